Context: an optimization exercise on an open-source flow, tuned for small area, a short achievable clock period and few clock cycles per item. The choices shown serve that exercise and are no tape-out recipe.
RTL that was checked went through simulation tests only; none was proved equivalent to the original.
Order is by start time. A run may have started before the one above it ended, and the first run may already hold edits.
Not every run is shown, and edits may drop behaviour that the tests do not exercise.
No functional check of the RTL was part of runs 2, 3, 8, 11 and 12.
Power figures rest on the tool's default switching activity, not on a simulated workload.

### flow/constraint.sdc
create_clock -name core_clock -period 8.0 [get_ports {clk}]
set_input_delay 1.6000 -clock core_clock [delete_from_list [all_inputs] [get_ports {clk}]]
set_output_delay 1.6000 -clock core_clock [all_outputs]
set_load 0.01 [all_outputs]
### flow/design.v
package fft_pkg;
  localparam int ROUND_TRUNC  = 0;
  localparam int ROUND_HALFUP = 1;
  localparam int SAT_WRAP     = 0;
  localparam int SAT_CLAMP    = 1;
  localparam int FX_MAX_WL = 32;
  localparam int FX_SUM_W  = 2*FX_MAX_WL + 2;
  typedef logic signed [FX_SUM_W-1:0] fx_sum_t;
  typedef logic [FX_MAX_WL:0]         fx_res_t;
  function automatic fx_res_t fx_rescale(input fx_sum_t sum, input int wl,
                                         input int rnd, input int sat);
    fx_sum_t biased;
    fx_sum_t shifted;
    fx_sum_t vmax;
    fx_sum_t vmin;
    fx_sum_t val;
    logic    ovf;
    fx_res_t res;
    int      k;
    biased = sum;
    if (rnd == ROUND_HALFUP)
      biased = sum + (fx_sum_t'(1) <<< (wl-2));
    shifted = biased >>> (wl-1);
    vmax    = (fx_sum_t'(1) <<< (wl-1)) - fx_sum_t'(1);
    vmin    = -(fx_sum_t'(1) <<< (wl-1));
    ovf     = (shifted > vmax) || (shifted < vmin);
    val     = shifted;
    if ((sat == SAT_CLAMP) && ovf)
      val = (shifted > vmax) ? vmax : vmin;
    res = '0;
    res[FX_MAX_WL] = ovf;
    for (k = 0; k < FX_MAX_WL; k = k + 1)
      if (k < wl) res[k] = val[k];
    fx_rescale = res;
  endfunction
endpackage
module cmult_rescale
#(
  parameter int WL    = 16,
  parameter int ROUND = fft_pkg::ROUND_HALFUP,
  parameter int SAT   = fft_pkg::SAT_CLAMP
) (
  input  logic signed [2*WL:0]  i_sum,
  output logic signed [WL-1:0]  o_val,
  output logic                  o_ovf
);
  fft_pkg::fx_sum_t w_sum;
  assign w_sum = fft_pkg::fx_sum_t'(i_sum);
  assign o_val = WL'(fft_pkg::fx_rescale(w_sum, WL, ROUND, SAT));
  assign o_ovf = 1'(fft_pkg::fx_rescale(w_sum, WL, ROUND, SAT) >> fft_pkg::FX_MAX_WL);
endmodule
module complex_mult_pipe
#(
  parameter int WL    = 16,
  parameter int ROUND = fft_pkg::ROUND_HALFUP,
  parameter int SAT   = fft_pkg::SAT_CLAMP
) (
  input  logic                 clk,
  input  logic                 rst,
  input  logic                 in_valid,
  output logic                 in_ready,
  input  logic signed [WL-1:0] a_r,
  input  logic signed [WL-1:0] a_i,
  input  logic signed [WL-1:0] b_r,
  input  logic signed [WL-1:0] b_i,
  input  logic                 conj_b,
  output logic                 out_valid,
  input  logic                 out_ready,
  output logic signed [WL-1:0] out_r,
  output logic signed [WL-1:0] out_i,
  output logic                 out_ovf
);
  logic w_en;
  logic r_vld_p1;
  logic r_vld_p2;
  logic r_vld_p3;
  logic signed [WL-1:0]   r_ar_p1, r_ai_p1, r_br_p1, r_bi_p1;
  logic                   r_conj_p1;
  logic signed [2*WL-1:0] r_rr_p2, r_ii_p2, r_ri_p2, r_ir_p2;
  logic                   r_conj_p2;
  logic signed [2*WL:0]   r_re_p3, r_im_p3;
  logic signed [2*WL-1:0] w_ar_x, w_ai_x, w_br_x, w_bi_x;
  logic signed [2*WL:0]   w_rr_x, w_ii_x, w_ri_x, w_ir_x;
  logic signed [WL-1:0]   w_re_q, w_im_q;
  logic                   w_re_ovf, w_im_ovf;
  assign w_en     = out_ready || !out_valid;
  assign in_ready = w_en;
  always_ff @(posedge clk) begin
    if (rst) begin
      r_vld_p1  <= 1'b0;
      r_vld_p2  <= 1'b0;
      r_vld_p3  <= 1'b0;
      out_valid <= 1'b0;
      out_r     <= '0;
      out_i     <= '0;
      out_ovf   <= 1'b0;
    end else if (w_en) begin
      r_vld_p1  <= in_valid;
      r_vld_p2  <= r_vld_p1;
      r_vld_p3  <= r_vld_p2;
      out_valid <= r_vld_p3;
      out_r     <= w_re_q;
      out_i     <= w_im_q;
      out_ovf   <= w_re_ovf | w_im_ovf;
    end
  end
  always_ff @(posedge clk) begin
    if (w_en) begin
      r_ar_p1   <= a_r;
      r_ai_p1   <= a_i;
      r_br_p1   <= b_r;
      r_bi_p1   <= b_i;
      r_conj_p1 <= conj_b;
    end
  end
  assign w_ar_x = $signed({{WL{r_ar_p1[WL-1]}}, r_ar_p1});
  assign w_ai_x = $signed({{WL{r_ai_p1[WL-1]}}, r_ai_p1});
  assign w_br_x = $signed({{WL{r_br_p1[WL-1]}}, r_br_p1});
  assign w_bi_x = $signed({{WL{r_bi_p1[WL-1]}}, r_bi_p1});
  always_ff @(posedge clk) begin
    if (w_en) begin
      r_rr_p2   <= w_ar_x * w_br_x;
      r_ii_p2   <= w_ai_x * w_bi_x;
      r_ri_p2   <= w_ar_x * w_bi_x;
      r_ir_p2   <= w_ai_x * w_br_x;
      r_conj_p2 <= r_conj_p1;
    end
  end
  assign w_rr_x = $signed({r_rr_p2[2*WL-1], r_rr_p2});
  assign w_ii_x = $signed({r_ii_p2[2*WL-1], r_ii_p2});
  assign w_ri_x = $signed({r_ri_p2[2*WL-1], r_ri_p2});
  assign w_ir_x = $signed({r_ir_p2[2*WL-1], r_ir_p2});
  always_ff @(posedge clk) begin
    if (w_en) begin
      if (r_conj_p2) begin
        r_re_p3 <= w_rr_x + w_ii_x;
        r_im_p3 <= w_ir_x - w_ri_x;
      end else begin
        r_re_p3 <= w_rr_x - w_ii_x;
        r_im_p3 <= w_ri_x + w_ir_x;
      end
    end
  end
  cmult_rescale #(.WL(WL), .ROUND(ROUND), .SAT(SAT)) u_rescale_re (
    .i_sum (r_re_p3),
    .o_val (w_re_q),
    .o_ovf (w_re_ovf)
  );
  cmult_rescale #(.WL(WL), .ROUND(ROUND), .SAT(SAT)) u_rescale_im (
    .i_sum (r_im_p3),
    .o_val (w_im_q),
    .o_ovf (w_im_ovf)
  );
endmodule
### flow/run.sh
#!/bin/bash
# synth_recipe.tcl (not shown) runs the flow's synth.tcl, then flattens the netlist and writes it again
# the make line also repeats each setting of config.mk as NAME=value (left out here)
make -C /OpenROAD-flow-scripts/flow DESIGN_CONFIG=/design/flow/config.mk WORK_HOME=/design/flow/orfs CLKGATE_MAP_FILE= SYNTH_SCRIPT=/design/flow/synth_recipe.tcl finish
### flow/config.mk
export PLATFORM = sky130hd
export DESIGN_NAME = complex_mult_pipe
export DESIGN_NICKNAME = complex_mult_pipe
export VERILOG_FILES = /design/flow/design.v
export SDC_FILE = /design/flow/constraint.sdc
export NUM_CORES = 4
export LEC_CHECK = 0
export CAP_MARGIN = 20
export CORE_MARGIN = 2
export CORE_UTILIZATION = 40
export SLEW_MARGIN = 20
==> results of run 1 <==
flip-flops by register name (all words and copies together), names as in the netlist, 19 cells and up:
| register | count |
|---|---|
| r_re_p3 | 19 |
| r_rr_p2 | 32 |
| r_ir_p2 | 32 |
| r_ii_p2 | 32 |
| r_im_p3 | 19 |
| r_ri_p2 | 32 |
routing by layer:
metal | vias to the layer above | part of all wire
met5 | - | 0.00018
met4 | 4 | 0.034
met3 | 128 | 0.055
met2 | 838 | 0.47
met1 | 18180 | 0.44
li1 | 16220 | -
synthesized netlist by cell type (19+ instances only):
master / instances / area (µm²)
a211oi_1: 28 / 210.2
a21o_1: 59 / 442.9
a21oi_1: 156 / 780.8
and2_1: 507 / 3172
and3_1: 19 / 118.9
clkbuf_1: 200 / 750.7
dfxtp_1: 37 / 740.7
edfxtp_1: 232 / 6967
fa_1: 1048 / 20980
ha_1: 394 / 4930
inv_1: 1174 / 4407
nand2_1: 561 / 2106
nand2b_1: 31 / 193.9
nand3_1: 35 / 175.2
nor2_1: 195 / 732.0
nor2b_1: 25 / 156.4
nor3_1: 41 / 205.2
o21a_1: 27 / 202.7
o21ai_0: 71 / 355.3
o21bai_1: 26 / 195.2
xnor2_1: 180 / 1577
xor2_1: 81 / 709.4
worst max-delay path by stage:
stage / end / slack, ns / depth (start not counted) / start
detailed placement: r_ir_p2[31]$_DFFE_PP_ / 0.83 / 20 / r_ai_p1[15]$_DFFE_PP_
finish: r_ii_p2[30]$_DFFE_PP_ / 0.71 / 22 / r_bi_p1[2]$_DFFE_PP_
CTS: r_ir_p2[31]$_DFFE_PP_ / 0.79 / 20 / r_ai_p1[15]$_DFFE_PP_
floorplan: in_ready / 1.09 / 4 / out_ready
global placement: r_ri_p2[31]$_DFFE_PP_ / 0.89 / 22 / r_bi_p1[2]$_DFFE_PP_
global route: r_ir_p2[31]$_DFFE_PP_ / 0.32 / 20 / r_ai_p1[15]$_DFFE_PP_
per-stage QoR:
| step | hold WS [ns] | std cells | worst slack, ns | util |
|---|---|---|---|---|
| after floorplan | 0.4003 | 5323 | 1.088 | - |
| after global placement | 0.4284 | 6977 | 0.8903 | 0.4281 |
| after detailed placement | 0.4147 | 6977 | 0.8323 | 0.4281 |
| after CTS | 0.4542 | 7054 | 0.7946 | 0.4391 |
| after global routing | 0.4596 | 7054 | 0.3223 | 0.4391 |
| final | 0.4525 | 7056 | 0.7094 | 0.4392 |
worst max-delay path, stage by stage (launching register included):
cell and delay, ns:
edfxtp_1 1.09, nand2_1 0.23, fa_1 0.56, fa_1 0.52
fa_1 0.51, inv_1 0.05, fa_1 0.50, fa_1 0.49
inv_1 0.05, fa_1 0.47, inv_1 0.04, ha_1 0.48
nand2_1 0.08, o21ai_0 0.38, a211oi_1 0.14, or2_2 0.37
a31oi_1 0.18, buf_4 0.15, o31ai_1 0.11, o31ai_1 0.33
o21ai_0 0.13, nand2b_1 0.09, xor2_1 0.06
cell type report:
type | count | share of cell area
Multi-Input combinational cell | 3666 | 0.6892
Sequential cell | 269 | 0.1373
Inverter | 1174 | 0.07862
Tap cell | 1662 | 0.03704
Timing Repair Buffer | 206 | 0.03258
Clock buffer | 54 | 0.02026
Clock inverter | 23 | 0.004903
Antenna cell | 2 | 0.00008914
cells in the final DEF, fill, tap and decap left out, types with 7 or more instances in the layout:
master           instances
o21bai_1                26
nor4_1                   9
and2_1                 507
and3_1                  19
a21o_1                  59
nor2b_1                 25
xnor2_1                180
o22ai_1                 16
o31ai_1                  7
o21ai_0                 71
a211oi_1                28
clkdlybuf4s50_1        103
fa_1                  1048
buf_4                  101
clkbuf_1                 9
nand2b_1                31
nand3_1                 35
edfxtp_1               232
inv_1                 1173
dfxtp_1                 37
nor3_1                  41
clkbuf_16               43
a21oi_1                155
a31oi_1                 13
or2_2                    9
ha_1                   394
nand2_1                561
or3_1                   13
nor2_1                 195
xor2_1                  81
nand4_1                 17
o21a_1                  27
nor3b_1                  7
cell families (layout without fill, tap and decap cells):
family                     Yosys count  after routing  share of synthesized area
DFF                                269            269                     0.1493
adders and majority gates         1442           1442                     0.5019
AOI/OAI and AO/OA                  468            468                    0.05882
buffers and inverters             1388           1457                     0.1012
and+or+nand+nor                   1491           1491                     0.1438
other                                0              2                          0
xor gates and xnor gates           261            261                    0.04428
muxes                                4              4                  0.0007998
==> reports/results.tsv, run 1 <==
stage	metric	value	unit
synthesis	synth_edf_count	232	
place	port_buffers	103	
min_path	hp-start	out_r[15]$_SDFFE_PP0P_	
timing	fmax	0.1372	GHz
clock_tree	cts_buffers	42	
timing	maxSlewViolCount	0	
synthesis	synth_area_per_cell	9.699	µm²
place	dpl_cell_area	0.05473	mm²
synthesis	ys_types	77	
clock_tree	cts_root_buf	clkbuf_16	
timing	setup_viol	0	
drt	drt_iter0_drc	2210	
drt	drc	0	
timing	worstMarginPinSlew	1.151	ns
drt	dr.pass1.iters	5	
clock_tree	cts_num_sinks	269	
timing	setup_tns	0	ns
clock_tree	post_cts_resized	0	
timing	period_needed	7.291	ns
critical_path	r2r-start	r_bi_p1[2]$_DFFE_PP_	
global_route	grt_pass1_vias	37330	
finish	final_net_count	6870	
critical_path	cp_data_arrival_time	7.64	ns
synthesis	ys_ff_latch	269	
synthesis	synthArstFlopShare	0	
finish	drive_above_1_share	0.03858	
place	place_congestion	0.9055	
synthesis	synth_cells	5323	
min_path	worstHoldPathType	reg -> reg	
drt	antenna_left	0	
critical_path	crit_fanout	24	
global_route	grt_use_met3	0.02929	
finish	regArea	0.007707	mm²
drt	routedWlPerCell	18.27	µm
drt	routed_via_density	5.013	
global_route	grt_util_met1	0.2849	
place	dp_hpwl	106700	µm
critical_path	start_kind	register	
floorplan	start_util	0.4038	
critical_path	reg2reg_depth	22	
global_route	antenna_found_initial	12	
global_route	grt_pass1_wl	209600	µm
synthesis	ys.flop_type	edfxtp_1	
global_route	grtUsageMet2	0.3308	
critical_path	path_class	reg -> reg	
critical_path	worstPathRequired	8.35	ns
floorplan	die_area	0.1320	mm²
clock_tree	cts_hold_buf	0	
finish	final_area	0.05615	mm²
synthesis	yosys_warnings	2	
clock_tree	clkTransAtPathRegs	0.05	ns
global_route	grt_start_max_net_pins	120	
clock_tree	clk_latency	0.62	ns
min_path	whs_endpoint	out_r[15]$_SDFFE_PP0P_	
timing	hold_violations	0	
drt	dr_total_vias	35370	
global_route	grt_usage	0.2047	
clock_tree	cts_buffer_depth	3	
timing	timing.slew.headroom	0.2328	
finish	area_growth_syn_to_layout	8.759	%
clock_tree	cts_tree	done	
floorplan	core	0.1278	mm²
synthesis	ys_seq_area_frac	0.1493	
clock_tree	htreeDepth	2	
floorplan	rows	131	
floorplan	dieWidth	363.3	µm
critical_path	worstReg2RegEnd	r_ii_p2[30]$_DFFE_PP_	
outcome	status	complete, no violations	
finish	nFillCells	12350	
synthesis	syn_area	0.05163	mm²
global_route	grt-ovfl-total	0	
drt	totalWireLength	128900	µm
floorplan	io_pins	104	
flow_run	cap_violations	0	
global_route	top_usage_layer	met2	
timing	rsz0062_at_grt	false	
floorplan	die_y	363.3	µm
timing	fin_crit_sh	0.9113	
finish	multiInputGateArea	0.03870	mm²
critical_path	r2r_setup_slack	0.71	ns
clock_tree	cts_setup_buffers	0	
timing	final.setup_skew	0.02374	ns
min_path	min_path_cells	2	
critical_path	end_kind	register	
Testbench counts, summed over its fixed seeds: cycles 4,128, items 4,096.
Power of run 1 is left out: the tool's default activity adds up to more than one toggle a clock period on the data nets, which glitch-free logic cannot reach.
==> run 2: too many edits to list; what changed since run 1 <==
flow/design.v: 154 -> 3779 lines; modules unchanged: 0
  cmult_rescale: edited, 15 -> 8 lines
  complex_mult_pipe: edited, 103 -> 3765 lines, shown in part
  code outside the modules changed too, not shown
==> module cmult_rescale as of run 2 <==
module cmult_rescale (
  input  logic [17:0]        i_t,
  output logic signed [15:0] o_val,
  output logic               o_ovf
);
  assign o_ovf = (i_t[17:15] != 3'b000) && (i_t[17:15] != 3'b111);
  assign o_val = o_ovf ? {i_t[17], {15{~i_t[17]}}} : i_t[15:0];
endmodule
==> module complex_mult_pipe, changes in run 2, first 59 of 3815 lines <==
@@ -19,85 +19,3747 @@
   output logic signed [WL-1:0] out_i,
   output logic                 out_ovf
 );
-  logic w_en;
-  logic r_vld_p1;
-  logic r_vld_p2;
-  logic r_vld_p3;
-  logic signed [WL-1:0]   r_ar_p1, r_ai_p1, r_br_p1, r_bi_p1;
-  logic                   r_conj_p1;
-  logic signed [2*WL-1:0] r_rr_p2, r_ii_p2, r_ri_p2, r_ir_p2;
-  logic                   r_conj_p2;
-  logic signed [2*WL:0]   r_re_p3, r_im_p3;
-  logic signed [2*WL-1:0] w_ar_x, w_ai_x, w_br_x, w_bi_x;
-  logic signed [2*WL:0]   w_rr_x, w_ii_x, w_ri_x, w_ir_x;
-  logic signed [WL-1:0]   w_re_q, w_im_q;
-  logic                   w_re_ovf, w_im_ovf;
-  assign w_en     = out_ready || !out_valid;
-  assign in_ready = w_en;
+  logic v1, v2, sk_v, en, s3_ld, sk_ld;
+  assign en       = ~sk_v;
+  assign in_ready = ~sk_v;
+  assign s3_ld    = out_ready | ~out_valid;
+  assign sk_ld    = en & v2 & ~s3_ld;
   always_ff @(posedge clk) begin
     if (rst) begin
-      r_vld_p1  <= 1'b0;
-      r_vld_p2  <= 1'b0;
-      r_vld_p3  <= 1'b0;
+      v1        <= 1'b0;
+      v2        <= 1'b0;
       out_valid <= 1'b0;
-      out_r     <= '0;
-      out_i     <= '0;
-      out_ovf   <= 1'b0;
-    end else if (w_en) begin
-      r_vld_p1  <= in_valid;
-      r_vld_p2  <= r_vld_p1;
-      r_vld_p3  <= r_vld_p2;
-      out_valid <= r_vld_p3;
-      out_r     <= w_re_q;
-      out_i     <= w_im_q;
-      out_ovf   <= w_re_ovf | w_im_ovf;
+      sk_v      <= 1'b0;
+    end else begin
+      if (en) begin
+        v1 <= in_valid;
+        v2 <= v1;
+      end
+      if (s3_ld)
+        out_valid <= sk_v | (en & v2);
+      if (sk_v)
+        sk_v <= ~s3_ld;
+      else
+        sk_v <= sk_ld;
     end
   end
+  logic [15:0] r_ar, r_ai;
+  logic [7:0] br_one, br_two, br_neg, bi_one, bi_two, bi_nre, bi_nim;
==> run 2 against run 1 <==
Compared with the run above: clock skew is 0.023 ns higher; critical path type unchanged; setup slack better by 2.7 ns; synthesized cell count is 32% lower; first-iteration DRC count is 38% higher; fmax is 60% higher.
==> reports/results.tsv, run 2 <==
stage	metric	value	unit	change
outcome	status	complete, no violations		unchanged
critical_path	cp_data_arrival_time	4.87	ns	was 7.64 ns
clock_tree	cts_buffer_depth	3		unchanged
timing	hold_violations	0		unchanged
global_route	grt_pass1_wl	178700	µm	was 209600 µm
global_route	grt-ovfl-total	0		unchanged
critical_path	critPathTopFamily	adder cells		unchanged
timing	rsz0062_at_grt	false		unchanged
floorplan	dieWidth	314.8	µm	was 363.3 µm
place	port_buffers	103		unchanged
critical_path	end_kind	register		unchanged
clock_tree	cts_hold_buf	0		unchanged
timing	worstMarginPinSlew	1.112	ns	was 1.151 ns
critical_path	critPathLaunch	br_neg[4]$_DFFE_PN_		was r_bi_p1[2]$_DFFE_PP_
global_route	grt_usage	0.2392		was 0.2047
floorplan	io_pins	104		unchanged
floorplan	die_y	314.8	µm	was 363.3 µm
synthesis	yosysMostFrequentCell	inv_1		unchanged
synthesis	synthArstFlopShare	0		unchanged
finish	area_growth_syn_to_layout	9.472	%	was 8.759%
synthesis	ys_top_cells_by_count	625 x inv_1, 481 x a22oi_1, 454 x fa_1		was 1174 x inv_1, 1048 x fa_1, 561 x nand2_1
timing	timing.slew.headroom	0.2585		was 0.2328
min_path	hp-start	v1$_SDFFE_PP0N_		was out_r[15]$_SDFFE_PP0P_
timing	period_needed	4.544	ns	was 7.291 ns
global_route	grt_util_met1	0.3075		was 0.2849
synthesis	yosys_warnings	1		was 2
critical_path	critPathMaxStageDelay	0.96	ns	was 1.09 ns
timing	setup_tns	0	ns	unchanged
critical_path	r2r-start	br_neg[4]$_DFFE_PN_		was r_bi_p1[2]$_DFFE_PP_
synthesis	synth_area_per_cell	10.61	µm²	was 9.699 µm²
synthesis	ys_seq_area_frac	0.3123		was 0.1493
clock_tree	cts_num_sinks	403		was 269
global_route	top_usage_layer	met2		unchanged
floorplan	start_util	0.4053		was 0.4038
drt	antenna_left	0		unchanged
synthesis	ys_types	82		was 77
timing	maxSlewViolCount	0		unchanged
min_path	worstHoldPathType	reg -> reg		unchanged
flow_run	cap_violations	0		unchanged
synthesis	synth.area.top_cells	edfxtp_1 31%, fa_1 24%, a22oi_1 9.3%, xnor2_1 8.9%, inv_1 6.1%		was fa_1 41%, edfxtp_1 13%, ha_1 9.5%, inv_1 8.5%, and2_1 6.1%
finish	final_net_count	4213		was 6870
clock_tree	htreeDepth	2		unchanged
place	dp_hpwl	75950	µm	was 106700 µm
clock_tree	post_cts_resized	0		unchanged
drt	totalWireLength	117900	µm	was 128900 µm
finish	antenna_cells	0		was 2
floorplan	rows	113		was 131
synthesis	yosys.area.top_type	edfxtp_1		was fa_1
synthesis	ys_ff_latch	403		was 269
finish	drive_above_1_share	0.05840		was 0.03858
drt	routedWlPerCell	24.16	µm	was 18.27 µm
place	place_congestion	0.8955		was 0.9055
synthesis	synth_edf_count	399		was 232
clock_tree	cts_tree	done		unchanged
clock_tree	clkTransAtPathRegs	0.06	ns	was 0.05 ns
finish	layout_commonest_cell	inv_1		unchanged
timing	fmax	0.2201	GHz	was 0.1372 GHz
finish	nFillCells	8997		was 12.35k
clock_tree	clk_latency	0.63	ns	was 0.62 ns
global_route	grtUsageMet2	0.3802		was 0.3308
timing	setup_viol	0		unchanged
clock_tree	cts_setup_buffers	0		unchanged
synthesis	synth_cells	3640		was 5323
clock_tree	cts_root_buf	clkbuf_16		unchanged
global_route	grt_pass1_vias	28660		was 37.33k
critical_path	path_cells	inv_2, xnor2_1, fa_1, fa_1, fa_1, inv_1, fa_1		was nand2_1, fa_1, fa_1, fa_1, inv_1, fa_1, fa_1, inv_1, fa_1, inv_1, ha_1, nand2_1, o21ai_0, a211oi_1, or2_2, a31oi_1, buf_4, o31ai_1, o31ai_1, o21ai_0, nand2b_1, xor2_1
drt	drt_iter0_drc	3045		was 2210
clock_tree	cts_buffers	48		was 42
global_route	antenna_found_initial	1		was 12
finish	final_cell_mix	624 x inv_1, 481 x a22oi_1, 454 x fa_1		was 1173 x inv_1, 1048 x fa_1, 561 x nand2_1
timing	holdWs	0.4990	ns	was 0.4525 ns
critical_path	path_class	reg -> reg		unchanged
global_route	grt_start_max_net_pins	84		was 120
synthesis	post-synth-top-area-fraction	0.3102		was 0.4064
floorplan	die_area	0.09907	mm²	was 0.1320 mm²
synthesis	syn_area	0.03863	mm²	was 0.05163 mm²
drt	drc	0		unchanged
drt	dr_total_vias	27530		was 35.37k
timing	fin_crit_sh	0.5680		was 0.9113
global_route	grt_use_met3	0.05920		was 0.02929
drt	routed_via_density	5.643		was 5.013
synthesis	ys.flop_type	edfxtp_1		unchanged
drt	dr.pass1.iters	6		was 5
critical_path	path_common_cell	fa_1		unchanged
timing	final.setup_skew	0.04703	ns	was 0.02374 ns
floorplan	core	0.09529	mm²	was 0.1278 mm²
critical_path	start_kind	register		unchanged
critical_path	crit_fanout	27		was 24
critical_path	cp_slowest_cell	edfxtp_1		unchanged
critical_path	worstPathRequired	8.32	ns	was 8.35 ns
critical_path	crit_buf_inv	2		was 4
## run 2: cell types whose count changed in the layout (fill, tap and decap cells not counted), sizes merged, moves of 32 or more
cell    before  now
edfxtp     232  399
nor2       195  129
a22oi        0  481
xor2        81  202
and2       508    3
dfxtp       37    4
xnor2      180  391
a21o        60   23
ha         394  114
a21oi      159   92
fa        1048  454
inv       1176  632
nor3        43   11
nand2      561  123
## run 2: cell type report
type | instances | area [µm²] | share of cell area
clock buffer | 63 | 1319 | 0.03119
clock inverter | 24 | 249.0 | 0.005888
inverter | 635 | 2391 | 0.05655
multi-input combinational | 2296 | 22980 | 0.5435
sequential | 403 | 12060 | 0.2853
tap | 1265 | 1583 | 0.03743
timing repair buffer | 192 | 1699 | 0.04018
## run 2: metrics by stage
stage / instance area, µm² / util / setup slack, ns / cells
global placement: 40710 / 0.4272 / 3.659 / 4791
CTS: 42280 / 0.4437 / 3.581 / 4878
global route: 42280 / 0.4437 / 3.428 / 4878
finish: 42280 / 0.4437 / 3.456 / 4878
detailed placement: 40720 / 0.4273 / 3.603 / 4791
floorplan: 38630 / - / 1.303 / 3640
## run 2: routing by layer
metal  share of wire  wire [µm]
met5         0.00011         13
met4           0.049       5815
met3            0.10      12100
met2            0.45      53360
met1            0.40      46580
## run 2: cell families (layout without fill, tap and decap cells)
kind of cell / after synthesis / count (layout) / share of synthesized area
multiplexers: 25 / 25 / 0.007191
AO/OA/AOI/OAI: 755 / 755 / 0.1390
XOR/XNOR: 593 / 593 / 0.1345
AND/OR/NAND/NOR: 355 / 355 / 0.04179
adder cells (fa/ha/maj): 568 / 568 / 0.2722
buffers and inverters: 941 / 914 / 0.09306
flip-flops: 403 / 403 / 0.3123
## run 2: path summary, 6_finish.rpt
path,cells after the start,endpoint,slack [ns]
setup / recovery,7,m_re_15_3$_DFFE_PN_,3.46
hold / removal,2,v1$_SDFFE_PP0N_,0.50
setup reg to reg,7,m_re_15_3$_DFFE_PN_,3.46
hold reg to reg,2,v1$_SDFFE_PP0N_,0.50
## run 2: worst reg2reg max path, delay by kind of cell (launching register included)
| kind | cells | cell delay (ns) |
|---|---|---|
| XOR/XNOR | 1 | 0.43 |
| buffers and inverters | 2 | 0.74 |
| flip-flops | 1 | 0.96 |
| adder cells (fa/ha/maj) | 4 | 2.12 |
Power of run 2 is left out for the same reason.
--- run 3: outline of the changes from run 2 ---
flow/design.v: 3779 -> 3267 lines; modules unchanged: 1
  cm_fa: new, 10 lines
  cm_ha: new, 9 lines
  complex_mult_pipe: edited, 3765 -> 3234 lines, shown in part
==> module cm_fa as of run 3 <==
module cm_fa (
  input  logic a,
  input  logic b,
  input  logic c,
  output logic s,
  output logic co
);
  assign s  = a ^ b ^ c;
  assign co = (a & b) | (c & (a ^ b));
endmodule
==> module cm_ha as of run 3 <==
module cm_ha (
  input  logic a,
  input  logic b,
  output logic s,
  output logic co
);
  assign s  = a ^ b;
  assign co = a & b;
endmodule
==> module complex_mult_pipe, changes in run 3, first 56 of 3263 lines <==
@@ -19,91 +19,60 @@
   output logic signed [WL-1:0] out_i,
   output logic                 out_ovf
 );
-  logic v1, v2, sk_v, en, s3_ld, sk_ld;
-  assign en       = ~sk_v;
-  assign in_ready = ~sk_v;
-  assign s3_ld    = out_ready | ~out_valid;
-  assign sk_ld    = en & v2 & ~s3_ld;
+  logic       v1, vm, vt, rdy, ins;
+  logic [3:0] qv, qv_n;
+  logic       v1_n, vm_n, vt_n;
+  assign in_ready  = rdy;
+  assign out_valid = qv[0];
+  assign ins       = vt;
+  assign v1_n = rdy ? in_valid : v1;
+  assign vm_n = rdy & v1;
+  assign vt_n = vm;
+  logic [3:0] qv_keep, qv_take;
+  logic       rdy_keep, rdy_take;
+  always_comb begin
+    qv_keep = ins ? {qv[2:0], 1'b1} : qv;
+    qv_take = qv[0] ? (ins ? qv : {1'b0, qv[3:1]}) : qv_keep;
+  end
+  assign rdy_keep = ~v1_n | (({2'b00, qv_keep[0]} + {2'b00, qv_keep[1]} + {2'b00, qv_keep[2]}
+                              + {2'b00, qv_keep[3]} + {2'b00, vm_n} + {2'b00, vt_n}) <= 3'd3);
+  assign rdy_take = ~v1_n | (({2'b00, qv_take[0]} + {2'b00, qv_take[1]} + {2'b00, qv_take[2]}
+                              + {2'b00, qv_take[3]} + {2'b00, vm_n} + {2'b00, vt_n}) <= 3'd3);
+  assign qv_n = out_ready ? qv_take : qv_keep;
   always_ff @(posedge clk) begin
     if (rst) begin
-      v1        <= 1'b0;
-      v2        <= 1'b0;
-      out_valid <= 1'b0;
-      sk_v      <= 1'b0;
+      v1  <= 1'b0;
+      vm  <= 1'b0;
+      vt  <= 1'b0;
+      qv  <= 4'd0;
+      rdy <= 1'b1;
     end else begin
-      if (en) begin
-        v1 <= in_valid;
-        v2 <= v1;
-      end
-      if (s3_ld)
-        out_valid <= sk_v | (en & v2);
-      if (sk_v)
-        sk_v <= ~s3_ld;
-      else
-        sk_v <= sk_ld;
+      v1  <= v1_n;
+      vm  <= vm_n;
+      vt  <= vt_n;
+      qv  <= qv_n;
+      rdy <= out_ready ? rdy_take : rdy_keep;
--- a/flow/config.mk
+++ b/flow/config.mk
@@ -7,5 +7,8 @@
 export LEC_CHECK = 0
 export CAP_MARGIN = 20
 export CORE_MARGIN = 2
-export CORE_UTILIZATION = 40
+export CORE_UTILIZATION = 55
+export SETUP_SLACK_MARGIN = 4.8
 export SLEW_MARGIN = 20
+export SYNTH_HIERARCHICAL = 1
+export SYNTH_MINIMUM_KEEP_SIZE = 0
==> run 3 against run 2 <==
Compared with the run above: still clean on timing, DRC and antenna; fmax up 43%; setup slack better by 1.4 ns; first-iteration DRC count rose by 5.4%; synthesized cell count is 15% lower; global-route usage rose by 9.3 points; wire length is 1.4% lower; final cell count decreased by 18%; utilization increased by 17 points; critical path depth is the same; count of clock-buffer cells in the layout rose by 18; clock skew shrank 0.0098 ns.
==> reports/results.tsv, run 3 <==
stage	metric	value	unit	change
clock_tree	htreeDepth	2		unchanged
timing	final.setup_skew	0.03720	ns	was 0.04703 ns
critical_path	path_common_cell	fa_1		unchanged
timing	fmax	0.3139	GHz	was 0.2201 GHz
critical_path	critPathMaxStageDelay	0.60	ns	was 0.96 ns
drt	routedWlPerCell	28.94	µm	was 24.16 µm
drt	drc	0		unchanged
timing	worstMarginPinSlew	0.8896	ns	was 1.112 ns
critical_path	worstPathRequired	8.51	ns	was 8.32 ns
place	dpl_cell_area	0.03942	mm²	was 0.04072 mm²
critical_path	r2r-start	bi_one[3]$_DFFE_PP_		was br_neg[4]$_DFFE_PN_
synthesis	syn_area	0.03773	mm²	was 0.03863 mm²
drt	antenna_left	0		unchanged
place	dp_hpwl	70370	µm	was 75950 µm
global_route	antenna_found_initial	3		was 1
finish	final_net_count	3742		was 4213
drt	totalWireLength	116200	µm	was 117900 µm
synthesis	ys_ff_latch	505		was 403
drt	drt_iter0_drc	3209		was 3045
finish	antenna_cells	0		unchanged
finish	final_cell_mix	543 x xnor2_1, 470 x fa_1, 469 x a22oi_1		was 624 x inv_1, 481 x a22oi_1, 454 x fa_1
min_path	hp-start	q3[13]$_DFFE_PP_		was v1$_SDFFE_PP0N_
floorplan	core	0.06823	mm²	was 0.09529 mm²
clock_tree	cts_buffer_depth	3		unchanged
floorplan	die_area	0.07072	mm²	was 0.09907 mm²
min_path	worstHoldPathType	reg -> reg		unchanged
synthesis	synth.area.top_cells	fa_1 25%, edfxtp_1 18%, dfxtp_1 15%, xnor2_1 13%, a22oi_1 9.5%		was edfxtp_1 31%, fa_1 24%, a22oi_1 9.3%, xnor2_1 8.9%, inv_1 6.1%
timing	rsz0062_at_grt	true		was false
global_route	grt_pass1_wl	174100	µm	was 178700 µm
finish	final_area	0.04196	mm²	was 0.04228 mm²
timing	hold_violations	0		unchanged
floorplan	rows	96		was 113
timing	timing.slew.headroom	0.4069		was 0.2585
critical_path	start_kind	register		unchanged
global_route	grt_start_max_net_pins	75		was 84
critical_path	critPathLaunch	bi_one[3]$_DFFE_PP_		was br_neg[4]$_DFFE_PN_
drt	routed_via_density	6.482		was 5.643
timing	fin_crit_sh	0.3983		was 0.5680
finish	drive_above_1_share	0.1238		was 0.05840
critical_path	end_kind	register		unchanged
flow_run	cap_violations	0		unchanged
synthesis	ys.flop_type	dfxtp_1		was edfxtp_1
finish	layout_commonest_cell	xnor2_1		was inv_1
clock_tree	cts_buffers	57		was 48
clock_tree	cts_root_buf	clkbuf_16		unchanged
synthesis	yosys.area.top_type	fa_1		was edfxtp_1
timing	setup_viol	0		unchanged
outcome	status	complete, no violations		unchanged
synthesis	yosysMostFrequentCell	xnor2_1		was inv_1
critical_path	path_cells	buf_8, a22oi_1, xnor2_1, fa_1, fa_1, fa_1, fa_1		was inv_2, xnor2_1, fa_1, fa_1, fa_1, inv_1, fa_1
synthesis	ys_types	65		was 82
global_route	grt-ovfl-total	0		unchanged
synthesis	ys_top_cells_by_count	548 x xnor2_1, 480 x a22oi_1, 474 x fa_1		was 625 x inv_1, 481 x a22oi_1, 454 x fa_1
critical_path	crit_fanout	34		was 27
global_route	grt_usage	0.3321		was 0.2392
finish	area_growth_syn_to_layout	11.18	%	was 9.472%
timing	setup_tns	0	ns	unchanged
timing	period_needed	3.186	ns	was 4.544 ns
synthesis	synthArstFlopShare	0		unchanged
synthesis	post-synth-top-area-fraction	0.2515		was 0.3102
synthesis	ys_seq_area_frac	0.3263		was 0.3123
clock_tree	clk_latency	0.63	ns	about the same
global_route	grt_pass1_vias	27900		was 28.66k
floorplan	dieWidth	265.9	µm	was 314.8 µm
synthesis	synth_cells	3105		was 3640
critical_path	crit_buf_inv	1		was 2
floorplan	io_pins	104		unchanged
critical_path	cp_slowest_cell	fa_1		was edfxtp_1
clock_tree	cts_tree	done		unchanged
critical_path	cp_data_arrival_time	3.70	ns	was 4.87 ns
floorplan	start_util	0.5531		was 0.4053
synthesis	synth_area_per_cell	12.15	µm²	was 10.61 µm²
floorplan	die_y	265.9	µm	was 314.8 µm
drt	dr.pass1.iters	6		unchanged
clock_tree	clkTransAtPathRegs	0.06	ns	about the same
critical_path	path_class	reg -> reg		unchanged
drt	dr_total_vias	26030		was 27.53k
place	port_buffers	103		unchanged
synthesis	synth_edf_count	220		was 399
timing	maxSlewViolCount	0		unchanged
place	place_congestion	0.8619		was 0.8955
critical_path	critPathTopFamily	adder cells		unchanged
synthesis	yosys_warnings	7		was 1
clock_tree	cts_num_sinks	505		was 403
[run 3: changes by cell type in the layout (fill, tap and decap cells not counted), sizes merged, moves of 54 or more]
| cell | previous run | this run |
|---|---|---|
| a21oi | 92 | 38 |
| dfxtp | 4 | 285 |
| edfxtp | 399 | 220 |
| inv | 632 | 34 |
| mux2 | 22 | 101 |
| nand2 | 123 | 63 |
| nor2 | 129 | 62 |
| xnor2 | 391 | 548 |
| xor2 | 202 | 75 |
[run 3: per-stage QoR]
step | hold slack, ns | utilization | cells | worst slack [ns]
after detailed placement | 0.5297 | 0.5777 | 3898 | 4.158
after CTS | 0.5358 | 0.6092 | 4012 | 4.757
after global routing | 0.5599 | 0.6150 | 4015 | 4.774
after floorplan | 0.3462 | - | 3122 | 4.861
after global placement | 0.5079 | 0.5777 | 3898 | 4.211
final | 0.5335 | 0.6150 | 4015 | 4.814
[run 3: metal layers]
metal | GRT usage | share of wire | vias to the layer above
met5 | 0 | 0.00023 | -
met2 | 0.5155 | 0.45 | 1710
met3 | 0.08198 | 0.11 | 402
met1 | 0.4434 | 0.39 | 13120
met4 | 0.1483 | 0.046 | 4
li1 | - | - | 10790
[run 3: cell families after synthesis]
| group | synth area share |
|---|---|
| buffers and inverters | 0.03750 |
| AND/OR/NAND/NOR | 0.03027 |
| multiplexers | 0.03120 |
| XOR/XNOR | 0.1446 |
| adder cells (fa/ha/maj) | 0.2893 |
| other | 0.00009938 |
| flip-flops | 0.3263 |
| AO/OA/AOI/OAI | 0.1408 |
[run 3: Yosys stat by module (local to each module, per instance)]
module | flip-flops and latches | cell area (µm²) | cells | times used
cm_fa | 0 | 20.02 | 1 | 466
complex_mult_pipe | 505 | 26950 | 2479 | 1
cm_ha | 0 | 12.51 | 1 | 46
cmult_rescale | 0 | 440.4 | 57 | 2
[run 3: final cells by class]
| type | count | area (µm²) |
|---|---|---|
| clock buffers | 81 | 1653 |
| clock inverters | 26 | 252.7 |
| fillers | 5419 | 26270 |
| inverters | 32 | 120.1 |
| multi-input cells | 2277 | 24220 |
| flip-flops and latches | 505 | 12320 |
| well taps | 882 | 1104 |
| repair buffers | 212 | 2283 |
[run 3: what timing repair did]
item	in CTS	in global routing
gates resized for setup	48	131
pin swaps	2	6
setup endpoints to repair	59	55
hold buffers	0	0
hold endpoints to repair	0	0
setup buffers	7	3
[run 3: path summary, 6_finish.rpt]
kind,end,slack [ns],cells after the start
max,m_im_17_3$_DFF_P_,4.81,7
min,q2[13]$_DFFE_PP_,0.53,1
max reg2reg,m_im_17_3$_DFF_P_,4.81,7
min reg2reg,q2[13]$_DFFE_PP_,0.53,1
Power of run 3 is not shown: the default activity estimate is doubtful for this run.
==> inputs of run 4 (changes only) <==
--- a/flow/design.v
+++ b/flow/design.v
@@ -52,14 +52,14 @@
   output logic signed [WL-1:0] out_i,
   output logic                 out_ovf
 );
-  logic       v1, vm, vt, rdy, ins;
+  logic       v1, vm, vt, rdy, nrdy, ins;
   logic [3:0] qv, qv_n;
   logic       v1_n, vm_n, vt_n;
   assign in_ready  = rdy;
   assign out_valid = qv[0];
   assign ins       = vt;
-  assign v1_n = rdy ? in_valid : v1;
-  assign vm_n = rdy & v1;
+  assign v1_n = ~nrdy ? in_valid : v1;
+  assign vm_n = ~nrdy & v1;
   assign vt_n = vm;
   logic [3:0] qv_keep, qv_take;
   logic       rdy_keep, rdy_take;
@@ -78,13 +78,15 @@
       vm  <= 1'b0;
       vt  <= 1'b0;
       qv  <= 4'd0;
-      rdy <= 1'b1;
+      rdy  <= 1'b1;
+      nrdy <= 1'b0;
     end else begin
       v1  <= v1_n;
       vm  <= vm_n;
       vt  <= vt_n;
       qv  <= qv_n;
-      rdy <= out_ready ? rdy_take : rdy_keep;
+      rdy  <= out_ready ? rdy_take : rdy_keep;
+      nrdy <= out_ready ? ~rdy_take : ~rdy_keep;
     end
   end
   logic [15:0] r_ar, r_ai;
@@ -105,7 +107,7 @@
     end
   end
   always_ff @(posedge clk) begin
-    if (rdy) begin
+    if (~nrdy) begin
       r_ar   <= a_r;
       r_ai   <= a_i;
       br_one <= e_br_one;
==> run 4 against run 3 <==
Compared with the run above: largest cell class unchanged; final cell count is 0.37% higher; synthesized cell count hardly changed; still clean; via count is 0.45% higher; count of clock-buffer cells in the layout is 9 lower.
==> reports/results.tsv, run 4 <==
stage	metric	value	unit	change
outcome	status	complete, no violations		unchanged
finish	regArea	0.01234	mm²	was 0.01232 mm²
floorplan	rows	95		was 96
drt	dr_total_vias	26150		was 26.03k
finish	multiInputGateArea	0.02424	mm²	was 0.02422 mm²
synthesis	synth_edf_count	220		unchanged
timing	period_needed	3.217	ns	was 3.186 ns
finish	layout_commonest_cell	xnor2_1		unchanged
synthesis	yosys_warnings	7		unchanged
timing	hold_violations	0		unchanged
finish	nFillCells	5271		was 5419
clock_tree	cts_root_buf	clkbuf_16		unchanged
clock_tree	cts_tree	done		unchanged
min_path	worstHoldPathType	reg -> reg		unchanged
synthesis	synth_area_per_cell	12.14	µm²	was 12.15 µm²
finish	fin_util	0.6271		was 0.6150
critical_path	cp_data_arrival_time	3.71	ns	was 3.70 ns
synthesis	ys_seq_area_frac	0.3271		was 0.3263
place	port_buffers	103		unchanged
critical_path	worstReg2RegEnd	m_re_16_3$_DFF_P_		was m_im_17_3$_DFF_P_
synthesis	post-synth-top-area-fraction	0.2517		was 0.2515
synthesis	yosys.area_share.adder	0.2895		was 0.2893
synthesis	synth_mux_area_frac	0.03149		was 0.03120
global_route	grt_pass1_vias	28270		was 27.90k
synthesis	synth-xor-area-share	0.1454		was 0.1446
timing	final.setup_skew	0.03758	ns	was 0.03720 ns
synthesis	ys_types	58		was 65
synthesis	synthArstFlopShare	0		unchanged
critical_path	path_class	reg -> reg		unchanged
clock_tree	clkTransAtPathRegs	0.07	ns	was 0.06 ns
drt	routed_via_density	6.488		was 6.482
critical_path	crit_end	m_re_16_3$_DFF_P_		was m_im_17_3$_DFF_P_
finish	final_net_count	3765		was 3742
place	dp_hpwl	71070	µm	was 70370 µm
critical_path	critPathLaunch	r_ai[14]$_DFFE_PN_		was bi_one[3]$_DFFE_PP_
critical_path	critPathMaxStageDelay	0.63	ns	was 0.60 ns
global_route	antenna_found_initial	1		was 3
synthesis	syn_area	0.03770	mm²	was 0.03773 mm²
synthesis	synth_cells	3106		was 3105
clock_tree	cts_buffers	57		unchanged
timing	setup_tns	0	ns	unchanged
drt	routedWlPerCell	29.13	µm	was 28.94 µm
floorplan	core	0.06751	mm²	was 0.06823 mm²
drt	drc	0		unchanged
clock_tree	cts_hold_buf	0		unchanged
floorplan	dieWidth	265.8	µm	was 265.9 µm
synthesis	ys.flop_type	dfxtp_1		unchanged
critical_path	path_cells	buf_6, a22oi_1, xnor2_1, fa_1, fa_1, fa_1, fa_1		was buf_8, a22oi_1, xnor2_1, fa_1, fa_1, fa_1, fa_1
synthesis	synth_comb_area_leader	adder cells		unchanged
critical_path	r2r-start	r_ai[14]$_DFFE_PN_		was bi_one[3]$_DFFE_PP_
floorplan	io_pins	104		unchanged
global_route	grt_start_max_net_pins	76		was 75
critical_path	crit_fanout	32		was 34
synthesis	yosys.area.top_type	fa_1		unchanged
synthesis	yosysMostFrequentCell	xnor2_1		unchanged
clock_tree	clk_latency	0.65	ns	was 0.63 ns
synthesis	ys_top_cells_by_count	556 x xnor2_1, 480 x a22oi_1, 474 x fa_1		was 548 x xnor2_1, 480 x a22oi_1, 474 x fa_1
clock_tree	cts_buffer_depth	3		unchanged
global_route	grt_pass1_wl	175500	µm	was 174100 µm
drt	totalWireLength	117400	µm	was 116200 µm
drt	dr.pass1.iters	6		unchanged
timing	maxSlewViolCount	0		unchanged
floorplan	die_area	0.07066	mm²	was 0.07072 mm²
timing	setup_viol	0		unchanged
floorplan	start_util	0.5584		was 0.5531
floorplan	die_y	265.8	µm	was 265.9 µm
synthesis	synth_compound_area_frac	0.1392		was 0.1408
timing	rsz0062_at_grt	true		unchanged
finish	area_growth_syn_to_layout	12.30	%	was 11.18%
finish	antenna_cells	0		unchanged
finish	drive_above_1_share	0.1324		was 0.1238
drt	drt_iter0_drc	3012		was 3209
place	place_congestion	0.9092		was 0.8619
timing	worstMarginPinSlew	0.9584	ns	was 0.8896 ns
drt	antenna_left	0		unchanged
timing	fmax	0.3109	GHz	was 0.3139 GHz
critical_path	start_kind	register		unchanged
synthesis	ys_ff_latch	506		was 505
critical_path	reg2reg_depth	7		unchanged
finish	final_cell_mix	550 x xnor2_1, 468 x fa_1, 467 x a22oi_1		was 543 x xnor2_1, 470 x fa_1, 469 x a22oi_1
synthesis	synth.area.top_cells	fa_1 25%, edfxtp_1 18%, dfxtp_1 15%, xnor2_1 13%, a22oi_1 9.6%		was fa_1 25%, edfxtp_1 18%, dfxtp_1 15%, xnor2_1 13%, a22oi_1 9.5%
place	dp_cells	3889		was 3898
clock_tree	cts_num_sinks	506		was 505
critical_path	path_common_cell	fa_1		unchanged
global_route	grt_usage	0.3314		was 0.3321
flow_run	cap_violations	0		unchanged
finish	layout.cells.non_filler	4030		was 4015
global_route	grt-ovfl-total	0		unchanged
timing	holdWs	0.5199	ns	was 0.5335 ns
synthesis	synth-simple-area-share	0.02930		was 0.03027
critical_path	end_kind	register		unchanged
timing	fin_crit_sh	0.4021		was 0.3983
timing	timing.slew.headroom	0.3610		was 0.4069
critical_path	cp_slowest_cell	fa_1		unchanged
critical_path	worstPathRequired	8.49	ns	was 8.51 ns
clock_tree	htreeDepth	2		unchanged
critical_path	r2r_setup_slack	4.78	ns	was 4.81 ns
## run 4: final cells by class
type                    instances  area share
clock inverters                36    0.007920
multi-input cells            2271      0.5724
inverters                      36    0.003280
clock buffers                  72     0.03726
well taps                     873     0.02580
repair buffers                236     0.06188
flip-flops and latches        506      0.2914
## run 4: stage by stage
stage                     area, µm²  setup WS [ns]
after floorplan               37790          4.484
after global placement        39380          4.314
after detailed placement      39410          4.249
after CTS                     41640          4.800
after global routing          42340          4.741
final                         42340          4.783
## run 4: modules after synthesis (local to each module, per instance)
module | cells | flops+latches | area (µm²) | times used
cmult_rescale | 57 | 0 | 440.4 | 2
cm_fa | 1 | 0 | 20.02 | 466
complex_mult_pipe | 2480 | 506 | 26920 | 1
cm_ha | 1 | 0 | 12.51 | 46
## run 4: metal layers
metal | wire (µm) | vias up | GRT usage
li1 | - | 10860 | -
met3 | 12270 | 334 | 0.07329
met1 | 46470 | 13330 | 0.4429
met5 | 18 | - | 0
met4 | 4074 | 2 | 0.1175
met2 | 54550 | 1619 | 0.5345
## run 4: cells by family (layout without fill, tap and decap cells)
kind of cell	after synthesis	count (layout)
AOI/OAI and AO/OA	711	711
xor gates and xnor gates	626	626
adders and majority gates	588	588
DFF	506	506
buffers and inverters	346	380
and+or+nand+nor	222	222
muxes	106	106
other	1	18
## run 4: worst min-delay path by stage
stage / endpoint / slack, ns / cells after the start / startpoint
after detailed placement: vm$_SDFF_PP0_ / 0.51 / 2 / v1$_SDFF_PP0_
after floorplan: m_im_0_0$_DFF_P_ / 0.35 / 0 / bi_nim[0]$_DFFE_PN_
after global routing: vm$_SDFF_PP0_ / 0.55 / 2 / v1$_SDFF_PP0_
after CTS: vm$_SDFF_PP0_ / 0.52 / 2 / v1$_SDFF_PP0_
final: vm$_SDFF_PP0_ / 0.52 / 2 / v1$_SDFF_PP0_
after global placement: vt$_SDFF_PP0_ / 0.50 / 2 / vm$_SDFF_PP0_
## run 4: worst max-delay path, delay by kind of cell, from the launching register on
kind / cells / cell delay [ns]
adders and majority gates: 4 / 1.99
DFF: 1 / 0.35
AOI/OAI and AO/OA: 1 / 0.16
xor gates and xnor gates: 1 / 0.18
buffers and inverters: 1 / 0.37
## run 4: timing repair
| action | CTS | global route |
|---|---|---|
| gates resized for setup | 68 | 131 |
| setup endpoints to repair | 95 | 81 |
| endpoints found under the hold margin | 0 | 0 |
| cloned | 0 | 6 |
| pin swaps | 3 | 15 |
| setup buffers | 7 | 20 |
Testbench counts for the RTL of run 4, summed over its fixed seeds: cycles 4,128, items 4,096.
Power of run 4 is not shown: the default activity estimate is doubtful for this run.
==> inputs of run 5 (changes only) <==
--- a/flow/config.mk
+++ b/flow/config.mk
@@ -7,8 +7,8 @@
 export LEC_CHECK = 0
 export CAP_MARGIN = 20
 export CORE_MARGIN = 2
-export CORE_UTILIZATION = 55
-export SETUP_SLACK_MARGIN = 4.8
+export CORE_UTILIZATION = 62
+export SETUP_SLACK_MARGIN = 5
 export SLEW_MARGIN = 20
 export SYNTH_HIERARCHICAL = 1
 export SYNTH_MINIMUM_KEEP_SIZE = 0
==> run 5 against run 4 <==
Compared with the run above: clock skew decreased by 0.013 ns; wire length up 7.7%; register-to-register slack worse by 0.04 ns; sequential cell count unchanged; setup slack got worse by 0.042 ns; utilization is 12 points higher; critical path type unchanged; largest cell class unchanged.
==> reports/results.tsv, run 5 <==
stage	metric	value	unit	change
outcome	status	complete, no violations		unchanged
drt	drt_iter0_drc	3932		was 3012
synthesis	yosys_warnings	7		unchanged
synthesis	synth_compound_area_frac	0.1392		unchanged
floorplan	dieWidth	250.6	µm	was 265.8 µm
synthesis	synth_comb_area_leader	adder cells		unchanged
global_route	grt_pass1_vias	29430		was 28.27k
place	port_buffers	103		unchanged
min_path	whs_endpoint	vm$_SDFF_PP0_		unchanged
critical_path	crit_fanout	9		was 32
synthesis	ys_types	58		unchanged
synthesis	synth_edf_count	220		unchanged
min_path	hp-start	v1$_SDFF_PP0_		unchanged
critical_path	r2r_setup_slack	4.74	ns	was 4.78 ns
synthesis	synth_cells	3106		unchanged
drt	routedWlPerCell	31.10	µm	was 29.13 µm
synthesis	ys_top_cells_by_count	556 x xnor2_1, 480 x a22oi_1, 474 x fa_1		unchanged
flow_run	cap_violations	0		unchanged
critical_path	r2r-start	r_ar[10]$_DFFE_PN_		was r_ai[14]$_DFFE_PN_
finish	layout.cells.non_filler	4065		was 4030
place	place_congestion	0.9100		was 0.9092
clock_tree	htreeDepth	2		unchanged
synthesis	synth_area_per_cell	12.14	µm²	unchanged
synthesis	synth_mux_area_frac	0.03149		unchanged
clock_tree	cts_buffer_depth	3		unchanged
clock_tree	clkTransAtPathRegs	0.07	ns	about the same
synthesis	synth.area.top_cells	fa_1 25%, edfxtp_1 18%, dfxtp_1 15%, xnor2_1 13%, a22oi_1 9.6%		unchanged
global_route	grt_start_max_net_pins	48		was 76
drt	antenna_left	0		unchanged
finish	final_cell_mix	518 x xnor2_1, 424 x fa_1, 381 x a22oi_1		was 550 x xnor2_1, 468 x fa_1, 467 x a22oi_1
finish	layout_commonest_cell	xnor2_1		unchanged
synthesis	ys_seq_area_frac	0.3271		unchanged
critical_path	start_kind	register		unchanged
timing	setup_viol	0		unchanged
global_route	grt_pass1_wl	183900	µm	was 175500 µm
synthesis	synth-xor-area-share	0.1454		unchanged
timing	final.setup_skew	0.02425	ns	was 0.03758 ns
critical_path	cp_data_arrival_time	3.78	ns	was 3.71 ns
clock_tree	cts_num_sinks	506		unchanged
min_path	worstHoldPathType	reg -> reg		unchanged
timing	fin_crit_sh	0.4074		was 0.4021
timing	hold_violations	0		unchanged
finish	antenna_cells	0		unchanged
floorplan	start_util	0.6258		was 0.5584
floorplan	rows	90		was 95
clock_tree	cts_hold_buf	0		unchanged
critical_path	reg2reg_depth	8		was 7
critical_path	worstReg2RegEnd	m_re_14_3$_DFF_P_		was m_re_16_3$_DFF_P_
synthesis	post-synth-top-area-fraction	0.2517		unchanged
min_path	min_path_cells	2		unchanged
synthesis	ys_ff_latch	506		unchanged
global_route	grt_usage	0.3975		was 0.3314
synthesis	yosysMostFrequentCell	xnor2_1		unchanged
timing	rsz0062_at_grt	true		unchanged
timing	fmax	0.3069	GHz	was 0.3109 GHz
floorplan	io_pins	104		unchanged
synthesis	synthArstFlopShare	0		unchanged
critical_path	end_kind	register		unchanged
drt	dr.pass1.iters	8		was 6
floorplan	die_y	250.6	µm	was 265.8 µm
global_route	antenna_found_initial	1		unchanged
finish	fin_util	0.7502		was 0.6271
timing	setup_tns	0	ns	unchanged
drt	totalWireLength	126400	µm	was 117400 µm
critical_path	path_class	reg -> reg		unchanged
global_route	grt-ovfl-total	0		unchanged
clock_tree	cts_tree	done		unchanged
timing	holdWs	0.5033	ns	was 0.5199 ns
timing	worstMarginPinSlew	0.9625	ns	was 0.9584 ns
finish	regArea	0.01234	mm²	about the same
floorplan	die_area	0.06280	mm²	was 0.07066 mm²
finish	area_growth_syn_to_layout	19.88	%	was 12.30%
drt	dr_total_vias	27970		was 26.15k
place	dp_cells	3796		was 3889
timing	timing.slew.headroom	0.3583		was 0.3610
synthesis	synth-simple-area-share	0.02930		unchanged
drt	drc	0		unchanged
synthesis	ys.flop_type	dfxtp_1		unchanged
place	dp_hpwl	68960	µm	was 71070 µm
critical_path	worstPathRequired	8.53	ns	was 8.49 ns
finish	multiInputGateArea	0.02524	mm²	was 0.02424 mm²
timing	period_needed	3.259	ns	was 3.217 ns
timing	maxSlewViolCount	0		unchanged
clock_tree	clk_latency	0.64	ns	was 0.65 ns
floorplan	core	0.06025	mm²	was 0.06751 mm²
finish	drive_above_1_share	0.2288		was 0.1324
clock_tree	cts_root_buf	clkbuf_16		unchanged
finish	nFillCells	3879		was 5271
synthesis	yosys.area_share.adder	0.2895		unchanged
drt	routed_via_density	6.880		was 6.488
synthesis	syn_area	0.03770	mm²	unchanged
finish	final_net_count	3892		was 3765
clock_tree	cts_buffers	56		was 57
synthesis	yosys.area.top_type	fa_1		unchanged
-- run 5: cell types whose count changed in the layout (fill, tap and decap cells not counted), moves of 19 or more --
cell             before  now
buf_12               19   53
buf_4                62  135
fa_1                468  424
bufbuf_16             0   19
dlygate4sd2_1         1   35
xnor2_1             550  518
a22oi_2              13   99
a22oi_1             467  381
xnor2_2               6   38
fa_2                  6   50
clkdlybuf4s50_1     102   68
-- run 5: per-module statistics from Yosys, one instance, submodules excluded --
module	copies in the design	area (µm²)
cm_ha	46	12.51
cm_fa	466	20.02
complex_mult_pipe	1	26920
cmult_rescale	2	440.4
-- run 5: cell families after synthesis --
kind of cell             Yosys count
flip-flops                       506
buffers and inverters            346
adder cells (fa/ha/maj)          588
XOR/XNOR                         626
AND/OR/NAND/NOR                  222
multiplexers                     106
other                              1
AO/OA/AOI/OAI                    711
-- run 5: layout make-up --
| class | instances | area share |
|---|---|---|
| multi-input cells | 2271 | 0.5585 |
| flip-flops and latches | 506 | 0.2731 |
| repair buffers | 364 | 0.1011 |
| clock buffers | 76 | 0.03499 |
| well taps | 782 | 0.02165 |
| clock inverters | 30 | 0.007696 |
| inverters | 36 | 0.003073 |
-- run 5: worst max-delay path, cell delays in order, from the launching register on --
cell and delay [ns]:
edfxtp_1 0.47, buf_12 0.20, buf_6 0.18, a22oi_2 0.20, xnor2_2 0.13, fa_1 0.55
fa_2 0.45, fa_2 0.55, fa_1 0.40
-- run 5: worst max-delay path by stage --
stage	cells after the start	end	slack, ns	from
floorplan	10	rdy$_SDFF_PP1_	4.48	nrdy$_SDFF_PP0_
global placement	6	m_im_14_3$_DFF_P_	4.09	bi_two[0]$_DFFE_PN_
detailed placement	2	q2[5]$_DFFE_PP_	4.44	out_ready
CTS	8	m_re_16_3$_DFF_P_	4.88	r_ar[12]$_DFFE_PN_
global route	9	m_re_16_3$_DFF_P_	4.71	r_ar[12]$_DFFE_PN_
finish	8	m_re_14_3$_DFF_P_	4.74	r_ar[10]$_DFFE_PN_
-- run 5: per-layer routing --
layer | vias up | wire length, µm | GRT usage
met5 | - | 95 | 0.003089
met4 | 4 | 8528 | 0.2214
met2 | 2309 | 53990 | 0.5906
met1 | 13880 | 45520 | 0.5108
met3 | 651 | 18290 | 0.1374
li1 | 11130 | - | -
-- run 5: timing repair --
action / 4_1_cts / 5_1_grt
endpoints found under the setup margin: 154 / 123
endpoints found under the hold margin: 0 / 0
pin swaps: 41 / 149
setup buffers: 68 / 61
gates cloned: 29 / 5
gates resized for setup: 271 / 226
-- run 5: metrics by stage --
step                      instance area (µm²)  setup WS, ns
after floorplan                         37850         4.484
after global placement                  39260         4.089
after detailed placement                39290         4.439
after CTS                               43620         4.883
after global routing                    45200         4.713
final                                   45200         4.741
Power of run 5 is not shown: the default activity estimate is doubtful for this run.
==> inputs of run 6 (changes only) <==
--- a/flow/config.mk
+++ b/flow/config.mk
@@ -7,8 +7,9 @@
 export LEC_CHECK = 0
 export CAP_MARGIN = 20
 export CORE_MARGIN = 2
-export CORE_UTILIZATION = 62
-export SETUP_SLACK_MARGIN = 5
+export CORE_UTILIZATION = 55
+export CTS_BUF_LIST = sky130_fd_sc_hd__clkbuf_4 sky130_fd_sc_hd__clkbuf_8
+export SETUP_SLACK_MARGIN = 4.8
 export SLEW_MARGIN = 20
 export SYNTH_HIERARCHICAL = 1
 export SYNTH_MINIMUM_KEEP_SIZE = 0
==> run 6 against run 5 <==
Compared with the run above: final cell count increased by 0.71%; via count decreased by 5.4%; largest cell class unchanged; die area increased by 13%; final area decreased by 6.2%; still clean; global-route usage decreased by 6.4 points; synthesized cell count unchanged; non-clock buffer count decreased by 124; clock skew increased by 0.016 ns.
==> reports/results.tsv, run 6 <==
stage	metric	value	unit	change
floorplan	rows	95		was 90
finish	regArea	0.01234	mm²	about the same
finish	area_growth_syn_to_layout	12.41	%	was 19.88%
drt	antenna_left	0		unchanged
global_route	grt_start_max_net_pins	76		was 48
floorplan	core	0.06751	mm²	was 0.06025 mm²
synthesis	yosysMostFrequentCell	xnor2_1		unchanged
drt	drc	0		unchanged
drt	dr_total_vias	26460		was 27.97k
timing	setup_viol	0		unchanged
floorplan	die_area	0.07066	mm²	was 0.06280 mm²
synthesis	synth_mux_area_frac	0.03149		unchanged
synthesis	synth-xor-area-share	0.1454		unchanged
timing	period_needed	3.236	ns	was 3.259 ns
place	place_congestion	0.9092		was 0.9100
synthesis	ys_top_cells_by_count	556 x xnor2_1, 480 x a22oi_1, 474 x fa_1		unchanged
outcome	status	complete, no violations		unchanged
floorplan	dieWidth	265.8	µm	was 250.6 µm
global_route	grt-ovfl-total	0		unchanged
critical_path	crit_buf_inv	1		was 2
timing	fin_crit_sh	0.4045		was 0.4074
synthesis	synth_comb_area_leader	adder cells		unchanged
finish	final_net_count	3803		was 3892
place	dp_hpwl	71070	µm	was 68960 µm
timing	maxSlewViolCount	0		unchanged
clock_tree	htreeDepth	3		was 2
timing	hold_violations	0		unchanged
critical_path	critPathMaxStageDelay	0.61	ns	was 0.55 ns
timing	setup_tns	0	ns	unchanged
clock_tree	cts_tree	done		unchanged
timing	worstMarginPinSlew	0.9636	ns	was 0.9625 ns
floorplan	die_y	265.8	µm	was 250.6 µm
timing	timing.slew.headroom	0.3576		was 0.3583
drt	dr.pass1.iters	6		was 8
global_route	grt_pass1_vias	28650		was 29.43k
critical_path	path_cells	buf_6, a22oi_1, xnor2_1, fa_1, fa_1, fa_1, fa_1		was buf_12, buf_6, a22oi_2, xnor2_2, fa_1, fa_2, fa_2, fa_1
synthesis	synth_area_per_cell	12.14	µm²	unchanged
drt	met2_length	54310	µm	was 53990 µm
min_path	worstHoldPathType	reg -> reg		unchanged
finish	nFillCells	5278		was 3879
synthesis	synth_edf_count	220		unchanged
timing	fmax	0.3090	GHz	was 0.3069 GHz
drt	totalWireLength	118200	µm	was 126400 µm
finish	final_cell_mix	549 x xnor2_1, 470 x fa_1, 466 x a22oi_1		was 518 x xnor2_1, 424 x fa_1, 381 x a22oi_1
critical_path	r2r_setup_slack	4.76	ns	was 4.74 ns
timing	rsz0062_at_grt	true		unchanged
finish	drive_above_1_share	0.1504		was 0.2288
synthesis	ys.flop_type	dfxtp_1		unchanged
synthesis	synthArstFlopShare	0		unchanged
critical_path	path_common_cell	fa_1		
synthesis	synth_cells	3106		unchanged
critical_path	end_kind	register		unchanged
clock_tree	cts_buffers	91		was 56
place	port_buffers	103		unchanged
synthesis	ys_seq_area_frac	0.3271		unchanged
critical_path	cp_slowest_cell	fa_1		unchanged
global_route	antenna_found_initial	5		was 1
drt	drt_iter0_drc	3109		was 3932
drt	routedWlPerCell	28.88	µm	was 31.10 µm
critical_path	start_kind	register		unchanged
flow_run	cap_violations	0		unchanged
critical_path	crit_fanout	32		was 9
global_route	grt_usage	0.3338		was 0.3975
critical_path	critPathTopFamily	adder cells		unchanged
critical_path	cp_data_arrival_time	3.83	ns	was 3.78 ns
critical_path	path_class	reg -> reg		unchanged
clock_tree	clk_latency	0.74	ns	was 0.64 ns
drt	wl_met3	12640	µm	was 18290 µm
clock_tree	cts_root_buf	clkbuf_8		was clkbuf_16
drt	routed_via_density	6.463		was 6.880
clock_tree	cts_buffer_depth	3		unchanged
floorplan	io_pins	104		unchanged
clock_tree	cts_hold_buf	0		unchanged
synthesis	synth-simple-area-share	0.02930		unchanged
critical_path	worstPathRequired	8.60	ns	was 8.53 ns
finish	layout_commonest_cell	xnor2_1		unchanged
floorplan	start_util	0.5584		was 0.6258
global_route	grt_pass1_wl	176400	µm	was 183900 µm
clock_tree	cts_num_sinks	506		unchanged
synthesis	synth.area.top_cells	fa_1 25%, edfxtp_1 18%, dfxtp_1 15%, xnor2_1 13%, a22oi_1 9.6%		unchanged
clock_tree	clkTransAtPathRegs	0.06	ns	was 0.07 ns
drt	highest_layer	met5		unchanged
synthesis	syn_area	0.03770	mm²	unchanged
synthesis	ys_ff_latch	506		unchanged
synthesis	yosys_warnings	7		unchanged
finish	multiInputGateArea	0.02422	mm²	was 0.02524 mm²
synthesis	yosys.area_share.adder	0.2895		unchanged
timing	final.setup_skew	0.04064	ns	was 0.02425 ns
synthesis	ys_types	58		unchanged
drt	met1_length	46380	µm	was 45520 µm
synthesis	post-synth-top-area-fraction	0.2517		unchanged
synthesis	synth_compound_area_frac	0.1392		unchanged
synthesis	yosys.area.top_type	fa_1		unchanged
-- run 6: timing repair --
item / 4_1_cts / 5_1_grt
hold endpoints to repair: 0 / 0
resized for setup: 107 / 126
pin swaps: 3 / 21
gates cloned: 0 / 7
endpoints found under the setup margin: 131 / 80
setup buffers: 6 / 24
-- run 6: final cells by class --
class                   count  area share
repair buffers            240     0.06232
multi-input cells        2271      0.5716
diodes                      2   0.0001181
flip-flops and latches    506      0.2911
inverters                  36    0.003277
clock buffers             132     0.03903
clock inverters            34    0.006819
well taps                 873     0.02577
-- run 6: cells by family (layout without fill, tap and decap cells) --
logic type               after synthesis  in the layout
adder cells (fa/ha/maj)              588            588
multiplexers                         106            106
buffers and inverters                346            442
other                                  1             20
AO/OA/AOI/OAI                        711            711
XOR/XNOR                             626            626
flip-flops                           506            506
AND/OR/NAND/NOR                      222            222
-- run 6: worst paths after layout --
kind,start,endpoint,cells after the start
min,v1$_SDFF_PP0_,vm$_SDFF_PP0_,2
max reg2reg,r_ar[2]$_DFFE_PN_,m_re_16_3$_DFF_P_,7
min reg2reg,v1$_SDFF_PP0_,vm$_SDFF_PP0_,2
max,r_ar[2]$_DFFE_PN_,m_re_16_3$_DFF_P_,7
-- run 6: worst register-to-register path: cells and delay by family, from the launching register on --
kind | cells | cell delay, ns
fa+ha+maj | 4 | 2.02
flops | 1 | 0.34
xor+xnor | 1 | 0.18
compound gates | 1 | 0.20
buf+inv | 1 | 0.35
-- run 6: per-module statistics from Yosys, one instance, submodules excluded --
module | flip-flops and latches | cells | cell area (µm²)
cmult_rescale | 0 | 57 | 440.4
cm_fa | 0 | 1 | 20.02
cm_ha | 0 | 1 | 12.51
complex_mult_pipe | 506 | 2480 | 26920
-- run 6: routing by layer --
metal / GRT usage / up-vias
li1: - / 10950
met4: 0.1377 / 8
met3: 0.08041 / 377
met2: 0.5338 / 1722
met5: 0 / -
met1: 0.4378 / 13410
-- run 6: stage by stage --
stage,cell area [µm²],setup WS [ns],std cells,utilization,hold slack [ns]
global placement,39380,4.314,3888,0.5833,0.5013
CTS,41630,4.786,4061,0.6167,0.5220
floorplan,37790,4.484,3123,-,0.3462
finish,42380,4.764,4094,0.6278,0.5194
detailed placement,39410,4.249,3889,0.5837,0.5132
global route,42380,4.704,4094,0.6278,0.5465
Power of run 6 is not shown: the default activity estimate is doubtful for this run.
==> inputs of run 7 (changes only) <==
--- a/flow/config.mk
+++ b/flow/config.mk
@@ -8,8 +8,7 @@
 export CAP_MARGIN = 20
 export CORE_MARGIN = 2
 export CORE_UTILIZATION = 55
-export CTS_BUF_LIST = sky130_fd_sc_hd__clkbuf_4 sky130_fd_sc_hd__clkbuf_8
-export SETUP_SLACK_MARGIN = 4.8
+export SETUP_SLACK_MARGIN = 4.5
 export SLEW_MARGIN = 20
 export SYNTH_HIERARCHICAL = 1
 export SYNTH_MINIMUM_KEEP_SIZE = 0
==> run 7 against run 6 <==
Compared with the run above: clock skew shrank 0.019 ns; first-iteration DRC count fell by 10%; synthesized cell count did not move; register-to-register slack got worse by 0.20 ns; synthesized area did not move; highest routed layer is now met4; setup slack got worse by 0.20 ns; still clean on timing, DRC and antenna.
==> reports/results.tsv, run 7 <==
stage	metric	value	unit	change
synthesis	synth_edf_count	220		unchanged
drt	routed_via_density	6.534		was 6.463
finish	area_growth_syn_to_layout	9.979	%	was 12.41%
synthesis	post-synth-top-area-fraction	0.2517		unchanged
critical_path	start_kind	register		unchanged
global_route	grt_start_max_net_pins	81		was 76
floorplan	dieWidth	265.8	µm	unchanged
outcome	status	complete, no violations		unchanged
drt	dr.pass1.iters	8		was 6
timing	layout_setup_ws	4.563	ns	was 4.764 ns
critical_path	r2r_setup_slack	4.56	ns	was 4.76 ns
timing	worstMarginPinSlew	1.044	ns	was 0.9636 ns
synthesis	ys_seq_area_frac	0.3271		unchanged
min_path	whs_endpoint	vm$_SDFF_PP0_		unchanged
global_route	grt_pass1_vias	28520		was 28.65k
global_route	grt_pass1_wl	174300	µm	was 176400 µm
synthesis	yosys_warnings	7		unchanged
finish	fin_util	0.6142		was 0.6278
clock_tree	clkTransAtPathRegs	0.06	ns	about the same
timing	timing.slew.headroom	0.3043		was 0.3576
clock_tree	cts_hold_buf	0		unchanged
finish	nFillCells	5320		was 5278
flow_run	cap_violations	0		unchanged
synthesis	ys_ff_latch	506		unchanged
critical_path	worstPathRequired	8.49	ns	was 8.60 ns
synthesis	synth_cells	3106		unchanged
critical_path	crit_fanout	35		was 32
critical_path	path_class	reg -> reg		unchanged
place	port_buffers	103		unchanged
clock_tree	htreeDepth	2		was 3
clock_tree	clk_latency	0.63	ns	was 0.74 ns
synthesis	synthArstFlopShare	0		unchanged
critical_path	critPathLaunch	br_neg[0]$_DFFE_PN_		was r_ar[2]$_DFFE_PN_
finish	final_cell_mix	553 x xnor2_1, 480 x a22oi_1, 473 x fa_1		was 549 x xnor2_1, 470 x fa_1, 466 x a22oi_1
drt	drc	0		unchanged
drt	dr_total_vias	26160		was 26.46k
synthesis	synth_area_per_cell	12.14	µm²	unchanged
floorplan	die_area	0.07066	mm²	unchanged
synthesis	synth.area.top_cells	fa_1 25%, edfxtp_1 18%, dfxtp_1 15%, xnor2_1 13%, a22oi_1 9.6%		unchanged
clock_tree	cts_tree	done		unchanged
timing	fmax	0.2910	GHz	was 0.3090 GHz
timing	setup_tns	0	ns	unchanged
finish	antenna_cells	0		was 2
drt	routedWlPerCell	28.81	µm	was 28.88 µm
floorplan	start_util	0.5584		unchanged
timing	rsz0062_at_grt	true		unchanged
drt	antenna_left	0		unchanged
synthesis	ys_top_cells_by_count	556 x xnor2_1, 480 x a22oi_1, 474 x fa_1		unchanged
clock_tree	cts_root_buf	clkbuf_16		was clkbuf_8
min_path	worstHoldPathType	reg -> reg		unchanged
timing	fin_crit_sh	0.4296		was 0.4045
finish	final_net_count	3741		was 3803
synthesis	syn_area	0.03770	mm²	unchanged
critical_path	worstReg2RegEnd	m_re_15_3$_DFF_P_		was m_re_16_3$_DFF_P_
place	dp_hpwl	70690	µm	was 71070 µm
critical_path	r2r-start	br_neg[0]$_DFFE_PN_		was r_ar[2]$_DFFE_PN_
floorplan	rows	95		unchanged
timing	period_needed	3.437	ns	was 3.236 ns
place	post-place-ws	4.218	ns	was 4.249 ns
global_route	grt-ovfl-total	0		unchanged
floorplan	die_y	265.8	µm	unchanged
floorplan	core	0.06751	mm²	unchanged
synthesis	ys_types	58		unchanged
critical_path	cp_data_arrival_time	3.93	ns	was 3.83 ns
synthesis	ys.flop_type	dfxtp_1		unchanged
min_path	min_path_cells	2		unchanged
drt	totalWireLength	115400	µm	was 118200 µm
timing	final.setup_skew	0.02168	ns	was 0.04064 ns
min_path	hp-start	v1$_SDFF_PP0_		unchanged
timing	hold_violations	0		unchanged
clock_tree	cts_num_sinks	506		unchanged
synthesis	yosys.area.top_type	fa_1		unchanged
global_route	grt_usage	0.3297		was 0.3338
global_route	antenna_found_initial	0		was 5
floorplan	io_pins	104		unchanged
timing	setup_viol	0		unchanged
finish	drive_above_1_share	0.1150		was 0.1504
timing	maxSlewViolCount	0		unchanged
clock_tree	cts_buffers	56		was 91
synthesis	yosysMostFrequentCell	xnor2_1		unchanged
place	place_congestion	0.8643		was 0.9092
critical_path	end_kind	register		unchanged
drt	drt_iter0_drc	2796		was 3109
finish	layout_commonest_cell	xnor2_1		unchanged
clock_tree	cts_buffer_depth	3		unchanged
critical_path	reg2reg_depth	6		was 7
==> run 7: worst max-delay path by stage <==
stage,endpoint
after floorplan,rdy$_SDFF_PP1_
after global placement,q0[5]$_DFFE_PP_
after detailed placement,q0[8]$_DFFE_PP_
after CTS,m_re_18_3$_DFF_P_
after global routing,m_re_16_3$_DFF_P_
final,m_re_15_3$_DFF_P_
==> run 7: metrics by stage <==
stage                     instance area (µm²)  cells  hold WS [ns]
after floorplan                         37780   3123        0.3462
after global placement                  39400   3890        0.5030
after detailed placement                39400   3890        0.5053
after CTS                               41390   3995        0.5198
after global routing                    41460   4004        0.5401
final                                   41460   4004        0.5112
==> run 7: per-module statistics from Yosys, one instance, submodules excluded <==
module             copies in the design  cell area, µm²  cells  flops+latches
complex_mult_pipe                     1           26920   2480            506
cmult_rescale                         2           440.4     57              0
cm_fa                               466           20.02      1              0
cm_ha                                46           12.51      1              0
==> run 7: cell type report <==
class | count | area [µm²] | share of cell area
flip-flops and latches | 506 | 12330 | 0.2974
inverters | 36 | 138.9 | 0.003349
multi-input cells | 2271 | 24050 | 0.5801
clock inverters | 29 | 355.3 | 0.008570
repair buffers | 213 | 1861 | 0.04487
clock buffers | 76 | 1633 | 0.03938
well taps | 873 | 1092 | 0.02634
==> run 7: routing by layer <==
| metal | GRT usage | wire length [µm] | vias to the layer above |
|---|---|---|---|
| li1 | - | - | 10800 |
| met1 | 0.4475 | 46520 | 13320 |
| met2 | 0.5187 | 52210 | 1682 |
| met3 | 0.07652 | 12420 | 359 |
| met4 | 0.1219 | 4198 | 0 |
| met5 | 0 | 0 | - |
==> run 7: critical path: stages, from the launching register on <==
cell and delay (ns):
edfxtp_1 0.32, buf_4 0.62, xnor2_1 0.28, fa_1 0.62
fa_1 0.48, fa_1 0.54, fa_1 0.42
==> run 7: what timing repair did <==
item / 4_1_cts / 5_1_grt
setup endpoints to repair: 0 / 8
setup buffers: 0 / 9
resized for setup: 0 / 2
==> run 7: cell families after synthesis <==
kind of cell / count (synthesis) / share of synthesized area
buffers and inverters: 346 / 0.03790
DFF: 506 / 0.3271
and+or+nand+nor: 222 / 0.02930
xor gates and xnor gates: 626 / 0.1454
AOI/OAI and AO/OA: 711 / 0.1392
other: 1 / 0.00009946
muxes: 106 / 0.03149
adders and majority gates: 588 / 0.2895
Power of run 7 is not shown: the default activity estimate is doubtful for this run.
==> inputs of run 8 (changes only) <==
--- a/flow/design.v
+++ b/flow/design.v
@@ -22,6 +22,15 @@
   assign s  = a ^ b ^ c;
   assign co = (a & b) | (c & (a ^ b));
 endmodule
+module cm_add #(
+  parameter int N = 8
+) (
+  input  logic [N-1:0] a,
+  input  logic [N-1:0] b,
+  output logic [N:0]   s
+);
+  assign s = {1'b0, a} + {1'b0, b};
+endmodule
 module cm_ha (
   input  logic a,
   input  logic b,
@@ -3047,8 +3056,10 @@
   logic [17:0] y_re_hi;
   assign y_re_a = {1'b1, fc1446, fc1444, fc1442, fc1440, fc1438, fc1436, fc1434, fc1432, fc1430, fc1428, fc1426, fc1424, fc1422, fc1420, fc1418, fc1416, fc1414, fc1412, fc1410, fc1408, fc1406, fc1404, fc1402, fc1400, fc1398, fc1396, fc1394, fc1392, fc1390, fc1388, hc1386, hs1385};
   assign y_re_b = {1'b0, hc1384, fs1445, fs1443, fs1441, fs1439, fs1437, fs1435, fs1433, fs1431, fs1429, fs1427, fs1425, fs1423, fs1421, fs1419, fs1417, fs1415, fs1413, fs1411, fs1409, fs1407, fs1405, fs1403, fs1401, fs1399, fs1397, fs1395, fs1393, fs1391, fs1389, fs1387, hs1325};
-  assign y_re_lo = {1'b0, y_re_a[14:0]} + {1'b0, y_re_b[14:0]};
-  assign y_re_hi = y_re_a[32:15] + y_re_b[32:15];
+  cm_add #(.N(15)) u_lo_re (.a(y_re_a[14:0]), .b(y_re_b[14:0]), .s(y_re_lo));
+  logic [18:0] y_re_hx;
+  cm_add #(.N(18)) u_hi_re (.a(y_re_a[32:15]), .b(y_re_b[32:15]), .s(y_re_hx));
+  assign y_re_hi = y_re_hx[17:0];
   logic hs1447;
   logic hc1448;
   cm_ha u_hs1447 (.a(m_im_0_0), .b(m_im_0_1), .s(hs1447), .co(hc1448));
@@ -3237,8 +3248,10 @@
   logic [17:0] y_im_hi;
   assign y_im_a = {1'b1, fc1568, fc1566, fc1564, fc1562, fc1560, fc1558, fc1556, fc1554, fc1552, fc1550, fc1548, fc1546, fc1544, fc1542, fc1540, fc1538, fc1536, fc1534, fc1532, fc1530, fc1528, fc1526, fc1524, fc1522, fc1520, fc1518, fc1516, fc1514, fc1512, fc1510, hc1508, hs1507};
   assign y_im_b = {1'b0, hc1506, fs1567, fs1565, fs1563, fs1561, fs1559, fs1557, fs1555, fs1553, fs1551, fs1549, fs1547, fs1545, fs1543, fs1541, fs1539, fs1537, fs1535, fs1533, fs1531, fs1529, fs1527, fs1525, fs1523, fs1521, fs1519, fs1517, fs1515, fs1513, fs1511, fs1509, hs1447};
-  assign y_im_lo = {1'b0, y_im_a[14:0]} + {1'b0, y_im_b[14:0]};
-  assign y_im_hi = y_im_a[32:15] + y_im_b[32:15];
+  cm_add #(.N(15)) u_lo_im (.a(y_im_a[14:0]), .b(y_im_b[14:0]), .s(y_im_lo));
+  logic [18:0] y_im_hx;
+  cm_add #(.N(18)) u_hi_im (.a(y_im_a[32:15]), .b(y_im_b[32:15]), .s(y_im_hx));
+  assign y_im_hi = y_im_hx[17:0];
   logic [17:0] r_hre, r_him;
   logic        r_cre, r_cim;
   always_ff @(posedge clk) begin
--- a/flow/config.mk
+++ b/flow/config.mk
@@ -8,7 +8,7 @@
 export CAP_MARGIN = 20
 export CORE_MARGIN = 2
 export CORE_UTILIZATION = 55
-export SETUP_SLACK_MARGIN = 4.5
+export SETUP_SLACK_MARGIN = 4.8
 export SLEW_MARGIN = 20
 export SYNTH_HIERARCHICAL = 1
 export SYNTH_MINIMUM_KEEP_SIZE = 0
==> run 8 against run 7 <==
Compared with the run above: utilization about the same; global-route usage up 0.35 points; wire length up 1.9%; clock skew up 0.0041 ns; die area up 0.72%; final cell count up 0.40%; fmax up 8.2%; sequential cell count unchanged; sequential share of layout area down 0.41 points; register-to-register slack better by 0.26 ns; final area up 1.5%; critical endpoint is now m_re_14_3$_DFF_P_; largest cell class unchanged.
==> reports/results.tsv, run 8 <==
stage	metric	value	unit	change
outcome	status	complete, no violations		unchanged
clock_tree	clkTransAtPathRegs	0.06	ns	about the same
timing	final.setup_skew	0.02581	ns	was 0.02168 ns
floorplan	io_pins	104		unchanged
drt	drt_iter0_drc	2814		was 2796
floorplan	core	0.06847	mm²	was 0.06751 mm²
global_route	grt-ovfl-total	0		unchanged
finish	final_cell_mix	557 x xnor2_1, 473 x a22oi_1, 468 x fa_1		was 553 x xnor2_1, 480 x a22oi_1, 473 x fa_1
floorplan	die_y	266.8	µm	was 265.8 µm
timing	setup_viol	0		unchanged
drt	antenna_left	0		unchanged
timing	fmax	0.3147	GHz	was 0.2910 GHz
critical_path	critPathMaxStageDelay	0.60	ns	was 0.62 ns
finish	nFillCells	5421		was 5320
floorplan	start_util	0.5547		was 0.5584
finish	layout_commonest_cell	xnor2_1		unchanged
finish	regArea	0.01234	mm²	was 0.01233 mm²
place	port_buffers	103		unchanged
global_route	grt_start_max_net_pins	86		was 81
synthesis	yosys_warnings	7		unchanged
timing	hold_violations	0		unchanged
drt	drc	0		unchanged
min_path	min_path_cells	2		unchanged
synthesis	synth_area_per_cell	12.19	µm²	was 12.14 µm²
critical_path	crit_buf_inv	1		unchanged
clock_tree	clk_latency	0.64	ns	was 0.63 ns
place	dp_hpwl	71160	µm	was 70690 µm
place	place_congestion	0.8836		was 0.8643
clock_tree	cts_hold_buf	0		unchanged
floorplan	dieWidth	266.8	µm	was 265.8 µm
critical_path	path_cells	clkbuf_8, xnor2_1, fa_1, fa_1, fa_1, fa_1		was buf_4, xnor2_1, fa_1, fa_1, fa_1, fa_1
timing	timing.slew.headroom	0.2817		was 0.3043
timing	fin_crit_sh	0.3972		was 0.4296
timing	period_needed	3.177	ns	was 3.437 ns
global_route	antenna_found_initial	2		was 0
critical_path	start_kind	register		unchanged
critical_path	crit_fanout	36		was 35
clock_tree	cts_num_sinks	506		unchanged
min_path	whs_endpoint	vt$_SDFF_PP0_		was vm$_SDFF_PP0_
drt	dr.pass1.iters	9		was 8
finish	multiInputGateArea	0.02432	mm²	was 0.02405 mm²
critical_path	path_class	reg -> reg		unchanged
critical_path	critPathTopFamily	adder cells		unchanged
critical_path	cp_data_arrival_time	3.68	ns	was 3.93 ns
min_path	hp-start	vm$_SDFF_PP0_		was v1$_SDFF_PP0_
finish	drive_above_1_share	0.1303		was 0.1150
clock_tree	cts_root_buf	clkbuf_16		unchanged
critical_path	worstPathRequired	8.50	ns	was 8.49 ns
drt	routedWlPerCell	29.23	µm	was 28.81 µm
global_route	grt_pass1_wl	175100	µm	was 174300 µm
synthesis	synth_cells	3115		was 3106
timing	setup_tns	0	ns	unchanged
finish	antenna_cells	0		unchanged
clock_tree	cts_buffer_depth	3		unchanged
synthesis	syn_area	0.03798	mm²	was 0.03770 mm²
clock_tree	cts_buffers	59		was 56
timing	worstMarginPinSlew	1.078	ns	was 1.044 ns
critical_path	cp_slowest_cell	fa_1		was buf_4
critical_path	worstReg2RegEnd	m_re_14_3$_DFF_P_		was m_re_15_3$_DFF_P_
drt	dr_total_vias	26250		was 26.16k
drt	totalWireLength	117500	µm	was 115400 µm
finish	area_growth_syn_to_layout	10.78	%	was 9.979%
floorplan	die_area	0.07117	mm²	was 0.07066 mm²
timing	rsz0062_at_grt	true		unchanged
clock_tree	cts_tree	done		unchanged
timing	maxSlewViolCount	0		unchanged
critical_path	end_kind	register		unchanged
global_route	grt_usage	0.3332		was 0.3297
critical_path	r2r_setup_slack	4.82	ns	was 4.56 ns
flow_run	cap_violations	0		unchanged
clock_tree	htreeDepth	2		unchanged
critical_path	path_common_cell	fa_1		unchanged
drt	routed_via_density	6.530		was 6.534
critical_path	reg2reg_depth	6		unchanged
global_route	grt_pass1_vias	27920		was 28.52k
floorplan	rows	96		was 95
min_path	worstHoldPathType	reg -> reg		unchanged
finish	final_net_count	3748		was 3741
critical_path	r2r-start	br_neg[3]$_DFFE_PN_		was br_neg[0]$_DFFE_PN_
## run 8: cell type report
type | count | area share
Timing Repair Buffer | 209 | 0.05335
Clock buffer | 78 | 0.03976
Inverter | 32 | 0.002944
Tap cell | 882 | 0.02623
Sequential cell | 506 | 0.2933
Multi-Input combinational cell | 2279 | 0.5781
Clock inverter | 34 | 0.006334
## run 8: timing repair
| action | CTS | global route |
|---|---|---|
| gates cloned | 0 | 0 |
| resized for setup | 43 | 109 |
| setup endpoints to repair | 46 | 54 |
| pin swaps | 0 | 6 |
| setup buffers | 4 | 4 |
## run 8: worst max path at each step
stage                     cells after the start                 from  slack [ns]           endpoint
after floorplan                              10      nrdy$_SDFF_PP0_        4.49     rdy$_SDFF_PP1_
after global placement                        2            out_ready        4.53    q0[4]$_DFFE_PP_
after detailed placement                      2            out_ready        4.43    q0[6]$_DFFE_PP_
after CTS                                     7   r_ar[13]$_DFFE_PN_        4.77  m_re_14_3$_DFF_P_
after global routing                          7  br_two[1]$_DFFE_PN_        4.74  m_re_14_3$_DFF_P_
final                                         6  br_neg[3]$_DFFE_PN_        4.82  m_re_14_3$_DFF_P_
## run 8: worst reg2reg max path, delay by kind of cell, from the launching register on
family                   cells  cell delay (ns)
buffers and inverters        1             0.49
adder cells (fa/ha/maj)      4             1.97
XOR/XNOR                     1             0.25
flip-flops                   1             0.34
## run 8: stage by stage
stage               hold WS [ns]  area [µm²]  std cells  utilization  worst slack [ns]
floorplan                 0.3427       38080       3135            -             4.488
global placement          0.5026       39560       3900       0.5778             4.534
detailed placement        0.5104       39560       3900       0.5778             4.435
CTS                       0.5249       41700       4016       0.6090             4.770
global route              0.5487       42070       4020       0.6145             4.740
finish                    0.5158       42070       4020       0.6145             4.823
## run 8: routing by layer
layer | GRT usage | vias to the layer above | share of wire
li1 | - | 10820 | -
met1 | 0.4397 | 13180 | 0.39
met2 | 0.5194 | 1812 | 0.45
met3 | 0.08995 | 432 | 0.11
met4 | 0.1423 | 2 | 0.049
met5 | 0 | - | 0.00011
Power of run 8 is not shown: the default activity estimate is doubtful for this run.
==> inputs of run 9 (changes only) <==
--- a/flow/design.v
+++ b/flow/design.v
@@ -22,15 +22,6 @@
   assign s  = a ^ b ^ c;
   assign co = (a & b) | (c & (a ^ b));
 endmodule
-module cm_add #(
-  parameter int N = 8
-) (
-  input  logic [N-1:0] a,
-  input  logic [N-1:0] b,
-  output logic [N:0]   s
-);
-  assign s = {1'b0, a} + {1'b0, b};
-endmodule
 module cm_ha (
   input  logic a,
   input  logic b,
@@ -3056,10 +3047,8 @@
   logic [17:0] y_re_hi;
   assign y_re_a = {1'b1, fc1446, fc1444, fc1442, fc1440, fc1438, fc1436, fc1434, fc1432, fc1430, fc1428, fc1426, fc1424, fc1422, fc1420, fc1418, fc1416, fc1414, fc1412, fc1410, fc1408, fc1406, fc1404, fc1402, fc1400, fc1398, fc1396, fc1394, fc1392, fc1390, fc1388, hc1386, hs1385};
   assign y_re_b = {1'b0, hc1384, fs1445, fs1443, fs1441, fs1439, fs1437, fs1435, fs1433, fs1431, fs1429, fs1427, fs1425, fs1423, fs1421, fs1419, fs1417, fs1415, fs1413, fs1411, fs1409, fs1407, fs1405, fs1403, fs1401, fs1399, fs1397, fs1395, fs1393, fs1391, fs1389, fs1387, hs1325};
-  cm_add #(.N(15)) u_lo_re (.a(y_re_a[14:0]), .b(y_re_b[14:0]), .s(y_re_lo));
-  logic [18:0] y_re_hx;
-  cm_add #(.N(18)) u_hi_re (.a(y_re_a[32:15]), .b(y_re_b[32:15]), .s(y_re_hx));
-  assign y_re_hi = y_re_hx[17:0];
+  assign y_re_lo = {1'b0, y_re_a[14:0]} + {1'b0, y_re_b[14:0]};
+  assign y_re_hi = y_re_a[32:15] + y_re_b[32:15];
   logic hs1447;
   logic hc1448;
   cm_ha u_hs1447 (.a(m_im_0_0), .b(m_im_0_1), .s(hs1447), .co(hc1448));
@@ -3248,10 +3237,8 @@
   logic [17:0] y_im_hi;
   assign y_im_a = {1'b1, fc1568, fc1566, fc1564, fc1562, fc1560, fc1558, fc1556, fc1554, fc1552, fc1550, fc1548, fc1546, fc1544, fc1542, fc1540, fc1538, fc1536, fc1534, fc1532, fc1530, fc1528, fc1526, fc1524, fc1522, fc1520, fc1518, fc1516, fc1514, fc1512, fc1510, hc1508, hs1507};
   assign y_im_b = {1'b0, hc1506, fs1567, fs1565, fs1563, fs1561, fs1559, fs1557, fs1555, fs1553, fs1551, fs1549, fs1547, fs1545, fs1543, fs1541, fs1539, fs1537, fs1535, fs1533, fs1531, fs1529, fs1527, fs1525, fs1523, fs1521, fs1519, fs1517, fs1515, fs1513, fs1511, fs1509, hs1447};
-  cm_add #(.N(15)) u_lo_im (.a(y_im_a[14:0]), .b(y_im_b[14:0]), .s(y_im_lo));
-  logic [18:0] y_im_hx;
-  cm_add #(.N(18)) u_hi_im (.a(y_im_a[32:15]), .b(y_im_b[32:15]), .s(y_im_hx));
-  assign y_im_hi = y_im_hx[17:0];
+  assign y_im_lo = {1'b0, y_im_a[14:0]} + {1'b0, y_im_b[14:0]};
+  assign y_im_hi = y_im_a[32:15] + y_im_b[32:15];
   logic [17:0] r_hre, r_him;
   logic        r_cre, r_cim;
   always_ff @(posedge clk) begin
--- a/flow/config.mk
+++ b/flow/config.mk
@@ -12,3 +12,4 @@
 export SLEW_MARGIN = 20
 export SYNTH_HIERARCHICAL = 1
 export SYNTH_MINIMUM_KEEP_SIZE = 0
+export TNS_END_PERCENT = 10
==> run 9 against run 8 <==
Compared with the run above: still clean; synthesized area down 0.73%; wire length up 1.5%; register-to-register slack worse by 0.04 ns; die area fell by 0.72%; largest cell class unchanged.
==> reports/results.tsv, run 9 <==
stage	metric	value	unit	change
outcome	status	complete, no violations		unchanged
drt	dr.pass1.iters	7		was 9
clock_tree	cts_buffer_depth	3		unchanged
critical_path	path_cells	buf_6, a22oi_1, xnor2_1, fa_1, fa_1, fa_1, fa_1		was clkbuf_8, xnor2_1, fa_1, fa_1, fa_1, fa_1
synthesis	synth.area.top_cells	fa_1 25%, edfxtp_1 18%, dfxtp_1 15%, xnor2_1 13%, a22oi_1 9.6%		
critical_path	crit_fanout	32		was 36
drt	drt_iter0_drc	3277		was 2814
synthesis	ys_types	58		
global_route	grt-ovfl-total	0		unchanged
critical_path	r2r-start	bi_two[1]$_DFFE_PN_		was br_neg[3]$_DFFE_PN_
timing	timing.slew.headroom	0.3457		was 0.2817
synthesis	ys_ff_latch	506		
synthesis	yosys.area.top_type	fa_1		
critical_path	worstReg2RegEnd	m_im_14_3$_DFF_P_		was m_re_14_3$_DFF_P_
timing	hold_violations	0		unchanged
timing	setup_tns	0	ns	unchanged
timing	final.setup_skew	0.01932	ns	was 0.02581 ns
min_path	worstHoldPathType	reg -> reg		unchanged
synthesis	synth_area_per_cell	12.14	µm²	was 12.19 µm²
timing	holdWs	0.5156	ns	was 0.5158 ns
floorplan	io_pins	104		unchanged
critical_path	cp_data_arrival_time	3.73	ns	was 3.68 ns
clock_tree	clkTransAtPathRegs	0.06	ns	about the same
global_route	grt_pass1_wl	176300	µm	was 175100 µm
min_path	hp-start	vm$_SDFF_PP0_		unchanged
timing	maxSlewViolCount	0		unchanged
timing	rsz0062_at_grt	true		unchanged
synthesis	ys_seq_area_frac	0.3271		
synthesis	yosys.area_share.adder	0.2895		
drt	dr_total_vias	26330		was 26.25k
global_route	grt_usage	0.3334		was 0.3332
min_path	min_path_cells	2		unchanged
synthesis	ys.flop_type	dfxtp_1		
floorplan	dieWidth	265.8	µm	was 266.8 µm
drt	antenna_left	0		unchanged
place	port_buffers	103		unchanged
synthesis	yosysMostFrequentCell	xnor2_1		
critical_path	path_class	reg -> reg		unchanged
finish	antenna_cells	0		unchanged
synthesis	synth_mux_area_frac	0.03149		
critical_path	r2r_setup_slack	4.78	ns	was 4.82 ns
finish	layout_commonest_cell	xnor2_1		unchanged
floorplan	core	0.06751	mm²	was 0.06847 mm²
drt	drc	0		unchanged
clock_tree	cts_buffers	57		was 59
finish	nFillCells	5215		was 5421
timing	layout_setup_ws	4.780	ns	was 4.823 ns
synthesis	synth_compound_area_frac	0.1392		
critical_path	worstPathRequired	8.51	ns	was 8.50 ns
clock_tree	clk_latency	0.64	ns	about the same
clock_tree	htreeDepth	2		unchanged
finish	area_growth_syn_to_layout	12.55	%	was 10.78%
synthesis	synthArstFlopShare	0		
critical_path	cp_slowest_cell	fa_1		unchanged
synthesis	post-synth-top-area-fraction	0.2517		
drt	routedWlPerCell	29.52	µm	was 29.23 µm
synthesis	synth-simple-area-share	0.02930		
drt	routed_via_density	6.515		was 6.530
place	place_congestion	0.8511		was 0.8836
place	dp_hpwl	70930	µm	was 71160 µm
timing	period_needed	3.220	ns	was 3.177 ns
timing	fin_crit_sh	0.4025		was 0.3972
place	post-place-ws	4.221	ns	was 4.435 ns
clock_tree	cts_root_buf	clkbuf_16		unchanged
synthesis	ys_top_cells_by_count	556 x xnor2_1, 480 x a22oi_1, 474 x fa_1		
critical_path	reg2reg_depth	7		was 6
min_path	whs_endpoint	vt$_SDFF_PP0_		unchanged
critical_path	path_common_cell	fa_1		unchanged
synthesis	synth_edf_count	220		
clock_tree	cts_num_sinks	506		unchanged
synthesis	synth_comb_area_leader	adder cells		
critical_path	critPathMaxStageDelay	0.54	ns	was 0.60 ns
synthesis	synth_cells	3106		was 3115
clock_tree	cts_tree	done		unchanged
finish	final_cell_mix	548 x xnor2_1, 473 x fa_1, 466 x a22oi_1		was 557 x xnor2_1, 473 x a22oi_1, 468 x fa_1
timing	worstMarginPinSlew	0.9814	ns	was 1.078 ns
timing	fmax	0.3106	GHz	was 0.3147 GHz
place	dp_cells	3890		was 3900
synthesis	syn_area	0.03770	mm²	was 0.03798 mm²
flow_run	cap_violations	0		unchanged
global_route	grt_pass1_vias	28390		was 27.92k
floorplan	die_y	265.8	µm	was 266.8 µm
floorplan	rows	95		was 96
synthesis	synth-xor-area-share	0.1454		
global_route	antenna_found_initial	0		was 2
floorplan	die_area	0.07066	mm²	was 0.07117 mm²
synthesis	yosys_warnings	7		unchanged
critical_path	end_kind	register		unchanged
timing	setup_viol	0		unchanged
drt	totalWireLength	119300	µm	was 117500 µm
critical_path	start_kind	register		unchanged
finish	drive_above_1_share	0.1304		was 0.1303
finish	final_net_count	3776		was 3748
finish	layout.cells.non_filler	4041		was 4020
global_route	grt_start_max_net_pins	80		was 86
floorplan	start_util	0.5584		was 0.5547
[run 9: area by class of cell]
cell class / instances / area, µm² / share of cell area
multi-input cells: 2271 / 24220 / 0.5708
flip-flops and latches: 506 / 12340 / 0.2907
repair buffers: 247 / 2790 / 0.06575
clock buffers: 71 / 1489 / 0.03509
well taps: 873 / 1092 / 0.02574
clock inverters: 37 / 366.6 / 0.008639
inverters: 36 / 138.9 / 0.003273
[run 9: worst max-delay path: cells and delay by family, from the launching register on]
family | cells | cell delay (ns)
compound gates | 1 | 0.17
xor+xnor | 1 | 0.28
fa+ha+maj | 4 | 1.95
buf+inv | 1 | 0.33
flops | 1 | 0.34
[run 9: cells by family after synthesis]
logic type	Yosys count
AO/OA/AOI/OAI	711
XOR/XNOR	626
adder cells (fa/ha/maj)	588
flip-flops	506
buffers and inverters	346
AND/OR/NAND/NOR	222
multiplexers	106
other	1
[run 9: repair_timing]
action / in CTS / in global routing
cloned: 0 / 10
hold buffers: 0 / 0
pin swaps: 1 / 11
setup endpoints to repair: 77 / 33
setup buffers: 7 / 26
gates resized for setup: 66 / 132
[run 9: how the worst max path moves through the flow]
stage,from,endpoint,slack [ns],cells past startpoint
after floorplan,nrdy$_SDFF_PP0_,rdy$_SDFF_PP1_,4.48,10
after detailed placement,out_ready,q0[5]$_DFFE_PP_,4.22,3
after CTS,bi_one[5]$_DFFE_PN_,m_im_14_3$_DFF_P_,4.80,7
final,bi_two[1]$_DFFE_PN_,m_im_14_3$_DFF_P_,4.78,7
after global routing,m_re_15_0$_DFF_P_,r_hre[16]$_DFF_P_,4.68,11
after global placement,out_ready,q0[5]$_DFFE_PP_,4.29,3
[run 9: metal layers]
metal  vias to the layer above  global-route usage  routed length (µm)
li1                      10880                   -                   -
met1                     13330              0.4499               46610
met2                      1744              0.5305               54810
met3                       379             0.07255               13060
met4                         0              0.1257                4802
met5                         -                   0                   0
[run 9: modules after synthesis, one instance, submodules excluded]
| module | cells | area, µm² |
|---|---|---|
| cmult_rescale | 57 | 440.4 |
| cm_fa | 1 | 20.02 |
| cm_ha | 1 | 12.51 |
| complex_mult_pipe | 2480 | 26920 |
[run 9: metrics by stage]
step                        util  cell area, µm²
after global routing      0.6285           42430
after detailed placement  0.5835           39400
after CTS                 0.6156           41560
after global placement    0.5835           39400
final                     0.6285           42430
after floorplan                -           37780
Testbench counts for the RTL of run 9, summed over its fixed seeds: cycles 4,128, items 4,096.
Power of run 9 is not shown: the default activity estimate is doubtful for this run.
==> inputs of run 10 (changes only) <==
--- a/flow/config.mk
+++ b/flow/config.mk
@@ -5,11 +5,10 @@
 export SDC_FILE = /design/flow/constraint.sdc
 export NUM_CORES = 4
 export LEC_CHECK = 0
-export CAP_MARGIN = 20
+export CAP_MARGIN = 5
 export CORE_MARGIN = 2
 export CORE_UTILIZATION = 55
 export SETUP_SLACK_MARGIN = 4.8
-export SLEW_MARGIN = 20
+export SLEW_MARGIN = 5
 export SYNTH_HIERARCHICAL = 1
 export SYNTH_MINIMUM_KEEP_SIZE = 0
-export TNS_END_PERCENT = 10
==> run 10 against run 9 <==
Compared with the run above: non-clock buffer count is 26 lower; highest routed layer is now met5; die area stayed put; setup slack better by 0.042 ns; first-iteration DRC count is 17% lower; critical endpoint is now m_re_14_3$_DFF_P_; final area is 0.77% lower; wire length is 2.7% lower; synthesized area stayed put.
==> reports/results.tsv, run 10 <==
stage	metric	value	unit	change
synthesis	ys_top_cells_by_count	556 x xnor2_1, 480 x a22oi_1, 474 x fa_1		unchanged
clock_tree	cts_buffer_depth	3		unchanged
critical_path	end_kind	register		unchanged
critical_path	path_class	reg -> reg		unchanged
synthesis	yosysMostFrequentCell	xnor2_1		unchanged
critical_path	cp_slowest_cell	fa_1		unchanged
clock_tree	htreeDepth	2		unchanged
finish	final_net_count	3751		was 3776
floorplan	dieWidth	265.8	µm	unchanged
critical_path	worstPathRequired	8.51	ns	about the same
global_route	grt-ovfl-total	0		unchanged
floorplan	core	0.06751	mm²	unchanged
timing	maxSlewViolCount	0		unchanged
synthesis	ys.flop_type	dfxtp_1		unchanged
place	place_congestion	0.9092		was 0.8511
critical_path	path_cells	buf_6, a22oi_1, xnor2_1, fa_1, fa_1, fa_1, fa_1		unchanged
flow_run	cap_violations	0		unchanged
clock_tree	cts_tree	done		unchanged
global_route	grt_start_max_net_pins	76		was 80
place	dp_hpwl	71130	µm	was 70930 µm
finish	final_cell_mix	551 x xnor2_1, 473 x fa_1, 468 x a22oi_1		was 548 x xnor2_1, 473 x fa_1, 466 x a22oi_1
synthesis	synth_edf_count	220		unchanged
drt	routed_via_density	6.470		was 6.515
timing	setup_tns	0	ns	unchanged
finish	nFillCells	5253		was 5215
synthesis	synth.area.top_cells	fa_1 25%, edfxtp_1 18%, dfxtp_1 15%, xnor2_1 13%, a22oi_1 9.6%		unchanged
floorplan	die_area	0.07066	mm²	unchanged
timing	setup_viol	0		unchanged
timing	worstMarginPinSlew	0.9713	ns	was 0.9814 ns
clock_tree	cts_root_buf	clkbuf_16		unchanged
timing	timing.slew.headroom	0.3525		was 0.3457
clock_tree	clk_latency	0.63	ns	was 0.64 ns
synthesis	yosys.area.top_type	fa_1		unchanged
synthesis	synth_area_per_cell	12.14	µm²	unchanged
timing	fin_crit_sh	0.3972		was 0.4025
clock_tree	cts_hold_buf	0		unchanged
synthesis	yosys_warnings	7		unchanged
outcome	status	complete, no violations		unchanged
finish	drive_above_1_share	0.1250		was 0.1304
clock_tree	cts_num_sinks	506		unchanged
place	port_buffers	103		unchanged
critical_path	cp_data_arrival_time	3.69	ns	was 3.73 ns
timing	fmax	0.3147	GHz	was 0.3106 GHz
clock_tree	cts_buffers	58		was 57
synthesis	ys_seq_area_frac	0.3271		unchanged
synthesis	syn_area	0.03770	mm²	unchanged
timing	hold_violations	0		unchanged
clock_tree	clkTransAtPathRegs	0.06	ns	about the same
drt	dr_total_vias	25980		was 26.33k
drt	dr.pass1.iters	6		was 7
finish	area_growth_syn_to_layout	11.68	%	was 12.55%
synthesis	synth_cells	3106		unchanged
critical_path	critPathMaxStageDelay	0.59	ns	was 0.54 ns
drt	drt_iter0_drc	2717		was 3277
drt	totalWireLength	116100	µm	was 119300 µm
critical_path	start_kind	register		unchanged
synthesis	ys_ff_latch	506		unchanged
timing	rsz0062_at_grt	true		unchanged
finish	layout_commonest_cell	xnor2_1		unchanged
timing	final.setup_skew	0.01829	ns	was 0.01932 ns
finish	antenna_cells	0		unchanged
synthesis	synthArstFlopShare	0		unchanged
timing	period_needed	3.178	ns	was 3.220 ns
global_route	grt_usage	0.3331		was 0.3334
floorplan	start_util	0.5584		unchanged
global_route	grt_pass1_wl	176100	µm	was 176300 µm
critical_path	path_common_cell	fa_1		unchanged
critical_path	crit_fanout	16		was 32
floorplan	die_y	265.8	µm	unchanged
floorplan	rows	95		unchanged
synthesis	post-synth-top-area-fraction	0.2517		unchanged
min_path	worstHoldPathType	reg -> reg		unchanged
synthesis	ys_types	58		unchanged
global_route	antenna_found_initial	2		was 0
drt	drc	0		unchanged
global_route	grt_pass1_vias	28260		was 28.39k
floorplan	io_pins	104		unchanged
drt	antenna_left	0		unchanged
drt	routedWlPerCell	28.91	µm	was 29.52 µm
==> run 10: cell counts after synthesis <==
No cell type changed its count.
==> run 10: area by class of cell <==
cell class | instances | area, µm² | share of cell area
Multi-Input combinational cell | 2271 | 24160 | 0.5739
Sequential cell | 506 | 12340 | 0.2930
Timing Repair Buffer | 221 | 2374 | 0.05637
Clock buffer | 82 | 1692 | 0.04017
Tap cell | 873 | 1092 | 0.02594
Clock inverter | 27 | 309.0 | 0.007340
Inverter | 36 | 138.9 | 0.003298
==> run 10: kinds of logic (layout without fill, tap and decap cells) <==
kind of cell / count (synthesis) / count (layout) / share of synthesized area
DFF: 506 / 506 / 0.3271
adders and majority gates: 588 / 588 / 0.2895
buffers and inverters: 346 / 366 / 0.03790
AOI/OAI and AO/OA: 711 / 711 / 0.1392
xor gates and xnor gates: 626 / 626 / 0.1454
muxes: 106 / 106 / 0.03149
and+or+nand+nor: 222 / 222 / 0.02930
other: 1 / 18 / 0.00009946
==> run 10: worst max-delay path: cells and delay by family, from the launching register on <==
family / cells / cell delay [ns]
xor gates and xnor gates: 1 / 0.13
buffers and inverters: 1 / 0.23
adders and majority gates: 4 / 1.96
DFF: 1 / 0.50
AOI/OAI and AO/OA: 1 / 0.23
==> run 10: final timing paths <==
path,slack (ns),start,depth (start not counted),endpoint
setup / recovery,4.82,r_ar[7]$_DFFE_PN_,7,m_re_14_3$_DFF_P_
setup reg to reg,4.82,r_ar[7]$_DFFE_PN_,7,m_re_14_3$_DFF_P_
hold / removal,0.52,v1$_SDFF_PP0_,2,vm$_SDFF_PP0_
hold reg to reg,0.52,v1$_SDFF_PP0_,2,vm$_SDFF_PP0_
==> run 10: what timing repair did <==
item | in CTS | in global routing
pin swaps | 2 | 3
setup buffers | 7 | 12
resized for setup | 60 | 115
setup endpoints to repair | 98 | 92
==> run 10: modules after synthesis (local to each module, per instance) <==
module             cells inside  copies in the design  cell area [µm²]  flops+latches
cmult_rescale                57                     2            440.4              0
complex_mult_pipe          2480                     1            26920            506
cm_fa                         1                   466            20.02              0
cm_ha                         1                    46            12.51              0
==> run 10: metal layers <==
layer | vias to the layer above | wire, µm | GRT usage
met2 | 1595 | 53460 | 0.5371
met4 | 4 | 4820 | 0.1231
met3 | 382 | 11810 | 0.07449
li1 | 10830 | - | -
met5 | - | 32 | 0
met1 | 13180 | 45990 | 0.4426
==> run 10: stage by stage <==
stage	hold slack [ns]	cells	setup slack (ns)	instance area (µm²)	utilization
after global placement	0.5013	3888	4.314	39380	0.5833
final	0.5155	4016	4.822	42110	0.6237
after floorplan	0.3462	3123	4.484	37790	-
after CTS	0.5202	4004	4.804	41680	0.6173
after global routing	0.5462	4016	4.696	42110	0.6237
after detailed placement	0.5101	3888	4.256	39380	0.5833
Power of run 10 is not shown: the default activity estimate is doubtful for this run.
==> run 11: too many edits to list; what changed since run 10 <==
flow/design.v: 3269 -> 3156 lines; modules unchanged: 3
  cm_add: new, 9 lines
  complex_mult_pipe: edited, 3236 -> 3114 lines, shown in part
==> module cm_add as of run 11 <==
module cm_add #(
  parameter int N = 8
) (
  input  logic [N-1:0] a,
  input  logic [N-1:0] b,
  output logic [N:0]   s
);
  assign s = {1'b0, a} + {1'b0, b};
endmodule
==> module complex_mult_pipe as of run 11, first 52 of 3114 lines <==
module complex_mult_pipe
#(
  parameter int WL    = 16,
  parameter int ROUND = fft_pkg::ROUND_HALFUP,
  parameter int SAT   = fft_pkg::SAT_CLAMP
) (
  input  logic                 clk,
  input  logic                 rst,
  input  logic                 in_valid,
  output logic                 in_ready,
  input  logic signed [WL-1:0] a_r,
  input  logic signed [WL-1:0] a_i,
  input  logic signed [WL-1:0] b_r,
  input  logic signed [WL-1:0] b_i,
  input  logic                 conj_b,
  output logic                 out_valid,
  input  logic                 out_ready,
  output logic signed [WL-1:0] out_r,
  output logic signed [WL-1:0] out_i,
  output logic                 out_ovf
);
  logic       v1, vm, vt, rdy, nrdy, ins;
  logic [3:0] qv, qv_n;
  logic       v1_n, vm_n, vt_n;
  assign in_ready  = rdy;
  assign out_valid = qv[0];
  assign ins       = vt;
  assign v1_n = ~nrdy ? in_valid : v1;
  assign vm_n = ~nrdy & v1;
  assign vt_n = vm;
  logic [3:0] qv_keep, qv_take;
  logic       rdy_keep, rdy_take;
  always_comb begin
    qv_keep = ins ? {qv[2:0], 1'b1} : qv;
    qv_take = qv[0] ? (ins ? qv : {1'b0, qv[3:1]}) : qv_keep;
  end
  assign rdy_keep = ~v1_n | (({2'b00, qv_keep[0]} + {2'b00, qv_keep[1]} + {2'b00, qv_keep[2]}
                              + {2'b00, qv_keep[3]} + {2'b00, vm_n} + {2'b00, vt_n}) <= 3'd3);
  assign rdy_take = ~v1_n | (({2'b00, qv_take[0]} + {2'b00, qv_take[1]} + {2'b00, qv_take[2]}
                              + {2'b00, qv_take[3]} + {2'b00, vm_n} + {2'b00, vt_n}) <= 3'd3);
  assign qv_n = out_ready ? qv_take : qv_keep;
  always_ff @(posedge clk) begin
    if (rst) begin
      v1  <= 1'b0;
      vm  <= 1'b0;
      vt  <= 1'b0;
      qv  <= 4'd0;
      rdy  <= 1'b1;
      nrdy <= 1'b0;
    end else begin
      v1  <= v1_n;
      vm  <= vm_n;
--- a/flow/config.mk
+++ b/flow/config.mk
@@ -5,10 +5,10 @@
 export SDC_FILE = /design/flow/constraint.sdc
 export NUM_CORES = 4
 export LEC_CHECK = 0
-export CAP_MARGIN = 5
+export CAP_MARGIN = 20
 export CORE_MARGIN = 2
 export CORE_UTILIZATION = 55
 export SETUP_SLACK_MARGIN = 4.8
-export SLEW_MARGIN = 5
+export SLEW_MARGIN = 20
 export SYNTH_HIERARCHICAL = 1
 export SYNTH_MINIMUM_KEEP_SIZE = 0
==> run 11 against run 10 <==
Compared with the run above: setup slack worse by 0.042 ns; synthesized cell count shrank 1.7%; via count down 0.80%; non-clock buffer count rose by 19; register-to-register slack worse by 0.04 ns; critical path type unchanged.
==> reports/results.tsv, run 11 <==
stage	metric	value	unit	change
place	place_congestion	0.8853		was 0.9092
finish	area_growth_syn_to_layout	12.65	%	was 11.68%
floorplan	die_area	0.06903	mm²	was 0.07066 mm²
drt	met2_length	51620	µm	was 53460 µm
global_route	grt_pass1_vias	27700		was 28.26k
clock_tree	clkTransAtPathRegs	0.06	ns	about the same
clock_tree	cts_root_buf	clkbuf_16		unchanged
critical_path	path_common_cell	fa_1		unchanged
clock_tree	htreeDepth	2		unchanged
timing	fmax	0.3105	GHz	was 0.3147 GHz
global_route	grt_usage	0.3279		was 0.3331
critical_path	critPathMaxStageDelay	0.53	ns	was 0.59 ns
clock_tree	cts_buffer_depth	3		unchanged
timing	final.setup_skew	0.02417	ns	was 0.01829 ns
critical_path	cp_data_arrival_time	3.73	ns	was 3.69 ns
min_path	worstHoldPathType	reg -> reg		unchanged
floorplan	start_util	0.5580		was 0.5584
timing	fin_crit_sh	0.4025		was 0.3972
clock_tree	clk_latency	0.63	ns	about the same
timing	maxSlewViolCount	0		unchanged
place	port_buffers	103		unchanged
drt	dr.pass1.iters	6		unchanged
timing	holdWs	0.5088	ns	was 0.5155 ns
timing	period_needed	3.220	ns	was 3.178 ns
clock_tree	cts_tree	done		unchanged
global_route	grt_pass1_wl	171200	µm	was 176100 µm
critical_path	start_kind	register		unchanged
finish	antenna_cells	0		unchanged
synthesis	synth_area_per_cell	12.06	µm²	was 12.14 µm²
global_route	grt-ovfl-total	0		unchanged
outcome	status	complete, no violations		unchanged
critical_path	end_kind	register		unchanged
timing	layout_setup_ws	4.780	ns	was 4.822 ns
drt	highest_layer	met4		was met5
global_route	antenna_found_initial	2		unchanged
drt	totalWireLength	114600	µm	was 116100 µm
drt	routed_via_density	6.501		was 6.470
timing	worstMarginPinSlew	0.9566	ns	was 0.9713 ns
finish	regArea	0.01116	mm²	was 0.01234 mm²
drt	met1_length	45340	µm	was 45990 µm
drt	dr_total_vias	25780		was 25.98k
critical_path	worstPathRequired	8.51	ns	about the same
finish	layout.cells.non_filler	3965		was 4016
critical_path	critPathLaunch	bi_two[0]$_DFFE_PN_		was r_ar[7]$_DFFE_PN_
clock_tree	cts_num_sinks	447		was 506
clock_tree	cts_buffers	53		was 58
timing	setup_viol	0		unchanged
clock_tree	cts_hold_buf	0		unchanged
floorplan	io_pins	104		unchanged
place	dp_hpwl	70720	µm	was 71130 µm
flow_run	cap_violations	0		unchanged
finish	final_cell_mix	555 x xnor2_1, 461 x fa_1, 456 x a22oi_1		was 551 x xnor2_1, 473 x fa_1, 468 x a22oi_1
finish	final_net_count	3716		was 3751
timing	rsz0062_at_grt	true		unchanged
finish	layout_commonest_cell	xnor2_1		unchanged
critical_path	path_class	reg -> reg		unchanged
synthesis	synth_cells	3054		was 3106
floorplan	rows	94		was 95
floorplan	core	0.06598	mm²	was 0.06751 mm²
drt	antenna_left	0		unchanged
floorplan	die_y	262.7	µm	was 265.8 µm
critical_path	crit_fanout	32		was 16
drt	routedWlPerCell	28.90	µm	was 28.91 µm
synthesis	syn_area	0.03682	mm²	was 0.03770 mm²
critical_path	cp_slowest_cell	fa_1		unchanged
critical_path	path_cells	buf_6, a22oi_2, xnor2_1, fa_1, fa_1, fa_1, fa_1		was buf_6, a22oi_1, xnor2_1, fa_1, fa_1, fa_1, fa_1
timing	timing.slew.headroom	0.3623		was 0.3525
min_path	hp-start	vm$_SDFF_PP0_		was v1$_SDFF_PP0_
timing	hold_violations	0		unchanged
timing	setup_tns	0	ns	unchanged
finish	drive_above_1_share	0.1503		was 0.1250
place	post-place-ws	4.242	ns	was 4.256 ns
critical_path	r2r-start	bi_two[0]$_DFFE_PN_		was r_ar[7]$_DFFE_PN_
drt	wl_met3	12340	µm	was 11810 µm
synthesis	yosys_warnings	7		unchanged
drt	drc	0		unchanged
finish	nFillCells	5106		was 5253
place	dp_cells	3826		was 3888
drt	drt_iter0_drc	2881		was 2717
global_route	grt_start_max_net_pins	76		unchanged
floorplan	dieWidth	262.7	µm	was 265.8 µm
finish	multiInputGateArea	0.02452	mm²	was 0.02416 mm²
-- run 11: final cells by class --
type,count,area share
multi-input combinational,2283,0.5911
clock inverter,35,0.01083
tap,864,0.02606
sequential,447,0.2690
inverter,32,0.002987
clock buffer,64,0.03430
timing repair buffer,240,0.06574
-- run 11: routing by layer --
layer / track usage / vias to the layer above
met5: 0 / -
met4: 0.1474 / 0
met3: 0.08265 / 383
met2: 0.5104 / 1660
met1: 0.4348 / 13040
li1: - / 10690
-- run 11: worst paths after layout --
check | endpoint | slack, ns | cells after the start
setup reg to reg | m_im_8_1$_DFF_P_ | 4.78 | 7
hold reg to reg | vt$_SDFF_PP0_ | 0.51 | 2
hold / removal | vt$_SDFF_PP0_ | 0.51 | 2
setup / recovery | m_im_8_1$_DFF_P_ | 4.78 | 7
-- run 11: repair_timing --
action,CTS,global route
gates resized for setup,57,159
pin swaps,3,31
gates cloned,0,7
setup buffers,22,11
setup endpoints to repair,112,54
-- run 11: worst max-delay path: cells and delay by family (launching register included) --
kind	cells	cell delay (ns)
AO/OA/AOI/OAI	1	0.14
XOR/XNOR	1	0.31
flip-flops	1	0.34
adder cells (fa/ha/maj)	4	1.96
buffers and inverters	1	0.33
-- run 11: per-stage QoR --
step	area, µm²	util
floorplan	36940	-
global placement	38390	0.5818
detailed placement	38410	0.5822
CTS	40690	0.6167
global route	41470	0.6286
finish	41470	0.6286
Power of run 11 is not shown: the default activity estimate is doubtful for this run.
--- run 12: outline of the changes from run 11 ---
flow/design.v: 3156 -> 3332 lines; modules unchanged: 3
  cmult_rescale: edited, 8 -> 16 lines
  complex_mult_pipe: edited, 3114 -> 3282 lines, shown in part
==> module cmult_rescale as of run 12 <==
module cmult_rescale (
  input  logic [17:0]        i_h,
  input  logic               i_c,
  output logic signed [15:0] o_val,
  output logic               o_ovf
);
  logic [14:0] t_lo;
  logic        c15;
  logic [2:0]  top;
  assign t_lo  = i_h[14:0] + {14'd0, i_c};
  assign c15   = i_c & (&i_h[14:0]);
  assign top   = i_h[17:15] + {2'd0, c15};
  assign o_ovf = c15 ? ~(i_h[17] & i_h[16])
                     : ((i_h[17:15] != 3'b000) && (i_h[17:15] != 3'b111));
  assign o_val = o_ovf ? {top[2], {15{~top[2]}}} : {top[0], t_lo};
endmodule
==> module complex_mult_pipe, changes in run 12, first 49 of 3440 lines <==
@@ -58,7 +58,7 @@
   end
   logic [15:0] r_ar, r_ai;
   logic [7:0]  br_one, br_two, br_neg, bi_one, bi_two, bi_nre, bi_nim;
-  logic [7:0]  e_br_one, e_br_two, e_br_neg, e_bi_one, e_bi_two, e_bi_nre, e_bi_nim;
+  logic [7:0]  e_br_one, e_br_two, e_br_neg, e_bi_one, e_bi_two, e_bi_nre;
   logic [16:0] x_br, x_bi;
   assign x_br = {b_r, 1'b0};
   assign x_bi = {b_i, 1'b0};
@@ -70,9 +70,9 @@
       e_bi_one[k] = x_bi[2*k+1] ^ x_bi[2*k];
       e_bi_two[k] = (x_bi[2*k+2] & ~x_bi[2*k+1] & ~x_bi[2*k]) | (~x_bi[2*k+2] & x_bi[2*k+1] & x_bi[2*k]);
       e_bi_nre[k] = x_bi[2*k+2] ^ ~conj_b;
-      e_bi_nim[k] = x_bi[2*k+2] ^ conj_b;
     end
   end
+  assign bi_nim = ~bi_nre;
   always_ff @(posedge clk) begin
     if (~nrdy) begin
       r_ar   <= a_r;
@@ -83,7 +83,6 @@
       bi_one <= e_bi_one;
       bi_two <= e_bi_two;
       bi_nre <= e_bi_nre;
-      bi_nim <= e_bi_nim;
     end
   end
   logic pp1;
@@ -722,13 +721,13 @@
   cm_ha u_hs331 (.a(pp55), .b(pp70), .s(hs331), .co(hc332));
   logic fs333;
   logic fc334;
-  cm_fa u_fs333 (.a(hs273), .b(pp11), .c(pp26), .s(fs333), .co(fc334));
+  cm_fa u_fs333 (.a(pp11), .b(pp26), .c(pp41), .s(fs333), .co(fc334));
   logic fs335;
   logic fc336;
-  cm_fa u_fs335 (.a(pp41), .b(pp56), .c(pp71), .s(fs335), .co(fc336));
+  cm_fa u_fs335 (.a(pp56), .b(pp71), .c(pp86), .s(fs335), .co(fc336));
   logic fs337;
   logic fc338;
-  cm_fa u_fs337 (.a(pp86), .b(pp147), .c(pp162), .s(fs337), .co(fc338));
+  cm_fa u_fs337 (.a(pp147), .b(pp162), .c(pp177), .s(fs337), .co(fc338));
   logic fs339;
   logic fc340;
   cm_fa u_fs339 (.a(hc274), .b(pp12), .c(pp27), .s(fs339), .co(fc340));
@@ -767,22 +766,22 @@
   cm_fa u_fs361 (.a(hc278), .b(hs281), .c(fc276), .s(fs361), .co(fc362));
   logic fs363;
   logic fc364;
--- a/flow/config.mk
+++ b/flow/config.mk
@@ -5,10 +5,10 @@
 export SDC_FILE = /design/flow/constraint.sdc
 export NUM_CORES = 4
 export LEC_CHECK = 0
-export CAP_MARGIN = 20
+export CAP_MARGIN = 5
 export CORE_MARGIN = 2
 export CORE_UTILIZATION = 55
 export SETUP_SLACK_MARGIN = 4.8
-export SLEW_MARGIN = 20
+export SLEW_MARGIN = 5
 export SYNTH_HIERARCHICAL = 1
 export SYNTH_MINIMUM_KEEP_SIZE = 0
==> run 12 against run 11 <==
Compared with the run above: still clean on timing, DRC and antenna; non-clock buffer count fell by 23; sequential cell count up 36; fmax is 5.3% lower; utilization decreased by 2.1 points; first-iteration DRC count is 11% lower; clock skew fell by 0.0042 ns; largest cell class unchanged; highest routed layer is now met5.
==> reports/results.tsv, run 12 <==
stage	metric	value	unit	change
outcome	status	complete, no violations		unchanged
critical_path	end_kind	register		unchanged
place	port_buffers	103		unchanged
timing	holdWs	0.5313	ns	was 0.5088 ns
drt	dr_total_vias	26100		was 25.78k
synthesis	syn_area	0.03843	mm²	was 0.03682 mm²
floorplan	die_area	0.07201	mm²	was 0.06903 mm²
critical_path	path_class	reg -> reg		unchanged
floorplan	io_pins	104		unchanged
critical_path	r2r_setup_slack	4.60	ns	was 4.78 ns
finish	antenna_cells	0		unchanged
drt	routed_via_density	6.357		was 6.501
critical_path	critPathMaxStageDelay	0.54	ns	was 0.53 ns
drt	routedWlPerCell	27.18	µm	was 28.90 µm
timing	rsz0062_at_grt	true		unchanged
synthesis	synth_cells	3126		was 3054
global_route	antenna_found_initial	1		was 2
floorplan	rows	96		was 94
clock_tree	cts_buffer_depth	3		unchanged
min_path	worstHoldPathType	reg -> reg		unchanged
critical_path	critPathTopFamily	adder cells		unchanged
drt	antenna_left	0		unchanged
finish	final_net_count	3817		was 3716
clock_tree	clkTransAtPathRegs	0.06	ns	about the same
clock_tree	cts_num_sinks	483		was 447
timing	period_needed	3.401	ns	was 3.220 ns
timing	layout_setup_ws	4.599	ns	was 4.780 ns
synthesis	yosys_warnings	7		unchanged
critical_path	crit_buf_inv	0		was 1
critical_path	crit_fanout	3		was 32
flow_run	cap_violations	0		unchanged
critical_path	cp_slowest_cell	fa_1		unchanged
synthesis	synth_area_per_cell	12.29	µm²	was 12.06 µm²
timing	fin_crit_sh	0.4251		was 0.4025
clock_tree	cts_buffers	55		was 53
global_route	grt_pass1_vias	28620		was 27.70k
timing	maxSlewViolCount	0		unchanged
drt	drt_iter0_drc	2553		was 2881
timing	setup_viol	0		unchanged
finish	drive_above_1_share	0.1333		was 0.1503
critical_path	start_kind	register		unchanged
finish	nFillCells	5623		was 5106
place	post-place-ws	4.171	ns	was 4.242 ns
drt	dr.pass1.iters	8		was 6
finish	fin_util	0.6075		was 0.6286
place	place_congestion	0.8763		was 0.8853
floorplan	dieWidth	268.3	µm	was 262.7 µm
place	dp_hpwl	70270	µm	was 70720 µm
critical_path	path_common_cell	fa_1		unchanged
finish	final_cell_mix	570 x xnor2_1, 480 x a22oi_1, 468 x fa_1		was 555 x xnor2_1, 461 x fa_1, 456 x a22oi_1
critical_path	cp_data_arrival_time	3.95	ns	was 3.73 ns
critical_path	worstPathRequired	8.55	ns	was 8.51 ns
clock_tree	cts_tree	done		unchanged
timing	setup_tns	0	ns	unchanged
global_route	grt_pass1_wl	171500	µm	was 171200 µm
floorplan	core	0.06895	mm²	was 0.06598 mm²
clock_tree	cts_root_buf	clkbuf_16		unchanged
timing	worstMarginPinSlew	0.8709	ns	was 0.9566 ns
floorplan	start_util	0.5574		was 0.5580
clock_tree	clk_latency	0.63	ns	about the same
clock_tree	htreeDepth	2		unchanged
drt	drc	0		unchanged
critical_path	path_cells	fa_1, ha_2, fa_1, fa_1, ha_4, o211ai_1, a211oi_2, o211ai_1, nand2_1, a31oi_1, xnor2_1		was buf_6, a22oi_2, xnor2_1, fa_1, fa_1, fa_1, fa_1
timing	timing.slew.headroom	0.4194		was 0.3623
timing	final.setup_skew	0.01993	ns	was 0.02417 ns
global_route	grt_usage	0.3152		was 0.3279
timing	hold_violations	0		unchanged
drt	totalWireLength	111600	µm	was 114600 µm
global_route	grt-ovfl-total	0		unchanged
finish	layout_commonest_cell	xnor2_1		unchanged
floorplan	die_y	268.3	µm	was 262.7 µm
global_route	grt_start_max_net_pins	61		was 76
finish	area_growth_syn_to_layout	8.972	%	was 12.65%
timing	fmax	0.2941	GHz	was 0.3105 GHz
-- run 12: cell types whose count changed in the layout (fill, tap and decap cells not counted), moves of 21 or more --
cell      previous run  this run
buf_6               38         6
buf_12              21         0
a21boi_2            26         2
dfxtp_1            225       262
a22oi_2             24         0
a22oi_1            456       480
buf_4               51       108
o21ai_1              5        28
a21oi_1             35        58
-- run 12: final cells by class --
cell class              instances  area (µm²)  share of cell area
clock buffers                  76        1569             0.03746
clock inverters                27       455.4             0.01087
inverters                      43       200.2            0.004780
multi-input cells            2327       24770              0.5915
flip-flops and latches        483       11810              0.2819
well taps                     931        1165             0.02781
repair buffers                217        1908             0.04556
repair inverters                1       5.005           0.0001195
-- run 12: path summary, 6_finish.rpt --
check | start | end | depth (start not counted)
worst max-delay path | m_im_17_0$_DFF_P_ | r_him[14]$_DFF_P_ | 11
worst min register to register | vm$_SDFF_PP0_ | vt$_SDFF_PP0_ | 2
worst max register to register | m_im_17_0$_DFF_P_ | r_him[14]$_DFF_P_ | 11
worst min-delay path | vm$_SDFF_PP0_ | vt$_SDFF_PP0_ | 2
-- run 12: metal layers --
layer	global-route usage	vias to the layer above	share of wire
li1	-	10940	-
met2	0.5056	1540	0.46
met3	0.07935	399	0.10
met5	0	-	0.00014
met1	0.4028	13220	0.39
met4	0.1462	2	0.047
-- run 12: what timing repair did --
action                                 CTS  global route
endpoints found under the hold margin    0             0
setup buffers                           17             9
hold buffers                             0             0
setup endpoints to repair               19            75
gates cloned                             0             1
resized for setup                       38            28
pin swaps                               44            30
-- run 12: tightest hold or removal path, cell delays in order (launching register included) --
cell     delay [ns]
dfxtp_1        0.31
inv_1          0.08
nor2_1         0.11
-- run 12: through the flow --
step | cell area [µm²] | cells
finish | 41880 | 4105
global route | 41880 | 4105
CTS | 41700 | 4095
detailed placement | 39420 | 3975
global placement | 39420 | 3975
floorplan | 38630 | 3154
Power of run 12 is not shown: the default activity estimate is doubtful for this run.
## Run 13: large edit since run 12, in outline
flow/design.v: 3332 -> 3161 lines; modules unchanged: 4
  complex_mult_pipe: edited, 3282 -> 3111 lines, shown in part
==> module complex_mult_pipe, changes in run 13, first 51 of 3343 lines <==
@@ -58,7 +58,7 @@
   end
   logic [15:0] r_ar, r_ai;
   logic [7:0]  br_one, br_two, br_neg, bi_one, bi_two, bi_nre, bi_nim;
-  logic [7:0]  e_br_one, e_br_two, e_br_neg, e_bi_one, e_bi_two, e_bi_nre;
+  logic [7:0]  e_br_one, e_br_two, e_br_neg, e_bi_one, e_bi_two, e_bi_nre, e_bi_nim;
   logic [16:0] x_br, x_bi;
   assign x_br = {b_r, 1'b0};
   assign x_bi = {b_i, 1'b0};
@@ -70,9 +70,9 @@
       e_bi_one[k] = x_bi[2*k+1] ^ x_bi[2*k];
       e_bi_two[k] = (x_bi[2*k+2] & ~x_bi[2*k+1] & ~x_bi[2*k]) | (~x_bi[2*k+2] & x_bi[2*k+1] & x_bi[2*k]);
       e_bi_nre[k] = x_bi[2*k+2] ^ ~conj_b;
+      e_bi_nim[k] = x_bi[2*k+2] ^ conj_b;
     end
   end
-  assign bi_nim = ~bi_nre;
   always_ff @(posedge clk) begin
     if (~nrdy) begin
       r_ar   <= a_r;
@@ -83,6 +83,7 @@
       bi_one <= e_bi_one;
       bi_two <= e_bi_two;
       bi_nre <= e_bi_nre;
+      bi_nim <= e_bi_nim;
     end
   end
   logic pp1;
@@ -1060,1395 +1061,1530 @@
   cm_ha u_hs557 (.a(pp132), .b(pp238), .s(hs557), .co(hc558));
   logic fs559;
   logic fc560;
-  cm_fa u_fs559 (.a(br_neg[0]), .b(bi_nre[0]), .c(pp1), .s(fs559), .co(fc560));
-  logic fs561;
-  logic fc562;
-  cm_fa u_fs561 (.a(pp2), .b(pp138), .c(fc560), .s(fs561), .co(fc562));
+  cm_fa u_fs559 (.a(br_neg[1]), .b(bi_nre[1]), .c(pp3), .s(fs559), .co(fc560));
+  logic hs561;
+  logic hc562;
+  cm_ha u_hs561 (.a(pp4), .b(pp19), .s(hs561), .co(hc562));
   logic fs563;
   logic fc564;
-  cm_fa u_fs563 (.a(br_neg[1]), .b(bi_nre[1]), .c(pp3), .s(fs563), .co(fc564));
-  logic fs565;
-  logic fc566;
-  cm_fa u_fs565 (.a(pp18), .b(pp139), .c(pp154), .s(fs565), .co(fc566));
+  cm_fa u_fs563 (.a(pp20), .b(pp35), .c(pp141), .s(fs563), .co(fc564));
+  logic hs565;
+  logic hc566;
+  cm_ha u_hs565 (.a(pp156), .b(pp171), .s(hs565), .co(hc566));
   logic fs567;
==> run 13 against run 12 <==
Compared with the run above: fmax increased by 5.5%; highest routed layer unchanged; utilization increased by 0.55 points; hold slack got worse by 0.017 ns; sequential cell count decreased by 36; non-clock buffer count increased by 12; synthesized cell count decreased by 1.8%; final cell count decreased by 2.9%; via count decreased by 0.71%; largest cell class unchanged; still clean on timing, DRC and antenna; synthesized area decreased by 2.7%.
==> reports/results.tsv, run 13 <==
stage	metric	value	unit	change
outcome	status	complete, no violations		unchanged
timing	timing.slew.headroom	0.2138		was 0.4194
floorplan	core	0.06728	mm²	was 0.06895 mm²
finish	nFillCells	5354		was 5623
timing	rsz0062_at_grt	true		unchanged
critical_path	cp_data_arrival_time	3.72	ns	was 3.95 ns
finish	regArea	0.01116	mm²	was 0.01181 mm²
synthesis	synth_area_per_cell	12.18	µm²	was 12.29 µm²
critical_path	worstReg2RegEnd	m_im_14_3$_DFF_P_		was r_him[14]$_DFF_P_
finish	drive_above_1_share	0.1374		was 0.1333
timing	hold_violations	0		unchanged
timing	fin_crit_sh	0.4028		was 0.4251
drt	dr.pass1.iters	7		was 8
finish	antenna_cells	0		unchanged
clock_tree	cts_buffer_depth	3		unchanged
timing	fmax	0.3103	GHz	was 0.2941 GHz
critical_path	cp_slowest_cell	fa_2		was fa_1
floorplan	die_area	0.07007	mm²	was 0.07201 mm²
critical_path	r2r_setup_slack	4.78	ns	was 4.60 ns
finish	final_area	0.04124	mm²	was 0.04188 mm²
global_route	grt-ovfl-total	0		unchanged
drt	dr_total_vias	25910		was 26.10k
global_route	grt_pass1_wl	173700	µm	was 171500 µm
critical_path	start_kind	register		unchanged
min_path	hp-start	v1$_SDFF_PP0_		was vm$_SDFF_PP0_
timing	setup_tns	0	ns	unchanged
min_path	min_path_cells	2		unchanged
critical_path	crit_buf_inv	2		was 0
critical_path	path_common_cell	fa_1		unchanged
critical_path	crit_fanout	7		was 3
critical_path	path_cells	buf_4, buf_6, a22oi_2, xnor2_2, fa_1, fa_1, fa_2, fa_1		was fa_1, ha_2, fa_1, fa_1, ha_4, o211ai_1, a211oi_2, o211ai_1, nand2_1, a31oi_1, xnor2_1
min_path	worstHoldPathType	reg -> reg		unchanged
finish	multiInputGateArea	0.02440	mm²	was 0.02477 mm²
clock_tree	clkTransAtPathRegs	0.06	ns	about the same
critical_path	path_class	reg -> reg		unchanged
critical_path	r2r-start	bi_one[1]$_DFFE_PN_		was m_im_17_0$_DFF_P_
drt	drt_iter0_drc	3013		was 2553
place	dpl_cell_area	0.03830	mm²	was 0.03942 mm²
clock_tree	clk_latency	0.64	ns	was 0.63 ns
place	port_buffers	103		unchanged
clock_tree	htreeDepth	2		unchanged
critical_path	reg2reg_depth	8		was 11
floorplan	start_util	0.5556		was 0.5574
timing	final.setup_skew	0.02792	ns	was 0.01993 ns
synthesis	syn_area	0.03738	mm²	was 0.03843 mm²
place	place_congestion	0.8873		was 0.8763
drt	routed_via_density	6.497		was 6.357
global_route	antenna_found_initial	2		was 1
drt	totalWireLength	115700	µm	was 111600 µm
critical_path	critPathMaxStageDelay	0.63	ns	was 0.54 ns
global_route	grt_usage	0.3325		was 0.3152
timing	setup_viol	0		unchanged
drt	antenna_left	0		unchanged
drt	routedWlPerCell	29.02	µm	was 27.18 µm
timing	period_needed	3.222	ns	was 3.401 ns
synthesis	yosys_warnings	7		unchanged
timing	worstMarginPinSlew	1.173	ns	was 0.8709 ns
finish	final_net_count	3733		was 3817
floorplan	io_pins	104		unchanged
critical_path	worstPathRequired	8.50	ns	was 8.55 ns
clock_tree	cts_root_buf	clkbuf_16		unchanged
synthesis	synth_cells	3070		was 3126
min_path	whs_endpoint	vm$_SDFF_PP0_		was vt$_SDFF_PP0_
place	dp_hpwl	71070	µm	was 70270 µm
finish	layout_commonest_cell	xnor2_1		unchanged
finish	fin_util	0.6129		was 0.6075
clock_tree	cts_tree	done		unchanged
floorplan	dieWidth	264.7	µm	was 268.3 µm
finish	area_growth_syn_to_layout	10.32	%	was 8.972%
critical_path	end_kind	register		unchanged
flow_run	cap_violations	0		unchanged
drt	drc	0		unchanged
critical_path	critPathTopFamily	adder cells		unchanged
global_route	grt_pass1_vias	28070		was 28.62k
finish	final_cell_mix	540 x xnor2_1, 464 x fa_1, 454 x a22oi_1		was 570 x xnor2_1, 480 x a22oi_1, 468 x fa_1
floorplan	rows	95		was 96
floorplan	die_y	264.7	µm	was 268.3 µm
global_route	grt_start_max_net_pins	64		was 61
timing	maxSlewViolCount	0		unchanged
clock_tree	cts_num_sinks	447		was 483
clock_tree	cts_buffers	53		was 55
[run 13: cell type report]
| cell class | count | share of cell area |
|---|---|---|
| tap | 873 | 0.02649 |
| clock inverter | 30 | 0.008647 |
| clock buffer | 68 | 0.03614 |
| multi-input combinational | 2297 | 0.5918 |
| inverter | 43 | 0.004066 |
| timing repair inverter | 1 | 0.0001214 |
| timing repair buffer | 229 | 0.06220 |
| sequential | 447 | 0.2706 |
[run 13: worst max path at each step]
stage | end | depth (start not counted) | startpoint | slack, ns
6_report | m_im_14_3$_DFF_P_ | 8 | bi_one[1]$_DFFE_PN_ | 4.78
5_1_grt | m_im_14_3$_DFF_P_ | 7 | r_ar[7]$_DFFE_PN_ | 4.72
4_1_cts | m_re_16_3$_DFF_P_ | 7 | br_two[0]$_DFFE_PN_ | 4.79
3_5_place_dp | m_im_11_2$_DFF_P_ | 7 | bi_one[1]$_DFFE_PN_ | 4.22
3_3_place_gp | m_re_16_3$_DFF_P_ | 6 | br_two[0]$_DFFE_PN_ | 3.93
2_1_floorplan | nrdy$_SDFF_PP0_ | 10 | nrdy$_SDFF_PP0_ | 4.46
[run 13: routing by layer]
layer | up-vias | GRT usage | routed length, µm
met5 | - | 0 | 27
met1 | 13070 | 0.4346 | 44820
met3 | 392 | 0.07385 | 12250
met2 | 1715 | 0.5307 | 53040
met4 | 4 | 0.1550 | 5594
li1 | 10730 | - | -
[run 13: worst register-to-register path, cell delays in order, from the launching register on]
cell      delay, ns
edfxtp_1       0.44
buf_4          0.17
buf_6          0.14
a22oi_2        0.17
xnor2_2        0.09
fa_1           0.58
fa_1           0.46
fa_2           0.63
fa_1           0.41
[run 13: metrics by stage]
stage	setup slack, ns	hold WS, ns	instances
finish	4.778	0.5140	3988
CTS	4.792	0.5259	3976
floorplan	4.461	0.4823	3096
detailed placement	4.223	0.5170	3858
global placement	3.935	0.5077	3857
global route	4.724	0.5550	3988
[run 13: what timing repair did]
action,4_1_cts,5_1_grt
resized for setup,65,169
hold buffers,0,0
endpoints found under the hold margin,0,0
gates cloned,1,3
pin swaps,4,29
endpoints found under the setup margin,119,88
setup buffers,19,9
Testbench counts for the RTL of run 13, summed over its fixed seeds: cycles 4,128, items 4,096.
Power of run 13 is not shown: the default activity estimate is doubtful for this run.
==> inputs of run 14 (changes only) <==
--- a/flow/design.v
+++ b/flow/design.v
@@ -108,7 +108,7 @@
   end
   logic [15:0] r_ar, r_ai;
   logic [7:0]  br_one, br_two, br_neg, bi_one, bi_two, bi_nre, bi_nim;
-  logic [7:0]  e_br_one, e_br_two, e_br_neg, e_bi_one, e_bi_two, e_bi_nre, e_bi_nim;
+  logic [7:0]  e_br_one, e_br_two, e_br_neg, e_bi_one, e_bi_two, e_bi_nre;
   logic [16:0] x_br, x_bi;
   assign x_br = {b_r, 1'b0};
   assign x_bi = {b_i, 1'b0};
@@ -120,9 +120,9 @@
       e_bi_one[k] = x_bi[2*k+1] ^ x_bi[2*k];
       e_bi_two[k] = (x_bi[2*k+2] & ~x_bi[2*k+1] & ~x_bi[2*k]) | (~x_bi[2*k+2] & x_bi[2*k+1] & x_bi[2*k]);
       e_bi_nre[k] = x_bi[2*k+2] ^ ~conj_b;
-      e_bi_nim[k] = x_bi[2*k+2] ^ conj_b;
     end
   end
+  assign bi_nim = ~bi_nre;
   always_ff @(posedge clk) begin
     if (~nrdy) begin
       r_ar   <= a_r;
@@ -133,7 +133,6 @@
       bi_one <= e_bi_one;
       bi_two <= e_bi_two;
       bi_nre <= e_bi_nre;
-      bi_nim <= e_bi_nim;
     end
   end
   logic pp1;
==> run 14 against run 13 <==
Compared with the run above: sequential share of layout area decreased by 0.24 points; critical path depth is 1 lower; synthesized area decreased by 0.55%; critical endpoint is now m_im_15_3$_DFF_P_; highest routed layer unchanged; first-iteration DRC count decreased by 15%; critical path type unchanged; clock skew down 0.0095 ns; largest cell class unchanged; via count down 1.3%.
==> reports/results.tsv, run 14 <==
stage	metric	value	unit	change
outcome	status	complete, no violations		unchanged
global_route	antenna_found_initial	1		was 2
drt	totalWireLength	111000	µm	was 115700 µm
drt	dr.pass1.iters	7		unchanged
drt	drt_iter0_drc	2550		was 3013
critical_path	cp_data_arrival_time	3.70	ns	was 3.72 ns
finish	final_cell_mix	566 x xnor2_1, 463 x fa_1, 460 x a22oi_1		was 540 x xnor2_1, 464 x fa_1, 454 x a22oi_1
critical_path	crit_fanout	14		was 7
critical_path	worstPathRequired	8.49	ns	was 8.50 ns
clock_tree	htreeDepth	2		unchanged
global_route	grt_usage	0.3224		was 0.3325
critical_path	path_common_cell	fa_1		unchanged
drt	drc	0		unchanged
critical_path	critPathMaxStageDelay	0.54	ns	was 0.63 ns
floorplan	start_util	0.5546		was 0.5556
critical_path	path_cells	buf_4, a22oi_1, xnor2_1, fa_1, fa_1, fa_1, fa_1		was buf_4, buf_6, a22oi_2, xnor2_2, fa_1, fa_1, fa_2, fa_1
global_route	grt_pass1_vias	28060		was 28.07k
clock_tree	clkTransAtPathRegs	0.07	ns	was 0.06 ns
timing	setup_viol	0		unchanged
timing	maxSlewViolCount	0		unchanged
synthesis	synth_cells	3054		was 3070
timing	rsz0062_at_grt	true		unchanged
timing	period_needed	3.202	ns	was 3.222 ns
synthesis	synth_area_per_cell	12.17	µm²	was 12.18 µm²
timing	final.setup_skew	0.01838	ns	was 0.02792 ns
flow_run	cap_violations	0		unchanged
drt	dr_total_vias	25570		was 25.91k
finish	antenna_cells	0		unchanged
critical_path	end_kind	register		unchanged
global_route	grt_start_max_net_pins	74		was 64
timing	timing.slew.headroom	0.3879		was 0.2138
synthesis	syn_area	0.03718	mm²	was 0.03738 mm²
finish	layout_commonest_cell	xnor2_1		unchanged
finish	area_growth_syn_to_layout	9.514	%	was 10.32%
clock_tree	cts_buffer_depth	3		unchanged
clock_tree	cts_num_sinks	439		was 447
floorplan	rows	95		unchanged
drt	antenna_left	0		unchanged
critical_path	path_class	reg -> reg		unchanged
floorplan	core	0.06704	mm²	was 0.06728 mm²
finish	drive_above_1_share	0.1327		was 0.1374
floorplan	die_y	264.0	µm	was 264.7 µm
clock_tree	cts_root_buf	clkbuf_16		unchanged
drt	routedWlPerCell	28.02	µm	was 29.02 µm
clock_tree	clk_latency	0.62	ns	was 0.64 ns
drt	routed_via_density	6.451		was 6.497
clock_tree	cts_tree	done		unchanged
global_route	grt-ovfl-total	0		unchanged
place	dp_hpwl	70310	µm	was 71070 µm
critical_path	critPathTopFamily	adder cells		unchanged
synthesis	yosys_warnings	7		unchanged
floorplan	io_pins	104		unchanged
place	port_buffers	103		unchanged
floorplan	die_area	0.06969	mm²	was 0.07007 mm²
timing	setup_tns	0	ns	unchanged
global_route	grt_pass1_wl	170200	µm	was 173700 µm
critical_path	cp_slowest_cell	fa_1		was fa_2
place	place_congestion	0.8728		was 0.8873
critical_path	start_kind	register		unchanged
timing	worstMarginPinSlew	0.9182	ns	was 1.173 ns
floorplan	dieWidth	264.0	µm	was 264.7 µm
clock_tree	cts_buffers	51		was 53
critical_path	crit_buf_inv	1		was 2
min_path	worstHoldPathType	reg -> reg		unchanged
finish	final_net_count	3709		was 3733
timing	fmax	0.3123	GHz	was 0.3103 GHz
timing	fin_crit_sh	0.4002		was 0.4028
timing	hold_violations	0		unchanged
[run 14: final timing paths]
| path | start | to | slack (ns) | depth (start not counted) |
|---|---|---|---|---|
| setup / recovery | r_ar[10]$_DFFE_PN_ | m_im_15_3$_DFF_P_ | 4.80 | 7 |
| hold / removal | v1$_SDFF_PP0_ | vm$_SDFF_PP0_ | 0.51 | 2 |
| setup reg to reg | r_ar[10]$_DFFE_PN_ | m_im_15_3$_DFF_P_ | 4.80 | 7 |
| hold reg to reg | v1$_SDFF_PP0_ | vm$_SDFF_PP0_ | 0.51 | 2 |
[run 14: worst min-delay path: stages (launching register included)]
cell and delay (ns):
dfxtp_1 0.33, nand2_4 0.10, nor2_1 0.04
[run 14: repair_timing]
action | CTS | global route
gates resized for setup | 80 | 136
endpoints found under the hold margin | 0 | 0
gates cloned | 1 | 0
hold buffers | 0 | 0
endpoints found under the setup margin | 141 | 86
pin swaps | 6 | 21
setup buffers | 28 | 0
[run 14: final cells by class]
| class | count | area [µm²] |
|---|---|---|
| Fill cell | 5357 | 26330 |
| Multi-Input combinational cell | 2297 | 24340 |
| Sequential cell | 439 | 10920 |
| Timing Repair Buffer | 216 | 2422 |
| Clock buffer | 60 | 1333 |
| Tap cell | 873 | 1092 |
| Clock inverter | 35 | 390.4 |
| Inverter | 43 | 217.7 |
[run 14: stage by stage]
stage / area, µm² / setup slack (ns) / std cells / hold slack [ns] / util
2_1_floorplan: 37300 / 4.572 / 3080 / 0.4823 / -
3_5_place_dp: 37980 / 4.096 / 3839 / 0.5119 / 0.5665
6_report: 40710 / 4.798 / 3963 / 0.5125 / 0.6073
4_1_cts: 40300 / 4.783 / 3963 / 0.5163 / 0.6011
3_3_place_gp: 37980 / 4.109 / 3839 / 0.5109 / 0.5665
5_1_grt: 40710 / 4.737 / 3963 / 0.5524 / 0.6073
[run 14: layer usage]
layer | up-vias | routed length, µm | share of wire | GRT usage
met5 | - | 13 | 0.00012 | 0
met1 | 12970 | 43650 | 0.39 | 0.4203
met2 | 1574 | 51780 | 0.47 | 0.5212
met4 | 2 | 5173 | 0.047 | 0.1468
li1 | 10680 | - | - | -
met3 | 336 | 10410 | 0.094 | 0.06544
Testbench counts for the RTL of run 14, summed over its fixed seeds: cycles 4,128, items 4,096.
Power of run 14 is not shown: the default activity estimate is doubtful for this run.
==> inputs of run 15 (changes only) <==
--- a/flow/config.mk
+++ b/flow/config.mk
@@ -7,7 +7,7 @@
 export LEC_CHECK = 0
 export CAP_MARGIN = 5
 export CORE_MARGIN = 2
-export CORE_UTILIZATION = 55
+export CORE_UTILIZATION = 65
 export SETUP_SLACK_MARGIN = 4.8
 export SLEW_MARGIN = 5
 export SYNTH_HIERARCHICAL = 1
==> run 15 against run 14 <==
Compared with the run above: sequential cell count stayed put; non-clock buffer count rose by 11; synthesized cell count is the same; largest cell class unchanged; final cell count fell by 2.8%; critical path type unchanged.
==> reports/results.tsv, run 15 <==
stage	metric	value	unit	change
critical_path	crit_fanout	18		was 14
drt	antenna_left	0		unchanged
timing	maxSlewViolCount	0		unchanged
timing	fin_crit_sh	0.4031		was 0.4002
clock_tree	clk_latency	0.61	ns	was 0.62 ns
global_route	grt_start_max_net_pins	72		was 74
global_route	grt_pass1_wl	163800	µm	was 170200 µm
finish	area_growth_syn_to_layout	9.198	%	was 9.514%
global_route	antenna_found_initial	3		was 1
clock_tree	cts_root_buf	clkbuf_16		unchanged
outcome	status	complete, no violations		unchanged
finish	nFillCells	3915		was 5357
clock_tree	cts_tree	done		unchanged
finish	multiInputGateArea	0.02432	mm²	was 0.02434 mm²
critical_path	worstPathRequired	8.47	ns	was 8.49 ns
critical_path	r2r-start	r_ar[9]$_DFFE_PN_		was r_ar[10]$_DFFE_PN_
timing	holdWs	0.5139	ns	was 0.5125 ns
critical_path	path_class	reg -> reg		unchanged
place	port_buffers	103		unchanged
timing	setup_tns	0	ns	unchanged
global_route	grt_pass1_vias	28000		was 28.06k
clock_tree	cts_num_sinks	439		unchanged
clock_tree	cts_hold_buf	0		unchanged
synthesis	synth_cells	3054		unchanged
global_route	grt_usage	0.3643		was 0.3224
floorplan	dieWidth	243.2	µm	was 264.0 µm
drt	dr_total_vias	26100		was 25.57k
timing	fmax	0.3101	GHz	was 0.3123 GHz
place	place_congestion	0.9137		was 0.8728
min_path	hp-start	v1$_SDFF_PP0_		unchanged
clock_tree	clkTransAtPathRegs	0.06	ns	was 0.07 ns
timing	worstMarginPinSlew	0.8683	ns	was 0.9182 ns
finish	regArea	0.01092	mm²	unchanged
critical_path	cp_data_arrival_time	3.69	ns	was 3.70 ns
timing	setup_viol	0		unchanged
floorplan	rows	87		was 95
drt	totalWireLength	107100	µm	was 111000 µm
finish	fin_util	0.7186		was 0.6073
finish	drive_above_1_share	0.1302		was 0.1327
global_route	grt-ovfl-total	0		unchanged
min_path	worstHoldPathType	reg -> reg		unchanged
critical_path	critPathLaunch	r_ar[9]$_DFFE_PN_		was r_ar[10]$_DFFE_PN_
clock_tree	cts_buffer_depth	3		unchanged
synthesis	syn_area	0.03718	mm²	unchanged
finish	final_net_count	3717		was 3709
drt	routed_via_density	6.776		was 6.451
timing	timing.slew.headroom	0.4212		was 0.3879
clock_tree	cts_buffers	48		was 51
floorplan	start_util	0.6581		was 0.5546
finish	antenna_cells	0		unchanged
floorplan	core	0.05650	mm²	was 0.06704 mm²
floorplan	die_area	0.05912	mm²	was 0.06969 mm²
timing	rsz0062_at_grt	true		unchanged
place	dp_hpwl	66810	µm	was 70310 µm
drt	routedWlPerCell	27.82	µm	was 28.02 µm
critical_path	start_kind	register		unchanged
flow_run	cap_violations	0		unchanged
synthesis	yosys_warnings	7		unchanged
floorplan	io_pins	104		unchanged
critical_path	end_kind	register		unchanged
timing	final.setup_skew	0.02310	ns	was 0.01838 ns
clock_tree	htreeDepth	2		unchanged
timing	period_needed	3.225	ns	was 3.202 ns
drt	drc	0		unchanged
finish	layout_commonest_cell	xnor2_1		unchanged
synthesis	synth_area_per_cell	12.17	µm²	unchanged
floorplan	die_y	243.2	µm	was 264.0 µm
finish	final_cell_mix	566 x xnor2_1, 469 x fa_1, 461 x a22oi_1		was 566 x xnor2_1, 463 x fa_1, 460 x a22oi_1
drt	dr.pass1.iters	6		was 7
drt	drt_iter0_drc	3503		was 2550
timing	hold_violations	0		unchanged
run 15: cell count changes in the layout (fill, tap and decap cells not counted), moves of 3 or more:
cell        previous run  this run
clkinvlp_4            11         3
buf_12                11        17
buf_6                 34        40
clkbuf_1               5        11
fa_1                 463       469
fa_2                  17        11
buf_8                 28        24
clkinv_4               5         1
clkinv_2               5         8
run 15: repair_timing:
item,CTS,global route
endpoints found under the setup margin,160,82
cloned,0,3
setup buffers,24,15
resized for setup,48,161
pin swaps,0,23
run 15: per-stage QoR:
stage	area, µm²	worst slack [ns]	instances
2_1_floorplan	37300	4.572	3080
3_3_place_gp	37810	4.111	3720
3_5_place_dp	37810	4.061	3720
4_1_cts	39890	4.754	3833
5_1_grt	40600	4.709	3851
6_report	40600	4.775	3851
run 15: worst paths after layout:
path	end	slack, ns	cells past startpoint
hold reg to reg	vm$_SDFF_PP0_	0.51	2
setup reg to reg	m_im_11_2$_DFF_P_	4.78	7
setup / recovery	m_im_11_2$_DFF_P_	4.78	7
hold / removal	vm$_SDFF_PP0_	0.51	2
run 15: per-layer routing:
layer	routed length [µm]	share of wire	track usage	up-vias
met5	73	0.00068	0	-
met4	6067	0.057	0.1891	8
met3	12710	0.12	0.09089	519
met2	49140	0.46	0.5803	1966
met1	39160	0.37	0.4634	12910
li1	-	-	-	10700
run 15: critical path: stages (launching register included):
cell	delay [ns]
edfxtp_1	0.51
buf_6	0.24
a22oi_1	0.25
xnor2_1	0.14
fa_1	0.56
fa_1	0.51
fa_1	0.42
fa_1	0.44
run 15: area by class of cell:
cell class | instances | area share
clock buffer | 65 | 0.03242
clock inverter | 24 | 0.007212
inverter | 43 | 0.005486
multi-input combinational | 2297 | 0.5992
sequential | 439 | 0.2689
tap | 756 | 0.02330
timing repair buffer | 227 | 0.06349
Power of run 15 is not shown: the default activity estimate is doubtful for this run.
==> inputs of run 16 (changes only) <==
--- a/flow/config.mk
+++ b/flow/config.mk
@@ -7,8 +7,8 @@
 export LEC_CHECK = 0
 export CAP_MARGIN = 5
 export CORE_MARGIN = 2
-export CORE_UTILIZATION = 65
-export SETUP_SLACK_MARGIN = 4.8
+export CORE_UTILIZATION = 55
+export SETUP_SLACK_MARGIN = 4.7
 export SLEW_MARGIN = 5
 export SYNTH_HIERARCHICAL = 1
 export SYNTH_MINIMUM_KEEP_SIZE = 0
==> run 16 against run 15 <==
Compared with the run above: die area is 18% higher; final area shrank 0.85%; final cell count increased by 2.8%; critical endpoint unchanged; still clean on timing, DRC and antenna; setup slack worse by 0.057 ns; first-iteration DRC count decreased by 26%; fmax decreased by 1.7%; count of clock-buffer cells in the layout down 5; via count decreased by 1.9%; non-clock buffer count is 14 lower; utilization down 12 points; sequential share of layout area increased by 0.23 points.
==> reports/results.tsv, run 16 <==
stage	metric	value	unit	change
floorplan	start_util	0.5546		was 0.6581
timing	period_needed	3.281	ns	was 3.225 ns
critical_path	crit_fanout	32		was 18
synthesis	syn_area	0.03718	mm²	unchanged
global_route	grt_pass1_wl	169600	µm	was 163800 µm
timing	worstMarginPinSlew	0.9188	ns	was 0.8683 ns
place	post-place-ws	4.096	ns	was 4.061 ns
clock_tree	clkTransAtPathRegs	0.06	ns	about the same
clock_tree	cts_num_sinks	439		unchanged
finish	nFillCells	5411		was 3915
timing	setup_viol	0		unchanged
floorplan	die_y	264.0	µm	was 243.2 µm
finish	layout_commonest_cell	xnor2_1		unchanged
timing	fmax	0.3048	GHz	was 0.3101 GHz
global_route	top_usage_layer	met2		unchanged
critical_path	end_kind	register		unchanged
timing	hold_violations	0		unchanged
timing	timing.slew.headroom	0.3875		was 0.4212
place	place_congestion	0.8728		was 0.9137
clock_tree	cts_root_buf	clkbuf_16		unchanged
critical_path	start_kind	register		unchanged
drt	totalWireLength	110600	µm	was 107100 µm
clock_tree	htreeDepth	2		unchanged
drt	dr_total_vias	25600		was 26.10k
drt	drt_iter0_drc	2577		was 3503
outcome	status	complete, no violations		unchanged
global_route	grt-ovfl-total	0		unchanged
global_route	grt_usage	0.3208		was 0.3643
clock_tree	cts_buffers	51		was 48
drt	drc	0		unchanged
global_route	grt_use_met3	0.06161		was 0.09089
timing	setup_tns	0	ns	unchanged
global_route	grt_util_met1	0.4209		was 0.4634
finish	multiInputGateArea	0.02417	mm²	was 0.02432 mm²
min_path	worstHoldPathType	reg -> reg		unchanged
critical_path	worstPathRequired	8.48	ns	was 8.47 ns
global_route	grtUsageMet2	0.5187		was 0.5803
floorplan	die_area	0.06969	mm²	was 0.05912 mm²
timing	final.setup_skew	0.01979	ns	was 0.02310 ns
clock_tree	cts_tree	done		unchanged
finish	regArea	0.01092	mm²	unchanged
synthesis	yosys_warnings	7		unchanged
critical_path	cp_data_arrival_time	3.76	ns	was 3.69 ns
finish	final_net_count	3706		was 3717
critical_path	path_class	reg -> reg		unchanged
finish	final_cell_mix	571 x xnor2_1, 479 x a22oi_1, 474 x fa_1		was 566 x xnor2_1, 469 x fa_1, 461 x a22oi_1
place	port_buffers	103		unchanged
drt	routed_via_density	6.465		was 6.776
drt	routedWlPerCell	27.93	µm	was 27.82 µm
timing	rsz0062_at_grt	true		unchanged
timing	fin_crit_sh	0.4102		was 0.4031
floorplan	io_pins	104		unchanged
drt	dr.pass1.iters	6		unchanged
finish	fin_util	0.6004		was 0.7186
finish	antenna_cells	0		unchanged
drt	antenna_left	0		unchanged
global_route	grt_start_max_net_pins	74		was 72
synthesis	synth_area_per_cell	12.17	µm²	unchanged
finish	drive_above_1_share	0.1192		was 0.1302
timing	layout_setup_ws	4.719	ns	was 4.775 ns
place	dp_hpwl	70310	µm	was 66810 µm
clock_tree	clk_latency	0.61	ns	about the same
synthesis	synth_cells	3054		unchanged
floorplan	rows	95		was 87
clock_tree	cts_buffer_depth	3		unchanged
global_route	grt_pass1_vias	27980		was 28.00k
global_route	antenna_found_initial	1		was 3
finish	area_growth_syn_to_layout	8.266	%	was 9.198%
flow_run	cap_violations	0		unchanged
floorplan	dieWidth	264.0	µm	was 243.2 µm
timing	maxSlewViolCount	0		unchanged
timing	holdWs	0.5163	ns	was 0.5139 ns
floorplan	core	0.06704	mm²	was 0.05650 mm²
[run 16: path summary, 6_finish.rpt]
kind	slack, ns	to	from	cells after the start
max reg2reg	4.72	m_im_11_2$_DFF_P_	r_ai[10]$_DFFE_PN_	7
max	4.72	m_im_11_2$_DFF_P_	r_ai[10]$_DFFE_PN_	7
min	0.52	vm$_SDFF_PP0_	v1$_SDFF_PP0_	2
min reg2reg	0.52	vm$_SDFF_PP0_	v1$_SDFF_PP0_	2
[run 16: timing repair]
| item | in CTS | in global routing |
|---|---|---|
| setup buffers | 25 | 1 |
| setup endpoints to repair | 120 | 49 |
| pin swaps | 0 | 7 |
| gates resized for setup | 10 | 72 |
| hold buffers | 0 | 0 |
[run 16: critical path, stage by stage, from the launching register on]
cell and delay [ns]:
edfxtp_1 0.32, buf_4 0.47, a22oi_1 0.17, xnor2_1 0.19, fa_1 0.62, fa_1 0.46, fa_1 0.42, fa_1 0.43
[run 16: area by class of cell]
class	count	share of cell area
Tap cell	873	0.02714
Inverter	43	0.004974
Clock inverter	35	0.009699
Multi-Input combinational cell	2297	0.6005
Clock buffer	60	0.03311
Sequential cell	439	0.2712
Timing Repair Buffer	213	0.05337
[run 16: metal layers]
metal,vias to the layer above,part of all wire,wire (µm)
met5,-,0.000072,8
met4,2,0.051,5620
met3,389,0.092,10230
met2,1548,0.46,51070
met1,12990,0.39,43690
li1,10670,-,-
[run 16: metrics by stage]
step           instance area, µm²  std cells
2_1_floorplan               37300       3080
6_report                    40250       3960
3_3_place_gp                37980       3839
5_1_grt                     40250       3960
4_1_cts                     39980       3959
3_5_place_dp                37980       3839
Power of run 16 is not shown: the default activity estimate is doubtful for this run.
==> inputs of run 17 (changes only) <==
--- a/flow/config.mk
+++ b/flow/config.mk
@@ -8,7 +8,7 @@
 export CAP_MARGIN = 5
 export CORE_MARGIN = 2
 export CORE_UTILIZATION = 55
-export SETUP_SLACK_MARGIN = 4.7
+export SETUP_SLACK_MARGIN = 4.9
 export SLEW_MARGIN = 5
 export SYNTH_HIERARCHICAL = 1
 export SYNTH_MINIMUM_KEEP_SIZE = 0
==> run 17 against run 16 <==
Compared with the run above: still clean on timing, DRC and antenna; utilization rose by 2.6 points; setup slack improved by 0.031 ns; final cell count rose by 0.93%; die area did not move; synthesized area did not move; final area rose by 4.3%; clock skew fell by 0.0020 ns; sequential cell count did not move; highest routed layer unchanged.
==> reports/results.tsv, run 17 <==
stage	metric	value	unit	change
place	dp_cells	3839		unchanged
finish	layout.cells.non_filler	3997		was 3960
critical_path	start_kind	register		unchanged
place	port_buffers	103		unchanged
global_route	grt_pass1_wl	171800	µm	was 169600 µm
critical_path	crit_buf_inv	1		unchanged
clock_tree	cts_buffer_depth	3		unchanged
drt	totalWireLength	113500	µm	was 110600 µm
critical_path	critPathTopFamily	adder cells		unchanged
critical_path	path_class	reg -> reg		unchanged
finish	drive_above_1_share	0.1825		was 0.1192
critical_path	cp_data_arrival_time	3.75	ns	was 3.76 ns
timing	fmax	0.3076	GHz	was 0.3048 GHz
finish	layout_commonest_cell	xnor2_1		unchanged
flow_run	cap_violations	0		unchanged
outcome	status	complete, no violations		unchanged
global_route	grt_pass1_vias	28180		was 27.98k
critical_path	worstReg2RegEnd	m_im_15_3$_DFF_P_		was m_im_11_2$_DFF_P_
clock_tree	cts_num_sinks	439		unchanged
critical_path	crit_fanout	32		unchanged
synthesis	synth_area_per_cell	12.17	µm²	unchanged
drt	routedWlPerCell	28.39	µm	was 27.93 µm
critical_path	worstPathRequired	8.50	ns	was 8.48 ns
floorplan	core	0.06704	mm²	unchanged
synthesis	yosys_warnings	7		unchanged
critical_path	path_depth	7		unchanged
min_path	min_path_cells	2		unchanged
clock_tree	cts_tree	done		unchanged
synthesis	synth_cells	3054		unchanged
critical_path	r2r_setup_slack	4.75	ns	was 4.72 ns
critical_path	reg2reg_depth	7		unchanged
critical_path	critPathMaxStageDelay	0.60	ns	was 0.62 ns
timing	rsz0062_at_grt	true		unchanged
finish	area_growth_syn_to_layout	12.93	%	was 8.266%
place	dpl_cell_area	0.03798	mm²	unchanged
timing	fin_crit_sh	0.4063		was 0.4102
clock_tree	cts_buffers	51		unchanged
timing	period_needed	3.251	ns	was 3.281 ns
critical_path	r2r-start	bi_two[5]$_DFFE_PN_		was r_ai[10]$_DFFE_PN_
clock_tree	htreeDepth	2		unchanged
timing	worstMarginPinSlew	0.9189	ns	was 0.9188 ns
floorplan	dieWidth	264.0	µm	unchanged
timing	timing.slew.headroom	0.3874		was 0.3875
pwr	power.density	469.3	mW/mm²	
finish	final_area	0.04198	mm²	was 0.04025 mm²
timing	maxSlewViolCount	0		unchanged
pwr	peakVddDrop	0.5684	mV	
min_path	whs_endpoint	vm$_SDFF_PP0_		unchanged
place	dp_hpwl	70310	µm	unchanged
timing	hold_violations	0		unchanged
timing	setup_tns	0	ns	unchanged
clock_tree	clk_latency	0.62	ns	was 0.61 ns
timing	final.setup_skew	0.01784	ns	was 0.01979 ns
floorplan	die_area	0.06969	mm²	unchanged
critical_path	path_common_cell	fa_1		unchanged
critical_path	end_kind	register		unchanged
synthesis	syn_area	0.03718	mm²	unchanged
finish	final_cell_mix	550 x xnor2_1, 412 x fa_1, 410 x a22oi_1		was 571 x xnor2_1, 479 x a22oi_1, 474 x fa_1
finish	final_net_count	3743		was 3706
floorplan	start_util	0.5546		unchanged
timing	setup_viol	0		unchanged
finish	antenna_cells	0		unchanged
drt	dr.pass1.iters	6		unchanged
critical_path	path_cells	buf_8, a22oi_2, xnor2_2, fa_1, fa_1, fa_1, fa_2		was buf_4, a22oi_1, xnor2_1, fa_1, fa_1, fa_1, fa_1
drt	routed_via_density	6.472		was 6.465
finish	nFillCells	5224		was 5411
clock_tree	cts_root_buf	clkbuf_16		unchanged
floorplan	die_y	264.0	µm	unchanged
pwr	leakagePower	15.39	nW	
clock_tree	clkTransAtPathRegs	0.07	ns	was 0.06 ns
floorplan	rows	95		unchanged
place	place_congestion	0.8728		unchanged
drt	drc	0		unchanged
floorplan	io_pins	104		unchanged
drt	antenna_left	0		unchanged
min_path	worstHoldPathType	reg -> reg		unchanged
min_path	hp-start	v1$_SDFF_PP0_		unchanged
drt	drt_iter0_drc	2684		was 2577
global_route	grt-ovfl-total	0		unchanged
global_route	grt_usage	0.3262		was 0.3208
drt	dr_total_vias	25870		was 25.60k
critical_path	cp_slowest_cell	fa_1		unchanged
global_route	grt_start_max_net_pins	74		unchanged
global_route	antenna_found_initial	2		was 1
[run 17: cell types whose count changed in the layout (fill, tap and decap cells not counted), sizes merged]
cell           before  now
buf               106  140
clkdlybuf4s50     103   78
dlymetal6s2s        0   22
dlygate4sd2         0    3
bufbuf              0    2
clkbuf             64   65
[run 17: where the power goes]
part,switching [mW],internal [mW]
Sequential,0.529,3.80
Combinational,7.12,5.87
Clock,0.994,1.40
[run 17: metrics by stage]
step | util | hold WS, ns | setup slack [ns] | power [mW]
after floorplan | - | 0.4823 | 4.572 | 13.19
after global placement | 0.5665 | 0.5109 | 4.109 | 16.22
after detailed placement | 0.5665 | 0.5119 | 4.096 | 16.60
after CTS | 0.6099 | 0.5163 | 4.791 | 19.38
after global routing | 0.6263 | 0.5522 | 4.674 | 21.51
final | 0.6263 | 0.5168 | 4.749 | 19.70
[run 17: per-layer routing]
layer	GRT usage	vias to the layer above	wire length (µm)	part of all wire
met2	0.5214	1602	52560	0.46
li1	-	10770	-	-
met3	0.07317	386	11280	0.099
met1	0.4210	13110	43770	0.39
met5	0	-	28	0.00025
met4	0.1603	4	5852	0.052
[run 17: worst max path at each step]
stage	start	endpoint	slack [ns]
finish	bi_two[5]$_DFFE_PN_	m_im_15_3$_DFF_P_	4.75
floorplan	nrdy$_SDFF_PP0_	nrdy$_SDFF_PP0_	4.57
global route	r_ar[4]$_DFFE_PN_	m_re_14_3$_DFF_P_	4.67
detailed placement	r_ar[13]$_DFFE_PN_	m_im_16_3$_DFF_P_	4.10
CTS	r_ar[7]$_DFFE_PN_	m_re_11_2$_DFF_P_	4.79
global placement	r_ar[13]$_DFFE_PN_	m_re_15_3$_DFF_P_	4.11
[run 17: layout make-up]
type | instances | area, µm² | area share
clock buffers | 60 | 1333 | 0.03174
clock inverters | 35 | 390.4 | 0.009298
inverters | 43 | 222.7 | 0.005305
multi-input cells | 2297 | 24900 | 0.5931
flip-flops and latches | 439 | 10920 | 0.2601
well taps | 873 | 1092 | 0.02602
repair buffers | 250 | 3126 | 0.07445
[run 17: repair_timing]
item,CTS,global route
setup endpoints to repair,169,128
pin swaps,43,112
cloned,4,4
resized for setup,195,228
setup buffers,39,16
hold buffers,0,0
[run 17: worst reg2reg max path, stage by stage (launching register included)]
cell      delay (ns)
edfxtp_1        0.40
buf_8           0.20
a22oi_2         0.35
xnor2_2         0.09
fa_1            0.60
fa_1            0.47
fa_1            0.58
fa_2            0.44
==> inputs of run 18 (changes only) <==
--- a/flow/config.mk
+++ b/flow/config.mk
@@ -8,7 +8,8 @@
 export CAP_MARGIN = 5
 export CORE_MARGIN = 2
 export CORE_UTILIZATION = 55
-export SETUP_SLACK_MARGIN = 4.9
+export PLACE_DENSITY = 0.75
+export SETUP_SLACK_MARGIN = 4.8
 export SLEW_MARGIN = 5
 export SYNTH_HIERARCHICAL = 1
 export SYNTH_MINIMUM_KEEP_SIZE = 0
==> run 18 against run 17 <==
Compared with the run above: synthesized area stayed put; non-clock buffer count is 48 lower; critical endpoint unchanged; final area is 3.7% lower.
==> reports/results.tsv, run 18 <==
stage	metric	value	unit	change
global_route	grt-ovfl-total	0		unchanged
critical_path	r2r-start	r_ar[10]$_DFFE_PN_		was bi_two[5]$_DFFE_PN_
floorplan	dieWidth	264.0	µm	unchanged
critical_path	crit_fanout	32		unchanged
min_path	hp-start	vm$_SDFF_PP0_		was v1$_SDFF_PP0_
drt	antenna_left	0		unchanged
global_route	grt_util_met1	0.3891		was 0.4210
timing	fin_crit_sh	0.3982		was 0.4063
pwr	p_total	19.04	mW	was 19.70 mW
place	post-place-ws	4.031	ns	was 4.096 ns
finish	final_area	0.04044	mm²	was 0.04198 mm²
floorplan	rows	95		unchanged
critical_path	path_cells	buf_8, a22oi_1, xnor2_1, fa_1, fa_1, fa_1, fa_1		was buf_8, a22oi_2, xnor2_2, fa_1, fa_1, fa_1, fa_2
outcome	status	complete, no violations		unchanged
timing	rsz0062_at_grt	true		unchanged
synthesis	synth_area_per_cell	12.17	µm²	unchanged
timing	final.setup_skew	0.07028	ns	was 0.01784 ns
finish	drive_above_1_share	0.1220		was 0.1825
finish	area_growth_syn_to_layout	8.777	%	was 12.93%
global_route	antenna_found_initial	2		unchanged
place	dp_hpwl	65470	µm	was 70310 µm
critical_path	critPathLaunch	r_ar[10]$_DFFE_PN_		was bi_two[5]$_DFFE_PN_
critical_path	r2r_setup_slack	4.81	ns	was 4.75 ns
global_route	grt_use_met3	0.09004		was 0.07317
critical_path	cp_slowest_cell	fa_1		unchanged
drt	dr.pass1.iters	8		was 6
critical_path	start_kind	register		unchanged
synthesis	syn_area	0.03718	mm²	unchanged
timing	fmax	0.3139	GHz	was 0.3076 GHz
critical_path	worstPathRequired	8.46	ns	was 8.50 ns
timing	layout_setup_ws	4.815	ns	was 4.749 ns
pwr	leakagePower	14.69	nW	was 15.39 nW
clock_tree	clkTransAtPathRegs	0.06	ns	was 0.07 ns
min_path	worstHoldPathType	reg -> reg		unchanged
critical_path	end_kind	register		unchanged
finish	final_net_count	3694		was 3743
timing	worstMarginPinSlew	0.9841	ns	was 0.9189 ns
floorplan	core	0.06704	mm²	unchanged
global_route	grt_usage	0.3109		was 0.3262
critical_path	cp_data_arrival_time	3.65	ns	was 3.75 ns
place	place_congestion	0.9083		was 0.8728
global_route	top_usage_layer	met2		unchanged
drt	routedWlPerCell	27.30	µm	was 28.39 µm
place	dpl_cell_area	0.03798	mm²	about the same
finish	fin_util	0.6032		was 0.6263
floorplan	io_pins	104		unchanged
finish	final_cell_mix	569 x xnor2_1, 472 x fa_1, 463 x a22oi_1		was 550 x xnor2_1, 412 x fa_1, 410 x a22oi_1
floorplan	die_y	264.0	µm	unchanged
drt	routed_via_density	6.629		was 6.472
critical_path	path_common_cell	fa_1		unchanged
timing	setup_tns	0	ns	unchanged
clock_tree	htreeDepth	2		unchanged
clock_tree	cts_buffers	50		was 51
pwr	peakVddDrop	0.3133	mV	was 0.5684 mV
finish	layout_commonest_cell	xnor2_1		unchanged
clock_tree	cts_root_buf	clkbuf_16		unchanged
drt	totalWireLength	107700	µm	was 113500 µm
finish	antenna_cells	0		unchanged
global_route	grt_pass1_vias	28620		was 28.18k
drt	drt_iter0_drc	3625		was 2684
timing	maxSlewViolCount	0		unchanged
drt	dr_total_vias	26170		was 25.87k
critical_path	path_class	reg -> reg		unchanged
finish	layout.cells.non_filler	3947		was 3997
timing	holdWs	0.5241	ns	was 0.5168 ns
global_route	grt_start_max_net_pins	78		was 74
floorplan	start_util	0.5546		unchanged
place	port_buffers	103		unchanged
clock_tree	cts_tree	done		unchanged
synthesis	yosys_warnings	7		unchanged
timing	setup_viol	0		unchanged
finish	nFillCells	5154		was 5224
drt	drc	0		unchanged
global_route	grtUsageMet2	0.4828		was 0.5214
clock_tree	cts_buffer_depth	3		unchanged
global_route	grt_pass1_wl	166400	µm	was 171800 µm
clock_tree	clk_latency	0.65	ns	was 0.62 ns
flow_run	cap_violations	0		unchanged
critical_path	critPathMaxStageDelay	0.52	ns	was 0.60 ns
timing	hold_violations	0		unchanged
timing	timing.slew.headroom	0.3439		was 0.3874
floorplan	die_area	0.06969	mm²	unchanged
place	dp_cells	3840		was 3839
timing	period_needed	3.185	ns	was 3.251 ns
clock_tree	cts_num_sinks	439		unchanged
pwr	power.density	470.9	mW/mm²	was 469.3 mW/mm²
synthesis	synth_cells	3054		unchanged
-- run 18: routing by layer --
layer / part of all wire / up-vias
li1: - / 10660
met1: 0.36 / 12920
met2: 0.45 / 2083
met3: 0.13 / 505
met4: 0.060 / 2
met5: 0.00010 / -
-- run 18: worst paths after layout --
kind	end	cells after the start
setup reg to reg	m_im_15_3$_DFF_P_	7
hold reg to reg	vt$_SDFF_PP0_	2
setup / recovery	m_im_15_3$_DFF_P_	7
hold / removal	vt$_SDFF_PP0_	2
-- run 18: layout make-up --
class                   count  area, µm²  share of cell area
multi-input cells        2297      24290              0.6006
clock buffers              67       1375             0.03400
clock inverters            26      289.0            0.007147
flip-flops and latches    439      10920              0.2699
inverters                  43      212.7            0.005260
well taps                 873       1092             0.02701
repair buffers            202       2267             0.05606
-- run 18: critical path, delay by kind of cell (launching register included) --
family	cells	cell delay [ns]
AOI/OAI and AO/OA	1	0.27
DFF	1	0.39
xor gates and xnor gates	1	0.18
adders and majority gates	4	1.90
buffers and inverters	1	0.21
-- run 18: what timing repair did --
item | CTS | global route
resized for setup | 61 | 142
setup buffers | 6 | 8
hold buffers | 0 | 0
endpoints found under the setup margin | 120 | 82
pin swaps | 0 | 8
gates cloned | 0 | 0
-- run 18: where the power goes --
part	internal (mW)	switching (mW)	total [mW]
Clock	1.29	0.995	2.29
Combinational	5.59	6.83	12.4
Sequential	3.79	0.540	4.33
## Run 19: large edit since run 18, in outline
flow/design.v: 3160 -> 3118 lines; modules unchanged: 4
  complex_mult_pipe: edited, 3110 -> 3068 lines, shown in part
==> module complex_mult_pipe, changes in run 19, first 44 of 3370 lines <==
@@ -646,28 +646,28 @@
   cm_ha u_hs281 (.a(pp59), .b(pp74), .s(hs281), .co(hc282));
   logic fs283;
   logic fc284;
-  cm_fa u_fs283 (.a(1'b1), .b(br_neg[7]), .c(bi_nre[7]), .s(fs283), .co(fc284));
+  cm_fa u_fs283 (.a(bi_nre[7]), .b(~br_neg[7]), .c(pp15), .s(fs283), .co(fc284));
   logic fs285;
   logic fc286;
-  cm_fa u_fs285 (.a(pp15), .b(pp30), .c(pp45), .s(fs285), .co(fc286));
+  cm_fa u_fs285 (.a(pp30), .b(pp45), .c(pp60), .s(fs285), .co(fc286));
   logic fs287;
   logic fc288;
-  cm_fa u_fs287 (.a(pp60), .b(pp75), .c(pp90), .s(fs287), .co(fc288));
-  logic fs289;
-  logic fc290;
-  cm_fa u_fs289 (.a(pp105), .b(pp120), .c(pp151), .s(fs289), .co(fc290));
+  cm_fa u_fs287 (.a(pp75), .b(pp90), .c(pp105), .s(fs287), .co(fc288));
+  logic hs289;
+  logic hc290;
+  cm_ha u_hs289 (.a(pp120), .b(pp151), .s(hs289), .co(hc290));
   logic fs291;
   logic fc292;
-  cm_fa u_fs291 (.a(pp16), .b(pp31), .c(pp46), .s(fs291), .co(fc292));
+  cm_fa u_fs291 (.a(br_neg[7]), .b(pp16), .c(pp31), .s(fs291), .co(fc292));
   logic fs293;
   logic fc294;
-  cm_fa u_fs293 (.a(pp61), .b(pp76), .c(pp91), .s(fs293), .co(fc294));
+  cm_fa u_fs293 (.a(pp46), .b(pp61), .c(pp76), .s(fs293), .co(fc294));
   logic fs295;
   logic fc296;
-  cm_fa u_fs295 (.a(pp106), .b(pp121), .c(pp152), .s(fs295), .co(fc296));
-  logic hs297;
-  logic hc298;
-  cm_ha u_hs297 (.a(pp167), .b(pp182), .s(hs297), .co(hc298));
+  cm_fa u_fs295 (.a(pp91), .b(pp106), .c(pp121), .s(fs295), .co(fc296));
+  logic fs297;
+  logic fc298;
+  cm_fa u_fs297 (.a(pp152), .b(pp167), .c(pp182), .s(fs297), .co(fc298));
   logic fs299;
   logic fc300;
   cm_fa u_fs299 (.a(pp17), .b(pp32), .c(pp47), .s(fs299), .co(fc300));
@@ -691,1844 +691,1808 @@
   cm_fa u_fs311 (.a(pp108), .b(pp123), .c(pp169), .s(fs311), .co(fc312));
   logic fs313;
--- a/flow/config.mk
+++ b/flow/config.mk
@@ -8,7 +8,6 @@
 export CAP_MARGIN = 5
 export CORE_MARGIN = 2
 export CORE_UTILIZATION = 55
-export PLACE_DENSITY = 0.75
 export SETUP_SLACK_MARGIN = 4.8
 export SLEW_MARGIN = 5
 export SYNTH_HIERARCHICAL = 1
==> run 19 against run 18 <==
Compared with the run above: total power about the same; largest power group unchanged; combinational power about the same; synthesized cell count about the same; clock power about the same.
==> reports/results.tsv, run 19 <==
stage	metric	value	unit	change
global_route	grt_pass1_vias	27580		was 28.62k
timing	rsz0062_at_grt	true		unchanged
floorplan	die_area	0.06940	mm²	was 0.06969 mm²
clock_tree	clkTransAtPathRegs	0.06	ns	about the same
timing	setup_tns	0	ns	unchanged
finish	layout_commonest_cell	xnor2_1		unchanged
floorplan	io_pins	104		unchanged
pwr	peakVddDrop	0.3921	mV	was 0.3133 mV
synthesis	synth_area_per_cell	12.12	µm²	was 12.17 µm²
place	dp_hpwl	70480	µm	was 65470 µm
place	dp_cells	3825		was 3840
critical_path	critPathLaunch	r_ar[8]$_DFFE_PN_		was r_ar[10]$_DFFE_PN_
finish	antenna_cells	0		unchanged
critical_path	worstPathRequired	8.48	ns	was 8.46 ns
finish	final_cell_mix	571 x xnor2_1, 462 x fa_1, 448 x a22oi_1		was 569 x xnor2_1, 472 x fa_1, 463 x a22oi_1
floorplan	dieWidth	263.4	µm	was 264.0 µm
min_path	worstHoldPathType	reg -> reg		unchanged
min_path	hp-start	vm$_SDFF_PP0_		unchanged
critical_path	cp_data_arrival_time	3.67	ns	was 3.65 ns
critical_path	end_kind	register		unchanged
critical_path	start_kind	register		unchanged
critical_path	path_class	reg -> reg		unchanged
drt	totalWireLength	113000	µm	was 107700 µm
timing	final.setup_skew	0.02146	ns	was 0.07028 ns
drt	routed_via_density	6.524		was 6.629
timing	fin_crit_sh	0.3994		was 0.3982
clock_tree	cts_buffers	50		unchanged
global_route	grt_start_max_net_pins	76		was 78
finish	layout.cells.non_filler	3944		was 3947
timing	period_needed	3.195	ns	was 3.185 ns
finish	drive_above_1_share	0.1345		was 0.1220
clock_tree	cts_root_buf	clkbuf_16		unchanged
clock_tree	cts_hold_buf	0		unchanged
floorplan	rows	95		unchanged
drt	antenna_left	0		unchanged
pwr	power.density	468.5	mW/mm²	was 470.9 mW/mm²
flow_run	cap_violations	0		unchanged
timing	maxSlewViolCount	0		unchanged
drt	dr.pass1.iters	5		was 8
floorplan	die_y	263.4	µm	was 264.0 µm
place	port_buffers	103		unchanged
finish	area_growth_syn_to_layout	9.764	%	was 8.777%
drt	drc	0		unchanged
place	place_congestion	0.9047		was 0.9083
floorplan	start_util	0.5532		was 0.5546
finish	final_net_count	3678		was 3694
synthesis	syn_area	0.03702	mm²	was 0.03718 mm²
critical_path	crit_fanout	15		was 32
synthesis	synth_cells	3055		was 3054
critical_path	r2r-start	r_ar[8]$_DFFE_PN_		was r_ar[10]$_DFFE_PN_
global_route	grt_usage	0.3238		was 0.3109
timing	holdWs	0.5326	ns	was 0.5241 ns
drt	routedWlPerCell	28.64	µm	was 27.30 µm
synthesis	yosys_warnings	7		unchanged
floorplan	core	0.06692	mm²	was 0.06704 mm²
clock_tree	cts_tree	done		unchanged
global_route	antenna_found_initial	1		was 2
timing	worstMarginPinSlew	0.9824	ns	was 0.9841 ns
clock_tree	cts_num_sinks	439		unchanged
timing	timing.slew.headroom	0.3451		was 0.3439
pwr	leakagePower	14.75	nW	was 14.69 nW
place	dpl_cell_area	0.03780	mm²	was 0.03798 mm²
global_route	grt-ovfl-total	0		unchanged
drt	drt_iter0_drc	2639		was 3625
clock_tree	clk_latency	0.61	ns	was 0.65 ns
clock_tree	htreeDepth	2		unchanged
timing	fmax	0.3130	GHz	was 0.3139 GHz
outcome	status	complete, no violations		unchanged
finish	final_area	0.04064	mm²	was 0.04044 mm²
clock_tree	cts_buffer_depth	3		unchanged
timing	setup_viol	0		unchanged
timing	hold_violations	0		unchanged
global_route	grt_pass1_wl	170100	µm	was 166400 µm
drt	dr_total_vias	25730		was 26.17k
==> run 19: critical path, stage by stage, from the launching register on <==
cell      delay [ns]
edfxtp_1        0.35
buf_4           0.19
buf_12          0.18
a22oi_1         0.18
xnor2_1         0.17
fa_1            0.47
fa_1            0.49
fa_2            0.60
fa_1            0.42
==> run 19: repair_timing <==
action / 4_1_cts / 5_1_grt
setup buffers: 13 / 9
endpoints found under the setup margin: 115 / 126
cloned: 0 / 5
pin swaps: 0 / 33
hold endpoints to repair: 0 / 0
gates resized for setup: 79 / 193
==> run 19: power by group <==
part	internal, mW	switching [mW]	total, mW
sequential	3.79	0.537	4.33
combinational	5.59	6.83	12.4
clock	1.32	0.968	2.29
==> run 19: layer usage <==
metal,up-vias,wire (µm),share of wire,track usage
met5,-,13,0.00012,0
met1,13010,43490,0.38,0.4181
met2,1638,52120,0.46,0.5193
met4,2,6484,0.057,0.1612
li1,10640,-,-,-
met3,435,10860,0.096,0.06838
==> run 19: worst paths after layout <==
check | endpoint | slack, ns | depth (start not counted)
worst min register to register | vt$_SDFF_PP0_ | 0.53 | 2
worst min-delay path | vt$_SDFF_PP0_ | 0.53 | 2
worst max-delay path | m_im_14_3$_DFF_P_ | 4.81 | 8
worst max register to register | m_im_14_3$_DFF_P_ | 4.81 | 8
==> run 19: area by class of cell <==
cell class | instances | area, µm²
tap | 873 | 1092
fill | 5338 | 26280
clock inverter | 29 | 284.0
clock buffer | 63 | 1343
multi-input combinational | 2265 | 24180
sequential | 439 | 10920
inverter | 58 | 276.5
timing repair buffer | 217 | 2547
==> run 19: metrics by stage <==
step	setup WS [ns]	total power [mW]	util
after CTS	4.771	18.88	0.5950
after floorplan	4.572	13.04	-
final	4.805	19.04	0.6072
after global routing	4.723	20.80	0.6072
after global placement	4.197	16.02	0.5648
after detailed placement	4.170	16.37	0.5648
Testbench counts for the RTL of run 19, summed over its fixed seeds: cycles 4,128, items 4,096.
==> inputs of run 20 (changes only) <==
--- a/flow/config.mk
+++ b/flow/config.mk
@@ -8,6 +8,7 @@
 export CAP_MARGIN = 5
 export CORE_MARGIN = 2
 export CORE_UTILIZATION = 55
+export PLACE_DENSITY = 0.75
 export SETUP_SLACK_MARGIN = 4.8
 export SLEW_MARGIN = 5
 export SYNTH_HIERARCHICAL = 1
==> run 20 against run 19 <==
Compared with the run above: synthesized cell count did not move; sequential power hardly changed; synthesized area did not move; critical path depth is the same; wire length is 5.0% lower; count of clock-buffer cells in the layout up 5; largest cell class unchanged; clock skew grew 0.030 ns; via count increased by 1.8%; largest power group unchanged.
==> reports/results.tsv, run 20 <==
stage	metric	value	unit	change
outcome	status	complete, no violations		unchanged
critical_path	cp_data_arrival_time	3.73	ns	was 3.67 ns
timing	hold_violations	0		unchanged
timing	rsz0062_at_grt	true		unchanged
drt	dr.pass1.iters	9		was 5
critical_path	r2r-start	r_ar[11]$_DFFE_PN_		was r_ar[8]$_DFFE_PN_
clock_tree	htreeDepth	2		unchanged
timing	final.setup_skew	0.05192	ns	was 0.02146 ns
global_route	grt-ovfl-total	0		unchanged
place	dp_hpwl	63890	µm	was 70480 µm
critical_path	crit_fanout	16		was 15
critical_path	worstReg2RegEnd	m_re_22_1$_DFF_P_		was m_im_14_3$_DFF_P_
critical_path	critPathLaunch	r_ar[11]$_DFFE_PN_		was r_ar[8]$_DFFE_PN_
finish	final_net_count	3670		was 3678
critical_path	path_class	reg -> reg		unchanged
global_route	grt_pass1_wl	163200	µm	was 170100 µm
drt	routed_via_density	6.646		was 6.524
global_route	grt_start_max_net_pins	68		was 76
pwr	peakVddDrop	0.4703	mV	was 0.3921 mV
timing	timing.slew.headroom	0.4030		was 0.3451
synthesis	synth_cells	3055		unchanged
drt	drc	0		unchanged
floorplan	start_util	0.5532		unchanged
clock_tree	cts_num_sinks	439		unchanged
finish	final_cell_mix	574 x xnor2_1, 468 x fa_1, 439 x a22oi_1		was 571 x xnor2_1, 462 x fa_1, 448 x a22oi_1
synthesis	syn_area	0.03702	mm²	unchanged
timing	setup_tns	0	ns	unchanged
pwr	leakagePower	14.80	nW	was 14.75 nW
global_route	antenna_found_initial	1		unchanged
timing	maxSlewViolCount	0		unchanged
finish	layout_commonest_cell	xnor2_1		unchanged
floorplan	io_pins	104		unchanged
drt	antenna_left	0		unchanged
clock_tree	clk_latency	0.64	ns	was 0.61 ns
timing	fmax	0.3097	GHz	was 0.3130 GHz
drt	routedWlPerCell	27.24	µm	was 28.64 µm
clock_tree	cts_buffer_depth	3		unchanged
floorplan	core	0.06692	mm²	unchanged
floorplan	die_y	263.4	µm	unchanged
drt	dr_total_vias	26190		was 25.73k
timing	period_needed	3.229	ns	was 3.195 ns
drt	totalWireLength	107300	µm	was 113000 µm
critical_path	reg2reg_depth	8		unchanged
synthesis	synth_area_per_cell	12.12	µm²	unchanged
floorplan	rows	95		unchanged
drt	drt_iter0_drc	3614		was 2639
floorplan	die_area	0.06940	mm²	unchanged
finish	area_growth_syn_to_layout	10.18	%	was 9.764%
critical_path	start_kind	register		unchanged
pwr	p_total	19.25	mW	was 19.04 mW
timing	worstMarginPinSlew	0.8954	ns	was 0.9824 ns
clock_tree	clkTransAtPathRegs	0.06	ns	about the same
flow_run	cap_violations	0		unchanged
critical_path	worstPathRequired	8.50	ns	was 8.48 ns
critical_path	crit_end	m_re_22_1$_DFF_P_		was m_im_14_3$_DFF_P_
finish	drive_above_1_share	0.1344		was 0.1345
min_path	worstHoldPathType	reg -> reg		unchanged
synthesis	yosys_warnings	7		unchanged
place	port_buffers	103		unchanged
clock_tree	cts_tree	done		unchanged
pwr	power.density	472.0	mW/mm²	was 468.5 mW/mm²
global_route	grt_usage	0.3046		was 0.3238
timing	setup_viol	0		unchanged
floorplan	dieWidth	263.4	µm	unchanged
place	place_congestion	0.8918		was 0.9047
global_route	grt_pass1_vias	27980		was 27.58k
critical_path	r2r_setup_slack	4.77	ns	was 4.81 ns
critical_path	end_kind	register		unchanged
timing	fin_crit_sh	0.4036		was 0.3994
clock_tree	cts_buffers	51		was 50
clock_tree	cts_root_buf	clkbuf_16		unchanged
==> run 20: cell type report <==
type,count,area (µm²)
Fill cell,5063,26130
Multi-Input combinational cell,2265,24160
Sequential cell,439,10920
Timing Repair Buffer,208,2494
Clock buffer,68,1479
Tap cell,873,1092
Clock inverter,28,355.3
Inverter,58,289.0
Antenna cell,1,2.502
==> run 20: power breakdown <==
| group | internal, mW | switching, mW | total, mW |
|---|---|---|---|
| Sequential | 3.79 | 0.522 | 4.31 |
| Combinational | 5.59 | 6.88 | 12.5 |
| Clock | 1.48 | 0.994 | 2.47 |
| Total | 10.9 | 8.39 | 19.3 |
==> run 20: critical path, cell delays in order (launching register included) <==
cell and delay (ns):
edfxtp_1 0.43, buf_4 0.19, clkbuf_16 0.21, a22oi_1 0.26, xnor2_1 0.13, fa_1 0.45
fa_1 0.48, fa_1 0.48, fa_1 0.46
==> run 20: metrics by stage <==
| step | hold slack (ns) | instances | worst slack, ns | utilization | cell area [µm²] |
|---|---|---|---|---|---|
| floorplan | 0.4823 | 3063 | 4.572 | - | 37070 |
| global placement | 0.5015 | 3823 | 4.302 | 0.5646 | 37780 |
| detailed placement | 0.5081 | 3823 | 4.259 | 0.5646 | 37780 |
| CTS | 0.5140 | 3931 | 4.787 | 0.5975 | 39980 |
| global route | 0.5333 | 3939 | 4.717 | 0.6095 | 40790 |
| finish | 0.5141 | 3940 | 4.771 | 0.6096 | 40790 |
==> run 20: worst min-delay path by stage <==
stage                     to  cells after the start  slack (ns)     startpoint
2_1_floorplan  vt$_SDFF_PP0_                      2        0.48  vm$_SDFF_PP0_
3_3_place_gp   vm$_SDFF_PP0_                      2        0.50  v1$_SDFF_PP0_
3_5_place_dp   vm$_SDFF_PP0_                      2        0.51  v1$_SDFF_PP0_
4_1_cts        vm$_SDFF_PP0_                      2        0.51  v1$_SDFF_PP0_
5_1_grt        vm$_SDFF_PP0_                      2        0.53  v1$_SDFF_PP0_
6_report       vm$_SDFF_PP0_                      2        0.51  v1$_SDFF_PP0_
==> run 20: metal layers <==
layer  share of wire  vias up  track usage  wire [µm]
li1                -    10620            -          -
met1            0.36    12970       0.3837      38550
met2            0.45     2099       0.4720      48250
met3            0.13      497      0.09148      14340
met4           0.058        0       0.1660       6175
met5               0        -            0          0
==> run 20: what timing repair did <==
action | in CTS | in global routing
setup buffers | 12 | 4
setup endpoints to repair | 97 | 74
hold buffers | 0 | 0
gates resized for setup | 71 | 204
pin swaps | 4 | 15
cloned | 0 | 4
==> inputs of run 21 (changes only) <==
--- a/flow/config.mk
+++ b/flow/config.mk
@@ -8,7 +8,7 @@
 export CAP_MARGIN = 5
 export CORE_MARGIN = 2
 export CORE_UTILIZATION = 55
-export PLACE_DENSITY = 0.75
+export PLACE_DENSITY = 0.85
 export SETUP_SLACK_MARGIN = 4.8
 export SLEW_MARGIN = 5
 export SYNTH_HIERARCHICAL = 1
==> run 21 against run 20 <==
Compared with the run above: final cell count fell by 0.36%; synthesized cell count unchanged; sequential share of layout area increased by 0.36 points; non-clock buffer count is 9 lower; critical endpoint is now r_hre[14]$_DFF_P_.
==> reports/results.tsv, run 21 <==
stage	metric	value	unit	change
outcome	status	complete, no violations		unchanged
global_route	grt-ovfl-total	0		unchanged
timing	period_needed	3.217	ns	was 3.229 ns
clock_tree	cts_buffers	49		was 51
global_route	grt_usage	0.2968		was 0.3046
floorplan	io_pins	104		unchanged
critical_path	crit_fanout	3		was 16
drt	drc	0		unchanged
clock_tree	cts_buffer_depth	3		unchanged
global_route	grt_use_met3	0.1071		was 0.09148
timing	setup_tns	0	ns	unchanged
critical_path	path_class	reg -> reg		unchanged
drt	totalWireLength	103700	µm	was 107300 µm
flow_run	cap_violations	0		unchanged
global_route	grt_start_max_net_pins	70		was 68
timing	hold_violations	0		unchanged
finish	final_net_count	3659		was 3670
drt	routed_via_density	6.750		was 6.646
global_route	grt_util_met1	0.3676		was 0.3837
critical_path	worstPathRequired	8.51	ns	was 8.50 ns
critical_path	start_kind	register		unchanged
timing	worstMarginPinSlew	0.9142	ns	was 0.8954 ns
synthesis	synth_area_per_cell	12.12	µm²	unchanged
floorplan	start_util	0.5532		unchanged
floorplan	die_area	0.06940	mm²	unchanged
clock_tree	htreeDepth	2		unchanged
drt	drt_iter0_drc	4215		was 3614
finish	layout_commonest_cell	xnor2_1		unchanged
place	place_congestion	0.9115		was 0.8918
global_route	antenna_found_initial	0		was 1
floorplan	die_y	263.4	µm	unchanged
floorplan	rows	95		unchanged
clock_tree	clkTransAtPathRegs	0.07	ns	was 0.06 ns
place	dp_hpwl	61180	µm	was 63890 µm
drt	antenna_left	0		unchanged
synthesis	synth_cells	3055		unchanged
clock_tree	cts_root_buf	clkbuf_16		unchanged
finish	area_growth_syn_to_layout	8.757	%	was 10.18%
global_route	grt_pass1_vias	28370		was 27.98k
finish	final_cell_mix	573 x xnor2_1, 472 x fa_1, 448 x a22oi_1		was 574 x xnor2_1, 468 x fa_1, 439 x a22oi_1
timing	setup_viol	0		unchanged
timing	rsz0062_at_grt	true		unchanged
global_route	grt_pass1_wl	159700	µm	was 163200 µm
timing	fmax	0.3109	GHz	was 0.3097 GHz
drt	routedWlPerCell	26.41	µm	was 27.24 µm
clock_tree	cts_num_sinks	439		unchanged
global_route	grtUsageMet2	0.4509		was 0.4720
synthesis	yosys_warnings	7		unchanged
timing	fin_crit_sh	0.4021		was 0.4036
finish	drive_above_1_share	0.1291		was 0.1344
critical_path	cp_data_arrival_time	3.72	ns	was 3.73 ns
finish	antenna_cells	0		was 1
clock_tree	clk_latency	0.64	ns	about the same
clock_tree	cts_tree	done		unchanged
critical_path	end_kind	register		unchanged
place	port_buffers	103		unchanged
floorplan	core	0.06692	mm²	unchanged
synthesis	syn_area	0.03702	mm²	unchanged
timing	final.setup_skew	0.03746	ns	was 0.05192 ns
drt	dr.pass1.iters	9		unchanged
drt	dr_total_vias	26500		was 26.19k
global_route	top_usage_layer	met2		unchanged
timing	maxSlewViolCount	0		unchanged
min_path	worstHoldPathType	reg -> reg		unchanged
timing	timing.slew.headroom	0.3862		was 0.4030
floorplan	dieWidth	263.4	µm	unchanged
-- run 21: cell count changes in the layout (fill, tap and decap cells not counted), moves of 4 or more --
cell,previous run,this run
buf_12,23,2
a22oi_1,439,448
a22oi_2,41,32
buf_6,26,35
clkbuf_16,59,50
buf_8,26,33
clkinv_2,9,15
fa_1,468,472
fa_2,10,6
-- run 21: path summary, 6_finish.rpt --
| check | slack (ns) | endpoint | from | cells past startpoint |
|---|---|---|---|---|
| setup / recovery | 4.78 | r_hre[14]$_DFF_P_ | m_re_15_0$_DFF_P_ | 11 |
| hold / removal | 0.51 | vm$_SDFF_PP0_ | v1$_SDFF_PP0_ | 2 |
| setup reg to reg | 4.78 | r_hre[14]$_DFF_P_ | m_re_15_0$_DFF_P_ | 11 |
| hold reg to reg | 0.51 | vm$_SDFF_PP0_ | v1$_SDFF_PP0_ | 2 |
-- run 21: layout make-up --
| cell class | instances | area (µm²) |
|---|---|---|
| fillers | 4933 | 26660 |
| multi-input cells | 2265 | 24130 |
| flip-flops and latches | 439 | 10920 |
| repair buffers | 199 | 2186 |
| clock buffers | 62 | 1366 |
| well taps | 873 | 1092 |
| clock inverters | 30 | 294.0 |
| inverters | 58 | 279.0 |
-- run 21: stage by stage --
step	hold slack (ns)	cell area [µm²]	instances	utilization	setup WS, ns
floorplan	0.4823	37070	3063	-	4.572
global placement	0.4983	37810	3826	0.5649	4.403
detailed placement	0.5115	37810	3826	0.5649	4.309
CTS	0.5190	39690	3920	0.5930	4.800
global route	0.5416	40260	3926	0.6017	4.682
finish	0.5136	40260	3926	0.6017	4.783
-- run 21: repair_timing --
action	in CTS	in global routing
setup buffers	2	6
hold buffers	0	0
pin swaps	1	11
setup endpoints to repair	78	87
gates resized for setup	58	163
-- run 21: routing by layer --
| metal | routed length [µm] | vias to the layer above |
|---|---|---|
| met5 | 0 | - |
| met4 | 7147 | 0 |
| met3 | 14600 | 683 |
| met2 | 45550 | 2356 |
| met1 | 36380 | 12860 |
| li1 | - | 10610 |
-- run 21: worst max-delay path, cell delays in order (launching register included) --
cell      delay, ns
dfxtp_1        0.36
fa_1           0.45
fa_2           0.70
ha_4           0.17
inv_2          0.04
fa_2           0.34
nand2b_4       0.16
a211oi_2       0.25
o211ai_1       0.19
nand2_1        0.15
a31oi_1        0.11
xnor2_1        0.14
Power of run 21 is not shown: the default activity estimate is doubtful for this run.

[separate check: timing with driven ports]
No port has a modelled driver above. Below, the same layouts with a new extraction and two added sets of constraints. Step 1: set_driving_cell puts a clkbuf_16 on clk and a buf_2 on each other input, an assumption about the parent block. Step 2 adds t to the input delays and takes it off the output delays; t is the mean of the earliest and latest rising clock arrival at the registers after step 1. Input paths then give back, and output paths get back, about the clock's delay inside the block. Slacks: no drivers / after step 1 / after step 2; pairs: no drivers / after step 1.
| run | shift t [ns] | slack for setup (ns) | latest minus earliest clock arrival (ns) |
|---|---|---|---|
| run 1 | 0.682 | 0.709 / 0.709 / 0.709 | 0.026 / 0.027 |
| run 2 | 0.679 | 3.456 / 3.456 / 3.456 | 0.047 / 0.047 |
| run 3 | 0.680 | 4.814 / 4.814 / 4.480 | 0.037 / 0.037 |
| run 4 | 0.698 | 4.783 / 4.783 / 4.260 | 0.039 / 0.039 |
| run 5 | 0.699 | 4.741 / 4.741 / 4.438 | 0.027 / 0.026 |
| run 6 | 0.786 | 4.764 / 4.764 / 4.251 | 0.041 / 0.041 |
| run 7 | 0.682 | 4.563 / 4.563 / 4.204 | 0.023 / 0.022 |
| run 8 | 0.695 | 4.823 / 4.821 / 4.477 | 0.029 / 0.028 |
| run 9 | 0.703 | 4.780 / 4.780 / 4.225 | 0.019 / 0.020 |
| run 10 | 0.689 | 4.822 / 4.809 / 4.289 | 0.019 / 0.018 |
| run 11 | 0.688 | 4.780 / 4.780 / 4.476 | 0.028 / 0.028 |
| run 12 | 0.683 | 4.599 / 4.599 / 4.470 | 0.021 / 0.022 |
| run 13 | 0.694 | 4.778 / 4.778 / 4.278 | 0.032 / 0.032 |
| run 14 | 0.673 | 4.798 / 4.798 / 4.480 | 0.020 / 0.020 |
| run 15 | 0.659 | 4.775 / 4.775 / 4.634 | 0.024 / 0.024 |
| run 16 | 0.667 | 4.719 / 4.719 / 4.215 | 0.021 / 0.021 |
| run 17 | 0.677 | 4.749 / 4.749 / 4.466 | 0.019 / 0.019 |
| run 18 | 0.684 | 4.815 / 4.810 / 4.281 | 0.073 / 0.072 |
| run 19 | 0.667 | 4.805 / 4.805 / 4.259 | 0.022 / 0.022 |
| run 20 | 0.675 | 4.771 / 4.771 / 4.311 | 0.056 / 0.056 |
| run 21 | 0.681 | 4.783 / 4.783 / 4.293 | 0.039 / 0.039 |
After both steps setup and hold are still met in every run listed. The setup slack of run 9, which loses most, moves by 0.000 ns with the drivers and by -0.555 ns with both steps.
